What follows belongs to an exercise in optimizing a design on an open flow for small area and a short achievable clock period; a production flow would make more cautious choices. RTL that was checked went through simulation tests only; none was proved equivalent to the original. Order is by start time. A run may have started before the one above it ended, and the first run may already hold edits. The series may have gaps, and a smaller design here may also do less where the tests do not look. The RTL of runs 2, 5, 7, 8, 10 and 11 was laid out without a check of its function. No activity file was given, so power comes from the tool's default toggle rates.

==> flow/run.sh <==
#!/bin/bash
# synth_recipe.tcl (not shown) runs the flow's synth.tcl, then flattens the netlist and writes it again
# the make line also repeats each setting of config.mk as NAME=value (left out here)
make -C /OpenROAD-flow-scripts/flow DESIGN_CONFIG=/design/flow/config.mk WORK_HOME=/design/flow/orfs CLKGATE_MAP_FILE= SYNTH_SCRIPT=/design/flow/synth_recipe.tcl finish
==> flow/constraint.sdc <==
create_clock -name core_clock -period 5.0 [get_ports {clk}]
set_input_delay 1.0000 -clock core_clock [delete_from_list [all_inputs] [get_ports {clk}]]
set_output_delay 1.0000 -clock core_clock [all_outputs]
set_load 0.01 [all_outputs]
==> flow/config.mk <==
export PLATFORM = sky130hd
export DESIGN_NAME = muxbus_responder_top
export DESIGN_NICKNAME = muxbus_responder_top
export VERILOG_FILES = /design/flow/design.v
export SDC_FILE = /design/flow/constraint.sdc
export NUM_CORES = 4
export LEC_CHECK = 0
export CAP_MARGIN = 20
export CORE_MARGIN = 2
export CORE_UTILIZATION = 45
export PLACE_DENSITY = 0.6
export SLEW_MARGIN = 20
==> flow/design.v <==
package muxbus_responder_pkg;
  typedef enum logic [1:0] {
    S_IDLE = 2'd0,
    S_LO   = 2'd1,
    S_HI   = 2'd2,
    S_DATA = 2'd3
  } state_t;
  localparam logic [7:0] OE_WRITE = 8'hFF;
  localparam logic [7:0] OE_READ  = 8'h00;
  function automatic logic in_window(input logic [15:0] addr,
                                     input logic [15:0] base,
                                     input int unsigned aw);
    in_window = ((addr >> aw) == (base >> aw));
  endfunction
endpackage
module muxbus_ram #(
  parameter int AW = 8
) (
  input  logic          clk,
  input  logic [AW-1:0] addr,
  input  logic          we,
  input  logic [7:0]    wdata,
  output logic [7:0]    rdata
);
  logic [7:0] mem [2**AW];
  always_ff @(posedge clk) begin
    if (we) mem[addr] <= wdata;
    rdata <= mem[addr];
  end
endmodule
module muxbus_responder #(
  parameter int         MEM_AW    = 8,
  parameter logic [15:0] BASE     = 16'h0000,
  parameter logic [7:0] MISS_DATA = 8'hEA
) (
  input  logic             clk,
  input  logic             rst_n,
  input  logic             phi,
  input  logic [7:0]       addr_mux,
  input  logic [7:0]       bus_in,
  input  logic [7:0]       bus_oe_in,
  output logic [7:0]       data_out,
  output logic             data_oe,
  output logic             phase_err,
  output logic [15:0]      rd_count,
  output logic [15:0]      wr_count
);
  muxbus_responder_pkg::state_t            state_q, state_d;
  logic              phi_q, fall, rise;
  logic              lo_done_q, is_wr_q, hit_q, phase_err_q;
  logic [7:0]        addr_lo_q, addr_hi_q, wdata_q, data_out_q, ram_rdata;
  logic              latch_lo, latch_hi, cycle_done, err_set, ram_we;
  logic [MEM_AW-1:0] ram_idx;
  assign fall = phi_q & ~phi;
  assign rise = ~phi_q & phi;
  assign ram_idx = (state_q == muxbus_responder_pkg::S_HI) ? MEM_AW'({addr_mux, addr_lo_q})
                                     : MEM_AW'({addr_hi_q, addr_lo_q});
  assign ram_we  = cycle_done & is_wr_q & hit_q;
  always_comb begin
    state_d    = state_q;
    latch_lo   = 1'b0;
    latch_hi   = 1'b0;
    cycle_done = 1'b0;
    err_set    = 1'b0;
    case (state_q)
      muxbus_responder_pkg::S_IDLE: if (fall) state_d = muxbus_responder_pkg::S_LO;
      muxbus_responder_pkg::S_LO: begin
        if (rise) begin
          if (!lo_done_q) begin
            err_set = 1'b1;
            state_d = muxbus_responder_pkg::S_IDLE;
          end else begin
            state_d = muxbus_responder_pkg::S_HI;
          end
        end else if (!lo_done_q) begin
          latch_lo = 1'b1;
        end
      end
      muxbus_responder_pkg::S_HI: begin
        if (fall) begin
          err_set = 1'b1;
          state_d = muxbus_responder_pkg::S_LO;
        end else begin
          latch_hi = 1'b1;
          state_d  = muxbus_responder_pkg::S_DATA;
        end
      end
      muxbus_responder_pkg::S_DATA: begin
        if (fall) begin
          cycle_done = 1'b1;
          state_d    = muxbus_responder_pkg::S_LO;
        end
      end
      default: state_d = muxbus_responder_pkg::S_IDLE;
    endcase
  end
  always_ff @(posedge clk or negedge rst_n) begin
    if (!rst_n) begin
      state_q     <= muxbus_responder_pkg::S_IDLE;
      phi_q       <= 1'b0;
      lo_done_q   <= 1'b0;
      is_wr_q     <= 1'b0;
      hit_q       <= 1'b0;
      addr_lo_q   <= '0;
      addr_hi_q   <= '0;
      wdata_q     <= '0;
      data_out_q  <= '0;
      phase_err_q <= 1'b0;
    end else begin
      state_q <= state_d;
      phi_q   <= phi;
      if (latch_lo) begin
        addr_lo_q <= addr_mux;
        is_wr_q   <= (bus_oe_in == muxbus_responder_pkg::OE_WRITE);
        lo_done_q <= 1'b1;
      end else if (state_q != muxbus_responder_pkg::S_LO) begin
        lo_done_q <= 1'b0;
      end
      if (latch_hi) begin
        addr_hi_q <= addr_mux;
        wdata_q   <= bus_in;
        hit_q     <= muxbus_responder_pkg::in_window({addr_mux, addr_lo_q}, BASE, MEM_AW);
      end
      if (state_q == muxbus_responder_pkg::S_DATA) data_out_q <= hit_q ? ram_rdata : MISS_DATA;
      if (err_set) phase_err_q <= 1'b1;
    end
  end
  muxbus_ram #(.AW(MEM_AW)) u_ram (
    .clk   (clk),
    .addr  (ram_idx),
    .we    (ram_we),
    .wdata (wdata_q),
    .rdata (ram_rdata)
  );
  assign data_out  = data_out_q;
  assign data_oe   = (state_q == muxbus_responder_pkg::S_DATA) & ~is_wr_q & phi;
  assign phase_err = phase_err_q;
  logic [15:0] rd_cnt_q, wr_cnt_q;
  always_ff @(posedge clk or negedge rst_n) begin
    if (!rst_n) begin
      rd_cnt_q <= '0;
      wr_cnt_q <= '0;
    end else if (cycle_done) begin
      if (is_wr_q) wr_cnt_q <= wr_cnt_q + 16'd1;
      else         rd_cnt_q <= rd_cnt_q + 16'd1;
    end
  end
  assign rd_count = rd_cnt_q;
  assign wr_count = wr_cnt_q;
endmodule
module muxbus_responder_top (
  input  logic        clk,
  input  logic        rst_n,
  input  logic        phi,
  input  logic [7:0]  addr_mux,
  input  logic [7:0]  bus_in,
  input  logic [7:0]  bus_oe_in,
  output logic [7:0]  data_out,
  output logic        data_oe,
  output logic        phase_err,
  output logic [15:0] rd_count,
  output logic [15:0] wr_count
);
  muxbus_responder #(
    .MEM_AW    (8),
    .BASE      (16'h0000),
    .MISS_DATA (8'hEA)
  ) u_resp (
    .clk       (clk),
    .rst_n     (rst_n),
    .phi       (phi),
    .addr_mux  (addr_mux),
    .bus_in    (bus_in),
    .bus_oe_in (bus_oe_in),
    .data_out  (data_out),
    .data_oe   (data_oe),
    .phase_err (phase_err),
    .rd_count  (rd_count),
    .wr_count  (wr_count)
  );
endmodule
==> metrics.cfg, run 1 <==
[synth]
synth_edf_count = 2048
syn_area_um2 = 80900
synth_nets = 3784
post-synth-top-count-cell = edfxtp_1
ys_ff_latch = 2119
syn_inst = 3750
synth_area_leaders = edfxtp_1 76%, mux4_2 14%, a22oi_1 2.4%
synth_ff_type = edfxtp_1
synth-seq-area-share_pct = 78.1
synth.distinct_cells = 37
synthArstFlopShare_pct = 2.97
synth.avg_cell_area_um2 = 21.6
synth_top_area_share_pct = 76.0
yosysTopAreaCell = edfxtp_1
ys_top_cells_by_count = 2,048 x edfxtp_1, 512 x mux4_2, 276 x nor2_1
yosysWarnings = 2

[sta]
finalSetupTns_ns = 0
timing.final.ws_setup_ns = 1.07
max_freq_mhz = 254
finalClockSkew_ns = 0.0494
rsz0062_at_grt = no
slew_headroom_pct = 26.2
hold_viol_final = 0
finalSetupViolations = 0
period_minus_slack_ns = 3.93
whs_ns = 0.105
drv_slew = 0
worstMarginPinSlew_ns = 1.11
period_share_pct = 78.6

[global_routing]
overflow = 0
grt_max_degree = 169
grtUsageTotal_pct = 21.4
antenna_found_initial = 4
grt_pass1_vias = 39462
grt_pass1_wl_um = 286000

[clock_tree]
worstSkewPairLatency_ns = 0.85
cts_made_buffers = 208
postCtsSetupRepairBufs = 0
root_buffer = clkbuf_16
htreeDepth = 4
cts_hold_buf = 0
cts_buffer_depth = 3
cts_tree = built
clkSinkCount = 2119
cts-resized-gates = 0
clk_pin_slew_worst_paths_ns = 0.06

[floorplan]
die_w_um = 428
start_util_pct = 45.3
die_area_um2 = 183000
row_count = 155
die_y_um = 428
core-area_um2 = 179000
io_pins = 69

[cells_and_area]
fin_nets = 4012
drive_above_1_share_pct = 25.4
design_area_um2 = 92300
syn2layout_area_growth_pct = 14.0

[route]
vias_per_cell = 5.99
drt_iter0_markers = 4772
via_count = 39001
drc = 0
firstDrtPassIters = 5
antenna_left = 0
wl_um = 197000
wl_per_cell_um = 30.2

[setup_path]
worstSetupStartpointType = flip-flop
cp_slowest_cell = nor2_1
crit_type = flip-flop to flip-flop
cp_slowest_stage_delay_ns = 0.61
worstPathArrival_ns = 4.41
crit_chain = ha_1 > buf_4 > and4b_1 > nand3_1 > nor2_1 > nand2_2 > buf_4 > nor2_1
crit_fanout = 19
r2r.worst_path.cells = 8
cp-end-kind = flip-flop
crit_required_ns = 5.48

[power]
ir_worst_vdd_mv = 0.490
power_density_nw_per_um2 = 573
power.leakage_nw = 28.5
finalPower_mw = 52.9

[min_path]
hp-class = input pin to async pin

[placed_design]
globalplace.congestion = 0.848
hpwl_um = 117000
pre_cts_ws_ns = 0.407
dpl_cell_area_um2 = 85400
port_buffers = 68

[run_status]
outcome = timing/DRC/antenna clean

[job]
maxCapViolations = 0

[cells in the final DEF, fill, tap and decap left out, types with 8 or more instances in the layout]
cell             instances
edfxtp_1              2048
mux4_2                 512
nor2_1                 275
a22oi_1                257
clkbuf_16              214
buf_4                  151
a21oi_1                129
clkdlybuf4s50_1         67
clkinv_2                53
dfrtp_1                 53
clkinv_1                41
nand2_1                 37
clkbuf_1                37
o41ai_1                 32
buf_12                  29
bufinv_16               22
mux2_2                  18
xnor2_1                 18
nand2_2                 17
nand4_1                 15
nand3_1                 14
xor2_1                  12
inv_1                   10
and3_1                  10
dfrtp_4                 10
clkinvlp_4               8
dfxtp_1                  8
[per-stage QoR]
stage	instances	util, %
2_1_floorplan	3750	-
3_3_place_gp	6123	47.8
3_5_place_dp	6123	47.8
4_1_cts	6512	51.7
5_1_grt	6513	51.7
6_report	6516	51.7
[flip-flops by register name, indices dropped and copies added (netlist names)]
name,count
u_resp.u_ram.mem,2048
u_resp.rd_cnt_q,16
u_resp.wr_cnt_q,16
u_resp.addr_lo_q,8
u_resp.data_out_q,8
u_resp.u_ram.rdata,8
u_resp.wdata_q,8
u_resp.state_q,2
u_resp.hit_q,1
u_resp.is_wr_q,1
u_resp.lo_done_q,1
u_resp.phase_err_q,1
u_resp.phi_q,1
[worst max-delay path, delay by kind of cell, from the launching register on]
| kind | cells | cell delay, ns |
|---|---|---|
| buffers and inverters | 2 | 0.67 |
| adder cells (fa/ha/maj) | 1 | 0.17 |
| AND/OR/NAND/NOR | 5 | 2.29 |
| flip-flops | 1 | 0.42 |
[path summary, 6_finish.rpt]
path,startpoint,to,slack [ns]
min reg2reg,u_resp.rd_cnt_q[15],u_resp.rd_cnt_q[15],0.48
max reg2reg,u_resp.state_q[0],u_resp.u_ram.mem[131][6],1.07
max in group asynchronous,rst_n,u_resp.addr_lo_q[1],3.94
max,u_resp.state_q[0],u_resp.u_ram.mem[131][6],1.07
min,rst_n,u_resp.rd_cnt_q[9],0.11
min in group core_clock,u_resp.rd_cnt_q[15],u_resp.rd_cnt_q[15],0.48
[kinds of logic (layout without fill, tap and decap cells)]
logic type                 Yosys count  count (layout)  synth area share [%]
DFF                               2119            2119                  78.1
muxes                              530             530                  14.5
adders and majority gates            7               7                 0.108
and+or+nand+nor                    394             394                  2.02
xor gates and xnor gates            30              30                 0.325
AOI/OAI and AO/OA                  431             431                  3.62
other                                0               4                     0
buffers and inverters              239             646                  1.30
[area by class of cell]
cell class | instances | area (um2)
fillers | 13794 | 86300
well taps | 2355 | 2950
flip-flops and latches | 2119 | 63300
clock inverters | 136 | 1390
multi-input cells | 1392 | 16700
inverters | 10 | 37.5
clock buffers | 253 | 5520
diodes | 4 | 10.0
repair buffers | 247 | 2380
[report_power, final]
part	switching [mW]	total, mW	internal (mW)
registers	0.905	23.1	22.2
logic	8.81	14.1	5.26
clock network	6.68	15.7	9.02
[routing by layer]
| layer | routed length [um] | track usage [%] |
|---|---|---|
| met5 | 28 | 0 |
| met4 | 5730 | 6.74 |
| met3 | 15000 | 4.31 |
| met2 | 93100 | 33.2 |
| met1 | 83100 | 30.9 |
==> inputs of run 2 (changes only) <==
--- a/flow/design.v
+++ b/flow/design.v
@@ -22,10 +22,28 @@
   input  logic [7:0]    wdata,
   output logic [7:0]    rdata
 );
-  logic [7:0] mem [2**AW];
-  always_ff @(posedge clk) begin
-    if (we) mem[addr] <= wdata;
-    rdata <= mem[addr];
+  logic [7:0]  mem [256];
+  logic [15:0] lsel, hsel, wsel;
+  logic [7:0]  grp [16];
+  always_comb begin
+    for (int i = 0; i < 16; i++) begin
+      lsel[i] = (addr[3:0] == 4'(i));
+      hsel[i] = (addr[7:4] == 4'(i));
+    end
+  end
+  assign wsel = lsel & {16{we}};
+  for (genvar r = 0; r < 256; r++) begin : g_row
+    always_ff @(posedge clk) begin
+      if (wsel[r % 16] & hsel[r / 16]) mem[r] <= wdata;
+    end
+  end
+  always_comb begin
+    for (int j = 0; j < 16; j++) begin
+      grp[j] = '0;
+      for (int i = 0; i < 16; i++) grp[j] = grp[j] | (mem[16*j+i] & {8{lsel[i]}});
+    end
+    rdata = '0;
+    for (int j = 0; j < 16; j++) rdata = rdata | (grp[j] & {8{hsel[j]}});
   end
 endmodule
 module muxbus_responder #(
@@ -45,17 +63,15 @@
   output logic [15:0]      rd_count,
   output logic [15:0]      wr_count
 );
-  muxbus_responder_pkg::state_t            state_q, state_d;
+  muxbus_responder_pkg::state_t state_q, state_d;
   logic              phi_q, fall, rise;
-  logic              lo_done_q, is_wr_q, hit_q, phase_err_q;
-  logic [7:0]        addr_lo_q, addr_hi_q, wdata_q, data_out_q, ram_rdata;
-  logic              latch_lo, latch_hi, cycle_done, err_set, ram_we;
-  logic [MEM_AW-1:0] ram_idx;
+  logic              lo_done_q, is_wr_q, hit_q, phase_err_q, rd_data_q;
+  logic              wr_pend_q;
+  logic [MEM_AW-1:0] addr_lo_q;
+  logic [7:0]        wdata_q, data_out_q, ram_rdata;
+  logic              latch_lo, latch_hi, cycle_done, err_set;
   assign fall = phi_q & ~phi;
   assign rise = ~phi_q & phi;
-  assign ram_idx = (state_q == muxbus_responder_pkg::S_HI) ? MEM_AW'({addr_mux, addr_lo_q})
-                                     : MEM_AW'({addr_hi_q, addr_lo_q});
-  assign ram_we  = cycle_done & is_wr_q & hit_q;
   always_comb begin
     state_d    = state_q;
     latch_lo   = 1'b0;
@@ -98,42 +114,38 @@
     if (!rst_n) begin
       state_q     <= muxbus_responder_pkg::S_IDLE;
       phi_q       <= 1'b0;
-      lo_done_q   <= 1'b0;
-      is_wr_q     <= 1'b0;
-      hit_q       <= 1'b0;
-      addr_lo_q   <= '0;
-      addr_hi_q   <= '0;
-      wdata_q     <= '0;
-      data_out_q  <= '0;
+      rd_data_q   <= 1'b0;
       phase_err_q <= 1'b0;
     end else begin
-      state_q <= state_d;
-      phi_q   <= phi;
-      if (latch_lo) begin
-        addr_lo_q <= addr_mux;
-        is_wr_q   <= (bus_oe_in == muxbus_responder_pkg::OE_WRITE);
-        lo_done_q <= 1'b1;
-      end else if (state_q != muxbus_responder_pkg::S_LO) begin
-        lo_done_q <= 1'b0;
-      end
-      if (latch_hi) begin
-        addr_hi_q <= addr_mux;
-        wdata_q   <= bus_in;
-        hit_q     <= muxbus_responder_pkg::in_window({addr_mux, addr_lo_q}, BASE, MEM_AW);
-      end
-      if (state_q == muxbus_responder_pkg::S_DATA) data_out_q <= hit_q ? ram_rdata : MISS_DATA;
+      state_q   <= state_d;
+      phi_q     <= phi;
+      rd_data_q <= (state_d == muxbus_responder_pkg::S_DATA) & ~is_wr_q;
       if (err_set) phase_err_q <= 1'b1;
     end
   end
+  always_ff @(posedge clk) begin
+    if (state_q != muxbus_responder_pkg::S_LO) lo_done_q <= 1'b0;
+    else if (latch_lo)                         lo_done_q <= 1'b1;
+    if (latch_lo) begin
+      addr_lo_q <= MEM_AW'(addr_mux);
+      is_wr_q   <= (bus_oe_in == muxbus_responder_pkg::OE_WRITE);
+    end
+    if (latch_hi) begin
+      wdata_q <= bus_in;
+      hit_q   <= muxbus_responder_pkg::in_window({addr_mux, 8'h00}, BASE, MEM_AW);
+    end
+    wr_pend_q  <= cycle_done & is_wr_q & hit_q;
+    data_out_q <= hit_q ? ram_rdata : MISS_DATA;
+  end
   muxbus_ram #(.AW(MEM_AW)) u_ram (
     .clk   (clk),
-    .addr  (ram_idx),
-    .we    (ram_we),
+    .addr  (addr_lo_q),
+    .we    (wr_pend_q),
     .wdata (wdata_q),
     .rdata (ram_rdata)
   );
   assign data_out  = data_out_q;
-  assign data_oe   = (state_q == muxbus_responder_pkg::S_DATA) & ~is_wr_q & phi;
+  assign data_oe   = rd_data_q & phi;
   assign phase_err = phase_err_q;
   logic [15:0] rd_cnt_q, wr_cnt_q;
   always_ff @(posedge clk or negedge rst_n) begin
==> run 2 against run 1 <==
  * Fmax shrank 18%
  * Critical path type unchanged
  * Global-route usage rose by 11 points
  * Wire length is 49% higher
  * Sequential share of layout area grew 0.77 points
  * Clock power barely moved
  * Total power decreased by 22%
  * Die area decreased by 2.2%
  * Largest power group unchanged
  * Cell count up 12%
  * Clock-buffer cell count grew 12
==> metrics.cfg, run 2 <==
[sta]
hold_viol_final = 0  ; unchanged
period_share_pct = 96.1  ; +17 points
worstMarginPinSlew_ns = 1.36  ; +0.256 ns
max_freq_mhz = 208  ; -18%
rsz0062_at_grt = no
period_minus_slack_ns = 4.80  ; +0.873 ns
timing.final.ws_setup_ns = 0.197  ; -0.873 ns
finalSetupViolations = 0  ; unchanged
drv_slew = 0  ; unchanged
finalClockSkew_ns = 0.0658  ; +0.0164 ns
whs_ns = 0.234  ; +0.128 ns
slew_headroom_pct = 8.11  ; -18 points
finalSetupTns_ns = 0  ; unchanged

[synth]
synth_nets = 4542  ; +20%
synthMuxAreaShare_pct = 1.34  ; -13 points
synthAdderAreaFrac_pct = 0.0949  ; -0.013 points
synth.avg_cell_area_um2 = 17.5  ; -19%
ys_ff_latch = 2113  ; -0.28%
synth_area_leaders = edfxtp_1 78%, a22oi_1 5.0%, a22o_1 1.8%
synth_edf_count = 2066  ; +0.88%
synth_top_area_share_pct = 78.4  ; +2.4 points
synth_xor_area_share_pct = 0.332  ; +0.0074 points
synth.distinct_cells = 76  ; +110%
yosysWarnings = 4  ; +2
syn_area_um2 = 79100  ; -2.2%
synth-seq-area-share_pct = 79.8  ; +1.7 points
synth_simple_gate_area_share_pct = 4.10  ; +2.1 points
synth_ff_type = edfxtp_1
post-synth-top-count-cell = edfxtp_1
ys_top_cells_by_count = 2,066 x edfxtp_1, 525 x a22oi_1, 320 x nor2_1
syn_inst = 4509  ; +20%
synthArstFlopShare_pct = 1.75  ; -1.2 points
synth_comb_area_leader = compound AO/OA/AOI/OAI gates
yosysTopAreaCell = edfxtp_1
synth_compound_gate_area_share_pct = 12.4  ; +8.8 points

[power]
power.leakage_nw = 28.3  ; -0.45%
ir_worst_vdd_mv = 0.416  ; -15%
finalPower_mw = 41.3  ; -22%
power_density_nw_per_um2 = 454  ; -21%

[global_routing]
grt_pass1_wl_um = 397000  ; +39%
grtUsageTotal_pct = 32.3  ; +11 points
grt_max_degree = 172  ; +1.8%
antenna_found_initial = 22  ; +18
grt_pass1_vias = 47037  ; +19%
overflow = 0  ; unchanged

[cells_and_area]
design_area_um2 = 91100  ; -1.3%
final_cell_mix = 2,066 x edfxtp_1, 525 x a22oi_1, 307 x nor2_1, 291 x buf_4, 211 x clkbuf_16
fin_nets = 4834  ; +20%
top_regs = u_resp.u_ram.mem: 2048 flops, u_resp.rd_cnt_q: 16 flops, u_resp.wr_cnt_q: 16 flops
final_common_cell = edfxtp_1
largest_reg_flops = 2048  ; unchanged
largest-register = u_resp.u_ram.mem
drive_above_1_share_pct = 15.0  ; -10 points
syn2layout_area_growth_pct = 15.1
post_layout_nonfiller_instances = 7311  ; +12%
final_core_util_pct = 52.3  ; +0.63 points

[job]
maxCapViolations = 0  ; unchanged

[clock_tree]
postCtsSetupRepairBufs = 0  ; unchanged
cts_buffer_depth = 3  ; unchanged
worstSkewPairLatency_ns = 0.90  ; +0.05 ns
clkSinkCount = 2113  ; -0.28%
cts-resized-gates = 0  ; unchanged
root_buffer = clkbuf_16
htreeDepth = 4  ; unchanged
clk_pin_slew_worst_paths_ns = 0.06  ; about the same
cts_tree = built
cts_hold_buf = 0  ; unchanged
cts_made_buffers = 210  ; +0.96%

[route]
firstDrtPassIters = 9  ; +4
wl_um = 294000  ; +49%
antenna_left = 0  ; unchanged
via_count = 50712  ; +30%
drc = 0  ; unchanged
drt_iter0_markers = 10002  ; +110%
vias_per_cell = 6.94  ; +16%
wl_per_cell_um = 40.2  ; +33%

[setup_path]
worstPathArrival_ns = 5.52  ; +1.11 ns
worstSetupStartpointType = flip-flop
crit_fanout = 27  ; +8
cp_slowest_cell = edfxtp_1
cp_slowest_stage_delay_ns = 0.98  ; +0.37 ns
crit_required_ns = 5.71  ; +0.23 ns
crit_chain = buf_4 > and4b_4 > buf_4 > a22o_1 > a221oi_1 > o2111ai_1 > o21ai_0 > o2111ai_1 > or4_1
crit_type = flip-flop to flip-flop
cp-end-kind = flip-flop

[floorplan]
start_util_pct = 45.4  ; +0.11 points
die_y_um = 423  ; -1.1%
die_w_um = 423  ; -1.1%
die_area_um2 = 179000  ; -2.2%
io_pins = 69  ; unchanged
row_count = 153  ; -1.3%
core-area_um2 = 174000  ; -2.5%

[placed_design]
globalplace.congestion = 0.996  ; +17%
dp_cells = 6914  ; +13%
hpwl_um = 184000  ; +57%
pre_cts_ws_ns = 0.581  ; +0.174 ns
dpl_cell_area_um2 = 84400  ; -1.1%
port_buffers = 68  ; unchanged

[run_status]
outcome = timing/DRC/antenna clean

[min_path]
hp-class = input pin to async pin

-- run 2: layer usage --
metal  share of wire, %  global-route usage (%)  wire (um)  vias up
li1                   -                       -          -    19368
met1                 36                    43.0     105000    26088
met2                 43                    46.2     126000     4365
met3                 15                    11.1      43300      875
met4                6.6                    18.0      19200       16
met5              0.037                   0.269        109        -
-- run 2: power breakdown --
part           internal [mW]  switching, mW  leakage (nW)  total [mW]
sequential              19.9          0.152          19.1        20.0
clock                   8.51           6.90          3.20        15.4
combinational           1.49           4.40          5.98        5.90
total                   29.9           11.5          28.3        41.3
-- run 2: critical path, delay by kind of cell, from the launching register on --
kind,cells,cell delay (ns)
buf+inv,2,0.69
compound gates,5,1.96
flops,1,0.98
simple gates,2,1.00
-- run 2: area by class of cell --
cell class	instances	area, um2
Tap cell	2325	2910
Clock buffer	265	5490
Inverter	12	45.0
Fill cell	14017	83100
Antenna cell	16	40.0
Sequential cell	2113	63200
Multi-Input combinational cell	2072	14800
Clock inverter	116	1130
Timing Repair Buffer	392	3520
-- run 2: path summary, 6_finish.rpt --
check	start	end	slack, ns	depth (start not counted)
worst max register to register	u_resp.addr_lo_q[3]	u_resp.data_out_q[3]	0.20	9
worst min register to register	u_resp.rd_cnt_q[15]	u_resp.rd_cnt_q[15]	0.47	1
min in group core_clock	u_resp.rd_cnt_q[15]	u_resp.rd_cnt_q[15]	0.47	1
worst max-delay path	u_resp.addr_lo_q[3]	u_resp.data_out_q[3]	0.20	9
worst min-delay path	rst_n	u_resp.wr_cnt_q[10]	0.23	1
max in group asynchronous	rst_n	u_resp.phi_q	4.25	1
-- run 2: logic make-up (layout without fill, tap and decap cells) --
| group | after synthesis | in the layout |
|---|---|---|
| DFF | 2113 | 2113 |
| and+or+nand+nor | 680 | 680 |
| adders and majority gates | 6 | 6 |
| muxes | 94 | 94 |
| other | 0 | 16 |
| AOI/OAI and AO/OA | 1262 | 1262 |
| xor gates and xnor gates | 30 | 30 |
| buffers and inverters | 324 | 785 |
==> inputs of run 3 (changes only) <==
--- a/flow/design.v
+++ b/flow/design.v
@@ -22,29 +22,52 @@
   input  logic [7:0]    wdata,
   output logic [7:0]    rdata
 );
-  logic [7:0]  mem [256];
-  logic [15:0] lsel, hsel, wsel;
-  logic [7:0]  grp [16];
+  logic [7:0]   mem [256];
+  logic [31:0]  lsel_n_q;
+  logic [7:0]   hsel_n_q, hwe_n;
+  logic [255:0] row_we;
+  logic [1:0]   half_q [8];
+  always_ff @(posedge clk) begin
+    for (int i = 0; i < 32; i++) lsel_n_q[i] <= (addr[4:0] != 5'(i));
+    for (int j = 0; j < 8; j++)  hsel_n_q[j] <= (addr[7:5] != 3'(j));
+  end
+  assign hwe_n = ~({8{we}} & ~hsel_n_q);
+  for (genvar r = 0; r < 256; r++) begin : g_row
+    muxbus_nor2 u_we (.a(lsel_n_q[r % 32]), .b(hwe_n[r / 32]), .y(row_we[r]));
+    always_ff @(posedge clk) begin
+      if (row_we[r]) mem[r] <= wdata;
+    end
+  end
+  for (genvar b = 0; b < 8; b++) begin : g_bit
+    logic [7:0] grp_n;
+    for (genvar j = 0; j < 8; j++) begin : g_grp
+      logic [31:0] col;
+      for (genvar i = 0; i < 32; i++) begin : g_col
+        assign col[i] = mem[32*j+i][b];
+      end
+      muxbus_rdgrp u_grp (.m(col), .sel_n(lsel_n_q), .gsel_n(hsel_n_q[j]), .y_n(grp_n[j]));
+    end
+    always_ff @(posedge clk) begin
+      half_q[b][0] <= ~|grp_n[3:0];
+      half_q[b][1] <= ~|grp_n[7:4];
+    end
+    assign rdata[b] = half_q[b][0] & half_q[b][1];
+  end
+endmodule
+module muxbus_rdgrp (input logic [31:0] m, input logic [31:0] sel_n,
+                     input logic gsel_n, output logic y_n);
+  logic [15:0] pair_n;
+  logic [3:0]  quad;
   always_comb begin
-    for (int i = 0; i < 16; i++) begin
-      lsel[i] = (addr[3:0] == 4'(i));
-      hsel[i] = (addr[7:4] == 4'(i));
-    end
-  end
-  assign wsel = lsel & {16{we}};
-  for (genvar r = 0; r < 256; r++) begin : g_row
-    always_ff @(posedge clk) begin
-      if (wsel[r % 16] & hsel[r / 16]) mem[r] <= wdata;
-    end
-  end
-  always_comb begin
-    for (int j = 0; j < 16; j++) begin
-      grp[j] = '0;
-      for (int i = 0; i < 16; i++) grp[j] = grp[j] | (mem[16*j+i] & {8{lsel[i]}});
-    end
-    rdata = '0;
-    for (int j = 0; j < 16; j++) rdata = rdata | (grp[j] & {8{hsel[j]}});
-  end
+    for (int k = 0; k < 16; k++)
+      pair_n[k] = ~((m[2*k] | sel_n[2*k]) & (m[2*k+1] | sel_n[2*k+1]));
+    for (int q = 0; q < 4; q++)
+      quad[q] = ~(pair_n[4*q] | pair_n[4*q+1] | pair_n[4*q+2] | pair_n[4*q+3]);
+    y_n = ~((&quad) | gsel_n);
+  end
+endmodule
+module muxbus_nor2 (input logic a, b, output logic y);
+  assign y = ~(a | b);
 endmodule
 module muxbus_responder #(
   parameter int         MEM_AW    = 8,
--- a/flow/config.mk
+++ b/flow/config.mk
@@ -7,6 +7,10 @@
 export LEC_CHECK = 0
 export CAP_MARGIN = 20
 export CORE_MARGIN = 2
-export CORE_UTILIZATION = 45
-export PLACE_DENSITY = 0.6
+export CORE_UTILIZATION = 60
+export CTS_BUF_LIST = sky130_fd_sc_hd__clkbuf_4 sky130_fd_sc_hd__clkbuf_8
+export CTS_CLUSTER_SIZE = 20
+export PLACE_DENSITY = 0.7
+export SETUP_SLACK_MARGIN = 2.4
 export SLEW_MARGIN = 20
+export SYNTH_HIERARCHICAL = 1
==> run 3 against run 2 <==
  * Still clean on timing, DRC and antenna
  * Register-to-register slack better by 2.1 ns
  * Worst hold slack got worse by 0.12 ns
  * Sequential cell count is 56 higher
  * Synthesized cell count decreased by 12%
  * Die area decreased by 28%
  * Largest cell class unchanged
==> metrics.cfg, run 3 <==
[synth]
synth_simple_gate_area_share_pct = 4.69  ; +0.59 points
synth-seq-area-share_pct = 85.5  ; +5.6 points
yosysWarnings = 11  ; +7
syn_inst = 3989  ; -12%
synth_nets = 4022  ; -11%
synth_comb_area_leader = compound AO/OA/AOI/OAI gates
synthAdderAreaFrac_pct = 0.0998  ; +0.0049 points
synth_compound_gate_area_share_pct = 9.31  ; -3.1 points
synthMuxAreaShare_pct = 0.0283  ; -1.3 points
post-synth-top-count-cell = edfxtp_1
synth_area_leaders = edfxtp_1 82%, o22ai_1 8.5%, nor4_1 2.3%
synth.distinct_cells = 42  ; -45%
yosysTopAreaCell = edfxtp_1
ys_top_cells_by_count = 2,066 x edfxtp_1, 1,025 x o22ai_1, 272 x nor4_1
synth_top_area_share_pct = 82.5  ; +4.1 points
synth_xor_area_share_pct = 0.359  ; +0.027 points
synth.avg_cell_area_um2 = 18.9  ; +7.5%
synth_ff_type = edfxtp_1
synthArstFlopShare_pct = 1.71  ; -0.045 points
ys_ff_latch = 2169  ; +2.7%
synth_edf_count = 2066  ; unchanged
syn_area_um2 = 75200  ; -4.9%

[cells_and_area]
drive_above_1_share_pct = 17.0  ; +2.0 points
syn2layout_area_growth_pct = 15.4
fill_cells = 7482  ; -47%
top_regs = u_resp.u_ram.mem: 2048 flops, u_resp.u_ram.lsel_n_q: 32 flops
post_layout_nonfiller_instances = 6443  ; -12%
largest-register = u_resp.u_ram.mem
final_cell_mix = 2,066 x edfxtp_1, 1,025 x o22ai_1, 377 x clkbuf_8, 265 x nor2_1, 232 x nor4_1
final_common_cell = edfxtp_1
largest_reg_flops = 2048  ; unchanged
fin_nets = 4591  ; -5.0%

[setup_path]
worstSetupStartpointType = flip-flop
crit_required_ns = 5.88  ; +0.17 ns
crit_type = flip-flop to flip-flop
cp-end-kind = flip-flop
worstPathArrival_ns = 3.54  ; -1.98 ns
crit_fanout = 11  ; -59%

[route]
wl_per_cell_um = 32.4  ; -19%
drc = 0  ; unchanged
via_count = 44527  ; -12%
vias_per_cell = 6.91  ; -0.37%
antenna_left = 0  ; unchanged
drt_iter0_markers = 7344  ; -27%
firstDrtPassIters = 7  ; -2
wl_um = 209000  ; -29%

[global_routing]
grt_pass1_vias = 43182  ; -8.2%
antenna_found_initial = 12  ; -45%
grtUsageTotal_pct = 32.3  ; about the same
grt_pass1_wl_um = 294000  ; -26%
grt_max_degree = 187  ; +8.7%
overflow = 0  ; unchanged

[sta]
slew_headroom_pct = 26.7  ; +19 points
period_minus_slack_ns = 2.66  ; -2.15 ns
period_share_pct = 53.1  ; -43 points
hold_viol_final = 0  ; unchanged
drv_slew = 0  ; unchanged
finalClockSkew_ns = 0.0565  ; -0.00932 ns
rsz0062_at_grt = yes
finalSetupTns_ns = 0  ; unchanged
max_freq_mhz = 377  ; +81%
finalSetupViolations = 0  ; unchanged
worstMarginPinSlew_ns = 1.10  ; -0.264 ns

[power]
power.leakage_nw = 27.3  ; -3.5%
ir_worst_vdd_mv = 0.346  ; -17%
power_density_nw_per_um2 = 437  ; -3.6%

[run_status]
outcome = timing/DRC/antenna clean

[clock_tree]
root_buffer = clkbuf_8
clk_pin_slew_worst_paths_ns = 0.07  ; about the same
cts_tree = built
cts_buffer_depth = 4  ; +1
cts_made_buffers = 338  ; +61%
htreeDepth = 5  ; +1
clkSinkCount = 2169  ; +2.7%
worstSkewPairLatency_ns = 1.02  ; +0.12 ns

[floorplan]
row_count = 129  ; -16%
io_pins = 69  ; unchanged
core-area_um2 = 124000  ; -29%
die_area_um2 = 128000  ; -28%
start_util_pct = 60.6  ; +15 points
die_y_um = 358  ; -15%
die_w_um = 358  ; -15%

[placed_design]
globalplace.congestion = 0.856  ; -14%
port_buffers = 68  ; unchanged
dp_cells = 5773  ; -17%
hpwl_um = 107000  ; -42%

[min_path]
hp-class = input pin to async pin

[job]
maxCapViolations = 0  ; unchanged

==> run 3: cell types whose count changed in the layout (fill, tap and decap cells not counted), moves of 54 or more <==
cell and delta:
a22o_1 -163, a41oi_1 +54, a222oi_1 -92, a22oi_1 -525, buf_4 -196, nand3_1 -55
mux2_2 -68, clkbuf_4 +96, clkbuf_8 +376, o22ai_1 +977, clkbuf_16 -210, nor4_1 +229
o21ai_0 -101, a221oi_1 -107
==> run 3: timing repair <==
item,in CTS,in global routing
gates resized for setup,210,43
hold buffers,0,0
setup endpoints to repair,58,36
setup buffers,61,20
==> run 3: per-stage QoR <==
| stage | utilization, % | total power, mW | hold WS [ns] | area, um2 | setup WS [ns] |
|---|---|---|---|---|---|
| floorplan | - | 22.1 | 0.483 | 75200 | 0.954 |
| global placement | 63.5 | 23.4 | 0.462 | 78800 | 1.75 |
| detailed placement | 63.5 | 23.4 | 0.461 | 78800 | 1.74 |
| CTS | 69.5 | 37.9 | 0.0559 | 86300 | 2.19 |
| global route | 69.9 | 39.0 | 0.116 | 86800 | 2.31 |
| finish | 69.9 | 38.0 | 0.113 | 86800 | 2.34 |
==> run 3: report_power, final <==
group | switching (mW) | internal [mW]
combinational | 1.93 | 0.857
sequential | 0.415 | 20.2
clock | 6.58 | 7.96
==> run 3: cell type report <==
class                   count  area (um2)  share of cell area, %
inverters                   5        18.8                 0.0216
clock buffers             471        5880                   6.78
multi-input cells        1810       11200                   12.9
flip-flops and latches   2169       64400                   74.2
well taps                1637        2050                   2.36
diodes                      9        22.5                 0.0259
clock inverters           108         669                  0.771
repair buffers            234        2570                   2.96
==> run 3: metal layers <==
metal	wire length (um)	part of all wire [%]	track usage, %	up-vias
met5	62	0.030	0	-
li1	-	-	-	18459
met4	7660	3.7	13.0	10
met2	96200	46	48.6	3188
met3	29000	14	9.54	446
met1	76100	36	44.9	22424
==> run 3: per-module statistics from Yosys (local to each module, per instance), a selection <==
| module | flip-flops and latches | copies in the design | cell area, um2 |
|---|---|---|---|
| muxbus_nor2 | 0 | 256 | 3.75 |
| muxbus_rdgrp | 0 | 64 | 134 |
==> run 3: kinds of logic after synthesis <==
| logic type | after synthesis |
|---|---|
| xor gates and xnor gates | 30 |
| DFF | 2169 |
| and+or+nand+nor | 678 |
| muxes | 2 |
| adders and majority gates | 6 |
| AOI/OAI and AO/OA | 1094 |
| buffers and inverters | 10 |
==> run 3: worst paths after layout <==
check / from / to / slack, ns / cells after the start
worst max-delay path: u_resp.u_ram.lsel_n_q[26] / u_resp.u_ram.half_q[0][0] / 2.34 / 5
worst min-delay path: rst_n / u_resp.phase_err_q / 0.11 / 1
worst max register to register: u_resp.u_ram.lsel_n_q[26] / u_resp.u_ram.half_q[0][0] / 2.34 / 5
worst min register to register: u_resp.rd_cnt_q[15] / u_resp.rd_cnt_q[15] / 0.47 / 1
max in group asynchronous: rst_n / u_resp.rd_cnt_q[4] / 4.28 / 1
min in group core_clock: phi / u_resp.phi_q / 0.37 / 1
==> run 3: critical path, stage by stage (launching register included) <==
cell	delay (ns)
dfxtp_4	0.65
buf_12	0.26
o22ai_1	0.11
nor4_1	0.77
a41oi_1	0.45
nor4_1	0.29
==> inputs of run 4 (changes only) <==
==> flow/config.mk (replaced) <==
export PLATFORM = sky130hd
export DESIGN_NAME = muxbus_responder_top
export DESIGN_NICKNAME = muxbus_responder_top
export VERILOG_FILES = /design/flow/design.v
export SDC_FILE = /design/flow/constraint.sdc
export NUM_CORES = 4
export LEC_CHECK = 0
export CAP_MARGIN = 20
export CORE_MARGIN = 2
export CORE_UTILIZATION = 45
export PLACE_DENSITY = 0.6
export SETUP_SLACK_MARGIN = 2.4
export SLEW_MARGIN = 20
export SYNTH_HIERARCHICAL = 1
==> run 4 against run 3 <==
  * Non-clock buffer count decreased by 37
  * Register-to-register slack about the same
  * Global-route usage decreased by 7.4 points
  * First-iteration DRC count decreased by 15%
  * Worst hold slack improved by 0.17 ns
  * Sequential share of layout area decreased by 0.33 points
  * Clock power about the same
  * Area after synthesis unchanged
  * Still clean on timing, DRC and antenna
  * Synthesized cell count unchanged
  * Clock-buffer cell count decreased by 196
  * Worst setup slack improved by 0.0020 ns
  * Highest routed layer unchanged
==> metrics.cfg, run 4 <==
[cells_and_area]
final_cell_mix = 2,066 x edfxtp_1, 1,025 x o22ai_1, 264 x nor2_1, 230 x nor4_1, 206 x clkbuf_16
design_area_um2 = 87200  ; +0.45%
drive_above_1_share_pct = 11.3  ; -5.7 points
largest-register = u_resp.u_ram.mem
largest_reg_flops = 2048  ; unchanged
final_core_util_pct = 52.3  ; -18 points
top_regs = u_resp.u_ram.mem: 2048 flops, u_resp.u_ram.lsel_n_q: 32 flops
syn2layout_area_growth_pct = 15.9
fin_nets = 4421  ; -3.7%
final_common_cell = edfxtp_1

[power]
p_int_mw = 29.4  ; +1.1%
p_sw_share_pct = 23.3  ; -0.17 points
ir_worst_vdd_mv = 0.374  ; +8.2%
pwr-share-seq_pct = 54.0  ; -0.4 points
switchingPower_mw = 8.93  ; +0.13%
combPwrFrac_pct = 7.2  ; about the same
power.leakage_nw = 26.9  ; -1.6%
power_density_nw_per_um2 = 439  ; +0.43%
clkPwrFrac_pct = 38.8  ; +0.5 points

[floorplan]
core-area_um2 = 167000  ; +34%
die_y_um = 413  ; +15%
row_count = 150  ; +16%
die_w_um = 413  ; +15%
io_pins = 69  ; unchanged
die_area_um2 = 170000  ; +33%
start_util_pct = 45.1  ; -15 points

[placed_design]
dpl_cell_area_um2 = 79400  ; +0.72%
hpwl_um = 111000  ; +3.4%
pre_cts_ws_ns = 1.70  ; -0.0472 ns
port_buffers = 68  ; unchanged
globalplace.congestion = 0.823  ; -3.9%

[sta]
hold_viol_final = 0  ; unchanged
rsz0062_at_grt = yes
finalSetupTns_ns = 0  ; unchanged
period_share_pct = 53.1  ; about the same
slew_headroom_pct = 22.5  ; -4.2 points
drv_slew = 0  ; unchanged
period_minus_slack_ns = 2.65  ; -0.00204 ns
finalClockSkew_ns = 0.0267  ; -0.0298 ns
max_freq_mhz = 377  ; about the same
timing.final.ws_setup_ns = 2.35  ; +0.00204 ns
worstMarginPinSlew_ns = 1.16  ; +0.0631 ns
finalSetupViolations = 0  ; unchanged

[synth]
synth_ff_type = edfxtp_1
synth_nets = 4022  ; unchanged
synth.avg_cell_area_um2 = 18.9  ; unchanged
yosysTopAreaCell = edfxtp_1
ys_ff_latch = 2169  ; unchanged
syn_inst = 3989  ; unchanged
synth-seq-area-share_pct = 85.5  ; unchanged
syn_area_um2 = 75200  ; unchanged
yosysWarnings = 11  ; unchanged
synth_edf_count = 2066  ; unchanged
post-synth-top-count-cell = edfxtp_1
synth_area_leaders = edfxtp_1 82%, o22ai_1 8.5%, nor4_1 2.3%
synthArstFlopShare_pct = 1.71  ; unchanged
ys_top_cells_by_count = 2,066 x edfxtp_1, 1,025 x o22ai_1, 272 x nor4_1
synth.distinct_cells = 42  ; unchanged
synth_top_area_share_pct = 82.5  ; unchanged

[global_routing]
grt_pass1_wl_um = 301000  ; +2.6%
grtUsageTotal_pct = 24.9  ; -7.4 points
grt_pass1_vias = 40920  ; -5.2%
antenna_found_initial = 16  ; +4
overflow = 0  ; unchanged
grt_max_degree = 197  ; +5.3%

[setup_path]
cp_slowest_stage_delay_ns = 0.68  ; -0.09 ns
crit_chain = buf_6 > o22ai_1 > nor4_1 > a41oi_1 > nor4_1
crit_fanout = 27  ; +16
crit_required_ns = 5.72  ; -0.16 ns
worstSetupStartpointType = flip-flop
cp-end-kind = flip-flop
crit_top_cell = nor4_1
worstPathArrival_ns = 3.37  ; -0.17 ns
crit_type = flip-flop to flip-flop
r2r.worst_path.cells = 5  ; unchanged
cp_slowest_cell = dfxtp_4

[route]
vias_per_cell = 6.34  ; -8.3%
wl_per_cell_um = 32.2  ; -0.81%
via_count = 42865  ; -3.7%
wl_met1_um = 84300  ; +11%
drc = 0  ; unchanged
firstDrtPassIters = 5  ; -2
routed.top_layer = met5
wl_met3_um = 21600  ; -26%
drt_iter0_markers = 6263  ; -15%
antenna_left = 0  ; unchanged
wl_um = 218000  ; +4.1%
dr_wl_met2_um = 104000  ; +8.0%

[clock_tree]
cts_made_buffers = 205  ; -39%
htreeDepth = 4  ; -1
worstSkewPairLatency_ns = 0.84  ; -0.18 ns
clk_pin_slew_worst_paths_ns = 0.06  ; about the same
cts_buffer_depth = 3  ; -1
clkSinkCount = 2169  ; unchanged
root_buffer = clkbuf_16
cts_tree = built

[run_status]
outcome = timing/DRC/antenna clean

[job]
maxCapViolations = 0  ; unchanged

[min_path]
hp-class = input pin to async pin

run 4: power by group through the flow:
stage | clock [mW] | combinational, mW | sequential (mW)
after CTS | 15.0 | 2.66 | 20.7
after detailed placement | 0 | 2.29 | 21.2
final | 14.8 | 2.76 | 20.7
after global placement | 0 | 2.26 | 21.2
after global routing | 15.7 | 2.89 | 20.7
after floorplan | 0 | 0.874 | 21.2
run 4: cell type report:
class / instances / area (um2)
Inverter: 5 / 18.8
Antenna cell: 3 / 7.51
Multi-Input combinational cell: 1810 / 11200
Clock inverter: 102 / 810
Clock buffer: 275 / 5580
Timing Repair Buffer: 197 / 2440
Tap cell: 2204 / 2760
Fill cell: 13073 / 79500
Sequential cell: 2169 / 64400
run 4: worst paths after layout:
check	from	endpoint	slack, ns
worst max-delay path	u_resp.u_ram.lsel_n_q[14]	u_resp.u_ram.half_q[3][1]	2.35
worst min-delay path	rst_n	u_resp.rd_cnt_q[9]	0.28
worst max register to register	u_resp.u_ram.lsel_n_q[14]	u_resp.u_ram.half_q[3][1]	2.35
worst min register to register	u_resp.rd_cnt_q[15]	u_resp.rd_cnt_q[15]	0.48
max in group asynchronous	rst_n	u_resp.rd_cnt_q[2]	4.15
min in group core_clock	phi	u_resp.phi_q	0.37
run 4: repair_timing:
item                       in CTS  in global routing
gates resized for setup       107                 25
setup endpoints to repair      58                 29
hold buffers                    0                  0
setup buffers                  51                 13
run 4: layer usage:
metal / GRT usage [%] / vias to the layer above
met1: 34.6 / 22055
li1: - / 18119
met4: 8.95 / 4
met3: 4.49 / 358
met2: 39.6 / 2329
met5: 0 / -
run 4: stage by stage:
step | cells | total power [mW] | hold slack [ns]
after CTS | 6749 | 38.3 | 0.268
after detailed placement | 6321 | 23.5 | 0.462
after global routing | 6763 | 39.3 | 0.321
after global placement | 6321 | 23.4 | 0.468
after floorplan | 3989 | 22.1 | 0.483
final | 6765 | 38.3 | 0.281
run 4: critical path: cells and delay by family (launching register included):
family | cells | cell delay (ns)
AND/OR/NAND/NOR | 2 | 0.89
AO/OA/AOI/OAI | 2 | 0.58
flip-flops | 1 | 0.68
buffers and inverters | 1 | 0.33
run 4: cells by family (layout without fill, tap and decap cells):
kind of cell	count (synthesis)	after routing	share of synthesized area (%)
DFF	2169	2169	85.5
AOI/OAI and AO/OA	1094	1094	9.31
and+or+nand+nor	678	678	4.69
xor gates and xnor gates	30	30	0.359
buffers and inverters	10	579	0.0632
adders and majority gates	6	6	0.0998
muxes	2	2	0.0283
other	0	3	0
run 4: per-module statistics from Yosys (local to each module, per instance), excerpt:
module | copies in the design | flip-flops and latches | area [um2]
muxbus_rdgrp | 64 | 0 | 134
muxbus_nor2 | 256 | 0 | 3.75
==> inputs of run 5 (changes only) <==
--- a/flow/design.v
+++ b/flow/design.v
@@ -24,19 +24,25 @@
 );
   logic [7:0]   mem [256];
   logic [31:0]  lsel_n_q;
-  logic [7:0]   hsel_n_q, hwe_n;
-  logic [255:0] row_we;
+  logic [31:0]  lsel;
+  logic [7:0]   hsel_n_q, hwe_n, hwe;
+  logic [255:0] row_we, row_keep;
   logic [1:0]   half_q [8];
   always_ff @(posedge clk) begin
     for (int i = 0; i < 32; i++) lsel_n_q[i] <= (addr[4:0] != 5'(i));
     for (int j = 0; j < 8; j++)  hsel_n_q[j] <= (addr[7:5] != 3'(j));
   end
   assign hwe_n = ~({8{we}} & ~hsel_n_q);
+  assign hwe   = {8{we}} & ~hsel_n_q;
+  assign lsel  = ~lsel_n_q;
   for (genvar r = 0; r < 256; r++) begin : g_row
-    muxbus_nor2 u_we (.a(lsel_n_q[r % 32]), .b(hwe_n[r / 32]), .y(row_we[r]));
-    always_ff @(posedge clk) begin
-      if (row_we[r]) mem[r] <= wdata;
-    end
+    logic [7:0] d;
+    muxbus_nor2  u_we   (.a(lsel_n_q[r % 32]), .b(hwe_n[r / 32]), .y(row_we[r]));
+    muxbus_nand2 u_keep (.a(lsel[r % 32]),     .b(hwe[r / 32]),   .y(row_keep[r]));
+    for (genvar b = 0; b < 8; b++) begin : g_cell
+      muxbus_a22o u_d (.a1(mem[r][b]), .a2(row_keep[r]), .b1(wdata[b]), .b2(row_we[r]), .x(d[b]));
+    end
+    always_ff @(posedge clk) mem[r] <= d;
   end
   for (genvar b = 0; b < 8; b++) begin : g_bit
     logic [7:0] grp_n;
@@ -68,6 +74,12 @@
 endmodule
 module muxbus_nor2 (input logic a, b, output logic y);
   assign y = ~(a | b);
+endmodule
+module muxbus_nand2 (input logic a, b, output logic y);
+  assign y = ~(a & b);
+endmodule
+module muxbus_a22o (input logic a1, a2, b1, b2, output logic x);
+  assign x = (a1 & a2) | (b1 & b2);
 endmodule
 module muxbus_responder #(
   parameter int         MEM_AW    = 8,
--- a/flow/config.mk
+++ b/flow/config.mk
@@ -7,8 +7,10 @@
 export LEC_CHECK = 0
 export CAP_MARGIN = 20
 export CORE_MARGIN = 2
-export CORE_UTILIZATION = 45
-export PLACE_DENSITY = 0.6
+export CORE_UTILIZATION = 55
+export CTS_CLUSTER_DIAMETER = 100
+export CTS_CLUSTER_SIZE = 30
+export PLACE_DENSITY = 0.65
 export SETUP_SLACK_MARGIN = 2.4
 export SLEW_MARGIN = 20
 export SYNTH_HIERARCHICAL = 1
==> run 5 against run 4 <==
  * Worst setup slack got worse by 0.061 ns
  * Synthesized cell count increased by 59%
  * Clock power shrank 41%
  * Clock-buffer cell count shrank 176
  * First-iteration DRC count is 68% higher
  * Die area is 20% lower
  * Design area fell by 4.8%
  * Still clean
  * Total power decreased by 18%
==> metrics.cfg, run 5 <==
[cells_and_area]
design_area_um2 = 83000  ; -4.8%
top_regs = u_resp.u_ram.mem: 2048 flops, u_resp.u_ram.lsel_n_q: 32 flops
syn2layout_area_growth_pct = 12.5
largest-register = u_resp.u_ram.mem
fill_cells = 10813  ; -17%
final_core_util_pct = 62.3  ; +10 points
final_cell_mix = 2,080 x dfxtp_1, 2,048 x a22o_1, 1,025 x o22ai_1, 306 x nand2_1, 266 x nor2_1
largest_reg_flops = 2048  ; unchanged
fin_nets = 6779  ; +53%
final_common_cell = dfxtp_1
drive_above_1_share_pct = 7.28  ; -4.0 points

[synth]
syn_inst = 6336  ; +59%
yosysTopAreaCell = dfxtp_1
synth.avg_cell_area_um2 = 11.7  ; -38%
synth_area_leaders = dfxtp_1 57%, a22o_1 24%, o22ai_1 8.7%
ys_top_cells_by_count = 2,114 x dfxtp_1, 2,048 x a22o_1, 1,025 x o22ai_1
synth-seq-area-share_pct = 59.3  ; -26 points
ys_ff_latch = 2169  ; unchanged
synth_top_area_share_pct = 57.3  ; -25 points
synth_ff_type = dfxtp_1
synth.distinct_cells = 44  ; +4.8%
synth_nets = 6369  ; +58%
syn_area_um2 = 73800  ; -1.9%
synth_edf_count = 18  ; -99%
synthArstFlopShare_pct = 1.71  ; unchanged
yosysWarnings = 13  ; +2
post-synth-top-count-cell = dfxtp_1

[setup_path]
crit_start = u_resp.u_ram.lsel_n_q[22]
path_buf_inv = 2  ; +1
crit_fanout = 18  ; -33%
cp-end-kind = flip-flop
cp_top_family = buffers and inverters
cp_slowest_stage_delay_ns = 0.96  ; +0.28 ns
r2r.worst_path.cells = 4  ; -1
cp_slowest_cell = inv_1
r2r_end = u_resp.u_ram.mem[246][7]
cp-endpoint = u_resp.u_ram.mem[246][7]
r2r_slack_ns = 2.29  ; -0.06 ns
worstSetupStartpointType = flip-flop
crit_chain = buf_12 > inv_1 > nand2_1 > a22o_1
worstPathArrival_ns = 3.35  ; -0.02 ns
crit_required_ns = 5.64  ; -0.08 ns
cp_num_cells = 4  ; -1
r2r_start = u_resp.u_ram.lsel_n_q[22]
crit_type = flip-flop to flip-flop

[run_status]
outcome = timing/DRC/antenna clean

[placed_design]
pre_cts_ws_ns = 1.55  ; -0.150 ns
port_buffers = 68  ; unchanged
globalplace.congestion = 0.913  ; +11%
dpl_cell_area_um2 = 77800  ; -1.9%
hpwl_um = 165000  ; +48%

[sta]
period_share_pct = 54.3  ; +1.2 points
drv_slew = 0  ; unchanged
finalSetupTns_ns = 0  ; unchanged
finalSetupViolations = 0  ; unchanged
worstMarginPinSlew_ns = 1.30  ; +0.142 ns
rsz0062_at_grt = no
max_freq_mhz = 368  ; -2.2%
finalClockSkew_ns = 0.0312  ; +0.00454 ns
hold_viol_final = 0  ; unchanged
period_minus_slack_ns = 2.71  ; +0.0610 ns
timing.final.ws_setup_ns = 2.29  ; -0.0610 ns
slew_headroom_pct = 12.9  ; -9.5 points

[route]
antenna_left = 0  ; unchanged
via_count = 64620  ; +51%
drc = 0  ; unchanged
drt_iter0_markers = 10540  ; +68%
wl_per_cell_um = 35.9  ; +11%
firstDrtPassIters = 8  ; +3
vias_per_cell = 7.57  ; +20%
wl_um = 306000  ; +41%

[power]
power.leakage_nw = 32.6  ; +21%
power_density_nw_per_um2 = 377  ; -14%
ir_worst_vdd_mv = 0.337  ; -10%
finalPower_mw = 31.3  ; -18%

[floorplan]
start_util_pct = 55.4  ; +10 points
core-area_um2 = 133000  ; -20%
io_pins = 69  ; unchanged
die_area_um2 = 137000  ; -20%
die_w_um = 370  ; -10%
row_count = 134  ; -11%
die_y_um = 370  ; -10%

[job]
maxCapViolations = 0  ; unchanged

[global_routing]
grt_pass1_wl_um = 427000  ; +42%
grt_max_degree = 172  ; -13%
antenna_found_initial = 29  ; +13
overflow = 0  ; unchanged
grt_pass1_vias = 59018  ; +44%
grtUsageTotal_pct = 42.4  ; +17 points

[clock_tree]
worstSkewPairLatency_ns = 0.75  ; -0.09 ns
cts_tree = built
clkSinkCount = 2169  ; unchanged
cts_buffer_depth = 3  ; unchanged
htreeDepth = 3  ; -1
root_buffer = clkbuf_16
cts_made_buffers = 82  ; -60%
clk_pin_slew_worst_paths_ns = 0.11  ; +0.05 ns

[min_path]
hp-class = input pin to async pin

run 5: cell count changes in the layout (fill, tap and decap cells not counted), sizes merged, moves of 6 or more:
cell	previous run	this run
edfxtp	2066	18
dlygate4sd2	32	42
buf	131	265
inv	15	43
nand2	48	307
dfxtp	66	2114
a22o	0	2048
clkbuf	277	99
clkinv	80	1
bufinv	9	0
clkdlybuf4s15	8	0
and3	8	2
run 5: cell type report:
type                       instances  area (um2)  area share (%)
clock inverter                     1        30.0          0.0362
clock buffer                      99        2260            2.73
inverter                          45         179           0.215
tap                             1768        2210            2.66
sequential                      2169       43900            52.9
multi-input combinational       4117       30400            36.6
timing repair buffer             331        4040            4.87
antenna                            4        10.0          0.0121
run 5: per-layer routing:
metal	GRT usage, %	part of all wire [%]	up-vias
met4	26.8	6.9	34
met1	57.7	39	31937
met2	58.1	41	4731
li1	-	-	27109
met3	13.1	14	809
met5	0	0.081	-
run 5: worst min-delay path by stage:
stage                     slack [ns]                      from                        to  cells past startpoint
after global routing            0.43                     rst_n        u_resp.rd_cnt_q[7]                      1
after detailed placement        0.46       u_resp.wr_cnt_q[15]       u_resp.wr_cnt_q[15]                      1
after floorplan                 0.46  u_resp.u_ram.mem[106][0]  u_resp.u_ram.mem[106][0]                      1
after CTS                       0.36                     rst_n          u_resp.rd_data_q                      1
after global placement          0.46       u_resp.wr_cnt_q[15]       u_resp.wr_cnt_q[15]                      1
final                           0.37                     rst_n        u_resp.rd_cnt_q[7]                      1
run 5: report_power, final:
group | internal [mW] | total, mW | switching, mW
sequential | 17.5 | 17.8 | 0.340
combinational | 1.43 | 4.82 | 3.39
clock | 3.25 | 8.66 | 5.41
run 5: logic make-up after synthesis:
kind of cell	count (synthesis)	synth area share (%)
adders and majority gates	6	0.102
AOI/OAI and AO/OA	3142	33.8
muxes	2	0.0288
and+or+nand+nor	937	6.15
DFF	2169	59.3
buffers and inverters	50	0.273
xor gates and xnor gates	30	0.356
run 5: through the flow:
step / hold slack, ns / std cells
after floorplan: 0.456 / 6336
after global placement: 0.457 / 8282
after detailed placement: 0.462 / 8283
after CTS: 0.356 / 8507
after global routing: 0.431 / 8530
final: 0.365 / 8534
run 5: worst register-to-register path: cells and delay by family, from the launching register on:
family | cells | cell delay, ns
simple gates | 1 | 0.51
buf+inv | 2 | 1.25
compound gates | 1 | 0.32
flops | 1 | 0.52
run 5: timing repair:
item / CTS / global route
gates resized for setup: 111 / 33
pin swaps: 0 / 3
hold buffers: 0 / 0
endpoints found under the setup margin: 947 / 206
setup buffers: 124 / 23
run 5: Yosys stat by module (local to each module, per instance), a selection:
module        area [um2]  flip-flops and latches  copies in the design
muxbus_nand2        3.75                       0                   256
muxbus_rdgrp         134                       0                    64
muxbus_a22o         8.76                       0                  2048
muxbus_nor2         3.75                       0                   256
==> inputs of run 6 (changes only) <==
--- a/flow/design.v
+++ b/flow/design.v
@@ -18,6 +18,7 @@
 ) (
   input  logic          clk,
   input  logic [AW-1:0] addr,
+  input  logic          ld,
   input  logic          we,
   input  logic [7:0]    wdata,
   output logic [7:0]    rdata
@@ -27,10 +28,12 @@
   logic [31:0]  lsel;
   logic [7:0]   hsel_n_q, hwe_n, hwe;
   logic [255:0] row_we, row_keep;
-  logic [1:0]   half_q [8];
+  logic [7:0]   grp_n_q [8];
   always_ff @(posedge clk) begin
-    for (int i = 0; i < 32; i++) lsel_n_q[i] <= (addr[4:0] != 5'(i));
-    for (int j = 0; j < 8; j++)  hsel_n_q[j] <= (addr[7:5] != 3'(j));
+    if (ld) begin
+      for (int i = 0; i < 32; i++) lsel_n_q[i] <= (addr[4:0] != 5'(i));
+      for (int j = 0; j < 8; j++)  hsel_n_q[j] <= (addr[7:5] != 3'(j));
+    end
   end
   assign hwe_n = ~({8{we}} & ~hsel_n_q);
   assign hwe   = {8{we}} & ~hsel_n_q;
@@ -53,11 +56,8 @@
       end
       muxbus_rdgrp u_grp (.m(col), .sel_n(lsel_n_q), .gsel_n(hsel_n_q[j]), .y_n(grp_n[j]));
     end
-    always_ff @(posedge clk) begin
-      half_q[b][0] <= ~|grp_n[3:0];
-      half_q[b][1] <= ~|grp_n[7:4];
-    end
-    assign rdata[b] = half_q[b][0] & half_q[b][1];
+    always_ff @(posedge clk) grp_n_q[b] <= grp_n;
+    assign rdata[b] = ~|grp_n_q[b];
   end
 endmodule
 module muxbus_rdgrp (input logic [31:0] m, input logic [31:0] sel_n,
@@ -102,7 +102,6 @@
   logic              phi_q, fall, rise;
   logic              lo_done_q, is_wr_q, hit_q, phase_err_q, rd_data_q;
   logic              wr_pend_q;
-  logic [MEM_AW-1:0] addr_lo_q;
   logic [7:0]        wdata_q, data_out_q, ram_rdata;
   logic              latch_lo, latch_hi, cycle_done, err_set;
   assign fall = phi_q & ~phi;
@@ -161,10 +160,7 @@
   always_ff @(posedge clk) begin
     if (state_q != muxbus_responder_pkg::S_LO) lo_done_q <= 1'b0;
     else if (latch_lo)                         lo_done_q <= 1'b1;
-    if (latch_lo) begin
-      addr_lo_q <= MEM_AW'(addr_mux);
-      is_wr_q   <= (bus_oe_in == muxbus_responder_pkg::OE_WRITE);
-    end
+    if (latch_lo) is_wr_q <= (bus_oe_in == muxbus_responder_pkg::OE_WRITE);
     if (latch_hi) begin
       wdata_q <= bus_in;
       hit_q   <= muxbus_responder_pkg::in_window({addr_mux, 8'h00}, BASE, MEM_AW);
@@ -174,7 +170,8 @@
   end
   muxbus_ram #(.AW(MEM_AW)) u_ram (
     .clk   (clk),
-    .addr  (addr_lo_q),
+    .addr  (MEM_AW'(addr_mux)),
+    .ld    (latch_lo),
     .we    (wr_pend_q),
     .wdata (wdata_q),
     .rdata (ram_rdata)
==> flow/flow/run.sh (new file) <==
#!/bin/bash
set -euo pipefail
bash standard.sh synth > synth.log 2>&1
bash standard.sh finish MATCH_CELL_FOOTPRINT=0 "BUFFER_PORTS_ARGS=-buffer_cell sky130_fd_sc_hd__buf_2" > layout.log 2>&1
for f in orfs/logs/*/muxbus_responder_top/base/*.log; do cp "$f" "orfs_$(basename "$f")"; done
==> flow/standard.sh (new file) <==
#!/bin/bash
# synth_recipe.tcl (not shown) runs the flow's synth.tcl, then flattens the netlist and writes it again
# the make line also repeats each setting of config.mk as NAME=value (left out here)
make -C /OpenROAD-flow-scripts/flow DESIGN_CONFIG=/design/flow/config.mk WORK_HOME=/design/flow/orfs CLKGATE_MAP_FILE= SYNTH_SCRIPT=/design/flow/synth_recipe.tcl "${@:-finish}"
--- a/flow/config.mk
+++ b/flow/config.mk
@@ -8,8 +8,8 @@
 export CAP_MARGIN = 20
 export CORE_MARGIN = 2
 export CORE_UTILIZATION = 55
-export CTS_CLUSTER_DIAMETER = 100
-export CTS_CLUSTER_SIZE = 30
+export CTS_CLUSTER_DIAMETER = 60
+export CTS_CLUSTER_SIZE = 20
 export PLACE_DENSITY = 0.65
 export SETUP_SLACK_MARGIN = 2.4
 export SLEW_MARGIN = 20
removed: flow/run.sh
==> run 6 against run 5 <==
  * Still clean
  * Design area up 1.3%
  * Critical path depth unchanged
  * Total power grew 15%
  * Core utilization fell by 0.12 points
  * Clock-buffer cell count is 88 higher
  * Critical path type unchanged
  * Highest routed layer unchanged
==> metrics.cfg, run 6 <==
[sta]
finalClockSkew_ns = 0.0274  ; -0.00383 ns
timing.final.ws_setup_ns = 2.25  ; -0.0331 ns
finalSetupTns_ns = 0  ; unchanged
rsz0062_at_grt = no
finalSetupViolations = 0  ; unchanged
hold_viol_final = 0  ; unchanged
worstMarginPinSlew_ns = 1.26  ; -0.0463 ns
period_share_pct = 54.9  ; +0.66 points
drv_slew = 0  ; unchanged
max_freq_mhz = 364  ; -1.2%
slew_headroom_pct = 16.0  ; +3.1 points
period_minus_slack_ns = 2.75  ; +0.0331 ns

[cells_and_area]
fin_nets = 6780  ; +0.015%
largest-register = u_resp.u_ram.mem
post_layout_nonfiller_instances = 8633  ; +1.2%
top_regs = u_resp.u_ram.mem: 2048 flops, u_resp.u_ram.grp_n_q: 64 flops, u_resp.u_ram.lsel_n_q: 32 flops
final_core_util_pct = 62.2  ; -0.12 points
syn2layout_area_growth_pct = 12.3
largest_reg_flops = 2048  ; unchanged
drive_above_1_share_pct = 7.16  ; -0.12 points
final_common_cell = dfxtp_1
final_cell_mix = 2,121 x dfxtp_1, 2,048 x a22o_1, 1,025 x o22ai_1, 308 x nand2_1, 272 x nor2_1
fill_cells = 10932  ; +1.1%

[floorplan]
die_w_um = 373  ; +0.71%
core-area_um2 = 135000  ; +1.5%
die_y_um = 373  ; +0.71%
start_util_pct = 55.4  ; about the same
row_count = 135  ; +0.75%
io_pins = 69  ; unchanged
die_area_um2 = 139000  ; +1.4%

[route]
wl_um = 267000  ; -13%
vias_per_cell = 7.23  ; -4.5%
via_count = 62405  ; -3.4%
antenna_left = 0  ; unchanged
wl_per_cell_um = 30.9  ; -14%
drc = 0  ; unchanged
firstDrtPassIters = 5  ; -3
drt_iter0_markers = 8100  ; -23%

[global_routing]
grt_pass1_vias = 58709  ; -0.52%
grt_pass1_wl_um = 388000  ; -8.9%
grtUsageTotal_pct = 36.5  ; -5.9 points
grt_util_met2_pct = 55.3  ; -2.9 points
grt_max_degree = 148  ; -14%
use_met1_pct = 50.2  ; -7.5 points
grt.busiest_layer = met2
antenna_found_initial = 14  ; -52%
overflow = 0  ; unchanged
met3_usage_pct = 7.89  ; -5.2 points

[setup_path]
cp-end-kind = flip-flop
worstSetupStartpointType = flip-flop
cp_slowest_stage_delay_ns = 0.73  ; -0.23 ns
cp_slowest_cell = nor4_1
crit_chain = buf_4 > o22ai_1 > nor4_1 > a41oi_1
cp_num_cells = 4  ; unchanged
r2r_slack_ns = 2.25  ; -0.03 ns
r2r_start = u_resp.u_ram.lsel_n_q[12]
r2r.worst_path.cells = 4  ; unchanged
r2r_end = u_resp.u_ram.grp_n_q[6][2]
crit_type = flip-flop to flip-flop
crit_fanout = 27  ; +9
crit_required_ns = 5.51  ; -0.13 ns
crit_start = u_resp.u_ram.lsel_n_q[12]
path_buf_inv = 1  ; -1
cp-endpoint = u_resp.u_ram.grp_n_q[6][2]
worstPathArrival_ns = 3.26  ; -0.09 ns
cp_top_family = simple AND/OR/NAND/NOR gates

[synth]
yosysTopAreaCell = dfxtp_1
syn_area_um2 = 74900  ; +1.4%
synth_edf_count = 50  ; +32
post-synth-top-count-cell = dfxtp_1
ys_ff_latch = 2209  ; +1.8%
synthArstFlopShare_pct = 1.67  ; -0.031 points
synth-seq-area-share_pct = 60.0  ; +0.66 points
ys_top_cells_by_count = 2,122 x dfxtp_1, 2,048 x a22o_1, 1,025 x o22ai_1
synth.avg_cell_area_um2 = 11.8  ; +0.88%
synth_top_area_share_pct = 56.7  ; -0.60 points
syn_inst = 6371  ; +0.55%
synth_nets = 6404  ; +0.55%
synth_area_leaders = dfxtp_1 57%, a22o_1 24%, o22ai_1 8.6%
synth_ff_type = dfxtp_1
yosysWarnings = 13  ; unchanged
synth.distinct_cells = 42  ; -4.5%

[placed_design]
dp_cells = 8343  ; +0.72%
pre_cts_ws_ns = 2.04  ; +0.494 ns
hpwl_um = 163000  ; -0.91%
port_buffers = 68  ; unchanged
globalplace.congestion = 0.887  ; -2.9%

[clock_tree]
clk_pin_slew_worst_paths_ns = 0.08  ; -0.03 ns
cts_hold_buf = 0  ; unchanged
cts_made_buffers = 143  ; +74%
cts_buffer_depth = 3  ; unchanged
root_buffer = clkbuf_16
worstSkewPairLatency_ns = 0.80  ; +0.05 ns
htreeDepth = 4  ; +1
cts_tree = built
clkSinkCount = 2209  ; +1.8%

[power]
power_density_nw_per_um2 = 427  ; +13%
ir_worst_vdd_mv = 0.319  ; -5.4%
power.leakage_nw = 32.5  ; -0.48%

[min_path]
hp-class = input pin to async pin

[run_status]
outcome = timing/DRC/antenna clean

[job]
maxCapViolations = 0  ; unchanged

[run 6: changes by cell type in the layout (fill, tap and decap cells not counted), sizes merged, moves of 17 or more]
cell	before	now
clkdlybuf4s50	24	0
clkinvlp	2	19
clkbuf	99	188
edfxtp	18	50
dlygate4sd2	42	0
nor4	276	259
buf	265	233
[run 6: what timing repair did]
item                       4_1_cts  5_1_grt
setup endpoints to repair     1393      489
gates cloned                     1        0
setup buffers                   27       12
resized for setup               18       10
[run 6: logic make-up after synthesis]
family | synth area share, %
AOI/OAI and AO/OA | 33.3
xor gates and xnor gates | 0.351
and+or+nand+nor | 6.03
adders and majority gates | 0.100
muxes | 0.0134
buffers and inverters | 0.241
DFF | 60.0
[run 6: layer usage]
| metal | wire length, um | vias to the layer above |
|---|---|---|
| met5 | 74 | - |
| met4 | 12000 | 10 |
| met3 | 24600 | 496 |
| met2 | 118000 | 3232 |
| met1 | 112000 | 31389 |
| li1 | - | 27278 |
[run 6: Yosys stat by module, one instance, submodules excluded, a selection]
module | copies in the design | cells
muxbus_nand2 | 256 | 1
muxbus_rdgrp | 64 | 21
muxbus_nor2 | 256 | 1
muxbus_a22o | 2048 | 1
[run 6: power by group]
| part | internal, mW | switching, mW |
|---|---|---|
| logic | 1.38 | 2.40 |
| clock network | 6.67 | 6.27 |
| registers | 18.6 | 0.621 |
[run 6: stage by stage]
stage / area, um2 / hold WS [ns] / power (mW)
global route: 84100 / 0.358 / 36.9
CTS: 84000 / 0.294 / 35.8
global placement: 78700 / 0.462 / 23.1
floorplan: 74900 / 0.456 / 21.5
finish: 84100 / 0.287 / 35.9
detailed placement: 78700 / 0.466 / 23.2
[run 6: worst min-delay path by stage]
stage / to / from / depth (start not counted) / slack [ns]
floorplan: u_resp.u_ram.mem[106][0] / u_resp.u_ram.mem[106][0] / 1 / 0.46
global placement: u_resp.rd_cnt_q[15] / u_resp.rd_cnt_q[15] / 1 / 0.46
detailed placement: u_resp.wr_cnt_q[15] / u_resp.wr_cnt_q[15] / 1 / 0.47
CTS: u_resp.phase_err_q / rst_n / 1 / 0.29
global route: u_resp.phi_q / rst_n / 1 / 0.36
finish: u_resp.state_q[0] / rst_n / 1 / 0.29
[run 6: final cells by class]
type                       count  area (um2)  area share [%]
tap                         1781        2230            2.65
timing repair buffer         234        1990            2.36
antenna                        9        22.5          0.0268
clock inverter                54         761           0.904
inverter                      44         188           0.223
multi-input combinational   4114       29900            35.6
timing repair inverter         1        7.51         0.00892
clock buffer                 187        4120            4.90
sequential                  2209       44900            53.4
[run 6: worst register-to-register path: cells and delay by family (launching register included)]
kind	cells	cell delay [ns]
AO/OA/AOI/OAI	2	0.74
flip-flops	1	0.55
buffers and inverters	1	0.45
AND/OR/NAND/NOR	1	0.73
==> inputs of run 7 (changes only) <==
--- a/flow/design.v
+++ b/flow/design.v
@@ -18,7 +18,6 @@
 ) (
   input  logic          clk,
   input  logic [AW-1:0] addr,
-  input  logic          ld,
   input  logic          we,
   input  logic [7:0]    wdata,
   output logic [7:0]    rdata
@@ -30,10 +29,8 @@
   logic [255:0] row_we, row_keep;
   logic [7:0]   grp_n_q [8];
   always_ff @(posedge clk) begin
-    if (ld) begin
-      for (int i = 0; i < 32; i++) lsel_n_q[i] <= (addr[4:0] != 5'(i));
-      for (int j = 0; j < 8; j++)  hsel_n_q[j] <= (addr[7:5] != 3'(j));
-    end
+    for (int i = 0; i < 32; i++) lsel_n_q[i] <= (addr[4:0] != 5'(i));
+    for (int j = 0; j < 8; j++)  hsel_n_q[j] <= (addr[7:5] != 3'(j));
   end
   assign hwe_n = ~({8{we}} & ~hsel_n_q);
   assign hwe   = {8{we}} & ~hsel_n_q;
@@ -102,6 +99,7 @@
   logic              phi_q, fall, rise;
   logic              lo_done_q, is_wr_q, hit_q, phase_err_q, rd_data_q;
   logic              wr_pend_q;
+  logic [MEM_AW-1:0] addr_lo_q;
   logic [7:0]        wdata_q, data_out_q, ram_rdata;
   logic              latch_lo, latch_hi, cycle_done, err_set;
   assign fall = phi_q & ~phi;
@@ -160,7 +158,10 @@
   always_ff @(posedge clk) begin
     if (state_q != muxbus_responder_pkg::S_LO) lo_done_q <= 1'b0;
     else if (latch_lo)                         lo_done_q <= 1'b1;
-    if (latch_lo) is_wr_q <= (bus_oe_in == muxbus_responder_pkg::OE_WRITE);
+    if (latch_lo) begin
+      addr_lo_q <= MEM_AW'(addr_mux);
+      is_wr_q   <= (bus_oe_in == muxbus_responder_pkg::OE_WRITE);
+    end
     if (latch_hi) begin
       wdata_q <= bus_in;
       hit_q   <= muxbus_responder_pkg::in_window({addr_mux, 8'h00}, BASE, MEM_AW);
@@ -170,8 +171,7 @@
   end
   muxbus_ram #(.AW(MEM_AW)) u_ram (
     .clk   (clk),
-    .addr  (MEM_AW'(addr_mux)),
-    .ld    (latch_lo),
+    .addr  (addr_lo_q),
     .we    (wr_pend_q),
     .wdata (wdata_q),
     .rdata (ram_rdata)
==> run 7 against run 6 <==
  * Largest power group unchanged
  * Design area down 0.51%
  * Via count up 1.0%
  * Area after synthesis down 0.17%
  * Critical endpoint is now u_resp.u_ram.grp_n_q[5][2]
  * First-iteration DRC count up 8.8%
==> metrics.cfg, run 7 <==
[cells_and_area]
drive_above_1_share_pct = 7.00  ; -0.16 points
final_core_util_pct = 61.9  ; -0.24 points
fill_cells = 11043  ; +1.0%
top_regs = u_resp.u_ram.mem: 2048 flops, u_resp.u_ram.grp_n_q: 64 flops, u_resp.u_ram.lsel_n_q: 32 flops
multiInputGateArea_um2 = 30000  ; +0.11%
fin_nets = 6747  ; -0.49%
final_common_cell = dfxtp_1
final_cell_mix = 2,129 x dfxtp_1, 2,048 x a22o_1, 1,025 x o22ai_1, 306 x nand2_1, 274 x nor2_1
regArea_um2 = 44900  ; about the same
largest-register = u_resp.u_ram.mem
largest_reg_flops = 2048  ; unchanged
syn2layout_area_growth_pct = 12.0

[route]
firstDrtPassIters = 8  ; +3
wl_per_cell_um = 32.4  ; +5.0%
via_count = 63028  ; +1.0%
drt_iter0_markers = 8815  ; +8.8%
wl_um = 279000  ; +4.6%
drc = 0  ; unchanged
vias_per_cell = 7.33  ; +1.4%
antenna_left = 0  ; unchanged

[power]
p_sw_share_pct = 27.6  ; +1.8 points
combPwrFrac_pct = 11.4  ; +0.9 points
power.leakage_nw = 33.0  ; +1.5%
ir_worst_vdd_mv = 0.357  ; +12%
p_int_mw = 25.3  ; -5.0%
power_density_nw_per_um2 = 418  ; -2.1%
clkPwrFrac_pct = 35.8  ; -0.2 points
pwr-share-seq_pct = 52.8  ; -0.7 points
switchingPower_mw = 9.67  ; +4.1%

[synth]
ys_ff_latch = 2217  ; +0.36%
yosysWarnings = 13  ; unchanged
synthArstFlopShare_pct = 1.67  ; -0.0060 points
post-synth-top-count-cell = dfxtp_1
synth_nets = 6417  ; +0.20%
synth_ff_type = dfxtp_1
syn_inst = 6384  ; +0.20%
syn_area_um2 = 74800  ; -0.17%
synth.distinct_cells = 42  ; unchanged
synth_edf_count = 18  ; -64%
synth_top_area_share_pct = 57.9  ; +1.2 points
synth-seq-area-share_pct = 59.9  ; -0.11 points
synth_area_leaders = dfxtp_1 58%, a22o_1 24%, o22ai_1 8.6%
yosysTopAreaCell = dfxtp_1
synth.avg_cell_area_um2 = 11.7  ; -0.37%
ys_top_cells_by_count = 2,162 x dfxtp_1, 2,048 x a22o_1, 1,025 x o22ai_1

[setup_path]
crit_fanout = 27  ; unchanged
crit_type = flip-flop to flip-flop
worstSetupStartpointType = flip-flop
worstPathArrival_ns = 3.28  ; +0.02 ns
r2r.worst_path.cells = 4  ; unchanged
cp-end-kind = flip-flop
crit_required_ns = 5.57  ; +0.06 ns

[placed_design]
port_buffers = 68  ; unchanged
globalplace.congestion = 0.907  ; +2.3%
hpwl_um = 165000  ; +0.93%
pre_cts_ws_ns = 2.01  ; -0.0337 ns

[sta]
max_freq_mhz = 369  ; +1.5%
period_minus_slack_ns = 2.71  ; -0.0403 ns
finalClockSkew_ns = 0.0349  ; +0.00750 ns
hold_viol_final = 0  ; unchanged
whs_ns = 0.273  ; -0.0137 ns
timing.final.ws_setup_ns = 2.29  ; +0.0403 ns
finalSetupTns_ns = 0  ; unchanged
slew_headroom_pct = 12.9  ; -3.1 points
rsz0062_at_grt = no
worstMarginPinSlew_ns = 1.30  ; +0.0460 ns
period_share_pct = 54.1  ; -0.81 points
finalSetupViolations = 0  ; unchanged
drv_slew = 0  ; unchanged

[floorplan]
die_y_um = 373  ; about the same
io_pins = 69  ; unchanged
start_util_pct = 55.3  ; about the same
core-area_um2 = 135000  ; -0.12%
die_w_um = 373  ; about the same
row_count = 135  ; unchanged
die_area_um2 = 139000  ; -0.16%

[clock_tree]
cts_hold_buf = 0  ; unchanged
cts_made_buffers = 142  ; -0.70%
root_buffer = clkbuf_16
cts_tree = built
clkSinkCount = 2217  ; +0.36%
htreeDepth = 4  ; unchanged
clk_pin_slew_worst_paths_ns = 0.08  ; about the same
cts_buffer_depth = 3  ; unchanged
worstSkewPairLatency_ns = 0.82  ; +0.02 ns

[global_routing]
grt_pass1_vias = 58290  ; -0.71%
grt_util_met2_pct = 55.8  ; +0.52 points
grt_max_degree = 159  ; +7.4%
grtUsageTotal_pct = 37.2  ; +0.67 points
overflow = 0  ; unchanged
antenna_found_initial = 13  ; -1
use_met1_pct = 50.9  ; +0.72 points
grt.busiest_layer = met2
grt_pass1_wl_um = 392000  ; +1.0%
met3_usage_pct = 8.35  ; +0.47 points

[min_path]
hp-class = input pin to async pin

[run_status]
outcome = timing/DRC/antenna clean

[job]
maxCapViolations = 0  ; unchanged

[run 7: critical path, cell delays in order, from the launching register on]
cell     delay, ns
dfxtp_4       0.75
buf_4         0.43
o22ai_1       0.19
nor4_1        0.69
a41oi_1       0.39
[run 7: cell type report]
cell class	instances	share of cell area, %
antenna	9	0.0269
clock buffer	188	4.86
clock inverter	52	0.695
inverter	45	0.227
multi-input combinational	4117	35.8
sequential	2217	53.6
tap	1781	2.66
timing repair buffer	191	2.15
[run 7: power groups by stage]
| stage | Sequential, mW | Combinational [mW] | Clock [mW] |
|---|---|---|---|
| finish | 18.5 | 4.00 | 12.5 |
| global route | 18.5 | 4.02 | 13.3 |
| CTS | 18.5 | 3.69 | 12.6 |
| detailed placement | 18.9 | 3.57 | 0 |
| global placement | 18.9 | 3.56 | 0 |
| floorplan | 18.9 | 1.45 | 0 |
[run 7: per-layer routing]
| metal | part of all wire [%] | up-vias |
|---|---|---|
| li1 | - | 27204 |
| met1 | 41 | 31436 |
| met2 | 43 | 3767 |
| met3 | 11 | 611 |
| met4 | 5.5 | 10 |
| met5 | 0.051 | - |
[run 7: worst paths after layout]
path / from / end / slack [ns]
min: rst_n / u_resp.rd_cnt_q[13] / 0.27
max in group asynchronous: rst_n / u_resp.rd_cnt_q[7] / 4.22
min in group core_clock: bus_in[3] / u_resp.wdata_q[3] / 0.35
max reg2reg: u_resp.u_ram.lsel_n_q[1] / u_resp.u_ram.grp_n_q[5][2] / 2.29
max: u_resp.u_ram.lsel_n_q[1] / u_resp.u_ram.grp_n_q[5][2] / 2.29
min reg2reg: u_resp.wr_cnt_q[15] / u_resp.wr_cnt_q[15] / 0.48
[run 7: Yosys stat by module (local to each module, per instance), excerpt]
module	area, um2	times used	flip-flops and latches	cells
muxbus_nand2	3.75	256	0	1
muxbus_a22o	8.76	2048	0	1
muxbus_nor2	3.75	256	0	1
muxbus_rdgrp	134	64	0	21
[run 7: kinds of logic (layout without fill, tap and decap cells)]
group	Yosys count	in the layout	synth area share, %
simple gates	937	937	6.05
flops	2217	2217	59.9
buf+inv	50	476	0.266
compound gates	3142	3142	33.4
xor+xnor	30	30	0.351
mux	2	2	0.0284
fa+ha+maj	6	6	0.100
other cells	0	9	0
[run 7: through the flow]
stage	total power, mW	instances	area, um2
3_3_place_gp	22.5	8319	78300
6_report	35.0	8600	83700
3_5_place_dp	22.5	8324	78400
4_1_cts	34.8	8579	83400
5_1_grt	35.8	8592	83700
2_1_floorplan	20.4	6384	74800
[run 7: repair_timing]
action                                 in CTS  in global routing
resized for setup                          22                 14
setup buffers                              15                 11
endpoints found under the hold margin       0                  0
setup endpoints to repair                1534                330
==> inputs of run 8 (changes only) <==
--- a/flow/design.v
+++ b/flow/design.v
@@ -23,15 +23,13 @@
   output logic [7:0]    rdata
 );
   logic [7:0]   mem [256];
-  logic [31:0]  lsel_n_q;
+  logic [31:0]  lsel_n_q, lsel_n_b_q;
   logic [31:0]  lsel;
-  logic [7:0]   hsel_n_q, hwe_n, hwe;
+  logic [7:0]   hsel_n_q, hsel_n_b_q, hwe_n, hwe;
   logic [255:0] row_we, row_keep;
   logic [7:0]   grp_n_q [8];
-  always_ff @(posedge clk) begin
-    for (int i = 0; i < 32; i++) lsel_n_q[i] <= (addr[4:0] != 5'(i));
-    for (int j = 0; j < 8; j++)  hsel_n_q[j] <= (addr[7:5] != 3'(j));
-  end
+  muxbus_adec u_dec_a (.clk(clk), .addr(addr), .lsel_n_q(lsel_n_q),   .hsel_n_q(hsel_n_q));
+  muxbus_adec u_dec_b (.clk(clk), .addr(addr), .lsel_n_q(lsel_n_b_q), .hsel_n_q(hsel_n_b_q));
   assign hwe_n = ~({8{we}} & ~hsel_n_q);
   assign hwe   = {8{we}} & ~hsel_n_q;
   assign lsel  = ~lsel_n_q;
@@ -51,7 +49,11 @@
       for (genvar i = 0; i < 32; i++) begin : g_col
         assign col[i] = mem[32*j+i][b];
       end
-      muxbus_rdgrp u_grp (.m(col), .sel_n(lsel_n_q), .gsel_n(hsel_n_q[j]), .y_n(grp_n[j]));
+      if (b < 4) begin : g_a
+        muxbus_rdgrp u_grp (.m(col), .sel_n(lsel_n_q), .gsel_n(hsel_n_q[j]), .y_n(grp_n[j]));
+      end else begin : g_b
+        muxbus_rdgrp u_grp (.m(col), .sel_n(lsel_n_b_q), .gsel_n(hsel_n_b_q[j]), .y_n(grp_n[j]));
+      end
     end
     always_ff @(posedge clk) grp_n_q[b] <= grp_n;
     assign rdata[b] = ~|grp_n_q[b];
@@ -77,6 +79,13 @@
 endmodule
 module muxbus_a22o (input logic a1, a2, b1, b2, output logic x);
   assign x = (a1 & a2) | (b1 & b2);
+endmodule
+module muxbus_adec (input logic clk, input logic [7:0] addr,
+                    output logic [31:0] lsel_n_q, output logic [7:0] hsel_n_q);
+  always_ff @(posedge clk) begin
+    for (int i = 0; i < 32; i++) lsel_n_q[i] <= (addr[4:0] != 5'(i));
+    for (int j = 0; j < 8; j++)  hsel_n_q[j] <= (addr[7:5] != 3'(j));
+  end
 endmodule
 module muxbus_responder #(
   parameter int         MEM_AW    = 8,
==> run 8 against run 7 <==
  * Clock power is 4% higher
  * Synthesized cell count increased by 1.5%
  * Total power is 8.5% higher
  * Clock-buffer cell count shrank 3
  * Register-to-register slack is essentially flat
  * Area after synthesis is 1.5% higher
  * Non-clock buffer count is 121 higher
  * Worst hold slack improved by 0.017 ns
  * Sequential share of layout area decreased by 0.81 points
==> metrics.cfg, run 8 <==
[run_status]
outcome = timing/DRC/antenna clean

[clock_tree]
root_buffer = clkbuf_16
postCtsSetupRepairBufs = 0  ; -15
cts_hold_buf = 0  ; unchanged
cts-resized-gates = 10  ; -55%
worstSkewPairLatency_ns = 0.82  ; about the same
cts_made_buffers = 147  ; +3.5%
cts_tree = built
clkSinkCount = 2257  ; +1.8%
htreeDepth = 4  ; unchanged
cts_buffer_depth = 3  ; unchanged
clk_pin_slew_worst_paths_ns = 0.08  ; about the same

[placed_design]
port_buffers = 68  ; unchanged
hpwl_um = 195000  ; +19%
globalplace.congestion = 1.04  ; +15%

[power]
power.leakage_nw = 34.0  ; +3.2%
ir_worst_vdd_mv = 0.341  ; -4.5%
power_density_nw_per_um2 = 439  ; +5.1%

[global_routing]
antenna_found_initial = 30  ; +17
grtUsageTotal_pct = 40.9  ; +3.7 points
grt_pass1_wl_um = 430000  ; +9.5%
grt_max_degree = 154  ; -3.1%
grt_pass1_vias = 60357  ; +3.5%
overflow = 0  ; unchanged

[synth]
synth_ff_type = dfxtp_1
syn_area_um2 = 75900  ; +1.5%
synth_comb_area_leader = compound AO/OA/AOI/OAI gates
synth_top_area_share_pct = 58.1  ; +0.19 points
syn_inst = 6480  ; +1.5%
ys_top_cells_by_count = 2,202 x dfxtp_1, 2,048 x a22o_1, 1,025 x o22ai_1
synth.distinct_cells = 45  ; +7.1%
synthAdderAreaFrac_pct = 0.0989  ; -0.0015 points
synth_compound_gate_area_share_pct = 32.9  ; -0.50 points
synth.avg_cell_area_um2 = 11.7  ; about the same
post-synth-top-count-cell = dfxtp_1
synth_area_leaders = dfxtp_1 58%, a22o_1 24%, o22ai_1 8.4%
ys_ff_latch = 2257  ; +1.8%
synth_edf_count = 18  ; unchanged
synth_simple_gate_area_share_pct = 6.36  ; +0.32 points
yosysTopAreaCell = dfxtp_1
synth_xor_area_share_pct = 0.346  ; -0.0052 points
yosysWarnings = 14  ; +1
synthArstFlopShare_pct = 1.64  ; -0.030 points
synth_nets = 6513  ; +1.5%
synthMuxAreaShare_pct = 0.0280  ; -0.00042 points
synth-seq-area-share_pct = 60.0  ; +0.17 points

[route]
wl_um = 300000  ; +7.7%
wl_per_cell_um = 34.0  ; +4.8%
via_count = 65712  ; +4.3%
antenna_left = 0  ; unchanged
firstDrtPassIters = 8  ; unchanged
drt_iter0_markers = 10244  ; +16%
vias_per_cell = 7.44  ; +1.5%
drc = 0  ; unchanged

[floorplan]
start_util_pct = 55.3  ; about the same
die_y_um = 375  ; +0.74%
core-area_um2 = 137000  ; +1.5%
row_count = 136  ; +0.74%
die_w_um = 375  ; +0.74%
die_area_um2 = 141000  ; +1.5%
io_pins = 69  ; unchanged

[setup_path]
r2r.worst_path.cells = 5  ; +1
r2r_end = u_resp.u_ram.mem[239][0]
worstSetupStartpointType = flip-flop
crit_type = flip-flop to flip-flop
crit_required_ns = 5.68  ; +0.11 ns
worstPathArrival_ns = 3.38  ; +0.10 ns
crit_fanout = 18  ; -33%
cp-end-kind = flip-flop
r2r_start = u_resp.wr_pend_q
r2r_slack_ns = 2.30  ; about the same

[sta]
finalSetupTns_ns = 0  ; unchanged
max_freq_mhz = 371  ; +0.36%
period_share_pct = 53.9  ; -0.20 points
period_minus_slack_ns = 2.70  ; -0.00976 ns
finalClockSkew_ns = 0.0331  ; -0.00181 ns
worstMarginPinSlew_ns = 1.22  ; -0.0859 ns
hold_viol_final = 0  ; unchanged
whs_ns = 0.290  ; +0.0170 ns
finalSetupViolations = 0  ; unchanged
drv_slew = 0  ; unchanged
rsz0062_at_grt = yes
slew_headroom_pct = 18.0  ; +5.1 points

[cells_and_area]
final_cell_mix = 2,161 x dfxtp_1, 2,048 x a22o_1, 1,025 x o22ai_1, 339 x nand2_1, 276 x nor2_1
fin_nets = 6966  ; +3.2%
top_regs = u_resp.u_ram.mem: 2048 flops, u_resp.u_ram.grp_n_q: 64 flops
largest_reg_flops = 2048  ; unchanged
final_common_cell = dfxtp_1
drive_above_1_share_pct = 10.7  ; +3.7 points
largest-register = u_resp.u_ram.mem
syn2layout_area_growth_pct = 13.8

[job]
maxCapViolations = 0  ; unchanged

[min_path]
hp-class = input pin to async pin

## run 8: cell types whose count changed after synthesis, moves of 3 or more
cell and delta:
and3b_2 +4, buf_2 +6, clkbuf_1 -3, dfxtp_1 +40, nand2_1 +33, nand3b_1 +3, nor3b_1 -3, nor3b_2 +6
or3b_1 +4
## run 8: logic make-up (layout without fill, tap and decap cells)
logic type,after synthesis,in the layout
other,0,12
xor gates and xnor gates,30,30
and+or+nand+nor,990,990
AOI/OAI and AO/OA,3142,3142
adders and majority gates,6,6
muxes,2,2
DFF,2257,2257
buffers and inverters,53,598
## run 8: metrics by stage
stage / instances / cell area (um2) / power, mW / utilization, % / setup slack, ns
5_1_grt: 8820 / 86400 / 38.5 / 63.0 / 2.39
6_report: 8831 / 86400 / 37.9 / 63.0 / 2.30
4_1_cts: 8819 / 86200 / 37.5 / 62.9 / 2.40
2_1_floorplan: 6480 / 75900 / 20.8 / - / 0.323
3_3_place_gp: 8543 / 80800 / 24.7 / 58.9 / 1.29
3_5_place_dp: 8578 / 81300 / 24.9 / 59.3 / 2.11
## run 8: final cells by class
type / count / area (um2)
multi-input combinational: 4170 / 31100
timing repair buffer: 312 / 2350
tap: 1794 / 2240
fill: 11165 / 50700
inverter: 45 / 169
clock inverter: 56 / 682
antenna: 12 / 30.0
clock buffer: 185 / 4180
sequential: 2257 / 45600
## run 8: power by group
part           total, mW  switching (mW)  internal, mW
clock               13.0            6.46          6.53
sequential          18.9           0.607          18.3
combinational       6.09            4.32          1.77
## run 8: layer usage
metal / global-route usage, % / share of wire, % / wire [um] / up-vias
met5: 0 / 0.073 / 219 / -
met1: 56.5 / 40 / 121000 / 32607
li1: - / - / - / 27777
met3: 12.2 / 13 / 38300 / 790
met2: 57.8 / 41 / 124000 / 4504
met4: 21.0 / 5.8 / 17400 / 34
## run 8: per-module statistics from Yosys, one instance, submodules excluded, excerpt
| module | times used | flip-flops and latches | cells inside | area, um2 |
|---|---|---|---|---|
| muxbus_rdgrp | 64 | 0 | 21 | 134 |
| muxbus_nand2 | 256 | 0 | 1 | 3.75 |
| muxbus_nor2 | 256 | 0 | 1 | 3.75 |
| muxbus_adec | 2 | 40 | 96 | 1100 |
| muxbus_a22o | 2048 | 0 | 1 | 8.76 |
## run 8: how the worst max path moves through the flow
stage | start | to | slack (ns)
6_report | u_resp.wr_pend_q | u_resp.u_ram.mem[239][0] | 2.30
5_1_grt | u_resp.wr_pend_q | u_resp.u_ram.mem[203][0] | 2.39
4_1_cts | u_resp.u_ram.u_dec_b.lsel_n_q[14] | u_resp.u_ram.grp_n_q[6][7] | 2.40
3_5_place_dp | u_resp.wr_pend_q | u_resp.u_ram.mem[24][1] | 2.11
3_3_place_gp | u_resp.u_ram.u_dec_b.lsel_n_q[7] | u_resp.u_ram.grp_n_q[4][4] | 1.29
2_1_floorplan | u_resp.wdata_q[0] | u_resp.u_ram.mem[0][0] | 0.32
## run 8: worst max-delay path, cell delays in order, from the launching register on
cell and delay (ns):
dfxtp_2 0.69, nand2b_2 0.61, clkinv_1 0.20, buf_4 0.36
nand2_1 0.34, a22o_1 0.31
==> inputs of run 9 (changes only) <==
==> flow/design.v: back to that of run 6 <==
--- a/flow/config.mk
+++ b/flow/config.mk
@@ -8,8 +8,8 @@
 export CAP_MARGIN = 20
 export CORE_MARGIN = 2
 export CORE_UTILIZATION = 55
-export CTS_CLUSTER_DIAMETER = 60
-export CTS_CLUSTER_SIZE = 20
+export CTS_CLUSTER_DIAMETER = 100
+export CTS_CLUSTER_SIZE = 30
 export PLACE_DENSITY = 0.65
 export SETUP_SLACK_MARGIN = 2.4
 export SLEW_MARGIN = 20
==> run 9 against run 8 <==
  * Core utilization shrank 2.8 points
  * Largest power group unchanged
  * Design area shrank 5.8%
  * Worst setup slack lost 0.011 ns
  * First-iteration DRC count shrank 21%
  * Sequential cell count shrank 48
  * Global-route usage shrank 4.7 points
  * Worst hold slack gained 0.049 ns
  * Total power shrank 17%
==> metrics.cfg, run 9 <==
[run_status]
outcome = timing/DRC/antenna clean

[cells_and_area]
final_core_util_pct = 60.2  ; -2.8 points
largest-register = u_resp.u_ram.mem
final_cell_mix = 2,121 x dfxtp_1, 2,048 x a22o_1, 1,025 x o22ai_1, 308 x nand2_1, 272 x nor2_1
final_common_cell = dfxtp_1
fill_cells = 11214  ; +0.44%
post_layout_nonfiller_instances = 8487  ; -3.9%
fin_nets = 6720  ; -3.5%
design_area_um2 = 81400  ; -5.8%
syn2layout_area_growth_pct = 8.72
largest_reg_flops = 2048  ; unchanged
drive_above_1_share_pct = 5.27  ; -5.4 points
top_regs = u_resp.u_ram.mem: 2048 flops, u_resp.u_ram.grp_n_q: 64 flops, u_resp.u_ram.lsel_n_q: 32 flops

[global_routing]
grt_pass1_wl_um = 386000  ; -10%
grt_pass1_vias = 58163  ; -3.6%
grtUsageTotal_pct = 36.2  ; -4.7 points
grt_max_degree = 148  ; -3.9%
antenna_found_initial = 11  ; -63%
overflow = 0  ; unchanged

[placed_design]
port_buffers = 68  ; unchanged
pre_cts_ws_ns = 2.04  ; -0.0695 ns
globalplace.congestion = 0.887  ; -15%
dpl_cell_area_um2 = 78700  ; -3.2%
dp_cells = 8343  ; -2.7%
hpwl_um = 163000  ; -16%

[sta]
period_share_pct = 54.2  ; +0.22 points
hold_viol_final = 0  ; unchanged
finalSetupTns_ns = 0  ; unchanged
drv_slew = 0  ; unchanged
timing.final.ws_setup_ns = 2.29  ; -0.0109 ns
period_minus_slack_ns = 2.71  ; +0.0109 ns
rsz0062_at_grt = no
max_freq_mhz = 369  ; -0.40%
finalClockSkew_ns = 0.0397  ; +0.00659 ns
slew_headroom_pct = 17.5  ; -0.47 points
worstMarginPinSlew_ns = 1.24  ; +0.0170 ns
whs_ns = 0.339  ; +0.0492 ns
finalSetupViolations = 0  ; unchanged

[clock_tree]
worstSkewPairLatency_ns = 0.76  ; -0.06 ns
cts_tree = built
htreeDepth = 3  ; -1
cts_made_buffers = 83  ; -44%
clkSinkCount = 2209  ; -2.1%
cts_buffer_depth = 3  ; unchanged
root_buffer = clkbuf_16
clk_pin_slew_worst_paths_ns = 0.12  ; +0.04 ns

[job]
maxCapViolations = 0  ; unchanged

[synth]
synth_area_leaders = dfxtp_1 57%, a22o_1 24%, o22ai_1 8.6%
synthAdderAreaFrac_pct = 0.100  ; +0.0013 points
synth_edf_count = 50  ; +32
yosysTopAreaCell = dfxtp_1
synth_xor_area_share_pct = 0.351  ; +0.0046 points
synth_compound_gate_area_share_pct = 33.3  ; +0.44 points
ys_ff_latch = 2209  ; -2.1%
synth_nets = 6404  ; -1.7%
synth_top_area_share_pct = 56.7  ; -1.4 points
synth.distinct_cells = 42  ; -6.7%
synthArstFlopShare_pct = 1.67  ; +0.036 points
yosysWarnings = 13  ; -1
post-synth-top-count-cell = dfxtp_1
ys_top_cells_by_count = 2,122 x dfxtp_1, 2,048 x a22o_1, 1,025 x o22ai_1
synth_ff_type = dfxtp_1
synth-seq-area-share_pct = 60.0  ; about the same
synth_simple_gate_area_share_pct = 6.03  ; -0.34 points
synth.avg_cell_area_um2 = 11.8  ; +0.36%
synthMuxAreaShare_pct = 0.0134  ; -0.015 points
syn_inst = 6371  ; -1.7%
synth_comb_area_leader = compound AO/OA/AOI/OAI gates
syn_area_um2 = 74900  ; -1.3%

[power]
p_int_mw = 23.2  ; -13%
power.leakage_nw = 31.2  ; -8.3%
combPwrFrac_pct = 11.9  ; -4.2 points
p_sw_share_pct = 26.6  ; -3.4 points
finalPower_mw = 31.5  ; -17%
clkPwrFrac_pct = 27.1  ; -7.1 points
power_density_nw_per_um2 = 387  ; -12%
switchingPower_mw = 8.38  ; -26%
pwr-share-seq_pct = 60.9  ; +11 points
ir_worst_vdd_mv = 0.277  ; -19%

[setup_path]
worstPathArrival_ns = 3.29  ; -0.09 ns
crit_required_ns = 5.58  ; -0.10 ns
worstSetupStartpointType = flip-flop
crit_fanout = 27  ; +9
crit_type = flip-flop to flip-flop
cp_slowest_cell = edfxtp_1
cp_slowest_stage_delay_ns = 0.82  ; +0.13 ns
crit_chain = buf_4 > o22ai_1 > nor4_1 > a41oi_1
cp-end-kind = flip-flop

[floorplan]
die_y_um = 373  ; -0.66%
io_pins = 69  ; unchanged
start_util_pct = 55.4  ; about the same
core-area_um2 = 135000  ; -1.4%
row_count = 135  ; -0.74%
die_area_um2 = 139000  ; -1.3%
die_w_um = 373  ; -0.66%

[route]
drc = 0  ; unchanged
firstDrtPassIters = 6  ; -2
vias_per_cell = 7.29  ; -2.0%
via_count = 61887  ; -5.8%
drt_iter0_markers = 8123  ; -21%
wl_per_cell_um = 31.2  ; -8.4%
antenna_left = 0  ; unchanged
wl_um = 264000  ; -12%

[min_path]
hp-class = input pin to async pin

## run 9: power groups by stage
stage               clock [mW]  combinational (mW)  sequential [mW]
CTS                       8.62                3.64             19.2
global placement             0                3.52             19.6
finish                    8.56                3.77             19.2
global route              9.20                3.89             19.3
detailed placement           0                3.57             19.6
floorplan                    0                1.66             19.8
## run 9: repair_timing
action	4_1_cts	5_1_grt
endpoints found under the setup margin	1397	574
setup buffers	31	8
gates cloned	1	0
resized for setup	16	5
hold buffers	0	0
## run 9: Yosys stat by module (local to each module, per instance), a selection
module | cell area (um2) | cells inside | flip-flops and latches | copies in the design
muxbus_nor2 | 3.75 | 1 | 0 | 256
muxbus_nand2 | 3.75 | 1 | 0 | 256
muxbus_rdgrp | 134 | 21 | 0 | 64
muxbus_a22o | 8.76 | 1 | 0 | 2048
## run 9: metal layers
metal  global-route usage (%)  vias to the layer above  routed length [um]
met2                     54.9                     3145              117000
met5                        0                        -                  76
li1                         -                    27046                   -
met1                     50.2                    31197              111000
met4                     15.9                       10               12500
met3                     7.04                      489               24100
## run 9: cell families (layout without fill, tap and decap cells)
family	count (synthesis)	after routing
AND/OR/NAND/NOR	935	935
other	0	3
buffers and inverters	48	380
adder cells (fa/ha/maj)	6	6
multiplexers	1	1
AO/OA/AOI/OAI	3142	3142
flip-flops	2209	2209
XOR/XNOR	30	30
## run 9: final timing paths
path | cells past startpoint | to | start | slack [ns]
max in group asynchronous | 1 | u_resp.wr_cnt_q[13] | rst_n | 4.14
min | 1 | u_resp.rd_cnt_q[0] | rst_n | 0.34
max reg2reg | 4 | u_resp.u_ram.grp_n_q[0][3] | u_resp.u_ram.lsel_n_q[10] | 2.29
min in group core_clock | 1 | u_resp.wdata_q[4] | bus_in[4] | 0.43
min reg2reg | 1 | u_resp.wr_cnt_q[15] | u_resp.wr_cnt_q[15] | 0.48
max | 4 | u_resp.u_ram.grp_n_q[0][3] | u_resp.u_ram.lsel_n_q[10] | 2.29
## run 9: cell type report
class | count | area, um2 | area share, %
inverters | 44 | 184 | 0.226
clock inverters | 2 | 25.0 | 0.0307
diodes | 3 | 7.51 | 0.00922
well taps | 1781 | 2230 | 2.74
multi-input cells | 4114 | 29900 | 36.7
repair inverters | 1 | 7.51 | 0.00922
repair buffers | 234 | 1960 | 2.41
flip-flops and latches | 2209 | 44900 | 55.2
clock buffers | 99 | 2220 | 2.73
## run 9: worst max-delay path: cells and delay by family (launching register included)
kind	cells	cell delay [ns]
AND/OR/NAND/NOR	1	0.81
flip-flops	1	0.82
AO/OA/AOI/OAI	2	0.42
buffers and inverters	1	0.46
==> inputs of run 10 (changes only) <==
--- a/flow/design.v
+++ b/flow/design.v
@@ -18,30 +18,24 @@
 ) (
   input  logic          clk,
   input  logic [AW-1:0] addr,
-  input  logic          ld,
   input  logic          we,
   input  logic [7:0]    wdata,
   output logic [7:0]    rdata
 );
   logic [7:0]   mem [256];
   logic [31:0]  lsel_n_q;
-  logic [31:0]  lsel;
-  logic [7:0]   hsel_n_q, hwe_n, hwe;
+  logic [7:0]   hsel_n_q, hwe_n;
   logic [255:0] row_we, row_keep;
   logic [7:0]   grp_n_q [8];
   always_ff @(posedge clk) begin
-    if (ld) begin
-      for (int i = 0; i < 32; i++) lsel_n_q[i] <= (addr[4:0] != 5'(i));
-      for (int j = 0; j < 8; j++)  hsel_n_q[j] <= (addr[7:5] != 3'(j));
-    end
+    for (int i = 0; i < 32; i++) lsel_n_q[i] <= (addr[4:0] != 5'(i));
+    for (int j = 0; j < 8; j++)  hsel_n_q[j] <= (addr[7:5] != 3'(j));
   end
   assign hwe_n = ~({8{we}} & ~hsel_n_q);
-  assign hwe   = {8{we}} & ~hsel_n_q;
-  assign lsel  = ~lsel_n_q;
   for (genvar r = 0; r < 256; r++) begin : g_row
     logic [7:0] d;
     muxbus_nor2  u_we   (.a(lsel_n_q[r % 32]), .b(hwe_n[r / 32]), .y(row_we[r]));
-    muxbus_nand2 u_keep (.a(lsel[r % 32]),     .b(hwe[r / 32]),   .y(row_keep[r]));
+    muxbus_inv   u_keep (.a(row_we[r]), .y(row_keep[r]));
     for (genvar b = 0; b < 8; b++) begin : g_cell
       muxbus_a22o u_d (.a1(mem[r][b]), .a2(row_keep[r]), .b1(wdata[b]), .b2(row_we[r]), .x(d[b]));
     end
@@ -75,8 +69,8 @@
 module muxbus_nor2 (input logic a, b, output logic y);
   assign y = ~(a | b);
 endmodule
-module muxbus_nand2 (input logic a, b, output logic y);
-  assign y = ~(a & b);
+module muxbus_inv (input logic a, output logic y);
+  assign y = ~a;
 endmodule
 module muxbus_a22o (input logic a1, a2, b1, b2, output logic x);
   assign x = (a1 & a2) | (b1 & b2);
@@ -102,6 +96,7 @@
   logic              phi_q, fall, rise;
   logic              lo_done_q, is_wr_q, hit_q, phase_err_q, rd_data_q;
   logic              wr_pend_q;
+  logic [MEM_AW-1:0] addr_lo_q;
   logic [7:0]        wdata_q, data_out_q, ram_rdata;
   logic              latch_lo, latch_hi, cycle_done, err_set;
   assign fall = phi_q & ~phi;
@@ -160,7 +155,10 @@
   always_ff @(posedge clk) begin
     if (state_q != muxbus_responder_pkg::S_LO) lo_done_q <= 1'b0;
     else if (latch_lo)                         lo_done_q <= 1'b1;
-    if (latch_lo) is_wr_q <= (bus_oe_in == muxbus_responder_pkg::OE_WRITE);
+    if (latch_lo) begin
+      addr_lo_q <= MEM_AW'(addr_mux);
+      is_wr_q   <= (bus_oe_in == muxbus_responder_pkg::OE_WRITE);
+    end
     if (latch_hi) begin
       wdata_q <= bus_in;
       hit_q   <= muxbus_responder_pkg::in_window({addr_mux, 8'h00}, BASE, MEM_AW);
@@ -170,8 +168,7 @@
   end
   muxbus_ram #(.AW(MEM_AW)) u_ram (
     .clk   (clk),
-    .addr  (MEM_AW'(addr_mux)),
-    .ld    (latch_lo),
+    .addr  (addr_lo_q),
     .we    (wr_pend_q),
     .wdata (wdata_q),
     .rdata (ram_rdata)
--- a/flow/config.mk
+++ b/flow/config.mk
@@ -8,9 +8,9 @@
 export CAP_MARGIN = 20
 export CORE_MARGIN = 2
 export CORE_UTILIZATION = 55
-export CTS_CLUSTER_DIAMETER = 100
-export CTS_CLUSTER_SIZE = 30
+export CTS_CLUSTER_DIAMETER = 80
+export CTS_CLUSTER_SIZE = 26
 export PLACE_DENSITY = 0.65
-export SETUP_SLACK_MARGIN = 2.4
+export SETUP_SLACK_MARGIN = 2.7
 export SLEW_MARGIN = 20
 export SYNTH_HIERARCHICAL = 1
==> run 10 against run 9 <==
  * Die area shrank 0.36%
  * Largest power group unchanged
  * Global-route usage fell by 0.69 points
  * Total power rose by 3.0%
  * First-iteration DRC count decreased by 0.68%
  * Still clean
  * Sequential power is 4% lower
  * Clock power rose by 17%
  * Register-to-register slack better by 0.16 ns
  * Worst hold slack got worse by 0.026 ns
  * Largest cell class unchanged
  * Critical path depth stayed put
  * Fmax is 6.1% higher
==> metrics.cfg, run 10 <==
[setup_path]
r2r.worst_path.cells = 4  ; unchanged
worstSetupStartpointType = flip-flop
worstPathArrival_ns = 3.15  ; -0.14 ns
cp_slowest_stage_delay_ns = 0.98  ; +0.16 ns
crit_chain = buf_6 > o22ai_1 > nor4_1 > a41oi_1
r2r_slack_ns = 2.45  ; +0.16 ns
cp_slowest_cell = nor4_1
r2r_end = u_resp.u_ram.grp_n_q[3][0]
r2r_start = u_resp.u_ram.lsel_n_q[25]
cp-end-kind = flip-flop
crit_required_ns = 5.60  ; +0.02 ns
crit_type = flip-flop to flip-flop
crit_fanout = 36  ; +33%

[cells_and_area]
largest-register = u_resp.u_ram.mem
fin_nets = 6700  ; -0.30%
post_layout_nonfiller_instances = 8497  ; +0.12%
multiInputGateArea_um2 = 29700  ; -0.48%
drive_above_1_share_pct = 10.1  ; +4.8 points
final_cell_mix = 2,129 x dfxtp_1, 2,048 x a22o_1, 1,025 x o22ai_1, 261 x inv_1, 216 x nor4_1
largest_reg_flops = 2048  ; unchanged
top_regs = u_resp.u_ram.mem: 2048 flops, u_resp.u_ram.grp_n_q: 64 flops, u_resp.u_ram.lsel_n_q: 32 flops
final_common_cell = dfxtp_1
syn2layout_area_growth_pct = 11.9
final_core_util_pct = 61.8  ; +1.6 points
fill_cells = 10958  ; -2.3%
regArea_um2 = 44900  ; about the same

[placed_design]
hpwl_um = 141000  ; -13%
globalplace.congestion = 0.856  ; -3.5%
dp_cells = 8245  ; -1.2%
port_buffers = 68  ; unchanged

[power]
power.leakage_nw = 32.3  ; +3.5%
ir_worst_vdd_mv = 0.331  ; +20%
power_density_nw_per_um2 = 389  ; +0.43%
finalPower_mw = 32.5  ; +3.0%

[synth]
syn_area_um2 = 74600  ; -0.37%
synth_top_area_share_pct = 58.0  ; +1.3 points
synth_edf_count = 18  ; -64%
synth.distinct_cells = 42  ; unchanged
synth_area_leaders = dfxtp_1 58%, a22o_1 24%, o22ai_1 8.6%
post-synth-top-count-cell = dfxtp_1
yosysWarnings = 13  ; unchanged
synthArstFlopShare_pct = 1.67  ; -0.0060 points
synth_ff_type = dfxtp_1
ys_ff_latch = 2217  ; +0.36%
synth.avg_cell_area_um2 = 11.8  ; about the same
ys_top_cells_by_count = 2,162 x dfxtp_1, 2,048 x a22o_1, 1,025 x o22ai_1
syn_inst = 6344  ; -0.42%
synth_nets = 6377  ; -0.42%
synth-seq-area-share_pct = 60.0  ; about the same
yosysTopAreaCell = dfxtp_1

[global_routing]
overflow = 0  ; unchanged
grtUsageTotal_pct = 35.5  ; -0.69 points
grt_max_degree = 147  ; -0.68%
grt_pass1_wl_um = 373000  ; -3.2%
antenna_found_initial = 13  ; +2
grt_pass1_vias = 56668  ; -2.6%

[job]
maxCapViolations = 0  ; unchanged

[sta]
worstMarginPinSlew_ns = 1.19  ; -0.0456 ns
slew_headroom_pct = 19.9  ; +2.4 points
finalClockSkew_ns = 0.0273  ; -0.0123 ns
period_share_pct = 51.0  ; -3.1 points
period_minus_slack_ns = 2.55  ; -0.156 ns
hold_viol_final = 0  ; unchanged
drv_slew = 0  ; unchanged
finalSetupTns_ns = 0  ; unchanged
rsz0062_at_grt = yes
max_freq_mhz = 392  ; +6.1%
finalSetupViolations = 0  ; unchanged
whs_ns = 0.313  ; -0.0263 ns

[route]
firstDrtPassIters = 8  ; +2
drc = 0  ; unchanged
antenna_left = 0  ; unchanged
vias_per_cell = 7.22  ; -1.1%
drt_iter0_markers = 8068  ; -0.68%
wl_per_cell_um = 31.1  ; -0.29%
via_count = 61306  ; -0.94%
wl_um = 264000  ; -0.17%

[floorplan]
die_w_um = 372  ; -0.18%
core-area_um2 = 135000  ; -0.12%
io_pins = 69  ; unchanged
die_area_um2 = 139000  ; -0.36%
row_count = 135  ; unchanged
start_util_pct = 55.2  ; -0.13 points
die_y_um = 372  ; -0.18%

[min_path]
hp-class = input pin to async pin

[clock_tree]
cts_hold_buf = 0  ; unchanged
worstSkewPairLatency_ns = 0.77  ; about the same
cts_made_buffers = 104  ; +25%
root_buffer = clkbuf_16
clkSinkCount = 2217  ; +0.36%
clk_pin_slew_worst_paths_ns = 0.10  ; -0.02 ns
cts_tree = built
htreeDepth = 3  ; unchanged
cts_buffer_depth = 3  ; unchanged

[run_status]
outcome = timing/DRC/antenna clean

-- run 10: cell count changes after synthesis, moves of 4 or more --
cell / previous run / this run
nand2_1: 308 / 50
inv_1: 44 / 261
dfxtp_1: 2122 / 2162
edfxtp_1: 50 / 18
xnor2_1: 25 / 19
xor2_1: 5 / 11
nor3_1: 3 / 7
-- run 10: timing repair --
item	CTS	global route
endpoints found under the setup margin	2134	1626
pin swaps	0	0
resized for setup	113	190
setup buffers	68	29
-- run 10: how the worst max path moves through the flow --
stage                                         start                    endpoint  slack [ns]  cells after the start
after global placement             u_resp.wr_pend_q    u_resp.u_ram.mem[135][5]        2.15                      4
after global routing               u_resp.rd_data_q                     data_oe        2.55                      2
final                     u_resp.u_ram.lsel_n_q[25]  u_resp.u_ram.grp_n_q[3][0]        2.45                      4
after floorplan                   u_resp.wdata_q[0]      u_resp.u_ram.mem[0][0]        0.32                      1
after CTS                          u_resp.wr_pend_q    u_resp.u_ram.mem[103][1]        2.48                      5
after detailed placement           u_resp.wr_pend_q    u_resp.u_ram.mem[142][3]        2.08                      4
-- run 10: final cells by class --
class	count	area share (%)
sequential	2217	53.7
multi-input combinational	3861	35.6
clock buffer	118	3.30
timing repair buffer	222	3.06
tap	1781	2.67
inverter	261	1.17
clock inverter	32	0.424
antenna	5	0.0150
-- run 10: Yosys stat by module, one instance, submodules excluded, a selection --
module,cells,cell area [um2]
muxbus_a22o,1,8.76
muxbus_inv,1,3.75
muxbus_nor2,1,3.75
muxbus_rdgrp,21,134
-- run 10: per-stage QoR --
step / setup WS [ns] / cell area (um2)
2_1_floorplan: 0.323 / 74600
3_3_place_gp: 2.15 / 77900
3_5_place_dp: 2.08 / 77900
4_1_cts: 2.48 / 82500
5_1_grt: 2.55 / 83500
6_report: 2.45 / 83500
-- run 10: cells by family after synthesis --
| logic type | share of synthesized area [%] |
|---|---|
| AOI/OAI and AO/OA | 33.4 |
| DFF | 60.0 |
| and+or+nand+nor | 4.77 |
| buffers and inverters | 1.35 |
| xor gates and xnor gates | 0.352 |
| adders and majority gates | 0.101 |
| muxes | 0.0285 |
-- run 10: metal layers --
| layer | up-vias | GRT usage [%] | wire length, um |
|---|---|---|---|
| met4 | 2 | 14.2 | 11100 |
| met2 | 3435 | 52.6 | 114000 |
| met1 | 30587 | 51.3 | 112000 |
| li1 | 26786 | - | - |
| met5 | - | 0 | 9 |
| met3 | 496 | 6.18 | 26900 |
-- run 10: worst max-delay path: cells and delay by family (launching register included) --
| family | cells | cell delay, ns |
|---|---|---|
| buffers and inverters | 1 | 0.38 |
| and+or+nand+nor | 1 | 0.98 |
| AOI/OAI and AO/OA | 2 | 0.41 |
| DFF | 1 | 0.57 |
-- run 10: power breakdown --
part           internal [mW]  total, mW  switching [mW]
clock                   4.11       9.98            5.87
combinational           1.25       4.05            2.80
sequential              17.9       18.5           0.549
==> inputs of run 11 (changes only) <==
--- a/flow/design.v
+++ b/flow/design.v
@@ -26,7 +26,7 @@
   logic [31:0]  lsel_n_q;
   logic [7:0]   hsel_n_q, hwe_n;
   logic [255:0] row_we, row_keep;
-  logic [7:0]   grp_n_q [8];
+  logic [7:0]   grp_q [8];
   always_ff @(posedge clk) begin
     for (int i = 0; i < 32; i++) lsel_n_q[i] <= (addr[4:0] != 5'(i));
     for (int j = 0; j < 8; j++)  hsel_n_q[j] <= (addr[7:5] != 3'(j));
@@ -42,29 +42,35 @@
     always_ff @(posedge clk) mem[r] <= d;
   end
   for (genvar b = 0; b < 8; b++) begin : g_bit
-    logic [7:0] grp_n;
+    logic [7:0] grp;
     for (genvar j = 0; j < 8; j++) begin : g_grp
       logic [31:0] col;
       for (genvar i = 0; i < 32; i++) begin : g_col
         assign col[i] = mem[32*j+i][b];
       end
-      muxbus_rdgrp u_grp (.m(col), .sel_n(lsel_n_q), .gsel_n(hsel_n_q[j]), .y_n(grp_n[j]));
-    end
-    always_ff @(posedge clk) grp_n_q[b] <= grp_n;
-    assign rdata[b] = ~|grp_n_q[b];
+      muxbus_rdgrp u_grp (.m(col), .sel_n(lsel_n_q), .gsel_n(hsel_n_q[j]), .y(grp[j]));
+    end
+    always_ff @(posedge clk) grp_q[b] <= grp;
+    assign rdata[b] = &grp_q[b];
   end
 endmodule
 module muxbus_rdgrp (input logic [31:0] m, input logic [31:0] sel_n,
-                     input logic gsel_n, output logic y_n);
-  logic [15:0] pair_n;
-  logic [3:0]  quad;
-  always_comb begin
-    for (int k = 0; k < 16; k++)
-      pair_n[k] = ~((m[2*k] | sel_n[2*k]) & (m[2*k+1] | sel_n[2*k+1]));
-    for (int q = 0; q < 4; q++)
-      quad[q] = ~(pair_n[4*q] | pair_n[4*q+1] | pair_n[4*q+2] | pair_n[4*q+3]);
-    y_n = ~((&quad) | gsel_n);
-  end
+                     input logic gsel_n, output logic y);
+  logic [15:0] pair_n;    
+  logic [7:0]  quad;      
+  logic [1:0]  half_n;    
+  for (genvar k = 0; k < 16; k++) begin : g_pair
+    muxbus_o22ai u_pair (.a1(m[2*k]), .a2(sel_n[2*k]), .b1(m[2*k+1]), .b2(sel_n[2*k+1]),
+                         .y(pair_n[k]));
+  end
+  for (genvar q = 0; q < 8; q++) begin : g_quad
+    muxbus_nor2 u_quad (.a(pair_n[2*q]), .b(pair_n[2*q+1]), .y(quad[q]));
+  end
+  for (genvar h = 0; h < 2; h++) begin : g_half
+    muxbus_nand4 u_half (.a(quad[4*h]), .b(quad[4*h+1]), .c(quad[4*h+2]), .d(quad[4*h+3]),
+                         .y(half_n[h]));
+  end
+  muxbus_o21bai u_out (.a1(half_n[0]), .a2(half_n[1]), .b1_n(gsel_n), .y(y));
 endmodule
 module muxbus_nor2 (input logic a, b, output logic y);
   assign y = ~(a | b);
@@ -74,6 +80,15 @@
 endmodule
 module muxbus_a22o (input logic a1, a2, b1, b2, output logic x);
   assign x = (a1 & a2) | (b1 & b2);
+endmodule
+module muxbus_o22ai (input logic a1, a2, b1, b2, output logic y);
+  assign y = ~((a1 | a2) & (b1 | b2));
+endmodule
+module muxbus_nand4 (input logic a, b, c, d, output logic y);
+  assign y = ~(a & b & c & d);
+endmodule
+module muxbus_o21bai (input logic a1, a2, b1_n, output logic y);
+  assign y = ~((a1 | a2) & ~b1_n);
 endmodule
 module muxbus_responder #(
   parameter int         MEM_AW    = 8,
==> run 11 against run 10 <==
  * Still clean on timing, DRC and antenna
  * Global-route usage is 4.3 points lower
  * Area after synthesis increased by 1.4%
  * Critical path depth unchanged
  * Synthesized cell count increased by 6.1%
  * Clock-buffer cell count up 1
  * First-iteration DRC count fell by 21%
  * Worst setup slack gained 0.11 ns
  * Via count shrank 1.4%
  * Die area is 1.4% higher
  * Critical path type unchanged
  * Largest power group unchanged
==> metrics.cfg, run 11 <==
[run_status]
outcome = timing/DRC/antenna clean

[route]
antenna_left = 0  ; unchanged
wl_um = 233000  ; -12%
via_count = 60430  ; -1.4%
firstDrtPassIters = 5  ; -3
wl_per_cell_um = 26.3  ; -15%
drc = 0  ; unchanged
drt_iter0_markers = 6344  ; -21%
vias_per_cell = 6.82  ; -5.4%

[sta]
rsz0062_at_grt = yes
finalClockSkew_ns = 0.0249  ; -0.00241 ns
worstMarginPinSlew_ns = 1.10  ; -0.0922 ns
period_share_pct = 48.7  ; -2.3 points
slew_headroom_pct = 26.8  ; +6.9 points
period_minus_slack_ns = 2.44  ; -0.115 ns
drv_slew = 0  ; unchanged
whs_ns = 0.338  ; +0.0257 ns
hold_viol_final = 0  ; unchanged
timing.final.ws_setup_ns = 2.56  ; +0.115 ns
finalSetupViolations = 0  ; unchanged
finalSetupTns_ns = 0  ; unchanged
max_freq_mhz = 410  ; +4.7%

[cells_and_area]
syn2layout_area_growth_pct = 10.5
final_cell_mix = 2,127 x dfxtp_1, 2,048 x a22o_1, 1,025 x o22ai_1, 617 x nor2_1, 261 x inv_1
regArea_um2 = 44900  ; about the same
multiInputGateArea_um2 = 30400  ; +2.3%
top_regs = u_resp.u_ram.mem: 2048 flops, u_resp.u_ram.grp_q: 64 flops, u_resp.u_ram.lsel_n_q: 32 flops
largest_reg_flops = 2048  ; unchanged
fill_cells = 11321  ; +3.3%
final_common_cell = dfxtp_1
fin_nets = 7048  ; +5.2%
drive_above_1_share_pct = 7.94  ; -2.1 points
largest-register = u_resp.u_ram.mem
diodes = 0  ; -5

[power]
ir_worst_vdd_mv = 0.325  ; -2.1%
combPwrFrac_pct = 13.3  ; +0.8 points
switchingPower_mw = 9.38  ; +1.8%
pwr-share-seq_pct = 55.6  ; -1.2 points
power.leakage_nw = 32.8  ; +1.4%
power_density_nw_per_um2 = 395  ; +1.5%
finalPower_mw = 33.0  ; +1.6%
p_sw_share_pct = 28.4  ; +0.044 points
clkPwrFrac_pct = 31.1  ; +0.4 points
p_int_mw = 23.6  ; +1.6%

[synth]
synth_area_leaders = dfxtp_1 57%, a22o_1 24%, o22ai_1 8.5%
synth_top_area_share_pct = 57.2  ; -0.80 points
syn_inst = 6728  ; +6.1%
synth_nets = 6761  ; +6.0%
synth_edf_count = 18  ; unchanged
post-synth-top-count-cell = dfxtp_1
synth-seq-area-share_pct = 59.1  ; -0.83 points
yosysWarnings = 12  ; -1
ys_ff_latch = 2217  ; unchanged
synthArstFlopShare_pct = 1.67  ; unchanged
synth.distinct_cells = 43  ; +2.4%
yosysTopAreaCell = dfxtp_1
syn_area_um2 = 75700  ; +1.4%
ys_top_cells_by_count = 2,162 x dfxtp_1, 2,048 x a22o_1, 1,025 x o22ai_1
synth_ff_type = dfxtp_1
synth.avg_cell_area_um2 = 11.2  ; -4.4%

[setup_path]
worstSetupStartpointType = flip-flop
worstPathArrival_ns = 3.08  ; -0.07 ns
cp_slowest_stage_delay_ns = 0.65  ; -0.33 ns
crit_type = flip-flop to flip-flop
crit_fanout = 32  ; -11%
cp_slowest_cell = nor2_1
cp-end-kind = flip-flop
crit_chain = nand2b_4 > nor2_1 > inv_1 > a22o_1
crit_required_ns = 5.64  ; +0.04 ns

[floorplan]
row_count = 136  ; +0.74%
die_w_um = 375  ; +0.69%
die_y_um = 375  ; +0.69%
start_util_pct = 55.2  ; about the same
core-area_um2 = 137000  ; +1.4%
die_area_um2 = 141000  ; +1.4%
io_pins = 69  ; unchanged

[global_routing]
antenna_found_initial = 6  ; -7
grt_max_degree = 161  ; +9.5%
overflow = 0  ; unchanged
grt_pass1_vias = 56739  ; +0.13%
grtUsageTotal_pct = 31.2  ; -4.3 points
grt_pass1_wl_um = 346000  ; -7.2%

[clock_tree]
worstSkewPairLatency_ns = 0.76  ; about the same
cts_hold_buf = 0  ; unchanged
clkSinkCount = 2217  ; unchanged
clk_pin_slew_worst_paths_ns = 0.10  ; about the same
cts_tree = built
cts_buffer_depth = 3  ; unchanged
cts_made_buffers = 103  ; -0.96%
htreeDepth = 3  ; unchanged
root_buffer = clkbuf_16

[placed_design]
globalplace.congestion = 0.872  ; +1.9%
port_buffers = 68  ; unchanged
pre_cts_ws_ns = 1.94  ; -0.132 ns
hpwl_um = 137000  ; -3.2%

[job]
maxCapViolations = 0  ; unchanged

[min_path]
hp-class = input pin to async pin

-- run 11: cell count changes after synthesis, sizes merged --
cell / before / now
nand4: 9 / 153
buf: 2 / 4
o21bai: 0 / 64
nor2: 274 / 786
clkbuf: 3 / 1
nor4: 260 / 4
a41oi: 64 / 0
or4: 18 / 2
-- run 11: path summary, 6_finish.rpt --
kind / cells past startpoint / slack [ns] / from / to
worst max-delay path: 4 / 2.56 / u_resp.wr_pend_q / u_resp.u_ram.mem[225][5]
worst min-delay path: 1 / 0.34 / rst_n / u_resp.wr_cnt_q[4]
worst max register to register: 4 / 2.56 / u_resp.wr_pend_q / u_resp.u_ram.mem[225][5]
worst min register to register: 2 / 0.48 / u_resp.phase_err_q / u_resp.phase_err_q
max in group asynchronous: 1 / 4.08 / rst_n / u_resp.rd_cnt_q[0]
min in group core_clock: 1 / 0.41 / bus_in[2] / u_resp.wdata_q[2]
-- run 11: metrics by stage --
stage / area (um2) / std cells / util, %
2_1_floorplan: 75700 / 6728 / -
6_report: 83600 / 8858 / 61.1
4_1_cts: 83000 / 8837 / 60.6
3_5_place_dp: 79100 / 8650 / 57.7
5_1_grt: 83600 / 8858 / 61.1
3_3_place_gp: 79100 / 8650 / 57.7
-- run 11: per-module statistics from Yosys (local to each module, per instance), excerpt --
module	area, um2	flops+latches	cells
muxbus_nand4	6.26	0	1
muxbus_nor2	3.75	0	1
muxbus_o22ai	6.26	0	1
muxbus_o21bai	7.51	0	1
muxbus_a22o	8.76	0	1
muxbus_inv	3.75	0	1
-- run 11: metal layers --
| layer | vias up | global-route usage (%) | wire, um |
|---|---|---|---|
| li1 | 27504 | - | - |
| met1 | 30324 | 46.7 | 106000 |
| met2 | 2330 | 47.2 | 103000 |
| met3 | 270 | 4.66 | 17700 |
| met4 | 2 | 7.74 | 5710 |
| met5 | - | 0 | 9 |
-- run 11: cell type report --
type                       instances  area share (%)
tap                             1794            2.68
timing repair buffer             186            2.20
clock inverter                    35           0.640
inverter                         261            1.17
sequential                      2217            53.6
multi-input combinational       4246            36.4
clock buffer                     119            3.29
-- run 11: critical path, delay by kind of cell, from the launching register on --
| kind | cells | cell delay (ns) |
|---|---|---|
| AND/OR/NAND/NOR | 2 | 1.09 |
| flip-flops | 1 | 0.60 |
| buffers and inverters | 1 | 0.32 |
| AO/OA/AOI/OAI | 1 | 0.27 |
-- run 11: cells by family after synthesis --
family	Yosys count	share of synthesized area, %
muxes	2	0.0281
xor gates and xnor gates	30	0.347
adders and majority gates	6	0.0992
DFF	2217	59.1
and+or+nand+nor	1065	6.19
buffers and inverters	266	1.34
AOI/OAI and AO/OA	3142	32.9
-- run 11: power groups by stage --
stage | clock network, mW | registers [mW] | logic [mW]
3_5_place_dp | 0 | 18.8 | 4.02
6_report | 10.3 | 18.4 | 4.40
3_3_place_gp | 0 | 18.8 | 4.01
4_1_cts | 10.4 | 18.4 | 4.13
5_1_grt | 11.0 | 18.4 | 4.54
2_1_floorplan | 0 | 18.9 | 1.65
-- run 11: what timing repair did --
| item | in CTS | in global routing |
|---|---|---|
| hold endpoints to repair | 0 | 0 |
| gates cloned | 0 | 1 |
| pin swaps | 1 | 0 |
| resized for setup | 103 | 126 |
| endpoints found under the setup margin | 2134 | 1259 |
| setup buffers | 33 | 20 |
==> inputs of run 12 (changes only) <==
==> flow/design.v: back to that of run 6 <==
==> run 12 against run 11 <==
  * Design area down 0.28%
  * Non-clock buffer count up 107
  * Core utilization up 0.58 points
  * Fmax up 0.49%
  * Sequential power up 4%
  * Cell count down 3.0%
  * Wire length up 15%
  * Total power up 0.28%
  * Largest power group unchanged
  * First-iteration DRC count up 31%
  * Critical path type is now input pin to output port
  * Worst hold slack worse by 0.019 ns
  * Via count up 3.3%
  * Sequential cell count down 8
==> metrics.cfg, run 12 <==
[cells_and_area]
largest_reg_flops = 2048  ; unchanged
syn2layout_area_growth_pct = 11.4
multiInputGateArea_um2 = 30400  ; about the same
largest-register = u_resp.u_ram.mem
fill_cells = 11040  ; -2.5%
drive_above_1_share_pct = 8.12  ; +0.17 points
design_area_um2 = 83400  ; -0.28%
top_regs = u_resp.u_ram.mem: 2048 flops, u_resp.u_ram.grp_n_q: 64 flops, u_resp.u_ram.lsel_n_q: 32 flops
final_common_cell = dfxtp_1
final_cell_mix = 2,122 x dfxtp_1, 2,048 x a22o_1, 1,025 x o22ai_1, 277 x nand2_1, 272 x nor2_1
regArea_um2 = 44900  ; +0.11%
fin_nets = 6796  ; -3.6%

[global_routing]
overflow = 0  ; unchanged
grt_max_degree = 155  ; -3.7%
grtUsageTotal_pct = 36.6  ; +5.3 points
grt_pass1_wl_um = 388000  ; +12%
antenna_found_initial = 17  ; +11
grt_pass1_vias = 58244  ; +2.7%

[synth]
synth_top_area_share_pct = 56.7  ; -0.48 points
synth_nets = 6404  ; -5.3%
synth_area_leaders = dfxtp_1 57%, a22o_1 24%, o22ai_1 8.6%
synth_ff_type = dfxtp_1
yosysWarnings = 13  ; +1
synth.avg_cell_area_um2 = 11.8  ; +4.5%
syn_area_um2 = 74900  ; -1.0%
post-synth-top-count-cell = dfxtp_1
ys_top_cells_by_count = 2,122 x dfxtp_1, 2,048 x a22o_1, 1,025 x o22ai_1
synthArstFlopShare_pct = 1.67  ; +0.0060 points
syn_inst = 6371  ; -5.3%
synth-seq-area-share_pct = 60.0  ; +0.82 points
synth.distinct_cells = 42  ; -2.3%
yosysTopAreaCell = dfxtp_1
ys_ff_latch = 2209  ; -0.36%
synth_edf_count = 50  ; +32

[setup_path]
path_buf_inv = 2  ; +1
crit_chain = buf_4 > and2_1 > buf_2
crit_fanout = 8  ; -75%
worstPathArrival_ns = 1.43  ; -1.65 ns
cp_slowest_stage_delay_ns = 0.15  ; -0.50 ns
cp_slowest_cell = and2_1
crit_required_ns = 4.00  ; -1.64 ns
worstSetupStartpointType = input pin
crit_type = input pin to output port
cp_top_family = buffers and inverters
cp-end-kind = output port

[clock_tree]
cts_buffer_depth = 3  ; unchanged
cts_made_buffers = 101  ; -1.9%
root_buffer = clkbuf_16
worstSkewPairLatency_ns = 0.77  ; about the same
htreeDepth = 3  ; unchanged
clkSinkCount = 2209  ; -0.36%
cts_tree = built
clk_pin_slew_worst_paths_ns = 0.10  ; about the same

[placed_design]
dpl_cell_area_um2 = 78700  ; -0.52%
hpwl_um = 165000  ; +21%
globalplace.congestion = 0.915  ; +4.8%
port_buffers = 68  ; unchanged
pre_cts_ws_ns = 2.02  ; +0.0718 ns

[power]
clkPwrFrac_pct = 29.9  ; -1.2 points
switchingPower_mw = 8.87  ; -5.4%
ir_worst_vdd_mv = 0.392  ; +21%
p_int_mw = 24.2  ; +2.6%
pwr-share-seq_pct = 58.1  ; +2.5 points
combPwrFrac_pct = 12.0  ; -1.3 points
power_density_nw_per_um2 = 397  ; +0.57%
p_sw_share_pct = 26.8  ; -1.6 points
finalPower_mw = 33.1  ; +0.28%
power.leakage_nw = 31.9  ; -2.6%

[route]
antenna_left = 0  ; unchanged
firstDrtPassIters = 5  ; unchanged
vias_per_cell = 7.27  ; +6.5%
drc = 0  ; unchanged
drt_iter0_markers = 8291  ; +31%
via_count = 62422  ; +3.3%
wl_per_cell_um = 31.1  ; +18%
wl_um = 267000  ; +15%

[sta]
max_freq_mhz = 412  ; +0.49%
hold_viol_final = 0  ; unchanged
drv_slew = 0  ; unchanged
timing.final.ws_setup_ns = 2.57  ; +0.0118 ns
finalSetupViolations = 0  ; unchanged
period_minus_slack_ns = 2.43  ; -0.0118 ns
rsz0062_at_grt = yes
worstMarginPinSlew_ns = 1.19  ; +0.0960 ns
period_share_pct = 48.5  ; -0.24 points
finalClockSkew_ns = 0.0293  ; +0.00440 ns
slew_headroom_pct = 20.4  ; -6.4 points
finalSetupTns_ns = 0  ; unchanged

[floorplan]
die_y_um = 373  ; -0.50%
row_count = 135  ; -0.74%
die_area_um2 = 139000  ; -1.0%
die_w_um = 373  ; -0.50%
core-area_um2 = 135000  ; -1.2%
io_pins = 69  ; unchanged
start_util_pct = 55.4  ; +0.12 points

[run_status]
outcome = timing/DRC/antenna clean

[job]
maxCapViolations = 0  ; unchanged

[min_path]
hp-class = input pin to async pin

run 12: cell count changes in the layout (fill, tap and decap cells not counted), sizes merged, moves of 14 or more:
cell,change
inv,-236
o21bai,-64
dfxtp,-40
nor2,-514
clkinvlp,+14
nand2,+257
edfxtp,+32
a41oi,+64
buf,+106
nor4,+255
or4,+16
nand4,-143
run 12: per-layer routing:
layer	vias up	GRT usage, %	wire length, um
met5	-	0	102
met1	31272	52.1	113000
met4	16	16.2	13600
met3	543	7.24	26700
li1	27246	-	-
met2	3345	53.6	114000
run 12: power groups by stage:
stage	combinational (mW)	sequential, mW	clock (mW)
2_1_floorplan	1.66	19.8	0
3_3_place_gp	3.51	19.6	0
3_5_place_dp	3.56	19.7	0
4_1_cts	3.76	19.2	9.97
5_1_grt	4.09	19.3	10.6
6_report	3.97	19.2	9.91
run 12: per-module statistics from Yosys, one instance, submodules excluded, a selection:
| module | cells inside | area [um2] |
|---|---|---|
| muxbus_a22o | 1 | 8.76 |
| muxbus_nand2 | 1 | 3.75 |
| muxbus_nor2 | 1 | 3.75 |
| muxbus_rdgrp | 21 | 134 |
run 12: cell families after synthesis:
group                      share of synthesized area [%]
buffers and inverters                              0.241
AOI/OAI and AO/OA                                   33.3
and+or+nand+nor                                     6.03
adders and majority gates                          0.100
muxes                                             0.0134
DFF                                                 60.0
xor gates and xnor gates                           0.351
run 12: layout make-up:
cell class | count | share of cell area, %
Sequential cell | 2209 | 53.9
Multi-Input combinational cell | 4114 | 36.5
Clock buffer | 121 | 3.28
Timing Repair Buffer | 293 | 3.06
Tap cell | 1781 | 2.67
Clock inverter | 21 | 0.369
Inverter | 44 | 0.285
Antenna cell | 6 | 0.0180
run 12: per-stage QoR:
step	hold WS, ns	utilization, %	instances
6_report	0.319	61.6	8589
5_1_grt	0.363	61.6	8583
4_1_cts	0.313	61.2	8566
3_5_place_dp	0.468	58.2	8346
3_3_place_gp	0.458	58.1	8343
2_1_floorplan	0.456	-	6371
run 12: path summary, 6_finish.rpt:
kind | slack, ns | end | cells past startpoint | startpoint
worst max register to register | 2.60 | u_resp.u_ram.grp_n_q[5][7] | 5 | u_resp.u_ram.lsel_n_q[23]
max in group asynchronous | 4.11 | u_resp.wr_cnt_q[4] | 1 | rst_n
worst min-delay path | 0.32 | u_resp.state_q[0] | 1 | rst_n
min in group core_clock | 0.40 | u_resp.wdata_q[0] | 1 | bus_in[0]
worst min register to register | 0.49 | u_resp.u_ram.mem[242][6] | 1 | u_resp.u_ram.mem[242][6]
worst max-delay path | 2.57 | data_oe | 3 | phi
run 12: worst register-to-register path: cells and delay by family (launching register included):
| family | cells | cell delay, ns |
|---|---|---|
| AO/OA/AOI/OAI | 2 | 0.39 |
| buffers and inverters | 2 | 0.49 |
| flip-flops | 1 | 0.64 |
| AND/OR/NAND/NOR | 1 | 0.72 |
run 12: timing repair:
action                     in CTS  in global routing
hold buffers                    0                  0
gates resized for setup        80                 89
setup endpoints to repair    1719               1008
setup buffers                  78                 17
pin swaps                       1                  0
==> inputs of run 13 (changes only) <==
--- a/flow/config.mk
+++ b/flow/config.mk
@@ -7,10 +7,10 @@
 export LEC_CHECK = 0
 export CAP_MARGIN = 20
 export CORE_MARGIN = 2
-export CORE_UTILIZATION = 55
+export CORE_UTILIZATION = 62
 export CTS_CLUSTER_DIAMETER = 80
-export CTS_CLUSTER_SIZE = 26
-export PLACE_DENSITY = 0.65
-export SETUP_SLACK_MARGIN = 2.7
+export CTS_CLUSTER_SIZE = 28
+export PLACE_DENSITY = 0.72
+export SETUP_SLACK_MARGIN = 2.75
 export SLEW_MARGIN = 20
 export SYNTH_HIERARCHICAL = 1
==> run 13 against run 12 <==
  * Clock-buffer cell count is 9 lower
  * Sequential share of layout area is 0.30 points higher
  * Largest cell class unchanged
  * Clock power is 7.2% lower
  * Die area is 11% lower
  * Core utilization up 7.6 points
  * Area after synthesis did not move
  * Total power fell by 2.2%
  * Global-route usage up 3.9 points
  * First-iteration DRC count is 11% higher
  * Still clean on timing, DRC and antenna
  * Design area shrank 0.54%
  * Critical path depth is 2 higher
==> metrics.cfg, run 13 <==
[run_status]
outcome = timing/DRC/antenna clean

[cells_and_area]
drive_above_1_share_pct = 7.98  ; -0.13 points
fill_cells = 9073  ; -18%
top_regs = u_resp.u_ram.mem: 2048 flops, u_resp.u_ram.grp_n_q: 64 flops, u_resp.u_ram.lsel_n_q: 32 flops
final_common_cell = dfxtp_1
multiInputGateArea_um2 = 30400  ; unchanged
largest-register = u_resp.u_ram.mem
syn2layout_area_growth_pct = 10.8
fin_nets = 6792  ; -0.059%
largest_reg_flops = 2048  ; unchanged
final_core_util_pct = 69.2  ; +7.6 points
final_cell_mix = 2,119 x dfxtp_1, 2,048 x a22o_1, 1,025 x o22ai_1, 308 x nand2_1, 272 x nor2_1
regArea_um2 = 44900  ; about the same

[sta]
whs_ns = 0.346  ; +0.0270 ns
finalSetupViolations = 0  ; unchanged
slew_headroom_pct = 27.0  ; +6.6 points
finalSetupTns_ns = 0  ; unchanged
rsz0062_at_grt = yes
worstMarginPinSlew_ns = 1.10  ; -0.0987 ns
max_freq_mhz = 415  ; +0.56%
period_share_pct = 48.2  ; -0.27 points
drv_slew = 0  ; unchanged
period_minus_slack_ns = 2.41  ; -0.0135 ns
finalClockSkew_ns = 0.0293  ; -0.0000415 ns
timing.final.ws_setup_ns = 2.59  ; +0.0135 ns
hold_viol_final = 0  ; unchanged

[global_routing]
grt_pass1_vias = 58601  ; +0.61%
grtUsageTotal_pct = 40.4  ; +3.9 points
overflow = 0  ; unchanged
grt_max_degree = 145  ; -6.5%
grt_pass1_wl_um = 380000  ; -2.3%
antenna_found_initial = 5  ; -12

[route]
antenna_left = 0  ; unchanged
drt_iter0_markers = 9228  ; +11%
vias_per_cell = 7.49  ; +3.0%
via_count = 62944  ; +0.84%
firstDrtPassIters = 8  ; +3
drc = 0  ; unchanged
wl_um = 260000  ; -2.6%
wl_per_cell_um = 30.9  ; -0.51%

[synth]
yosysWarnings = 13  ; unchanged
ys_ff_latch = 2209  ; unchanged
synth_comb_area_leader = compound AO/OA/AOI/OAI gates
ys_top_cells_by_count = 2,122 x dfxtp_1, 2,048 x a22o_1, 1,025 x o22ai_1
synth_compound_gate_area_share_pct = 33.3  ; unchanged
synth_ff_type = dfxtp_1
synthArstFlopShare_pct = 1.67  ; unchanged
syn_area_um2 = 74900  ; unchanged
synth.distinct_cells = 42  ; unchanged
synth_simple_gate_area_share_pct = 6.03  ; unchanged
synth_edf_count = 50  ; unchanged
synth-seq-area-share_pct = 60.0  ; unchanged
synthAdderAreaFrac_pct = 0.100  ; unchanged
syn_inst = 6371  ; unchanged
synth_xor_area_share_pct = 0.351  ; unchanged
synth_area_leaders = dfxtp_1 57%, a22o_1 24%, o22ai_1 8.6%
post-synth-top-count-cell = dfxtp_1
synthMuxAreaShare_pct = 0.0134  ; unchanged
synth.avg_cell_area_um2 = 11.8  ; unchanged
yosysTopAreaCell = dfxtp_1
synth_top_area_share_pct = 56.7  ; unchanged
synth_nets = 6404  ; unchanged

[floorplan]
die_area_um2 = 124000  ; -11%
core-area_um2 = 120000  ; -11%
io_pins = 69  ; unchanged
start_util_pct = 62.5  ; +7.2 points
die_y_um = 352  ; -5.8%
row_count = 127  ; -5.9%
die_w_um = 352  ; -5.8%

[clock_tree]
cts_buffer_depth = 3  ; unchanged
htreeDepth = 3  ; unchanged
cts_hold_buf = 0  ; unchanged
cts_made_buffers = 92  ; -8.9%
root_buffer = clkbuf_16
clkSinkCount = 2209  ; unchanged
worstSkewPairLatency_ns = 0.74  ; -0.03 ns
cts_tree = built
clk_pin_slew_worst_paths_ns = 0.11  ; about the same

[placed_design]
hpwl_um = 159000  ; -3.6%
pre_cts_ws_ns = 1.98  ; -0.0406 ns
port_buffers = 68  ; unchanged
globalplace.congestion = 0.934  ; +2.1%

[job]
maxCapViolations = 0  ; unchanged

[power]
power.leakage_nw = 31.7  ; -0.75%
finalPower_mw = 32.4  ; -2.2%
power_density_nw_per_um2 = 390  ; -1.7%
ir_worst_vdd_mv = 0.445  ; +14%

[setup_path]
crit_type = flip-flop to flip-flop
worstPathArrival_ns = 2.94  ; +1.51 ns
cp-end-kind = flip-flop
r2r_slack_ns = 2.59  ; about the same
worstSetupStartpointType = flip-flop
crit_required_ns = 5.52  ; +1.52 ns
crit_fanout = 30  ; +22

[min_path]
hp-class = input pin to async pin

run 13: cell type report:
| type | count | area share (%) |
|---|---|---|
| Sequential cell | 2209 | 54.1 |
| Multi-Input combinational cell | 4115 | 36.7 |
| Timing Repair Buffer | 297 | 3.18 |
| Clock buffer | 112 | 3.03 |
| Tap cell | 1612 | 2.43 |
| Inverter | 44 | 0.333 |
| Clock inverter | 14 | 0.211 |
| Antenna cell | 3 | 0.00905 |
run 13: repair_timing:
action | 4_1_cts | 5_1_grt
setup endpoints to repair | 2075 | 874
setup buffers | 84 | 24
resized for setup | 109 | 59
hold endpoints to repair | 0 | 0
cloned | 1 | 0
pin swaps | 1 | 0
run 13: worst paths after layout:
| path | from | to | depth (start not counted) |
|---|---|---|---|
| hold / removal | rst_n | u_resp.rd_cnt_q[1] | 1 |
| setup reg to reg | u_resp.u_ram.lsel_n_q[16] | u_resp.u_ram.grp_n_q[1][7] | 5 |
| max in group asynchronous | rst_n | u_resp.rd_cnt_q[3] | 1 |
| min in group core_clock | phi | u_resp.phi_q | 1 |
| setup / recovery | u_resp.u_ram.lsel_n_q[16] | u_resp.u_ram.grp_n_q[1][7] | 5 |
| hold reg to reg | u_resp.u_ram.mem[132][7] | u_resp.u_ram.mem[132][7] | 1 |
run 13: kinds of logic after synthesis:
family | count (synthesis)
AO/OA/AOI/OAI | 3142
XOR/XNOR | 30
adder cells (fa/ha/maj) | 6
buffers and inverters | 48
flip-flops | 2209
multiplexers | 1
AND/OR/NAND/NOR | 935
run 13: per-layer routing:
metal	global-route usage, %	vias up	part of all wire, %
li1	-	27215	-
met1	55.5	31460	40
met2	58.4	3648	43
met3	9.45	619	11
met4	23.3	2	6.3
met5	0	-	0.0050
run 13: Yosys stat by module, one instance, submodules excluded, excerpt:
module | flops+latches | area (um2) | cells inside
muxbus_nor2 | 0 | 3.75 | 1
muxbus_nand2 | 0 | 3.75 | 1
muxbus_a22o | 0 | 8.76 | 1
muxbus_rdgrp | 0 | 134 | 21
run 13: metrics by stage:
stage,cell area (um2),cells
2_1_floorplan,74900,6371
3_3_place_gp,78500,8166
3_5_place_dp,78500,8168
4_1_cts,82400,8379
5_1_grt,82900,8403
6_report,82900,8406
run 13: worst max-delay path, cell delays in order (launching register included):
cell and delay, ns:
edfxtp_1 0.42, buf_4 0.16, buf_4 0.42, o22ai_1 0.18
nor4_1 0.64, a41oi_1 0.34
run 13: where the power goes:
part | internal (mW) | total, mW | switching [mW]
combinational | 1.49 | 4.01 | 2.52
sequential | 18.6 | 19.2 | 0.569
clock | 3.68 | 9.20 | 5.53
total | 23.8 | 32.4 | 8.61
==> inputs of run 14 (changes only) <==
--- a/flow/config.mk
+++ b/flow/config.mk
@@ -7,10 +7,10 @@
 export LEC_CHECK = 0
 export CAP_MARGIN = 20
 export CORE_MARGIN = 2
-export CORE_UTILIZATION = 62
+export CORE_UTILIZATION = 60
 export CTS_CLUSTER_DIAMETER = 80
-export CTS_CLUSTER_SIZE = 28
-export PLACE_DENSITY = 0.72
-export SETUP_SLACK_MARGIN = 2.75
+export CTS_CLUSTER_SIZE = 26
+export PLACE_DENSITY = 0.7
+export SETUP_SLACK_MARGIN = 2.7
 export SLEW_MARGIN = 20
 export SYNTH_HIERARCHICAL = 1
==> run 14 against run 13 <==
  * Still clean on timing, DRC and antenna
  * Register-to-register slack lost 0.08 ns
  * Sequential share of layout area increased by 0.12 points
  * First-iteration DRC count up 0.80%
  * Design area down 0.23%
  * Non-clock buffer count shrank 25
  * Worst hold slack worse by 0.0025 ns
  * Core utilization is 2.4 points lower
  * Clock-buffer cell count grew 3
  * Area after synthesis unchanged
  * Fmax fell by 3.2%
  * Critical path type unchanged
  * Critical endpoint is now u_resp.u_ram.grp_n_q[5][2]
==> metrics.cfg, run 14 <==
[run_status]
outcome = timing/DRC/antenna clean

[clock_tree]
cts_tree = built
htreeDepth = 3  ; unchanged
clkSinkCount = 2209  ; unchanged
cts_buffer_depth = 3  ; unchanged
cts_made_buffers = 100  ; +8.7%
root_buffer = clkbuf_16
cts_hold_buf = 0  ; unchanged
worstSkewPairLatency_ns = 0.76  ; +0.02 ns
clk_pin_slew_worst_paths_ns = 0.09  ; -0.02 ns

[synth]
synth-seq-area-share_pct = 60.0  ; unchanged
synth.avg_cell_area_um2 = 11.8  ; unchanged
synth_edf_count = 50  ; unchanged
synth_top_area_share_pct = 56.7  ; unchanged
synth_nets = 6404  ; unchanged
ys_ff_latch = 2209  ; unchanged
syn_area_um2 = 74900  ; unchanged
post-synth-top-count-cell = dfxtp_1
synthArstFlopShare_pct = 1.67  ; unchanged
syn_inst = 6371  ; unchanged
yosysWarnings = 13  ; unchanged
yosysTopAreaCell = dfxtp_1
synth.distinct_cells = 42  ; unchanged
synth_area_leaders = dfxtp_1 57%, a22o_1 24%, o22ai_1 8.6%
ys_top_cells_by_count = 2,122 x dfxtp_1, 2,048 x a22o_1, 1,025 x o22ai_1
synth_ff_type = dfxtp_1

[route]
drt_iter0_markers = 9302  ; +0.80%
antenna_left = 0  ; unchanged
wl_per_cell_um = 30.9  ; -0.16%
via_count = 62729  ; -0.34%
vias_per_cell = 7.44  ; -0.65%
firstDrtPassIters = 8  ; unchanged
wl_um = 260000  ; +0.14%
drc = 0  ; unchanged

[placed_design]
dp_cells = 8179  ; +0.13%
dpl_cell_area_um2 = 78400  ; about the same
port_buffers = 68  ; unchanged
pre_cts_ws_ns = 1.92  ; -0.0591 ns
hpwl_um = 157000  ; -1.4%
globalplace.congestion = 0.922  ; -1.3%

[global_routing]
grt_max_degree = 141  ; -2.8%
overflow = 0  ; unchanged
grt_pass1_vias = 58071  ; -0.90%
grtUsageTotal_pct = 39.0  ; -1.4 points
antenna_found_initial = 15  ; +10
grt_pass1_wl_um = 380000  ; about the same

[setup_path]
crit_required_ns = 5.54  ; +0.02 ns
crit_start = u_resp.u_ram.lsel_n_q[17]
cp-end-kind = flip-flop
crit_fanout = 22  ; -27%
worstSetupStartpointType = flip-flop
r2r_start = u_resp.u_ram.lsel_n_q[17]
crit_type = flip-flop to flip-flop
worstPathArrival_ns = 3.03  ; +0.09 ns

[power]
ir_worst_vdd_mv = 0.338  ; -24%
power_density_nw_per_um2 = 396  ; +1.4%
power.leakage_nw = 31.7  ; about the same
finalPower_mw = 32.7  ; +1.1%

[floorplan]
die_w_um = 357  ; +1.6%
die_y_um = 357  ; +1.6%
io_pins = 69  ; unchanged
start_util_pct = 60.5  ; -2.0 points
row_count = 129  ; +1.6%
die_area_um2 = 128000  ; +3.3%
core-area_um2 = 124000  ; +3.3%

[cells_and_area]
drive_above_1_share_pct = 7.22  ; -0.77 points
design_area_um2 = 82800  ; -0.23%
syn2layout_area_growth_pct = 10.5
largest-register = u_resp.u_ram.mem
final_core_util_pct = 66.8  ; -2.4 points
largest_reg_flops = 2048  ; unchanged
post_layout_nonfiller_instances = 8432  ; +0.31%
fill_cells = 9559  ; +5.4%
top_regs = u_resp.u_ram.mem: 2048 flops, u_resp.u_ram.grp_n_q: 64 flops, u_resp.u_ram.lsel_n_q: 32 flops
fin_nets = 6776  ; -0.24%
final_common_cell = dfxtp_1
final_cell_mix = 2,121 x dfxtp_1, 2,048 x a22o_1, 1,025 x o22ai_1, 306 x nand2_1, 272 x nor2_1

[sta]
finalSetupTns_ns = 0  ; unchanged
slew_headroom_pct = 22.5  ; -4.5 points
hold_viol_final = 0  ; unchanged
timing.final.ws_setup_ns = 2.51  ; -0.0785 ns
max_freq_mhz = 402  ; -3.2%
period_minus_slack_ns = 2.49  ; +0.0785 ns
rsz0062_at_grt = yes
drv_slew = 0  ; unchanged
finalSetupViolations = 0  ; unchanged
finalClockSkew_ns = 0.0256  ; -0.00365 ns
worstMarginPinSlew_ns = 1.16  ; +0.0656 ns
period_share_pct = 49.8  ; +1.6 points
whs_ns = 0.344  ; -0.00255 ns

[job]
maxCapViolations = 0  ; unchanged

[min_path]
hp-class = input pin to async pin

run 14: cell count changes in the layout (fill, tap and decap cells not counted), sizes merged:
cell | previous run | this run
buf | 297 | 272
bufinv | 1 | 2
clkbuf | 112 | 115
clkinv | 8 | 5
diode | 3 | 18
inv | 20 | 29
nand2b | 15 | 16
run 14: where the power goes:
group	switching, mW	total [mW]	leakage (nW)	internal (mW)
clock	5.65	9.67	1.43	4.02
combinational	2.45	3.88	11.9	1.43
sequential	0.590	19.2	18.4	18.6
total	8.69	32.7	31.7	24.1
run 14: cells by family after synthesis:
| family | share of synthesized area (%) |
|---|---|
| buffers and inverters | 0.241 |
| flip-flops | 60.0 |
| AND/OR/NAND/NOR | 6.03 |
| XOR/XNOR | 0.351 |
| multiplexers | 0.0134 |
| adder cells (fa/ha/maj) | 0.100 |
| AO/OA/AOI/OAI | 33.3 |
run 14: timing repair:
| action | CTS | global route |
|---|---|---|
| endpoints found under the setup margin | 2049 | 539 |
| setup buffers | 77 | 20 |
| pin swaps | 1 | 0 |
| cloned | 2 | 0 |
| hold endpoints to repair | 0 | 0 |
| resized for setup | 84 | 35 |
run 14: worst paths after layout:
check,depth (start not counted),slack (ns),to
worst max-delay path,4,2.51,u_resp.u_ram.grp_n_q[5][2]
worst min register to register,1,0.49,u_resp.u_ram.mem[214][7]
worst min-delay path,1,0.34,u_resp.rd_cnt_q[10]
worst max register to register,4,2.51,u_resp.u_ram.grp_n_q[5][2]
max in group asynchronous,1,4.13,u_resp.wr_cnt_q[4]
min in group core_clock,1,0.39,u_resp.phi_q
run 14: critical path, cell delays in order, from the launching register on:
cell	delay [ns]
edfxtp_1	0.63
buf_4	0.38
o22ai_1	0.20
nor4_1	0.74
a41oi_1	0.33
run 14: final cells by class:
cell class	count	area, um2	share of cell area [%]
clock buffer	115	2710	3.27
antenna	18	45.0	0.0544
tap	1637	2050	2.48
multi-input combinational	4116	30200	36.5
inverter	44	256	0.310
clock inverter	21	243	0.293
timing repair buffer	272	2380	2.88
sequential	2209	44900	54.3
run 14: metal layers:
metal | up-vias | share of wire (%) | wire length [um] | GRT usage, %
met3 | 618 | 10 | 26600 | 7.32
met2 | 3789 | 44 | 113000 | 57.7
met1 | 31092 | 41 | 107000 | 54.8
li1 | 27228 | - | - | -
met4 | 2 | 5.2 | 13600 | 19.6
met5 | - | 0.0054 | 14 | 0
run 14: modules after synthesis, one instance, submodules excluded, excerpt:
module        flip-flops and latches  copies in the design
muxbus_rdgrp                       0                    64
muxbus_a22o                        0                  2048
muxbus_nand2                       0                   256
muxbus_nor2                        0                   256
==> inputs of run 15 (changes only) <==
--- a/flow/design.v
+++ b/flow/design.v
@@ -25,10 +25,9 @@
 );
   logic [7:0]   mem [256];
   logic [31:0]  lsel_n_q;
-  logic [31:0]  lsel;
-  logic [7:0]   hsel_n_q, hwe_n, hwe;
+  logic [7:0]   hsel_n_q, hwe_n;
   logic [255:0] row_we, row_keep;
-  logic [7:0]   grp_n_q [8];
+  logic [7:0]   grp_q [8];
   always_ff @(posedge clk) begin
     if (ld) begin
       for (int i = 0; i < 32; i++) lsel_n_q[i] <= (addr[4:0] != 5'(i));
@@ -36,50 +35,63 @@
     end
   end
   assign hwe_n = ~({8{we}} & ~hsel_n_q);
-  assign hwe   = {8{we}} & ~hsel_n_q;
-  assign lsel  = ~lsel_n_q;
   for (genvar r = 0; r < 256; r++) begin : g_row
     logic [7:0] d;
     muxbus_nor2  u_we   (.a(lsel_n_q[r % 32]), .b(hwe_n[r / 32]), .y(row_we[r]));
-    muxbus_nand2 u_keep (.a(lsel[r % 32]),     .b(hwe[r / 32]),   .y(row_keep[r]));
+    muxbus_inv   u_keep (.a(row_we[r]), .y(row_keep[r]));
     for (genvar b = 0; b < 8; b++) begin : g_cell
       muxbus_a22o u_d (.a1(mem[r][b]), .a2(row_keep[r]), .b1(wdata[b]), .b2(row_we[r]), .x(d[b]));
     end
     always_ff @(posedge clk) mem[r] <= d;
   end
   for (genvar b = 0; b < 8; b++) begin : g_bit
-    logic [7:0] grp_n;
+    logic [7:0] grp;
     for (genvar j = 0; j < 8; j++) begin : g_grp
       logic [31:0] col;
       for (genvar i = 0; i < 32; i++) begin : g_col
         assign col[i] = mem[32*j+i][b];
       end
-      muxbus_rdgrp u_grp (.m(col), .sel_n(lsel_n_q), .gsel_n(hsel_n_q[j]), .y_n(grp_n[j]));
-    end
-    always_ff @(posedge clk) grp_n_q[b] <= grp_n;
-    assign rdata[b] = ~|grp_n_q[b];
+      muxbus_rdgrp u_grp (.m(col), .sel_n(lsel_n_q), .gsel_n(hsel_n_q[j]), .y(grp[j]));
+    end
+    always_ff @(posedge clk) grp_q[b] <= grp;
+    assign rdata[b] = &grp_q[b];
   end
 endmodule
 module muxbus_rdgrp (input logic [31:0] m, input logic [31:0] sel_n,
-                     input logic gsel_n, output logic y_n);
-  logic [15:0] pair_n;
-  logic [3:0]  quad;
-  always_comb begin
-    for (int k = 0; k < 16; k++)
-      pair_n[k] = ~((m[2*k] | sel_n[2*k]) & (m[2*k+1] | sel_n[2*k+1]));
-    for (int q = 0; q < 4; q++)
-      quad[q] = ~(pair_n[4*q] | pair_n[4*q+1] | pair_n[4*q+2] | pair_n[4*q+3]);
-    y_n = ~((&quad) | gsel_n);
-  end
+                     input logic gsel_n, output logic y);
+  logic [15:0] pair_n;    
+  logic [7:0]  quad;      
+  logic [1:0]  half_n;    
+  for (genvar k = 0; k < 16; k++) begin : g_pair
+    muxbus_o22ai u_pair (.a1(m[2*k]), .a2(sel_n[2*k]), .b1(m[2*k+1]), .b2(sel_n[2*k+1]),
+                         .y(pair_n[k]));
+  end
+  for (genvar q = 0; q < 8; q++) begin : g_quad
+    muxbus_nor2 u_quad (.a(pair_n[2*q]), .b(pair_n[2*q+1]), .y(quad[q]));
+  end
+  for (genvar h = 0; h < 2; h++) begin : g_half
+    muxbus_nand4 u_half (.a(quad[4*h]), .b(quad[4*h+1]), .c(quad[4*h+2]), .d(quad[4*h+3]),
+                         .y(half_n[h]));
+  end
+  muxbus_o21bai u_out (.a1(half_n[0]), .a2(half_n[1]), .b1_n(gsel_n), .y(y));
 endmodule
 module muxbus_nor2 (input logic a, b, output logic y);
   assign y = ~(a | b);
 endmodule
-module muxbus_nand2 (input logic a, b, output logic y);
-  assign y = ~(a & b);
+module muxbus_inv (input logic a, output logic y);
+  assign y = ~a;
 endmodule
 module muxbus_a22o (input logic a1, a2, b1, b2, output logic x);
   assign x = (a1 & a2) | (b1 & b2);
+endmodule
+module muxbus_o22ai (input logic a1, a2, b1, b2, output logic y);
+  assign y = ~((a1 | a2) & (b1 | b2));
+endmodule
+module muxbus_nand4 (input logic a, b, c, d, output logic y);
+  assign y = ~(a & b & c & d);
+endmodule
+module muxbus_o21bai (input logic a1, a2, b1_n, output logic y);
+  assign y = ~((a1 | a2) & ~b1_n);
 endmodule
 module muxbus_responder #(
   parameter int         MEM_AW    = 8,
--- a/flow/config.mk
+++ b/flow/config.mk
@@ -7,10 +7,10 @@
 export LEC_CHECK = 0
 export CAP_MARGIN = 20
 export CORE_MARGIN = 2
-export CORE_UTILIZATION = 60
+export CORE_UTILIZATION = 55
 export CTS_CLUSTER_DIAMETER = 80
 export CTS_CLUSTER_SIZE = 26
-export PLACE_DENSITY = 0.7
+export PLACE_DENSITY = 0.65
 export SETUP_SLACK_MARGIN = 2.7
 export SLEW_MARGIN = 20
 export SYNTH_HIERARCHICAL = 1
==> run 15 against run 14 <==
  * Worst setup slack improved by 0.062 ns
  * Die area is 10% higher
  * Via count is 3.5% lower
  * Still clean
  * Critical endpoint is now u_resp.u_ram.mem[180][6]
  * Design area up 1.8%
  * Fmax grew 2.5%
  * Critical path type unchanged
  * Total power up 0.26%
==> metrics.cfg, run 15 <==
[run_status]
outcome = timing/DRC/antenna clean

[clock_tree]
worstSkewPairLatency_ns = 0.76  ; about the same
cts_buffer_depth = 3  ; unchanged
clkSinkCount = 2209  ; unchanged
htreeDepth = 3  ; unchanged
cts_made_buffers = 102  ; +2.0%
clk_pin_slew_worst_paths_ns = 0.10  ; about the same
root_buffer = clkbuf_16
cts_tree = built

[synth]
ys_ff_latch = 2209  ; unchanged
yosysTopAreaCell = dfxtp_1
syn_area_um2 = 75800  ; +1.2%
synth_area_leaders = dfxtp_1 56%, a22o_1 24%, o22ai_1 8.5%
yosysWarnings = 12  ; -1
synth-seq-area-share_pct = 59.3  ; -0.71 points
synth_top_area_share_pct = 56.1  ; -0.67 points
synth.distinct_cells = 42  ; unchanged
synth_edf_count = 50  ; unchanged
synth_ff_type = dfxtp_1
post-synth-top-count-cell = dfxtp_1
synth.avg_cell_area_um2 = 11.3  ; -4.0%
syn_inst = 6715  ; +5.4%
synthArstFlopShare_pct = 1.67  ; unchanged
synth_nets = 6748  ; +5.4%
ys_top_cells_by_count = 2,122 x dfxtp_1, 2,048 x a22o_1, 1,025 x o22ai_1

[route]
antenna_left = 0  ; unchanged
drt_iter0_markers = 6671  ; -28%
drc = 0  ; unchanged
wl_um = 231000  ; -11%
vias_per_cell = 6.80  ; -8.6%
via_count = 60542  ; -3.5%
wl_per_cell_um = 25.9  ; -16%
firstDrtPassIters = 6  ; -2

[floorplan]
die_w_um = 375  ; +5.0%
io_pins = 69  ; unchanged
start_util_pct = 55.3  ; -5.2 points
row_count = 136  ; +5.4%
die_area_um2 = 141000  ; +10%
core-area_um2 = 137000  ; +11%
die_y_um = 375  ; +5.0%

[setup_path]
crit_fanout = 32  ; +45%
cp-end-kind = flip-flop
crit_start = u_resp.u_ram.hsel_n_q[5]
crit_type = flip-flop to flip-flop
worstPathArrival_ns = 3.07  ; +0.04 ns
worstSetupStartpointType = flip-flop
r2r_start = u_resp.u_ram.hsel_n_q[5]
crit_required_ns = 5.64  ; +0.10 ns

[placed_design]
port_buffers = 68  ; unchanged
globalplace.congestion = 0.872  ; -5.5%
hpwl_um = 141000  ; -10%

[cells_and_area]
largest-register = u_resp.u_ram.mem
syn2layout_area_growth_pct = 11.2
drive_above_1_share_pct = 9.35  ; +2.1 points
final_cell_mix = 2,120 x dfxtp_1, 2,048 x a22o_1, 1,025 x o22ai_1, 530 x nor2_1, 260 x inv_1
top_regs = u_resp.u_ram.mem: 2048 flops, u_resp.u_ram.grp_q: 64 flops, u_resp.u_ram.lsel_n_q: 32 flops
fin_nets = 7090  ; +4.6%
final_common_cell = dfxtp_1
largest_reg_flops = 2048  ; unchanged

[power]
finalPower_mw = 32.8  ; +0.26%
power.leakage_nw = 32.2  ; +1.4%
power_density_nw_per_um2 = 390  ; -1.5%
ir_worst_vdd_mv = 0.304  ; -10%

[sta]
period_minus_slack_ns = 2.43  ; -0.0618 ns
period_share_pct = 48.6  ; -1.2 points
hold_viol_final = 0  ; unchanged
finalSetupTns_ns = 0  ; unchanged
rsz0062_at_grt = yes
finalSetupViolations = 0  ; unchanged
drv_slew = 0  ; unchanged
slew_headroom_pct = 26.0  ; +3.5 points
max_freq_mhz = 412  ; +2.5%
finalClockSkew_ns = 0.0293  ; +0.00365 ns
worstMarginPinSlew_ns = 1.11  ; -0.0511 ns

[global_routing]
overflow = 0  ; unchanged
antenna_found_initial = 4  ; -11
grt_pass1_vias = 56694  ; -2.4%
grt_pass1_wl_um = 347000  ; -8.6%
grt_max_degree = 163  ; +16%
grtUsageTotal_pct = 31.2  ; -7.8 points

[job]
maxCapViolations = 0  ; unchanged

[min_path]
hp-class = input pin to async pin

run 15: final timing paths:
kind / cells after the start / slack [ns] / end
min: 1 / 0.34 / u_resp.wr_cnt_q[11]
max reg2reg: 4 / 2.57 / u_resp.u_ram.mem[180][6]
min in group core_clock: 1 / 0.42 / u_resp.phi_q
min reg2reg: 1 / 0.48 / u_resp.rd_cnt_q[15]
max: 4 / 2.57 / u_resp.u_ram.mem[180][6]
max in group asynchronous: 1 / 4.08 / u_resp.wr_cnt_q[4]
run 15: cell families after synthesis:
logic type	Yosys count	share of synthesized area, %
compound gates	3142	32.8
flops	2209	59.3
simple gates	1063	6.17
buf+inv	264	1.31
xor+xnor	30	0.347
fa+ha+maj	6	0.0991
mux	1	0.0132
run 15: per-module statistics from Yosys (local to each module, per instance), excerpt:
module	area, um2	cells inside	copies in the design
muxbus_o21bai	7.51	1	64
muxbus_nor2	3.75	1	768
muxbus_a22o	8.76	1	2048
muxbus_inv	3.75	1	256
muxbus_o22ai	6.26	1	1024
muxbus_nand4	6.26	1	128
run 15: metrics by stage:
stage | hold slack (ns) | std cells | instance area [um2] | utilization, % | worst slack [ns]
after detailed placement | 0.461 | 8659 | 79400 | 57.9 | 2.06
after CTS | 0.318 | 8883 | 83700 | 61.0 | 2.55
after floorplan | 0.456 | 6715 | 75800 | - | 0.323
after global placement | 0.458 | 8657 | 79400 | 57.9 | 2.05
after global routing | 0.378 | 8904 | 84200 | 61.4 | 2.51
final | 0.345 | 8905 | 84200 | 61.4 | 2.57
run 15: report_power, final:
group / leakage, nW / total, mW / internal (mW) / switching, mW
Combinational: 12.3 / 3.73 / 1.44 / 2.29
Clock: 1.54 / 9.94 / 4.19 / 5.75
Sequential: 18.4 / 19.2 / 18.6 / 0.561
Total: 32.2 / 32.8 / 24.2 / 8.60
run 15: area by class of cell:
type / instances / area [um2]
Antenna cell: 1 / 2.50
Tap cell: 1794 / 2240
Clock buffer: 127 / 2820
Sequential cell: 2209 / 44900
Multi-Input combinational cell: 4243 / 30800
Inverter: 260 / 976
Clock inverter: 30 / 330
Fill cell: 11309 / 52900
Timing Repair Buffer: 241 / 2180
run 15: repair_timing:
action,CTS,global route
hold buffers,0,0
gates cloned,0,1
gates resized for setup,222,110
hold endpoints to repair,0,0
setup buffers,67,20
endpoints found under the setup margin,2068,1822
pin swaps,1,0
run 15: critical path, stage by stage, from the launching register on:
cell      delay [ns]
edfxtp_1        0.59
nand2b_4        0.53
nor2_2          0.55
inv_1           0.29
a22o_1          0.27
run 15: layer usage:
| layer | up-vias | track usage, % | wire, um |
|---|---|---|---|
| met1 | 30322 | 46.3 | 106000 |
| met5 | - | 0 | 34 |
| met4 | 6 | 8.14 | 5690 |
| met2 | 2304 | 47.9 | 104000 |
| li1 | 27631 | - | - |
| met3 | 279 | 4.02 | 15900 |
==> inputs of run 16 (changes only) <==
--- a/flow/config.mk
+++ b/flow/config.mk
@@ -7,10 +7,10 @@
 export LEC_CHECK = 0
 export CAP_MARGIN = 20
 export CORE_MARGIN = 2
-export CORE_UTILIZATION = 55
+export CORE_UTILIZATION = 62
 export CTS_CLUSTER_DIAMETER = 80
-export CTS_CLUSTER_SIZE = 26
-export PLACE_DENSITY = 0.65
-export SETUP_SLACK_MARGIN = 2.7
+export CTS_CLUSTER_SIZE = 28
+export PLACE_DENSITY = 0.72
+export SETUP_SLACK_MARGIN = 2.75
 export SLEW_MARGIN = 20
 export SYNTH_HIERARCHICAL = 1
==> run 16 against run 15 <==
  * Total power down 2.4%
  * Via count rose by 0.65%
  * Die area decreased by 11%
  * Highest routed layer unchanged
  * Critical path type unchanged
  * Still clean
  * Fmax rose by 1.7%
  * Non-clock buffer count is 30 lower
  * Core utilization up 7.1 points
==> metrics.cfg, run 16 <==
[floorplan]
die_w_um = 354  ; -5.8%
start_util_pct = 62.3  ; +7.1 points
die_area_um2 = 125000  ; -11%
io_pins = 69  ; unchanged
row_count = 128  ; -5.9%
core-area_um2 = 122000  ; -11%
die_y_um = 354  ; -5.8%

[job]
maxCapViolations = 0  ; unchanged

[synth]
syn_inst = 6715  ; unchanged
synth_area_leaders = dfxtp_1 56%, a22o_1 24%, o22ai_1 8.5%
synth_edf_count = 50  ; unchanged
yosysTopAreaCell = dfxtp_1
ys_top_cells_by_count = 2,122 x dfxtp_1, 2,048 x a22o_1, 1,025 x o22ai_1
synth_ff_type = dfxtp_1
synth.avg_cell_area_um2 = 11.3  ; unchanged
synth.distinct_cells = 42  ; unchanged
synth_compound_gate_area_share_pct = 32.8  ; unchanged
post-synth-top-count-cell = dfxtp_1
synth_comb_area_leader = compound AO/OA/AOI/OAI gates
yosysWarnings = 12  ; unchanged
synth_simple_gate_area_share_pct = 6.17  ; unchanged
ys_ff_latch = 2209  ; unchanged
synthAdderAreaFrac_pct = 0.0991  ; unchanged
synth-seq-area-share_pct = 59.3  ; unchanged
synth_nets = 6748  ; unchanged
syn_area_um2 = 75800  ; unchanged
synth_top_area_share_pct = 56.1  ; unchanged
synth_xor_area_share_pct = 0.347  ; unchanged
synthMuxAreaShare_pct = 0.0132  ; unchanged
synthArstFlopShare_pct = 1.67  ; unchanged

[clock_tree]
cts_hold_buf = 0  ; unchanged
clkSinkCount = 2209  ; unchanged
cts_buffer_depth = 3  ; unchanged
clk_pin_slew_worst_paths_ns = 0.11  ; about the same
cts_tree = built
cts_made_buffers = 93  ; -8.8%
worstSkewPairLatency_ns = 0.73  ; -0.03 ns
htreeDepth = 3  ; unchanged
root_buffer = clkbuf_16

[setup_path]
cp_slowest_cell = dfxtp_4
worstPathArrival_ns = 3.00  ; -0.07 ns
r2r.worst_path.cells = 4  ; unchanged
cp-end-kind = flip-flop
worstSetupStartpointType = flip-flop
crit_start = u_resp.wr_pend_q
cp_slowest_stage_delay_ns = 0.65  ; +0.06 ns
crit_required_ns = 5.61  ; -0.03 ns
r2r_start = u_resp.wr_pend_q
crit_fanout = 32  ; unchanged
crit_chain = nand2b_4 > nor2_2 > inv_1 > a22o_1
crit_type = flip-flop to flip-flop

[power]
ir_worst_vdd_mv = 0.395  ; +30%
finalPower_mw = 32.0  ; -2.4%
power.leakage_nw = 31.8  ; -1.2%
power_density_nw_per_um2 = 385  ; -1.3%

[sta]
timing.final.ws_setup_ns = 2.61  ; +0.0408 ns
finalSetupViolations = 0  ; unchanged
whs_ns = 0.370  ; +0.0249 ns
rsz0062_at_grt = yes
period_share_pct = 47.8  ; -0.82 points
period_minus_slack_ns = 2.39  ; -0.0408 ns
hold_viol_final = 0  ; unchanged
finalClockSkew_ns = 0.0274  ; -0.00191 ns
drv_slew = 0  ; unchanged
worstMarginPinSlew_ns = 1.03  ; -0.0815 ns
slew_headroom_pct = 31.5  ; +5.4 points
max_freq_mhz = 419  ; +1.7%
finalSetupTns_ns = 0  ; unchanged

[cells_and_area]
fill_cells = 9253  ; -18%
syn2layout_area_growth_pct = 9.92
design_area_um2 = 83300  ; -1.1%
multiInputGateArea_um2 = 30800  ; about the same
regArea_um2 = 44900  ; about the same
post_layout_nonfiller_instances = 8683  ; -2.5%
drive_above_1_share_pct = 8.77  ; -0.58 points
final_cell_mix = 2,117 x dfxtp_1, 2,048 x a22o_1, 1,025 x o22ai_1, 528 x nor2_1, 260 x inv_1
final_core_util_pct = 68.5  ; +7.1 points
largest_reg_flops = 2048  ; unchanged
top_regs = u_resp.u_ram.mem: 2048 flops, u_resp.u_ram.grp_q: 64 flops, u_resp.u_ram.lsel_n_q: 32 flops
largest-register = u_resp.u_ram.mem
fin_nets = 7054  ; -0.51%
final_common_cell = dfxtp_1

[placed_design]
pre_cts_ws_ns = 2.10  ; +0.0413 ns
port_buffers = 68  ; unchanged
dpl_cell_area_um2 = 79100  ; -0.46%
dp_cells = 8483  ; -2.0%
hpwl_um = 134000  ; -5.0%
globalplace.congestion = 0.922  ; +5.7%

[route]
wl_um = 226000  ; -2.1%
drc = 0  ; unchanged
wl_per_cell_um = 26.1  ; +0.44%
firstDrtPassIters = 6  ; unchanged
vias_per_cell = 7.02  ; +3.2%
drt_iter0_markers = 7869  ; +18%
via_count = 60933  ; +0.65%
antenna_left = 0  ; unchanged

[global_routing]
grtUsageTotal_pct = 34.1  ; +2.9 points
grt_pass1_vias = 56925  ; +0.41%
antenna_found_initial = 10  ; +6
overflow = 0  ; unchanged
grt_max_degree = 157  ; -3.7%
grt_pass1_wl_um = 339000  ; -2.3%

[min_path]
hp-class = input pin to async pin

[run_status]
outcome = timing/DRC/antenna clean

[run 16: cell types whose count changed in the layout (fill, tap and decap cells not counted), sizes merged]
| cell | change |
|---|---|
| buf | -28 |
| bufinv | -1 |
| clkbuf | -20 |
| clkinv | -1 |
| diode | +1 |
| inv | -7 |
| nand2b | +3 |
[run 16: final cells by class]
class                   instances  share of cell area, %
flip-flops and latches       2209                   53.9
multi-input cells            4246                   37.0
clock buffers                 109                   2.98
well taps                    1625                   2.44
repair buffers                211                   2.27
inverters                     260                   1.17
clock inverters                21                  0.251
diodes                          2                0.00601
[run 16: routing by layer]
metal	wire [um]	global-route usage (%)	up-vias	share of wire (%)
met5	81	0	-	0.036
met4	6200	9.56	14	2.7
met3	20700	5.81	372	9.2
met2	99600	51.5	2824	44
met1	99700	50.4	30215	44
li1	-	-	27508	-
[run 16: logic make-up after synthesis]
logic type / Yosys count
muxes: 1
adders and majority gates: 6
DFF: 2209
buffers and inverters: 264
AOI/OAI and AO/OA: 3142
xor gates and xnor gates: 30
and+or+nand+nor: 1063
[run 16: critical path: cells and delay by family (launching register included)]
| family | cells | cell delay, ns |
|---|---|---|
| buffers and inverters | 1 | 0.28 |
| AOI/OAI and AO/OA | 1 | 0.28 |
| DFF | 1 | 0.65 |
| and+or+nand+nor | 2 | 1.04 |
[run 16: final timing paths]
check / endpoint / slack, ns
worst max register to register: u_resp.u_ram.mem[223][4] / 2.61
worst max-delay path: u_resp.u_ram.mem[223][4] / 2.61
max in group asynchronous: u_resp.wr_cnt_q[4] / 4.05
worst min-delay path: u_resp.rd_cnt_q[9] / 0.37
min in group core_clock: u_resp.phi_q / 0.41
worst min register to register: u_resp.rd_cnt_q[15] / 0.48
[run 16: timing repair]
| item | in CTS | in global routing |
|---|---|---|
| setup buffers | 50 | 14 |
| setup endpoints to repair | 2143 | 2082 |
| pin swaps | 1 | 0 |
| gates resized for setup | 250 | 95 |
| cloned | 0 | 4 |
[run 16: per-module statistics from Yosys (local to each module, per instance), excerpt]
module         copies in the design  flip-flops and latches
muxbus_inv                      256                       0
muxbus_o21bai                    64                       0
muxbus_o22ai                   1024                       0
muxbus_nor2                     768                       0
muxbus_nand4                    128                       0
muxbus_a22o                    2048                       0
[run 16: report_power, final]
part	internal [mW]	switching (mW)	total [mW]	leakage [nW]
combinational	1.43	2.27	3.69	12.1
clock	3.66	5.50	9.16	1.32
sequential	18.6	0.582	19.2	18.4

what the ideal ports hide:
No port has a modelled driver above. Below, the same layouts with a new extraction and two added sets of constraints.
Step 1: set_driving_cell puts a clkbuf_16 on clk and a buf_2 on each other input, an assumption about the parent block.
Step 2 also shifts input and output timing later by t, the mid clock arrival at the registers, as if the neighbouring blocks saw the same clock.
Three values: ideal ports, drivers, drivers and shift; two values: the first two.
| run | t, ns | slack for setup (ns) | slew at the worst register clock pin (ns) |
|---|---|---|---|
| run 1 | 0.910 | 1.070 / 1.070 / 0.349 | 0.07 / 0.07 |
| run 2 | 0.956 | 0.197 / 0.197 / 0.197 | 0.07 / 0.07 |
| run 3 | 1.073 | 2.345 / 2.314 / 2.345 | 0.08 / 0.08 |
| run 4 | 0.917 | 2.347 / 2.266 / 2.347 | 0.07 / 0.07 |
| run 5 | 0.811 | 2.286 / 2.286 / 2.286 | 0.12 / 0.12 |
| run 6 | 0.869 | 2.253 / 2.253 / 2.253 | 0.09 / 0.09 |
| run 7 | 0.891 | 2.293 / 2.293 / 2.293 | 0.09 / 0.09 |
| run 8 | 0.885 | 2.303 / 2.303 / 2.303 | 0.09 / 0.09 |
| run 9 | 0.826 | 2.292 / 2.292 / 2.292 | 0.12 / 0.12 |
| run 10 | 0.836 | 2.448 / 2.448 / 2.448 | 0.11 / 0.11 |
| run 11 | 0.831 | 2.563 / 2.521 / 2.516 | 0.11 / 0.11 |
| run 12 | 0.833 | 2.574 / 2.521 / 2.242 | 0.11 / 0.11 |
| run 13 | 0.808 | 2.588 / 2.554 / 2.403 | 0.11 / 0.11 |
| run 14 | 0.826 | 2.509 / 2.509 / 2.374 | 0.11 / 0.11 |
| run 15 | 0.831 | 2.571 / 2.522 / 2.365 | 0.11 / 0.11 |
| run 16 | 0.794 | 2.612 / 2.564 / 2.595 | 0.11 / 0.11 |
After both steps every run listed still meets setup and hold. The setup slack of run 1, which loses most, moves by 0.000 ns with the drivers and by -0.721 ns with both steps.
